This design comes from an exercise in tuning for small area and a short achievable clock period on the open sky130 flow, not from production work. At most, simulation tests tie the RTL to the original design; equivalence was not proved. The runs stand in the order in which they began. Some may have run side by side, so a run need not build on the results above it, and the first need not be the original design. Some runs may be left out. An edit can pass the tests and still lose a function that they never use. No functional check of the RTL was part of runs 2, 4, 6 to 11 and 13. No activity file was given, so power comes from the tool's default toggle rates.

`design/flow/run.sh`:
```
#!/bin/bash
# synth_recipe.tcl (not shown) runs the flow's synth.tcl, then flattens the netlist and writes it again
# the make line also repeats each setting of config.mk as NAME=value (left out here)
make -C /OpenROAD-flow-scripts/flow DESIGN_CONFIG=/design/flow/config.mk WORK_HOME=/design/flow/orfs CLKGATE_MAP_FILE= SYNTH_SCRIPT=/design/flow/synth_recipe.tcl finish
```
`design/flow/config.mk`:
```
export PLATFORM = sky130hd
export DESIGN_NAME = dvp_frame_writer
export DESIGN_NICKNAME = dvp_frame_writer
export VERILOG_FILES = /design/flow/design.v
export SDC_FILE = /design/flow/constraint.sdc
export NUM_CORES = 4
export LEC_CHECK = 0
export CAP_MARGIN = 20
export CORE_MARGIN = 2
export CORE_UTILIZATION = 40
export SLEW_MARGIN = 20
```
`design/flow/constraint.sdc`:
```
create_clock -name core_clock -period 7.0 [get_ports {sclk}]
set_input_delay 1.4000 -clock core_clock [delete_from_list [all_inputs] [get_ports {sclk}]]
set_output_delay 1.4000 -clock core_clock [all_outputs]
set_load 0.01 [all_outputs]
```
`design/flow/design.v`:
```
module dvp_frame_writer #(
    parameter int BURST_LEN    = 64,
    parameter int FIFO_DEPTH   = 256,
    parameter int FRAME_PIXELS = 307200,
    parameter int ADDR_W       = 20,
    parameter int BASE_ADDR    = 0
) (
    input  logic                        sclk,          
    input  logic                        rst,           
    input  logic                        frame_start,   
    input  logic                        pix_valid,     
    input  logic [15:0]                 pix_data,      
    output logic                        wr_req,        
    output logic [ADDR_W-1:0]           wr_addr,       
    input  logic                        wr_ack,        
    input  logic                        wr_data_rd,    
    output logic [15:0]                 wr_data,       
    output logic [$clog2(FIFO_DEPTH):0] fifo_level,    
    output logic                        overflow,      
    output logic                        frame_done     
);
    localparam int PW     = $clog2(FIFO_DEPTH);
    localparam int LW     = PW + 1;
    localparam int NBURST = FRAME_PIXELS / BURST_LEN;
    localparam int CW     = $clog2(FRAME_PIXELS + 1);
    localparam int BW     = $clog2(NBURST + 1);
    localparam int KW     = $clog2(BURST_LEN + 1);
    typedef enum logic [2:0] {S_IDLE, S_FILL, S_REQ, S_XFER, S_DONE} state_t;
    state_t          state_q, state_d;
    logic [PW-1:0]   wr_ptr_q, wr_ptr_d, rd_ptr_q, rd_ptr_d, rd_next;
    logic [LW-1:0]   level_q, level_d;
    logic [CW-1:0]   in_cnt_q, in_cnt_d;
    logic [BW-1:0]   burst_idx_q, burst_idx_d;
    logic [KW-1:0]   pop_cnt_q, pop_cnt_d;
    logic            pending_q, pending_d;
    logic            overflow_q, overflow_d;
    logic [15:0]     head_q, head_d;
    logic [15:0]     mem_q [FIFO_DEPTH];
    logic accepting, full, in_room, push, pop, last_pop, restart;
    always_comb begin
        state_d     = state_q;
        wr_ptr_d    = wr_ptr_q;
        rd_ptr_d    = rd_ptr_q;
        level_d     = level_q;
        in_cnt_d    = in_cnt_q;
        burst_idx_d = burst_idx_q;
        pop_cnt_d   = pop_cnt_q;
        pending_d   = pending_q;
        overflow_d  = overflow_q;
        head_d      = head_q;
        restart     = 1'b0;
        rd_next     = rd_ptr_q + PW'(1);
        accepting = (state_q == S_FILL || state_q == S_REQ || state_q == S_XFER) && !pending_q;
        full      = (level_q == LW'(FIFO_DEPTH));
        in_room   = (in_cnt_q < CW'(FRAME_PIXELS));
        pop       = (state_q == S_XFER) && wr_data_rd && (level_q != '0);
        last_pop  = pop && (pop_cnt_q == KW'(BURST_LEN - 1));
        case (state_q)
            S_IDLE: if (frame_start) restart = 1'b1;
            S_FILL: begin
                if (frame_start) restart = 1'b1;
                else if (level_q >= LW'(BURST_LEN)) state_d = S_REQ;
            end
            S_REQ: begin
                if (frame_start) pending_d = 1'b1;
                if (wr_ack) state_d = S_XFER;
            end
            S_XFER: begin
                if (frame_start) pending_d = 1'b1;
                if (last_pop) begin
                    if (pending_q || frame_start) restart = 1'b1;
                    else if (burst_idx_q == BW'(NBURST - 1)) state_d = S_DONE;
                    else state_d = S_FILL;
                end
            end
            S_DONE: begin
                if (frame_start) restart = 1'b1;
                else state_d = S_IDLE;
            end
            default: state_d = S_IDLE;
        endcase
        push = accepting && pix_valid && !full && in_room && !restart;
        if (accepting && pix_valid && full && in_room) overflow_d = 1'b1;
        if (push) begin
            wr_ptr_d = wr_ptr_q + PW'(1);
            in_cnt_d = in_cnt_q + CW'(1);
        end
        if (pop) begin
            rd_ptr_d  = rd_next;
            pop_cnt_d = last_pop ? '0 : pop_cnt_q + KW'(1);
        end
        if (last_pop) burst_idx_d = burst_idx_q + BW'(1);
        level_d = level_q + LW'(push) - LW'(pop);
        if (push && (level_q == '0 || (pop && level_q == LW'(1)))) head_d = pix_data;
        else if (pop && level_q > LW'(1)) head_d = mem_q[rd_next];
        if (restart) begin
            state_d     = S_FILL;
            wr_ptr_d    = '0;
            rd_ptr_d    = '0;
            level_d     = '0;
            in_cnt_d    = '0;
            burst_idx_d = '0;
            pop_cnt_d   = '0;
            pending_d   = 1'b0;
            overflow_d  = 1'b0;
        end
    end
    always_ff @(posedge sclk) begin
        if (rst) begin
            state_q     <= S_IDLE;
            wr_ptr_q    <= '0;
            rd_ptr_q    <= '0;
            level_q     <= '0;
            in_cnt_q    <= '0;
            burst_idx_q <= '0;
            pop_cnt_q   <= '0;
            pending_q   <= 1'b0;
            overflow_q  <= 1'b0;
            head_q      <= '0;
        end else begin
            state_q     <= state_d;
            wr_ptr_q    <= wr_ptr_d;
            rd_ptr_q    <= rd_ptr_d;
            level_q     <= level_d;
            in_cnt_q    <= in_cnt_d;
            burst_idx_q <= burst_idx_d;
            pop_cnt_q   <= pop_cnt_d;
            pending_q   <= pending_d;
            overflow_q  <= overflow_d;
            head_q      <= head_d;
        end
    end
    always_ff @(posedge sclk) begin
        if (push) mem_q[wr_ptr_q] <= pix_data;
    end
    assign wr_req     = (state_q == S_REQ);
    assign wr_addr    = ADDR_W'(BASE_ADDR) + ADDR_W'(burst_idx_q * BURST_LEN);
    assign wr_data    = head_q;
    assign fifo_level = level_q;
    assign overflow   = overflow_q;
    assign frame_done = (state_q == S_DONE);
endmodule
```
==> results of run 1 <==
## state kept, by name (all words and copies together) (netlist names)
register / cells
mem_q: 4096
in_cnt_q: 19
head_q: 16
burst_idx_q: 13
level_q: 9
rd_ptr_q: 8
wr_ptr_q: 8
pop_cnt_q: 7
state_q: 3
overflow_q: 1
pending_q: 1
## placed cells by master, fill, tap and decap left out, types with 104 or more instances in the layout
master / netlist / routed
a21boi_0: 258 / 258
a21oi_1: 106 / 104
a22o_1: 224 / 224
a22oi_1: 128 / 128
buf_4: 7 / 418
clkbuf_16: 0 / 431
clkinv_1: 0 / 107
edfxtp_1: 4096 / 4096
mux4_2: 1024 / 1024
nor2_1: 353 / 353
## cells in the mapped netlist, drive strengths merged, types with 3 or more instances
master / n
nor2: 353
o21ai: 76
a41o: 17
mux2i: 4
dfxtp: 85
and3: 7
nand3: 34
nor2b: 10
o41ai: 65
and2: 101
nand3b: 3
ha: 24
a41oi: 32
nand2: 37
nand2b: 3
clkbuf: 327
a211oi: 3
xnor2: 23
or3: 10
inv: 30
a22o: 224
nor3: 7
a22oi: 128
nor4: 3
o31ai: 80
o21bai: 6
buf: 141
mux4: 1024
nand4: 33
a21boi: 258
xor2: 28
a21oi: 106
edfxtp: 4096
## cell families after synthesis
kind of cell | synth area share [%]
flops | 77.4
other cells | 0.00233
xor+xnor | 0.277
buf+inv | 1.25
simple gates | 1.78
mux | 14.3
compound gates | 4.70
fa+ha+maj | 0.199
## final timing paths
kind	depth (start not counted)	endpoint	slack, ps	startpoint
setup reg to reg	10	head_q[3]$_SDFFE_PP0P_	1600	rd_ptr_q[0]$_SDFFE_PP0P_
setup / recovery	10	head_q[3]$_SDFFE_PP0P_	1600	rd_ptr_q[0]$_SDFFE_PP0P_
hold / removal	2	pop_cnt_q[6]$_SDFFE_PP0P_	460	pop_cnt_q[6]$_SDFFE_PP0P_
hold reg to reg	2	pop_cnt_q[6]$_SDFFE_PP0P_	460	pop_cnt_q[6]$_SDFFE_PP0P_
## metal layers
layer	routed length (microns)	share of wire (%)	vias up	track usage (%)
met5	23	0.0055	-	0
met4	13200	3.1	4	6.04
met3	33100	7.9	581	3.24
met2	200000	48	3552	32.4
met1	173000	41	42800	28.9
li1	-	-	32300	-
## critical path: stages, from the launching register on
cell,delay (ps)
dfxtp_4,700
ha_4,690
buf_12,290
buf_4,210
mux4_2,360
a21boi_0,160
o41ai_1,1090
nand4_1,510
a21oi_1,750
a41oi_1,210
a22o_1,240
## cell type report
class / count / area share, %
sequential: 4181 / 67.7
multi-input combinational: 2732 / 18.8
clock buffer: 511 / 6.01
tap: 5265 / 3.57
timing repair buffer: 521 / 2.53
clock inverter: 262 / 1.38
inverter: 30 / 0.0625
antenna: 5 / 0.00679
## power by group
part | switching [mW] | leakage, nW | total, mW | internal (mW)
combinational | 0.575 | 11.6 | 0.690 | 0.115
clock | 9.37 | 6.65 | 22.3 | 13.0
sequential | 0.0178 | 37.5 | 27.5 | 27.5
total | 9.97 | 55.7 | 50.5 | 40.6
==> impl_results.md, run 1 <==
- Max Fanout on Critical Path: 28
- Actual slew at the worst max-slew pin: 1400 ps
- Final Setup Violations: 0
- Worst vdd ir: 0.227 mV
- Total core area: 0.400 sq mm
- FMAX: 185 MHz
- Cts hold-fix bufs: 0
- Largest area contributor in the netlist: edfxtp_1
- Gr usage total: 20.3%
- Initial antenna violation count: 22
- Vias per cell: 5.87
- Vias in the first global route: 79,000
- Die height: 638 microns
- Syn avg cell area: 21.7 sq um
- Run status: timing/DRC/antenna clean
- DRC: 0
- FILL cells: 32,900
- Final Total Pwr: 50.5 mW
- FP Rows: 232
- Post-synth cell types: 64
- Asr flop ratio synth: 0%
- Pwr/cell area: 274 mW/mm^2
- Post-synthesis sequential area ratio: 77.4%
- Worst Path Arrival: 6260 ps
- Final Hold Vio Count: 0
- Routed wire length per instance: 31.1 microns
- First-pass GRT wire length: 597 mm
- Reg clk slew, reported paths: 60 ps
- Dpl cells: 12,700
- Die Wd: 638 microns
- Io pins: 70
- Synth warn: 1
- Hold WS: 461 ps
- Skew final: 57.4 ps
- Die area: 0.408 sq mm
- Dpl cell area: 0.171 sq mm
- Num CTS Buffers: 421
- Top cells by area, synth: edfxtp_1 76%, mux4_2 14%, a22o_1 1.2%
- Max Cap Viol: 0
- Sequential Area: 0.125 sq mm
- Area grow syn2layout: 14.5%
- # Post-CTS Setup Buffers: 0
- Worst-skew pair later-pin latency: 970 ps
- CP required: 7860 ps
- Unrepaired setup endpoints after global routing: false
- Initial Util: 40.3%
- Port buffer count: 62
- Share of cells above drive strength 1: 25.9%
- CP Class: flip-flop to flip-flop
- Ys flop type: edfxtp_1
- Post-Syn Area: 0.161 sq mm
- Max_slew headroom: 6.98%
- Place WS: 1500 ps
- Yosys reg bits: 4,181
- Antenna Nets Post-Route: 0
- Hold Path Class: flip-flop to flip-flop
- Final Cycle Share: 77.1%
- H-tree Lvls: 5
- Minimum clock period: 5400 ps
- CP endpoint kind: flip-flop
- Vias: 79,300
- Multi-input combinational cell area: 0.0346 sq mm
- Nets: 7,934
- DRT Pass-1 Iters: 7
- Post-route cell area: 0.184 sq mm
- CTS tree: done
- Post-DP HPWL: 245 mm
- Drt initial violations: 10,700
- Share of the synthesized area in the top cell type: 76.4%
- Final wirelength: 420 mm
- Final core utilization: 46.1%
- Root Driver: clkbuf_16
- CTS max path bufs: 4
- Fin cells: 13,500
- Final Max Tran Viols: 0
- Leak: 55.7 nW
- GPL Wtd Cong: 0.841
- Clock sinks: 4,181
- TNS Setup: 0 ps
- Post_cts resized: 0
- Setup slack after layout: 1600 ps
- CP startpoint kind: flip-flop
- Largest net degree at the start of global routing: 194
- Remaining global-route overflow: 0
- Synthesized instance count: 7,405
- Number of enable flip-flop cells after synthesis: 4,096
==> run 2, diff against run 1 <==
==> design/flow/design.v (replaced) <==
module dvp_frame_writer #(
    parameter int BURST_LEN    = 64,
    parameter int FIFO_DEPTH   = 256,
    parameter int FRAME_PIXELS = 307200,
    parameter int ADDR_W       = 20,
    parameter int BASE_ADDR    = 0
) (
    input  logic                        sclk,          
    input  logic                        rst,           
    input  logic                        frame_start,   
    input  logic                        pix_valid,     
    input  logic [15:0]                 pix_data,      
    output logic                        wr_req,        
    output logic [ADDR_W-1:0]           wr_addr,       
    input  logic                        wr_ack,        
    input  logic                        wr_data_rd,    
    output logic [15:0]                 wr_data,       
    output logic [$clog2(FIFO_DEPTH):0] fifo_level,    
    output logic                        overflow,      
    output logic                        frame_done     
);
    localparam int LW     = $clog2(FIFO_DEPTH) + 1;
    localparam int NBURST = FRAME_PIXELS / BURST_LEN;
    localparam int CW     = $clog2(FRAME_PIXELS + 1);
    localparam int BW     = $clog2(NBURST + 1);
    localparam int KW     = $clog2(BURST_LEN);
    localparam int SD     = FIFO_DEPTH - 2;            
    logic            idle_q, fill_q, req_q, xfer_q, done_q;
    logic            idle_d, fill_d, req_d, xfer_d, done_d;
    logic [LW-1:0]   level_q, level_d;
    logic [CW-1:0]   in_cnt_q, in_cnt_d;
    logic [BW-1:0]   burst_idx_q, burst_idx_d;
    logic [KW-1:0]   pop_cnt_q, pop_cnt_d;
    logic            pending_q, pending_d;
    logic            in_room_q, in_room_d;             
    logic            overflow_q, overflow_d;
    logic [15:0]     head_q, head_d;
    logic [15:0]     stg_q;                            
    logic            stg_v_q, stg_v_d;
    logic [15:0]     lo_q, lo_d, hi_q, hi_d;
    logic            s_empty, s_full, s_inc, s_dec;
    logic            shift;
    logic [15:0]     srl_q [SD];
    logic [15:0]     srl_rd;
    logic accepting, full, in_room, push, pop, last_pop, restart;
    logic to_head, stg_load, take_srl, take_stg, lvl0, lvl1, lvl_gt1;
    logic [15:0] grp [16];
    always_comb begin
        for (int a = 0; a < 16; a++) begin
            grp[a] = '0;
            for (int b = 0; b < 16; b++)
                if (16 * a + b - 1 >= 0 && 16 * a + b - 1 < SD)
                    grp[a] = grp[a] | ({16{lo_q[b]}} & srl_q[16 * a + b - 1]);
        end
        srl_rd = '0;
        for (int a = 0; a < 16; a++)
            srl_rd = srl_rd | ({16{hi_q[a]}} & grp[a]);
    end
    assign s_empty = lo_q[0] && hi_q[0];
    assign s_full  = lo_q[SD % 16] && hi_q[SD / 16];
    assign shift   = stg_v_q && !s_full;
    always_comb begin
        idle_d      = idle_q;
        fill_d      = fill_q;
        req_d       = req_q;
        xfer_d      = xfer_q;
        done_d      = 1'b0;
        in_cnt_d    = in_cnt_q;
        burst_idx_d = burst_idx_q;
        pop_cnt_d   = pop_cnt_q;
        pending_d   = pending_q;
        overflow_d  = overflow_q;
        head_d      = head_q;
        lo_d        = lo_q;
        hi_d        = hi_q;
        restart     = 1'b0;
        lvl0      = (level_q == '0);
        lvl1      = (level_q == LW'(1));
        lvl_gt1   = !lvl0 && !lvl1;
        accepting = (fill_q || req_q || xfer_q) && !pending_q;
        full      = (level_q == LW'(FIFO_DEPTH));
        in_room   = in_room_q;
        pop       = xfer_q && wr_data_rd && !lvl0;
        last_pop  = pop && (pop_cnt_q == KW'(BURST_LEN - 1));
        if ((idle_q || fill_q || done_q) && frame_start) restart = 1'b1;
        if (fill_q && !frame_start && level_q >= LW'(BURST_LEN)) begin
            fill_d = 1'b0;
            req_d  = 1'b1;
        end
        if ((req_q || xfer_q) && frame_start) pending_d = 1'b1;
        if (req_q && wr_ack) begin
            req_d  = 1'b0;
            xfer_d = 1'b1;
        end
        if (xfer_q && last_pop) begin
            xfer_d = 1'b0;
            if (pending_q || frame_start) restart = 1'b1;
            else if (burst_idx_q == BW'(NBURST - 1)) done_d = 1'b1;
            else fill_d = 1'b1;
        end
        if (done_q && !frame_start) idle_d = 1'b1;
        push = accepting && pix_valid && !full && in_room && !restart;
        if (accepting && pix_valid && full && in_room) overflow_d = 1'b1;
        in_room_d = in_room_q;
        if (push) begin
            in_cnt_d  = in_cnt_q + CW'(1);
            in_room_d = (in_cnt_q != CW'(FRAME_PIXELS - 1));
        end
        if (pop) pop_cnt_d = pop_cnt_q + KW'(1);
        if (last_pop) burst_idx_d = burst_idx_q + BW'(1);
        if (push && !pop) level_d = level_q + LW'(1);
        else if (pop && !push) level_d = level_q - LW'(1);
        else level_d = level_q;
        to_head  = push && (lvl0 || (pop && lvl1));
        stg_load = push && !to_head;
        take_srl = pop && lvl_gt1 && !s_empty;
        take_stg = pop && lvl_gt1 && s_empty;
        if (to_head) head_d = pix_data;
        else if (take_srl) head_d = srl_rd;
        else if (take_stg) head_d = stg_q;
        stg_v_d = stg_load || (stg_v_q && !shift);
        s_inc   = shift && !take_stg;
        s_dec   = take_srl;
        if (s_inc && !s_dec) begin
            lo_d = {lo_q[14:0], lo_q[15]};
            if (lo_q[15]) hi_d = {hi_q[14:0], hi_q[15]};
        end else if (s_dec && !s_inc) begin
            lo_d = {lo_q[0], lo_q[15:1]};
            if (lo_q[0]) hi_d = {hi_q[0], hi_q[15:1]};
        end
        if (restart) begin
            idle_d      = 1'b0;
            fill_d      = 1'b1;
            req_d       = 1'b0;
            xfer_d      = 1'b0;
            done_d      = 1'b0;
            level_d     = '0;
            in_cnt_d    = '0;
            in_room_d   = 1'b1;
            burst_idx_d = '0;
            pop_cnt_d   = '0;
            pending_d   = 1'b0;
            overflow_d  = 1'b0;
            stg_v_d     = 1'b0;
            lo_d        = 16'd1;
            hi_d        = 16'd1;
        end
    end
    always_ff @(posedge sclk) begin
        if (rst) begin
            idle_q      <= 1'b1;
            fill_q      <= 1'b0;
            req_q       <= 1'b0;
            xfer_q      <= 1'b0;
            done_q      <= 1'b0;
            level_q     <= '0;
            in_cnt_q    <= '0;
            in_room_q   <= 1'b1;
            burst_idx_q <= '0;
            pop_cnt_q   <= '0;
            pending_q   <= 1'b0;
            overflow_q  <= 1'b0;
            stg_v_q     <= 1'b0;
            lo_q        <= 16'd1;
            hi_q        <= 16'd1;
        end else begin
            idle_q      <= idle_d;
            fill_q      <= fill_d;
            req_q       <= req_d;
            xfer_q      <= xfer_d;
            done_q      <= done_d;
            level_q     <= level_d;
            in_cnt_q    <= in_cnt_d;
            in_room_q   <= in_room_d;
            burst_idx_q <= burst_idx_d;
            pop_cnt_q   <= pop_cnt_d;
            pending_q   <= pending_d;
            overflow_q  <= overflow_d;
            stg_v_q     <= stg_v_d;
            lo_q        <= lo_d;
            hi_q        <= hi_d;
        end
    end
    always_ff @(posedge sclk) begin
        head_q <= head_d;
        if (stg_load) stg_q <= pix_data;
        if (shift) begin
            srl_q[0] <= stg_q;
            for (int i = 1; i < SD; i++) srl_q[i] <= srl_q[i-1];
        end
    end
    assign wr_req     = req_q;
    assign wr_addr    = ADDR_W'(BASE_ADDR) + ADDR_W'(burst_idx_q * BURST_LEN);
    assign wr_data    = head_q;
    assign fifo_level = level_q;
    assign overflow   = overflow_q;
    assign frame_done = done_q;
endmodule
--- a/design/flow/config.mk
+++ b/design/flow/config.mk
@@ -7,5 +7,8 @@
 export LEC_CHECK = 0
 export CAP_MARGIN = 20
 export CORE_MARGIN = 2
-export CORE_UTILIZATION = 40
+export CORE_UTILIZATION = 55
+export CTS_CLUSTER_DIAMETER = 60
+export CTS_CLUSTER_SIZE = 30
+export SETUP_SLACK_MARGIN = 4.0
 export SLEW_MARGIN = 20
==> impl_results.md, run 2 <==
- H-tree Lvls: 4
- Drt initial violations: 13,300
- Final Cycle Share: 45.0%
- FP Rows: 191
- Skew final: 46.8 ps
- CP required: 7670 ps
- Sequential Area: 0.125 sq mm
- Routed wire length per instance: 36.0 microns
- DRC: 0
- Setup slack after layout: 3850 ps
- R2R Setup Slk: 3850 ps
- Asr flop ratio synth: 0%
- Max_slew headroom: 27.5%
- Num CTS Buffers: 242
- Largest register FFs: 4,064
- CTS max path bufs: 4
- CP Class: flip-flop to flip-flop
- Most frequent cells in the layout: 4,096 x edfxtp_1, 738 x a22o_1, 695 x a221oi_1, 551 x a22oi_1, 265 x clkbuf_16
- Nets: 7,938
- Actual slew at the worst max-slew pin: 1090 ps
- Initial antenna violation count: 23
- Final Setup Violations: 0
- Ys flop type: edfxtp_1
- Worst Path Arrival: 3820 ps
- Area grow syn2layout: 12.5%
- Largest area contributor in the netlist: edfxtp_1
- Post-synthesis sequential area ratio: 83.2%
- Cts hold-fix bufs: 0
- FMAX: 318 MHz
- Io pins: 70
- Final Hold Vio Count: 0
- Reg with most FFs: srl_q
- Top cells by area, synth: edfxtp_1 82%, a22o_1 4.3%, a221oi_1 4.3%
- Place WS: 1490 ps
- Largest net degree at the start of global routing: 206
- Final wirelength: 421 mm
- Vias: 84,000
- Port buffer count: 62
- Share of the synthesized area in the top cell type: 82.0%
- Root Driver: clkbuf_16
- Post-synth cell types: 55
- Final core utilization: 62.3%
- Max Fanout on Critical Path: 8
- Final Max Tran Viols: 0
- CTS tree: done
- Reg clk slew, reported paths: 100 ps
- Run status: timing/DRC/antenna clean
- Synthesized instance count: 7,750
- CP endpoint kind: flip-flop
- Count leader, synth: edfxtp_1
- Multi-input combinational cell area: 0.0241 sq mm
- Hold Path Class: flip-flop to flip-flop
- FILL cells: 18,900
- Top Registers: srl_q (4064), in_cnt_q (19)
- Total core area: 0.271 sq mm
- Unrepaired setup endpoints after global routing: true
- Initial Util: 55.3%
- Worst-skew pair later-pin latency: 950 ps
- Remaining global-route overflow: 0
- Syn avg cell area: 19.4 sq um
- Fin cells: 11,700
- GPL Wtd Cong: 0.794
- First-pass GRT wire length: 582 mm
- TNS Setup: 0 ps
- CP startpoint kind: flip-flop
- Synth warn: 3
- Number of enable flip-flop cells after synthesis: 4,096
- Gr usage total: 29.0%
- Dpl cells: 11,000
- Vias in the first global route: 79,500
- Minimum clock period: 3150 ps
- Top cells by count, synth: 4,096 x edfxtp_1, 739 x a22o_1, 738 x a221oi_1, 593 x a22oi_1, 407 x clkbuf_1
- Die height: 526 microns
- Max Cap Viol: 0
- Post-Syn Area: 0.150 sq mm
- Antenna Nets Post-Route: 0
- Yosys reg bits: 4,184
- Die area: 0.277 sq mm
- Die Wd: 526 microns
- Post-DP HPWL: 198 mm
- DRT Pass-1 Iters: 6
- Vias per cell: 7.18
- Share of cells above drive strength 1: 13.0%
- Clock sinks: 4,184
- Commonest non-fill, non-tap cell in the layout: edfxtp_1
## run 2: changes by cell type after synthesis, sizes merged, moves of 63 or more
cell | previous run | this run
a21oi | 106 | 30
nor2 | 353 | 117
o41ai | 65 | 0
nand4 | 33 | 263
nand3 | 34 | 151
a221oi | 0 | 738
clkbuf | 327 | 407
o31ai | 80 | 17
a22oi | 128 | 593
a21boi | 258 | 1
and2 | 101 | 3
a22o | 224 | 739
mux4 | 1024 | 0
## run 2: per-stage QoR
step	hold WS, ps	area, sq um
3_5_place_dp	433	155000
3_3_place_gp	428	155000
2_1_floorplan	426	150000
5_1_grt	433	169000
6_report	412	169000
4_1_cts	409	167000
## run 2: final timing paths
path                            start                       end  depth (start not counted)
max              lo_q[5]$_SDFFE_PP0P_       head_q[5]$_DFFE_PP_                         10
min          srl_q[125][12]$_DFFE_PP_  srl_q[126][12]$_DFFE_PP_                          0
max reg2reg      lo_q[5]$_SDFFE_PP0P_       head_q[5]$_DFFE_PP_                         10
min reg2reg  srl_q[125][12]$_DFFE_PP_  srl_q[126][12]$_DFFE_PP_                          0
## run 2: cells by family after synthesis
kind of cell / share of synthesized area, %
AO/OA/AOI/OAI: 12.5
XOR/XNOR: 0.239
adder cells (fa/ha/maj): 0.0751
buffers and inverters: 1.38
flip-flops: 83.2
multiplexers: 0.235
other: 0.00250
AND/OR/NAND/NOR: 2.39
## run 2: repair_timing
item,in CTS,in global routing
resized for setup,400,157
gates cloned,32,21
setup buffers,118,34
pin swaps,67,85
endpoints found under the setup margin,3080,1843
## run 2: layout make-up
type / count / share of cell area [%]
repair buffers: 433 / 3.76
multi-input cells: 3036 / 14.3
inverters: 10 / 0.0297
clock buffers: 253 / 3.65
well taps: 3570 / 2.65
diodes: 14 / 0.0208
flip-flops and latches: 4184 / 74.0
clock inverters: 199 / 1.58
## run 2: layer usage
metal | global-route usage [%] | wire length [microns]
met1 | 43.3 | 172000
met2 | 44.3 | 193000
met3 | 5.45 | 44400
met4 | 7.43 | 11200
met5 | 0 | 80
## run 2: worst max-delay path, stage by stage (launching register included)
cell       delay [ps]
dfxtp_4           440
buf_12            170
buf_16            150
buf_4             160
a22oi_1           160
nand4_1           100
o31a_1            290
a2111oi_4         340
nand4_1           540
nor4_4            390
o31ai_1           110
Power of run 2 is not shown: the default activity estimate is doubtful for this run.
==> run 3, diff against run 2 <==
--- a/design/flow/design.v
+++ b/design/flow/design.v
@@ -35,6 +35,7 @@
     logic            in_room_q, in_room_d;             
     logic            overflow_q, overflow_d;
     logic [15:0]     head_q, head_d;
+    logic [15:0]     out_q;                            
     logic [15:0]     stg_q;                            
     logic            stg_v_q, stg_v_d;
     logic [15:0]     lo_q, lo_d, hi_q, hi_d;
@@ -102,15 +103,13 @@
         push = accepting && pix_valid && !full && in_room && !restart;
         if (accepting && pix_valid && full && in_room) overflow_d = 1'b1;
         in_room_d = in_room_q;
-        if (push) begin
-            in_cnt_d  = in_cnt_q + CW'(1);
-            in_room_d = (in_cnt_q != CW'(FRAME_PIXELS - 1));
-        end
-        if (pop) pop_cnt_d = pop_cnt_q + KW'(1);
-        if (last_pop) burst_idx_d = burst_idx_q + BW'(1);
-        if (push && !pop) level_d = level_q + LW'(1);
-        else if (pop && !push) level_d = level_q - LW'(1);
-        else level_d = level_q;
+        if (push) in_room_d = (in_cnt_q != CW'(FRAME_PIXELS - 1));
+        in_cnt_d    = ({CW{push}} & (in_cnt_q + CW'(1))) | ({CW{!push}} & in_cnt_q);
+        pop_cnt_d   = ({KW{pop}} & (pop_cnt_q + KW'(1))) | ({KW{!pop}} & pop_cnt_q);
+        burst_idx_d = ({BW{last_pop}} & (burst_idx_q + BW'(1))) | ({BW{!last_pop}} & burst_idx_q);
+        level_d     = ({LW{push && !pop}} & (level_q + LW'(1)))
+                    | ({LW{pop && !push}} & (level_q - LW'(1)))
+                    | ({LW{push == pop}} & level_q);
         to_head  = push && (lvl0 || (pop && lvl1));
         stg_load = push && !to_head;
         take_srl = pop && lvl_gt1 && !s_empty;
@@ -183,6 +182,7 @@
     end
     always_ff @(posedge sclk) begin
         head_q <= head_d;
+        out_q  <= head_d;
         if (stg_load) stg_q <= pix_data;
         if (shift) begin
             srl_q[0] <= stg_q;
@@ -191,7 +191,7 @@
     end
     assign wr_req     = req_q;
     assign wr_addr    = ADDR_W'(BASE_ADDR) + ADDR_W'(burst_idx_q * BURST_LEN);
-    assign wr_data    = head_q;
+    assign wr_data    = out_q;
     assign fifo_level = level_q;
     assign overflow   = overflow_q;
     assign frame_done = done_q;
--- a/design/flow/config.mk
+++ b/design/flow/config.mk
@@ -7,8 +7,8 @@
 export LEC_CHECK = 0
 export CAP_MARGIN = 20
 export CORE_MARGIN = 2
-export CORE_UTILIZATION = 55
-export CTS_CLUSTER_DIAMETER = 60
+export CORE_UTILIZATION = 70
+export CTS_CLUSTER_DIAMETER = 50
 export CTS_CLUSTER_SIZE = 30
-export SETUP_SLACK_MARGIN = 4.0
+export SETUP_SLACK_MARGIN = 4.3
 export SLEW_MARGIN = 20
==> impl_results.md, run 3 <==
- Run status: timing/DRC/antenna clean
- Post-DP HPWL: 192 mm
- Final Hold Vio Count: 0
- Vias in the first global route: 84,300
- Largest register FFs: 4,064
- Minimum clock period: 3420 ps
- Critical Path Slowest Stage Cell: or3_1
- Yosys reg bits: 4,184
- CTS tree: done
- Die area: 0.218 sq mm
- Final Max Tran Viols: 0
- Crit-path cells: buf_16 -> a22o_1 -> a221oi_1 -> nand4_1 -> a22oi_2 -> nand4_1 -> or3_1 -> a22o_1
- Largest net degree at the start of global routing: 199
- Remaining global-route overflow: 0
- Post-Syn Area: 0.150 sq mm
- Worst-skew pair later-pin latency: 970 ps
- Asr flop ratio synth: 0%
- CP top delay family: simple AND/OR/NAND/NOR gates
- Count leader, synth: edfxtp_1
- Largest area contributor in the netlist: edfxtp_1
- Initial Util: 70.6%
- Top cells by area, synth: edfxtp_1 82%, a22o_1 4.4%, a221oi_1 4.4%
- Reg with most FFs: srl_q
- Port buffer count: 62
- TNS Setup: 0 ps
- Final wirelength: 448 mm
- CTS max path bufs: 4
- Ys flop type: edfxtp_1
- Commonest non-fill, non-tap cell in the layout: edfxtp_1
- CP required: 7720 ps
- Initial antenna violation count: 18
- Vias per cell: 8.02
- CP endpoint kind: flip-flop
- Post-synth cell types: 52
- Area grow syn2layout: 16.2%
- Io pins: 70
- Total core area: 0.213 sq mm
- Max Fanout on Critical Path: 27
- Num CTS Buffers: 310
- Final Cycle Share: 48.9%
- Synthesized instance count: 7,756
- FILL cells: 9,823
- Most frequent cells in the layout: 4,096 x edfxtp_1, 744 x a22o_1, 594 x a221oi_1, 527 x a22oi_1, 339 x clkbuf_16
- Final Setup Violations: 0
- Actual slew at the worst max-slew pin: 1070 ps
- Cts hold-fix bufs: 0
- Die height: 467 microns
- Max Cap Viol: 0
- Unrepaired setup endpoints after global routing: true
- Max_slew headroom: 28.4%
- Worst Path Arrival: 4150 ps
- CP bufs+invs: 1
- Vias: 90,200
- Antenna Nets Post-Route: 0
- Drt initial violations: 17,400
- Root Driver: clkbuf_16
- FMAX: 292 MHz
- Die Wd: 467 microns
- Syn avg cell area: 19.3 sq um
- H-tree Lvls: 5
- Skew final: 45.1 ps
- GPL Wtd Cong: 0.826
- Share of the synthesized area in the top cell type: 82.0%
- Share of cells above drive strength 1: 17.7%
- DRC: 0
- DRT Pass-1 Iters: 6
- First-pass GRT wire length: 611 mm
- Top cells by count, synth: 4,096 x edfxtp_1, 748 x a22o_1, 746 x a221oi_1, 588 x a22oi_1, 327 x clkbuf_1
- Reg clk slew, reported paths: 80 ps
- Number of enable flip-flop cells after synthesis: 4,096
- Gr usage total: 39.5%
- Routed wire length per instance: 39.8 microns
- Nets: 8,193
- Synth warn: 3
- FP Rows: 169
- Hold Path Class: flip-flop to flip-flop
- Post-synthesis sequential area ratio: 83.2%
- CP startpoint kind: flip-flop
- CP Class: flip-flop to flip-flop
- Clock sinks: 4,184
- Crit path largest cell delay: 600 ps
## run 3: cell type report
cell class              instances  area (sq um)  share of cell area [%]
diodes                         22          55.1                  0.0316
flip-flops and latches       4184        125000                    71.6
repair buffers                619         10200                    5.84
well taps                    2821          3530                    2.02
clock buffers                 345          8040                    4.61
multi-input cells            3033         25200                    14.5
inverters                      13          55.1                  0.0316
clock inverters               203          2390                    1.37
## run 3: cells by family after synthesis
kind of cell | synth area share [%]
fa+ha+maj | 0.0834
other cells | 0.00250
buf+inv | 1.41
xor+xnor | 0.228
flops | 83.2
simple gates | 2.35
mux | 0.228
compound gates | 12.5
## run 3: per-stage QoR
stage                     utilization [%]  setup WS [ps]  hold WS [ps]  cells  area (sq um)
after CTS                            80.9           3860           413  11100        172000
after global placement               72.4           1950           428  10300        154000
after global routing                 82.0           3580           423  11200        174000
final                                82.1           3580           423  11200        174000
after detailed placement             72.4           1790           432  10300        154000
after floorplan                         -         -73320           421   7762        150000
## run 3: layer usage
metal  share of wire [%]  vias up  GRT usage [%]
met5               0.018        -              0
met4                 6.2       12           18.3
met3                  15     1453           10.4
met2                  44     8752           58.1
met1                  34    45600           56.5
li1                    -    34300              -
## run 3: worst paths after layout
check,startpoint,end,slack (ps),cells after the start
max,lo_q[4]$_SDFFE_PP0P_,out_q[14]$_DFFE_PP_,3580,8
min reg2reg,srl_q[44][13]$_DFFE_PP_,srl_q[45][13]$_DFFE_PP_,420,0
max reg2reg,lo_q[4]$_SDFFE_PP0P_,out_q[14]$_DFFE_PP_,3580,8
min,srl_q[44][13]$_DFFE_PP_,srl_q[45][13]$_DFFE_PP_,420,0
## run 3: what timing repair did
item | CTS | global route
pin swaps | 175 | 176
endpoints found under the setup margin | 3631 | 1735
setup buffers | 229 | 57
resized for setup | 782 | 297
cloned | 98 | 25
Power of run 3 is not shown: the default activity estimate is doubtful for this run.
==> run 4, diff against run 3 <==
--- a/design/flow/design.v
+++ b/design/flow/design.v
@@ -34,8 +34,10 @@
     logic            pending_q, pending_d;
     logic            in_room_q, in_room_d;             
     logic            overflow_q, overflow_d;
-    logic [15:0]     head_q, head_d;
+    logic [15:0]     head_q;
     logic [15:0]     out_q;                            
+    logic [15:0]     head_new;
+    logic            head_upd;
     logic [15:0]     stg_q;                            
     logic            stg_v_q, stg_v_d;
     logic [15:0]     lo_q, lo_d, hi_q, hi_d;
@@ -71,7 +73,6 @@
         pop_cnt_d   = pop_cnt_q;
         pending_d   = pending_q;
         overflow_d  = overflow_q;
-        head_d      = head_q;
         lo_d        = lo_q;
         hi_d        = hi_q;
         restart     = 1'b0;
@@ -112,11 +113,12 @@
                     | ({LW{push == pop}} & level_q);
         to_head  = push && (lvl0 || (pop && lvl1));
         stg_load = push && !to_head;
-        take_srl = pop && lvl_gt1 && !s_empty;
-        take_stg = pop && lvl_gt1 && s_empty;
-        if (to_head) head_d = pix_data;
-        else if (take_srl) head_d = srl_rd;
-        else if (take_stg) head_d = stg_q;
+        take_srl = pop && !s_empty;
+        take_stg = pop && s_empty && stg_v_q;
+        head_upd = to_head || take_srl || take_stg;
+        if (to_head) head_new = pix_data;
+        else if (take_srl) head_new = srl_rd;
+        else head_new = stg_q;
         stg_v_d = stg_load || (stg_v_q && !shift);
         s_inc   = shift && !take_stg;
         s_dec   = take_srl;
@@ -181,8 +183,8 @@
         end
     end
     always_ff @(posedge sclk) begin
-        head_q <= head_d;
-        out_q  <= head_d;
+        head_q <= head_upd ? head_new : out_q;
+        out_q  <= head_upd ? head_new : head_q;
         if (stg_load) stg_q <= pix_data;
         if (shift) begin
             srl_q[0] <= stg_q;
==> design/flow/config.mk (replaced) <==
export PLATFORM = sky130hd
export DESIGN_NAME = dvp_frame_writer
export DESIGN_NICKNAME = dvp_frame_writer
export VERILOG_FILES = /design/flow/design.v
export SDC_FILE = /design/flow/constraint.sdc
export NUM_CORES = 4
export LEC_CHECK = 0
export ABC_CLOCK_PERIOD_IN_PS = 2000
export CAP_MARGIN = 20
export CORE_MARGIN = 2
export CORE_UTILIZATION = 55
export CTS_CLUSTER_DIAMETER = 60
export CTS_CLUSTER_SIZE = 30
export SETUP_SLACK_MARGIN = 4.0
export SLEW_MARGIN = 20
==> impl_results.md, run 4 <==
- Run status: timing/DRC/antenna clean
- Remaining global-route overflow: 0
- Vias: 85,500
- Largest area contributor in the netlist: edfxtp_1
- Final Setup Violations: 0
- Post-route cell area: 0.170 sq mm
- Final wirelength: 423 mm
- Commonest non-fill, non-tap cell in the layout: edfxtp_1
- DRC: 0
- Total core area: 0.273 sq mm
- Post-synth cell types: 51
- Die height: 527 microns
- Cts hold-fix bufs: 0
- Post-DP HPWL: 202 mm
- Dpl cells: 11,100
- FP Rows: 192
- Post-synthesis sequential area ratio: 83.0%
- Worst-skew pair later-pin latency: 980 ps
- Hold Path Class: flip-flop to flip-flop
- Gr usage total: 29.1%
- Number of enable flip-flop cells after synthesis: 4,080
- DRT Pass-1 Iters: 6
- Top cells by area, synth: edfxtp_1 81%, a221oi_1 4.6%, a22o_1 4.6%
- Die Wd: 527 microns
- Fin cells: 11,800
- Clock sinks: 4,200
- Vias in the first global route: 80,000
- Synth warn: 3
- Largest register FFs: 4,064
- FMAX: 304 MHz
- Share of cells above drive strength 1: 13.4%
- CP Class: flip-flop to flip-flop
- Port buffer count: 62
- Routed wire length per instance: 35.7 microns
- Final core utilization: 62.3%
- TNS Setup: 0 ps
- Actual slew at the worst max-slew pin: 885 ps
- Minimum clock period: 3290 ps
- Initial Util: 55.1%
- Count leader, synth: edfxtp_1
- First-pass GRT wire length: 588 mm
- Antenna Nets Post-Route: 0
- Syn avg cell area: 19.2 sq um
- Ys flop type: edfxtp_1
- Drt initial violations: 13,700
- Nets: 8,061
- Die area: 0.278 sq mm
- Dpl cell area: 0.156 sq mm
- Largest net degree at the start of global routing: 169
- Initial antenna violation count: 26
- Asr flop ratio synth: 0%
- Reg clk slew, reported paths: 100 ps
- CP startpoint kind: flip-flop
- FILL cells: 19,000
- Skew final: 82.9 ps
- Unrepaired setup endpoints after global routing: true
- CTS tree: done
- Post-Syn Area: 0.150 sq mm
- Synthesized instance count: 7,845
- Num CTS Buffers: 241
- CP required: 7860 ps
- Yosys reg bits: 4,200
- Max Fanout on Critical Path: 34
- CTS max path bufs: 4
- Root Driver: clkbuf_16
- GPL Wtd Cong: 0.820
- Area grow syn2layout: 13.0%
- Vias per cell: 7.22
- Most frequent cells in the layout: 4,080 x edfxtp_1, 781 x a22o_1, 743 x a221oi_1, 478 x a22oi_1, 264 x clkbuf_16
- Worst Path Arrival: 4150 ps
- Max Cap Viol: 0
- Top cells by count, synth: 4,080 x edfxtp_1, 786 x a221oi_1, 782 x a22o_1, 506 x a22oi_1, 397 x clkbuf_1
- Reg with most FFs: srl_q
- Max_slew headroom: 41.0%
- Io pins: 70
- Final Cycle Share: 47.0%
- Final Hold Vio Count: 0
- Share of the synthesized area in the top cell type: 81.4%
- CP endpoint kind: flip-flop
- Final Max Tran Viols: 0
- H-tree Lvls: 4
-- run 4: critical path, cell delays in order, from the launching register on --
cell and delay [ps]:
dfxtp_4 440, buf_16 200, a22o_1 270, a221oi_1 270, nand4_1 240, a22oi_2 220, nand4_1 580, nor4_4 540
o211a_1 240, nor3_1 60
-- run 4: path summary, 6_finish.rpt --
kind                    startpoint                endpoint  slack (ps)  cells past startpoint
max          lo_q[13]$_SDFFE_PP0P_        out_q[9]$_DFF_P_        3710                      9
min          srl_q[9][1]$_DFFE_PP_  srl_q[10][1]$_DFFE_PP_         430                      0
max reg2reg  lo_q[13]$_SDFFE_PP0P_        out_q[9]$_DFF_P_        3710                      9
min reg2reg  srl_q[9][1]$_DFFE_PP_  srl_q[10][1]$_DFFE_PP_         430                      0
-- run 4: per-stage QoR --
step / hold slack, ps / setup WS (ps)
2_1_floorplan: 416 / -73440
3_3_place_gp: 428 / 2100
3_5_place_dp: 430 / 2070
4_1_cts: 414 / 3760
5_1_grt: 437 / 3650
6_report: 426 / 3710
-- run 4: area by class of cell --
class | instances | area (sq um) | share of cell area (%)
clock buffers | 256 | 6210 | 3.66
multi-input cells | 3104 | 24400 | 14.4
diodes | 12 | 30.0 | 0.0177
flip-flops and latches | 4200 | 125000 | 73.6
inverters | 12 | 45.0 | 0.0265
repair buffers | 470 | 7020 | 4.13
well taps | 3589 | 4490 | 2.64
clock inverters | 197 | 2700 | 1.59
-- run 4: cell families (layout without fill, tap and decap cells) --
logic type	count (synthesis)	in the layout	synth area share [%]
DFF	4200	4200	83.0
AOI/OAI and AO/OA	2284	2284	12.5
and+or+nand+nor	731	732	2.55
buffers and inverters	548	935	1.41
xor gates and xnor gates	37	37	0.215
muxes	34	34	0.227
adders and majority gates	10	10	0.0831
other	1	19	0.00249
-- run 4: routing by layer --
layer  share of wire [%]  track usage [%]  routed length [microns]  vias up
li1                    -                -                        -    34100
met1                  42             45.2                   175000    45100
met2                  45             42.9                   189000     5631
met3                  11             5.37                    48000      591
met4                 2.3             6.91                     9900       30
met5               0.049                0                      209        -
-- run 4: timing repair --
item	4_1_cts	5_1_grt
pin swaps	64	68
gates resized for setup	491	124
setup endpoints to repair	3012	2225
cloned	44	17
setup buffers	127	47
Power of run 4 is not shown: the default activity estimate is doubtful for this run.
==> run 5, diff against run 4 <==
--- a/design/flow/design.v
+++ b/design/flow/design.v
@@ -34,10 +34,8 @@
     logic            pending_q, pending_d;
     logic            in_room_q, in_room_d;             
     logic            overflow_q, overflow_d;
-    logic [15:0]     head_q;
+    logic [15:0]     head_q, head_d;
     logic [15:0]     out_q;                            
-    logic [15:0]     head_new;
-    logic            head_upd;
     logic [15:0]     stg_q;                            
     logic            stg_v_q, stg_v_d;
     logic [15:0]     lo_q, lo_d, hi_q, hi_d;
@@ -73,6 +71,7 @@
         pop_cnt_d   = pop_cnt_q;
         pending_d   = pending_q;
         overflow_d  = overflow_q;
+        head_d      = head_q;
         lo_d        = lo_q;
         hi_d        = hi_q;
         restart     = 1'b0;
@@ -113,12 +112,11 @@
                     | ({LW{push == pop}} & level_q);
         to_head  = push && (lvl0 || (pop && lvl1));
         stg_load = push && !to_head;
-        take_srl = pop && !s_empty;
-        take_stg = pop && s_empty && stg_v_q;
-        head_upd = to_head || take_srl || take_stg;
-        if (to_head) head_new = pix_data;
-        else if (take_srl) head_new = srl_rd;
-        else head_new = stg_q;
+        take_srl = pop && lvl_gt1 && !s_empty;
+        take_stg = pop && lvl_gt1 && s_empty;
+        if (to_head) head_d = pix_data;
+        else if (take_srl) head_d = srl_rd;
+        else if (take_stg) head_d = stg_q;
         stg_v_d = stg_load || (stg_v_q && !shift);
         s_inc   = shift && !take_stg;
         s_dec   = take_srl;
@@ -183,8 +181,8 @@
         end
     end
     always_ff @(posedge sclk) begin
-        head_q <= head_upd ? head_new : out_q;
-        out_q  <= head_upd ? head_new : head_q;
+        head_q <= head_d;
+        out_q  <= head_d;
         if (stg_load) stg_q <= pix_data;
         if (shift) begin
             srl_q[0] <= stg_q;
==> design/flow/flow/run.sh (new file) <==
#!/bin/bash
# Own flow: the standard layout (standard.sh, unchanged synthesis and steps) with two
# layout options changed: the port buffers are buf_4 cells instead of the resizer's pick,
# and clock tree synthesis inserts no dummy loads.
set -euo pipefail
export BUFFER_PORTS_ARGS="-buffer_cell sky130_fd_sc_hd__buf_4"
export CTS_ARGS="-sink_clustering_enable -repair_clock_nets -sink_clustering_size 30 -sink_clustering_max_diameter 60 -dont_use_dummy_load"
bash standard.sh finish > flow_make.log 2>&1
==> design/flow/standard.sh (new file) <==
#!/bin/bash
# synth_recipe.tcl (not shown) runs the flow's synth.tcl, then flattens the netlist and writes it again
# the make line also repeats each setting of config.mk as NAME=value (left out here)
make -C /OpenROAD-flow-scripts/flow DESIGN_CONFIG=/design/flow/config.mk WORK_HOME=/design/flow/orfs CLKGATE_MAP_FILE= SYNTH_SCRIPT=/design/flow/synth_recipe.tcl "${@:-finish}"
removed: design/flow/run.sh
==> impl_results.md, run 5 <==
- R2R Path End: out_q[14]$_DFFE_PP_
- Total core area: 0.271 sq mm
- FMAX: 311 MHz
- Max Fanout on Critical Path: 75
- R2R Setup Slk: 3790 ps
- Final wirelength: 433 mm
- DRC: 0
- FP Rows: 191
- Initial Util: 55.4%
- Post-DP HPWL: 192 mm
- TNS Setup: 0 ps
- CP required: 7730 ps
- Largest register FFs: 4,064
- Final Hold Vio Count: 0
- Worst Path Arrival: 3940 ps
- Syn avg cell area: 19.3 sq um
- CP endpoint kind: flip-flop
- Synth warn: 3
- Worst-skew pair later-pin latency: 960 ps
- Final Cycle Share: 45.9%
- Root Driver: clkbuf_16
- Number of enable flip-flop cells after synthesis: 4,096
- H-tree Lvls: 4
- Share of the synthesized area in the top cell type: 82.0%
- GPL Wtd Cong: 0.809
- CP Class: flip-flop to flip-flop
- Top cells by count, synth: 4,096 x edfxtp_1, 748 x a22o_1, 746 x a221oi_1, 588 x a22oi_1, 327 x clkbuf_1
- Routed wire length per instance: 37.6 microns
- Vias in the first global route: 79,800
- Top cells by area, synth: edfxtp_1 82%, a22o_1 4.4%, a221oi_1 4.4%
- Minimum clock period: 3210 ps
- Post-Syn Area: 0.150 sq mm
- Ys flop type: edfxtp_1
- Reg clk slew, reported paths: 110 ps
- Final Setup Violations: 0
- CP startpoint kind: flip-flop
- Initial antenna violation count: 17
- Most frequent cells in the layout: 4,096 x edfxtp_1, 747 x a22o_1, 646 x a221oi_1, 544 x a22oi_1, 275 x nand4_1
- First-pass GRT wire length: 591 mm
- Die height: 526 microns
- Reg with most FFs: srl_q
- Die Wd: 526 microns
- Run status: timing/DRC/antenna clean
- Commonest non-fill, non-tap cell in the layout: edfxtp_1
- Reg-to-reg critical path startpoint: lo_q[15]$_SDFFE_PP0P_
- Worst Setup EP: out_q[14]$_DFFE_PP_
- Drt initial violations: 13,500
- Remaining global-route overflow: 0
- Final Max Tran Viols: 0
- Gr usage total: 29.6%
- Max_slew headroom: 29.9%
- Share of cells above drive strength 1: 11.8%
- Max Cap Viol: 0
- CP startpoint: lo_q[15]$_SDFFE_PP0P_
- Clock sinks: 4,184
- Hold Path Class: flip-flop to flip-flop
- Area grow syn2layout: 11.4%
- Cts hold-fix bufs: 0
- Die area: 0.277 sq mm
- DRT Pass-1 Iters: 6
- Nets: 7,963
- Vias: 85,000
- Port buffer count: 62
- Worst Reg-to-Reg Cells: 8
- Synthesized instance count: 7,756
- Skew final: 96.4 ps
- Actual slew at the worst max-slew pin: 1050 ps
- Io pins: 70
- Antenna Nets Post-Route: 0
- CTS max path bufs: 4
- Num CTS Buffers: 242
- Vias per cell: 7.38
- Yosys reg bits: 4,184
- Count leader, synth: edfxtp_1
- Asr flop ratio synth: 0%
- Largest area contributor in the netlist: edfxtp_1
- Post-synthesis sequential area ratio: 83.2%
- Largest net degree at the start of global routing: 206
- Unrepaired setup endpoints after global routing: true
- Post-synth cell types: 52
- CTS tree: done
-- run 5: changes by cell type in the layout (fill, tap and decap cells not counted), moves of 27 or more --
cell	change
nand4_1	+47
a22oi_1	+66
nand3_1	-95
inv_8	-29
a221oi_1	-97
inv_6	-41
clkinv_8	-27
a22o_1	-34
a221oi_2	+57
-- run 5: layer usage --
layer	wire length [microns]	vias up	track usage [%]
met1	173000	44900	44.3
met4	15000	10	9.60
met2	196000	5858	44.3
met5	63	-	0
met3	49700	732	5.56
li1	-	33500	-
-- run 5: critical path, cell delays in order, from the launching register on --
cell and delay [ps]:
dfxtp_4 410, buf_16 210, a22o_1 380, a221oi_2 190, nand4_1 160, a22oi_2 260, nand4_1 450, or3_4 550
a22o_1 190
-- run 5: final cells by class --
| cell class | count | area (sq um) |
|---|---|---|
| Fill cell | 19100 | 104000 |
| Sequential cell | 4184 | 125000 |
| Multi-Input combinational cell | 3033 | 24300 |
| Inverter | 13 | 52.6 |
| Clock buffer | 242 | 6060 |
| Timing Repair Buffer | 457 | 7400 |
| Antenna cell | 15 | 37.5 |
| Tap cell | 3570 | 4470 |
-- run 5: per-stage QoR --
step                      cell area (sq um)  util (%)  hold slack [ps]  cells  setup WS [ps]
after floorplan                      150000         -              421   7762         -73320
after global placement               155000      57.1              427  11000           2240
after detailed placement             155000      57.1              431  11000           2180
after CTS                            165000      60.9              365  11400           3810
after global routing                 167000      61.7              375  11500           3800
final                                167000      61.7              378  11500           3790
-- run 5: worst min path at each step --
stage                                       start                 endpoint  slack [ps]  cells past startpoint
after floorplan               stg_q[10]$_DFFE_PP_   srl_q[0][10]$_DFFE_PP_         420                      0
after global placement    srl_q[103][2]$_DFFE_PP_  srl_q[104][2]$_DFFE_PP_         430                      0
after detailed placement  srl_q[12][13]$_DFFE_PP_  srl_q[13][13]$_DFFE_PP_         430                      0
final                      srl_q[98][9]$_DFFE_PP_   srl_q[99][9]$_DFFE_PP_         380                      0
after CTS                  srl_q[27][8]$_DFFE_PP_   srl_q[28][8]$_DFFE_PP_         360                      0
after global routing       srl_q[98][9]$_DFFE_PP_   srl_q[99][9]$_DFFE_PP_         380                      0
-- run 5: kinds of logic (layout without fill, tap and decap cells) --
kind of cell | after synthesis | in the layout | share of synthesized area (%)
XOR/XNOR | 39 | 39 | 0.228
AND/OR/NAND/NOR | 654 | 654 | 2.35
adder cells (fa/ha/maj) | 10 | 10 | 0.0834
buffers and inverters | 546 | 712 | 1.41
flip-flops | 4184 | 4184 | 83.2
multiplexers | 34 | 34 | 0.228
AO/OA/AOI/OAI | 2288 | 2289 | 12.5
other | 1 | 22 | 0.00250
-- run 5: what timing repair did --
action | in CTS | in global routing
setup buffers | 124 | 52
resized for setup | 241 | 215
gates cloned | 56 | 27
setup endpoints to repair | 2918 | 1506
hold endpoints to repair | 0 | 0
pin swaps | 75 | 108
Power of run 5 is not shown: the default activity estimate is doubtful for this run.
==> run 6, diff against run 5 <==
--- a/design/flow/design.v
+++ b/design/flow/design.v
@@ -34,13 +34,17 @@
     logic            pending_q, pending_d;
     logic            in_room_q, in_room_d;             
     logic            overflow_q, overflow_d;
-    logic [15:0]     head_q, head_d;
+    logic [15:0]     head_q;
     logic [15:0]     out_q;                            
+    logic [15:0]     head_new;
+    logic            head_upd;
     logic [15:0]     stg_q;                            
     logic            stg_v_q, stg_v_d;
     logic [15:0]     lo_q, lo_d, hi_q, hi_d;
     logic            s_empty, s_full, s_inc, s_dec;
     logic            shift;
+    logic [15:0]     shift_c;                          
+    logic [15:0]     hi_ge;                            
     logic [15:0]     srl_q [SD];
     logic [15:0]     srl_rd;
     logic accepting, full, in_room, push, pop, last_pop, restart;
@@ -61,6 +65,12 @@
     assign s_full  = lo_q[SD % 16] && hi_q[SD / 16];
     assign shift   = stg_v_q && !s_full;
     always_comb begin
+        for (int c = 0; c < 16; c++) begin
+            hi_ge[c]   = |(hi_q >> c);
+            shift_c[c] = shift && hi_ge[c];
+        end
+    end
+    always_comb begin
         idle_d      = idle_q;
         fill_d      = fill_q;
         req_d       = req_q;
@@ -71,7 +81,6 @@
         pop_cnt_d   = pop_cnt_q;
         pending_d   = pending_q;
         overflow_d  = overflow_q;
-        head_d      = head_q;
         lo_d        = lo_q;
         hi_d        = hi_q;
         restart     = 1'b0;
@@ -112,11 +121,12 @@
                     | ({LW{push == pop}} & level_q);
         to_head  = push && (lvl0 || (pop && lvl1));
         stg_load = push && !to_head;
-        take_srl = pop && lvl_gt1 && !s_empty;
-        take_stg = pop && lvl_gt1 && s_empty;
-        if (to_head) head_d = pix_data;
-        else if (take_srl) head_d = srl_rd;
-        else if (take_stg) head_d = stg_q;
+        take_srl = pop && !s_empty;
+        take_stg = pop && s_empty && stg_v_q;
+        head_upd = to_head || take_srl || take_stg;
+        if (to_head) head_new = pix_data;
+        else if (take_srl) head_new = srl_rd;
+        else head_new = stg_q;
         stg_v_d = stg_load || (stg_v_q && !shift);
         s_inc   = shift && !take_stg;
         s_dec   = take_srl;
@@ -181,13 +191,12 @@
         end
     end
     always_ff @(posedge sclk) begin
-        head_q <= head_d;
-        out_q  <= head_d;
+        head_q <= head_upd ? head_new : out_q;
+        out_q  <= head_upd ? head_new : head_q;
         if (stg_load) stg_q <= pix_data;
-        if (shift) begin
-            srl_q[0] <= stg_q;
-            for (int i = 1; i < SD; i++) srl_q[i] <= srl_q[i-1];
-        end
+        if (shift_c[0]) srl_q[0] <= stg_q;
+        for (int i = 1; i < SD; i++)
+            if (shift_c[i / 16]) srl_q[i] <= srl_q[i-1];
     end
     assign wr_req     = req_q;
     assign wr_addr    = ADDR_W'(BASE_ADDR) + ADDR_W'(burst_idx_q * BURST_LEN);
==> impl_results.md, run 6 <==
- Vias per cell: 7.43
- Total core area: 0.273 sq mm
- Reg with most FFs: srl_q
- Antenna Nets Post-Route: 0
- First-pass GRT wire length: 624 mm
- H-tree Lvls: 4
- Final Max Tran Viols: 0
- Worst-skew pair later-pin latency: 970 ps
- Clock sinks: 4,200
- DRT Pass-1 Iters: 9
- CP Class: flip-flop to flip-flop
- DRC: 0
- Reg-to-reg critical path startpoint: hi_q[12]$_SDFFE_PP0P_
- Nets: 8,269
- Actual slew at the worst max-slew pin: 1120 ps
- Die area: 0.278 sq mm
- Post-synth cell types: 61
- Worst Path Arrival: 3980 ps
- Crit path largest cell delay: 520 ps
- Vias: 87,800
- Vias in the first global route: 82,200
- Share of the synthesized area in the top cell type: 81.3%
- Final Setup Violations: 0
- Post-DP HPWL: 213 mm
- Final Cycle Share: 47.7%
- Hold Path Class: flip-flop to flip-flop
- Largest net degree at the start of global routing: 165
- Most frequent cells in the layout: 4,080 x edfxtp_1, 928 x a22o_1, 853 x a221oi_1, 322 x clkbuf_16, 299 x nand4_1
- Io pins: 70
- Initial antenna violation count: 13
- Largest area contributor in the netlist: edfxtp_1
- Skew final: 109 ps
- R2R Setup Slk: 3660 ps
- Area grow syn2layout: 16.1%
- Final Hold Vio Count: 0
- Unrepaired setup endpoints after global routing: true
- Yosys reg bits: 4,200
- Max Fanout on Critical Path: 6
- Max Cap Viol: 0
- GPL Wtd Cong: 0.825
- Min-delay src: srl_q[23][1]$_DFFE_PP_
- CP startpoint: hi_q[12]$_SDFFE_PP0P_
- TNS Setup: 0 ps
- Drt initial violations: 14,600
- Post-synthesis sequential area ratio: 82.9%
- Largest register FFs: 4,064
- CTS max path bufs: 4
- Synth warn: 3
- CTS tree: done
- Crit-path cells: or4_4 -> or3_4 -> or4_4 -> nor3_4 -> nand2b_1 -> buf_4 -> buf_6 -> nor2_4 -> nor2_4 -> buf_12 -> buf_16
- Number of enable flip-flop cells after synthesis: 4,080
- Synthesized instance count: 7,741
- Syn avg cell area: 19.5 sq um
- Max_slew headroom: 25.3%
- Num CTS Buffers: 236
- CP endpoint kind: flip-flop
- CP required: 7640 ps
- Ys flop type: edfxtp_1
- Routed wire length per instance: 39.1 microns
- Minimum clock period: 3340 ps
- Count leader, synth: edfxtp_1
- Post-Syn Area: 0.151 sq mm
- FILL cells: 18,200
- Die Wd: 527 microns
- Commonest non-fill, non-tap cell in the layout: edfxtp_1
- CP startpoint kind: flip-flop
- Reg clk slew, reported paths: 100 ps
- FMAX: 299 MHz
- Critical Path Slowest Stage Cell: or4_4
- Remaining global-route overflow: 0
- FP Rows: 192
- Gr usage total: 31.5%
- Final wirelength: 462 mm
- Asr flop ratio synth: 0%
- Top cells by count, synth: 4,080 x edfxtp_1, 935 x a221oi_1, 929 x a22o_1, 424 x clkbuf_1, 299 x nand4_1
- Root Driver: clkbuf_16
- Die height: 527 microns
- Port buffer count: 62
- Top cells by area, synth: edfxtp_1 81%, a221oi_1 5.4%, a22o_1 5.4%
- Initial Util: 55.2%
- Run status: timing/DRC/antenna clean
- Share of cells above drive strength 1: 15.7%
run 6: timing repair:
action / in CTS / in global routing
setup buffers: 216 / 57
hold buffers: 0 / 0
resized for setup: 520 / 197
setup endpoints to repair: 2578 / 2219
cloned: 155 / 130
pin swaps: 137 / 94
run 6: final timing paths:
check,cells past startpoint,end
max reg2reg,11,srl_q[48][0]$_DFFE_PP_
min,0,srl_q[24][1]$_DFFE_PP_
max,11,srl_q[48][0]$_DFFE_PP_
min reg2reg,0,srl_q[24][1]$_DFFE_PP_
run 6: cell type report:
cell class	instances	area [sq um]	area share, %
clock buffers	236	5910	3.38
repair buffers	781	14400	8.24
multi-input cells	2999	25000	14.3
diodes	5	12.5	0.00715
well taps	3589	4490	2.57
inverters	19	73.8	0.0422
flip-flops and latches	4200	125000	71.5
run 6: cells by family after synthesis:
logic type	after synthesis	synth area share, %
buffers and inverters	557	1.44
AND/OR/NAND/NOR	614	2.24
flip-flops	4200	82.9
adder cells (fa/ha/maj)	10	0.0830
AO/OA/AOI/OAI	2293	12.9
multiplexers	34	0.227
other	1	0.00249
XOR/XNOR	32	0.186
run 6: critical path, delay by kind of cell (launching register included):
family | cells | cell delay (ps)
buf+inv | 4 | 660
simple gates | 7 | 2020
flops | 1 | 330
run 6: metrics by stage:
stage / std cells / setup slack (ps) / hold slack (ps) / cell area (sq um) / utilization, %
2_1_floorplan: 7747 / 1160 / 426 / 151000 / -
3_3_place_gp: 11000 / 1900 / 429 / 156000 / 57.0
3_5_place_dp: 11000 / 2030 / 432 / 156000 / 57.0
4_1_cts: 11600 / 3720 / 381 / 171000 / 62.6
5_1_grt: 11800 / 3560 / 398 / 175000 / 64.0
6_report: 11800 / 3660 / 381 / 175000 / 64.0
run 6: layer usage:
metal	track usage [%]	share of wire, %
met1	45.0	38
met2	48.3	46
met3	6.36	11
met4	11.9	4.4
met5	0	0.022
Power of run 6 is not shown: the default activity estimate is doubtful for this run.
==> run 7, diff against run 6 <==
--- a/design/flow/design.v
+++ b/design/flow/design.v
@@ -36,7 +36,6 @@
     logic            overflow_q, overflow_d;
     logic [15:0]     head_q;
     logic [15:0]     out_q;                            
-    logic [15:0]     head_new;
     logic            head_upd;
     logic [15:0]     stg_q;                            
     logic            stg_v_q, stg_v_d;
@@ -56,6 +55,8 @@
             for (int b = 0; b < 16; b++)
                 if (16 * a + b - 1 >= 0 && 16 * a + b - 1 < SD)
                     grp[a] = grp[a] | ({16{lo_q[b]}} & srl_q[16 * a + b - 1]);
+                else if (a == 0 && b == 0)
+                    grp[a] = grp[a] | ({16{lo_q[0]}} & stg_q);
         end
         srl_rd = '0;
         for (int a = 0; a < 16; a++)
@@ -124,9 +125,6 @@
         take_srl = pop && !s_empty;
         take_stg = pop && s_empty && stg_v_q;
         head_upd = to_head || take_srl || take_stg;
-        if (to_head) head_new = pix_data;
-        else if (take_srl) head_new = srl_rd;
-        else head_new = stg_q;
         stg_v_d = stg_load || (stg_v_q && !shift);
         s_inc   = shift && !take_stg;
         s_dec   = take_srl;
@@ -191,8 +189,8 @@
         end
     end
     always_ff @(posedge sclk) begin
-        head_q <= head_upd ? head_new : out_q;
-        out_q  <= head_upd ? head_new : head_q;
+        head_q <= ({16{to_head}} & pix_data) | ({16{take_srl || take_stg}} & srl_rd) | ({16{!head_upd}} & out_q);
+        out_q  <= ({16{to_head}} & pix_data) | ({16{take_srl || take_stg}} & srl_rd) | ({16{!head_upd}} & head_q);
         if (stg_load) stg_q <= pix_data;
         if (shift_c[0]) srl_q[0] <= stg_q;
         for (int i = 1; i < SD; i++)
==> impl_results.md, run 7 <==
- Num CTS Buffers: 238
- Yosys reg bits: 4,200
- CP top delay family: compound AO/OA/AOI/OAI gates
- Clock sinks: 4,200
- Vias in the first global route: 81,500
- Top cells by count, synth: 4,080 x edfxtp_1, 984 x a221oi_1, 977 x a22o_1, 449 x clkbuf_1, 301 x nand4_1
- Unrepaired setup endpoints after global routing: true
- Dpl cells: 11,000
- CTS tree: done
- Drt initial violations: 15,100
- Top cells by area, synth: edfxtp_1 81%, a221oi_1 5.7%, a22o_1 5.7%
- Antenna Nets Post-Route: 0
- DRT Pass-1 Iters: 6
- Reg with most FFs: srl_q
- Asr flop ratio synth: 0%
- Total core area: 0.273 sq mm
- CP bufs+invs: 3
- Final Setup Violations: 0
- Most frequent cells in the layout: 4,080 x edfxtp_1, 976 x a22o_1, 887 x a221oi_1, 303 x clkbuf_16, 301 x nand4_1
- Max_slew headroom: 17.6%
- Fin cells: 11,800
- Final Max Tran Viols: 0
- FILL cells: 18,300
- Setup slack after layout: 3710 ps
- Cts hold-fix bufs: 0
- Initial Util: 55.2%
- Skew final: 98.5 ps
- GPL Wtd Cong: 0.811
- Port buffer count: 62
- DRC: 0
- R2R Setup Slk: 3710 ps
- CP endpoint kind: flip-flop
- Hold depth: 0
- Crit path largest cell delay: 760 ps
- Largest area contributor in the netlist: edfxtp_1
- Nets: 8,223
- FMAX: 304 MHz
- FP Rows: 192
- Post-synth cell types: 51
- Minimum clock period: 3290 ps
- Sequential Area: 0.125 sq mm
- Root Driver: clkbuf_16
- CP Class: flip-flop to flip-flop
- Count leader, synth: edfxtp_1
- Worst Reg-to-Reg Cells: 10
- Vias per cell: 7.50
- Actual slew at the worst max-slew pin: 1240 ps
- Final Hold Vio Count: 0
- Post-Syn Area: 0.151 sq mm
- Remaining global-route overflow: 0
- Initial antenna violation count: 15
- H-tree Lvls: 4
- CP startpoint kind: flip-flop
- Post-DP HPWL: 215 mm
- Final Cycle Share: 47.0%
- Run status: timing/DRC/antenna clean
- WP depth: 10
- Multi-input combinational cell area: 0.0249 sq mm
- CTS max path bufs: 4
- Final wirelength: 469 mm
- Critical Path Slowest Stage Cell: nand4_1
- Max Fanout on Critical Path: 8
- Routed wire length per instance: 39.8 microns
- Area grow syn2layout: 15.4%
- Worst Path Arrival: 4100 ps
- Syn avg cell area: 19.6 sq um
- Share of the synthesized area in the top cell type: 81.4%
- TNS Setup: 0 ps
- Die Wd: 527 microns
- Number of enable flip-flop cells after synthesis: 4,080
- Die area: 0.278 sq mm
- Synthesized instance count: 7,696
- Largest net degree at the start of global routing: 145
- First-pass GRT wire length: 631 mm
- Reg clk slew, reported paths: 110 ps
- Largest register FFs: 4,064
- Die height: 527 microns
- Io pins: 70
- Max Cap Viol: 0
- Synth warn: 3
- Worst-skew pair later-pin latency: 970 ps
- Post-synthesis sequential area ratio: 83.0%
- Ys flop type: edfxtp_1
- Vias: 88,400
- Share of cells above drive strength 1: 15.6%
- CP required: 7810 ps
- Crit-path cells: buf_6 -> buf_16 -> buf_12 -> a22o_1 -> a221oi_2 -> nand4_1 -> a22oi_2 -> nand4_1 -> o21ai_2 -> nand2_1
- Hold Path Class: flip-flop to flip-flop
- CP dominant cell by count: nand4_1
- Commonest non-fill, non-tap cell in the layout: edfxtp_1
- Place WS: 2410 ps
- Gr usage total: 31.9%
==> run 7: through the flow <==
stage / hold WS, ps / utilization, % / cell area [sq um]
2_1_floorplan: 421 / - / 151000
3_3_place_gp: 427 / 57.1 / 156000
3_5_place_dp: 432 / 57.1 / 156000
4_1_cts: 381 / 62.4 / 170000
5_1_grt: 388 / 63.6 / 174000
6_report: 394 / 63.6 / 174000
==> run 7: kinds of logic after synthesis <==
logic type                 after synthesis  synth area share [%]
AOI/OAI and AO/OA                     2293                  13.0
xor gates and xnor gates                35                 0.204
adders and majority gates               10                0.0831
buffers and inverters                  554                  1.42
DFF                                   4200                  83.0
muxes                                   34                 0.227
other                                    1               0.00249
and+or+nand+nor                        569                  2.06
==> run 7: final cells by class <==
class                   instances  share of cell area (%)
flip-flops and latches       4200                    72.0
multi-input cells            2959                    14.3
repair buffers                775                    7.59
clock buffers                 238                    3.43
well taps                    3589                    2.59
inverters                      17                  0.0404
diodes                         11                  0.0159
==> run 7: layer usage <==
layer	vias up	wire [microns]	track usage, %
li1	34200	-	-
met1	46700	184000	47.3
met2	6656	206000	47.1
met3	798	61300	8.07
met4	12	17500	9.70
met5	-	72	0
==> run 7: worst paths after layout <==
check | startpoint | end
worst min register to register | srl_q[220][9]$_DFFE_PP_ | srl_q[221][9]$_DFFE_PP_
worst max register to register | lo_q[12]$_SDFFE_PP0P_ | out_q[10]$_DFF_P_
worst max-delay path | lo_q[12]$_SDFFE_PP0P_ | out_q[10]$_DFF_P_
worst min-delay path | srl_q[220][9]$_DFFE_PP_ | srl_q[221][9]$_DFFE_PP_
==> run 7: what timing repair did <==
action / 4_1_cts / 5_1_grt
endpoints found under the setup margin: 3189 / 2006
setup buffers: 228 / 74
resized for setup: 469 / 209
gates cloned: 145 / 83
pin swaps: 115 / 136
Power of run 7 is not shown: the default activity estimate is doubtful for this run.
==> run 8, diff against run 7 <==
--- a/design/flow/design.v
+++ b/design/flow/design.v
@@ -36,14 +36,16 @@
     logic            overflow_q, overflow_d;
     logic [15:0]     head_q;
     logic [15:0]     out_q;                            
+    logic [15:0]     head_new;
     logic            head_upd;
     logic [15:0]     stg_q;                            
     logic            stg_v_q, stg_v_d;
     logic [15:0]     lo_q, lo_d, hi_q, hi_d;
     logic            s_empty, s_full, s_inc, s_dec;
     logic            shift;
+    logic            shift_q, shift_d;                 
     logic [15:0]     shift_c;                          
-    logic [15:0]     hi_ge;                            
+    logic [15:0]     near_q, near_d;                   
     logic [15:0]     srl_q [SD];
     logic [15:0]     srl_rd;
     logic accepting, full, in_room, push, pop, last_pop, restart;
@@ -55,8 +57,6 @@
             for (int b = 0; b < 16; b++)
                 if (16 * a + b - 1 >= 0 && 16 * a + b - 1 < SD)
                     grp[a] = grp[a] | ({16{lo_q[b]}} & srl_q[16 * a + b - 1]);
-                else if (a == 0 && b == 0)
-                    grp[a] = grp[a] | ({16{lo_q[0]}} & stg_q);
         end
         srl_rd = '0;
         for (int a = 0; a < 16; a++)
@@ -64,12 +64,13 @@
     end
     assign s_empty = lo_q[0] && hi_q[0];
     assign s_full  = lo_q[SD % 16] && hi_q[SD / 16];
-    assign shift   = stg_v_q && !s_full;
+    assign shift   = shift_q;                           
     always_comb begin
-        for (int c = 0; c < 16; c++) begin
-            hi_ge[c]   = |(hi_q >> c);
-            shift_c[c] = shift && hi_ge[c];
-        end
+        near_d[0] = 1'b1;
+        for (int c = 1; c < 16; c++)
+            near_d[c] = (|(hi_q >> c)) || (hi_q[c-1] && lo_q[15]);
+        for (int c = 0; c < 16; c++)
+            shift_c[c] = shift_q && near_q[c];
     end
     always_comb begin
         idle_d      = idle_q;
@@ -125,7 +126,11 @@
         take_srl = pop && !s_empty;
         take_stg = pop && s_empty && stg_v_q;
         head_upd = to_head || take_srl || take_stg;
+        if (to_head) head_new = pix_data;
+        else if (take_srl) head_new = srl_rd;
+        else head_new = stg_q;
         stg_v_d = stg_load || (stg_v_q && !shift);
+        shift_d = stg_v_d && !level_d[LW-1];
         s_inc   = shift && !take_stg;
         s_dec   = take_srl;
         if (s_inc && !s_dec) begin
@@ -149,6 +154,7 @@
             pending_d   = 1'b0;
             overflow_d  = 1'b0;
             stg_v_d     = 1'b0;
+            shift_d     = 1'b0;
             lo_d        = 16'd1;
             hi_d        = 16'd1;
         end
@@ -168,6 +174,7 @@
             pending_q   <= 1'b0;
             overflow_q  <= 1'b0;
             stg_v_q     <= 1'b0;
+            shift_q     <= 1'b0;
             lo_q        <= 16'd1;
             hi_q        <= 16'd1;
         end else begin
@@ -184,13 +191,15 @@
             pending_q   <= pending_d;
             overflow_q  <= overflow_d;
             stg_v_q     <= stg_v_d;
+            shift_q     <= shift_d;
             lo_q        <= lo_d;
             hi_q        <= hi_d;
         end
     end
     always_ff @(posedge sclk) begin
-        head_q <= ({16{to_head}} & pix_data) | ({16{take_srl || take_stg}} & srl_rd) | ({16{!head_upd}} & out_q);
-        out_q  <= ({16{to_head}} & pix_data) | ({16{take_srl || take_stg}} & srl_rd) | ({16{!head_upd}} & head_q);
+        near_q <= near_d;
+        head_q <= head_upd ? head_new : out_q;
+        out_q  <= head_upd ? head_new : head_q;
         if (stg_load) stg_q <= pix_data;
         if (shift_c[0]) srl_q[0] <= stg_q;
         for (int i = 1; i < SD; i++)
==> impl_results.md, run 8 <==
- Vias: 84,600
- Share of cells above drive strength 1: 11.5%
- Final Setup Violations: 0
- Commonest non-fill, non-tap cell in the layout: edfxtp_1
- Max Fanout on Critical Path: 10
- Top cells by count, synth: 4,080 x edfxtp_1, 929 x a221oi_1, 926 x a22o_1, 458 x clkbuf_1, 300 x nand4_1
- Post-Syn Area: 0.151 sq mm
- Post-synth cell types: 63
- Initial Util: 55.3%
- Die Wd: 528 microns
- Actual slew at the worst max-slew pin: 1130 ps
- Largest net degree at the start of global routing: 194
- Final Max Tran Viols: 0
- Run status: timing/DRC/antenna clean
- FMAX: 318 MHz
- Share of the synthesized area in the top cell type: 81.0%
- Post-DP HPWL: 224 mm
- First-pass GRT wire length: 600 mm
- Hold Path Class: flip-flop to flip-flop
- Number of enable flip-flop cells after synthesis: 4,080
- Crit path largest cell delay: 490 ps
- Synthesized instance count: 7,783
- Port buffer count: 62
- Final Hold Vio Count: 0
- Gr usage total: 30.0%
- Count leader, synth: edfxtp_1
- Setup slack after layout: 3860 ps
- Max_slew headroom: 24.9%
- H-tree Lvls: 4
- Top cells by area, synth: edfxtp_1 81%, a221oi_1 5.4%, a22o_1 5.4%
- CTS tree: done
- Routed wire length per instance: 37.5 microns
- Fin cells: 11,500
- Crit-path cells: buf_12 -> buf_16 -> buf_12 -> a22o_1 -> a221oi_1 -> nand4_1 -> a22oi_2 -> nand4_1 -> nor3_2 -> nor2_1
- Num CTS Buffers: 239
- Post-synthesis sequential area ratio: 82.8%
- Initial antenna violation count: 17
- Worst Reg-to-Reg Cells: 10
- Io pins: 70
- Yosys reg bits: 4,216
- CP endpoint kind: flip-flop
- Final wirelength: 432 mm
- CP bufs+invs: 3
- CP required: 7800 ps
- Hold depth: 0
- CTS max path bufs: 4
- Worst-skew pair later-pin latency: 950 ps
- Unrepaired setup endpoints after global routing: true
- Die area: 0.279 sq mm
- Reg clk slew, reported paths: 90 ps
- Die height: 528 microns
- Antenna Nets Post-Route: 0
- Asr flop ratio synth: 0%
- Root Driver: clkbuf_16
- Worst Path Arrival: 3950 ps
- Ys flop type: edfxtp_1
- Syn avg cell area: 19.4 sq um
- Skew final: 83.6 ps
- GPL Wtd Cong: 0.843
- Clock sinks: 4,216
- Largest area contributor in the netlist: edfxtp_1
- CP Class: flip-flop to flip-flop
- Area grow syn2layout: 10.3%
- TNS Setup: 0 ps
- Vias in the first global route: 80,000
- Cts hold-fix bufs: 0
- Synth warn: 3
- Place WS: 1990 ps
- Dpl cells: 11,100
- Max Cap Viol: 0
- Vias per cell: 7.35
- CP startpoint kind: flip-flop
- Critical Path Slowest Stage Cell: nand4_1
- Remaining global-route overflow: 0
- DRT Pass-1 Iters: 6
- CP top delay family: simple AND/OR/NAND/NOR gates
- Total core area: 0.274 sq mm
- FP Rows: 192
- DRC: 0
- Most frequent cells in the layout: 4,080 x edfxtp_1, 925 x a22o_1, 866 x a221oi_1, 300 x nand4_1, 251 x clkbuf_16
- Minimum clock period: 3140 ps
- Reg with most FFs: srl_q
- Nets: 7,946
- WP depth: 10
- Final Cycle Share: 44.9%
- FILL cells: 19,100
- Largest register FFs: 4,064
- Drt initial violations: 13,500
[run 8: cell count changes after synthesis, sizes merged, moves of 12 or more]
cell,delta
o21ai,+26
a222oi,+16
and2,+12
a22oi,+37
inv,+15
mux2i,+16
nand2,-22
nor2,+29
a221oi,-55
nor3,+16
a22o,-51
dfxtp,+16
[run 8: cell type report]
cell class,count,area [sq um],area share (%)
repair buffers,413,5900,3.54
diodes,8,20.0,0.0120
multi-input cells,3012,24900,14.9
clock buffers,239,5980,3.59
well taps,3589,4490,2.69
flip-flops and latches,4216,125000,75.2
inverters,32,120,0.0720
[run 8: layer usage]
metal  wire length (microns)  part of all wire, %  vias up  global-route usage, %
met5                      36               0.0083        -                      0
met4                   13700                  3.2        6                   8.46
met3                   52600                   12      630                   7.25
met2                  189000                   44     5668                   43.5
met1                  177000                   41    44700                   45.5
li1                        -                    -    33600                      -
[run 8: cell families (layout without fill, tap and decap cells)]
kind of cell	Yosys count	after routing	share of synthesized area, %
multiplexers	50	50	0.332
flip-flops	4216	4216	82.8
other	1	15	0.00248
adder cells (fa/ha/maj)	10	10	0.0828
AND/OR/NAND/NOR	620	627	2.27
buffers and inverters	568	684	1.44
XOR/XNOR	28	28	0.162
AO/OA/AOI/OAI	2290	2290	12.9
[run 8: final timing paths]
kind                                  from                       end  slack, ps
hold / removal    srl_q[199][13]$_DFFE_PP_  srl_q[200][13]$_DFFE_PP_        390
hold reg to reg   srl_q[199][13]$_DFFE_PP_  srl_q[200][13]$_DFFE_PP_        390
setup reg to reg     lo_q[11]$_SDFFE_PP0P_         out_q[13]$_DFF_P_       3860
setup / recovery     lo_q[11]$_SDFFE_PP0P_         out_q[13]$_DFF_P_       3860
[run 8: timing repair]
action                      CTS  global route
hold endpoints to repair      0             0
cloned                       39            14
gates resized for setup     256           119
pin swaps                   103           115
setup buffers                96            24
setup endpoints to repair  1238           675
[run 8: metrics by stage]
step / util [%] / hold WS [ps] / area (sq um)
global route: 60.9 / 397 / 167000
floorplan: - / 426 / 151000
finish: 60.9 / 385 / 167000
global placement: 57.1 / 428 / 156000
CTS: 60.5 / 389 / 166000
detailed placement: 57.1 / 434 / 156000
Power of run 8 is not shown: the default activity estimate is doubtful for this run.
==> run 9, diff against run 8 <==
--- a/design/flow/config.mk
+++ b/design/flow/config.mk
@@ -13,3 +13,4 @@
 export CTS_CLUSTER_SIZE = 30
 export SETUP_SLACK_MARGIN = 4.0
 export SLEW_MARGIN = 20
+export TNS_END_PERCENT = 10
==> impl_results.md, run 9 <==
- Run status: timing/DRC/antenna clean
- Yosys reg bits: 4,216
- Max Cap Viol: 0
- Top cells by count, synth: 4,080 x edfxtp_1, 929 x a221oi_1, 926 x a22o_1, 458 x clkbuf_1, 300 x nand4_1
- Actual slew at the worst max-slew pin: 1260 ps
- Ys flop type: edfxtp_1
- Io pins: 70
- Die Wd: 528 microns
- Post-Syn Area: 0.151 sq mm
- GPL Wtd Cong: 0.838
- Final Hold Vio Count: 0
- Count leader, synth: edfxtp_1
- Unrepaired setup endpoints after global routing: true
- CP top delay family: simple AND/OR/NAND/NOR gates
- Dpl cells: 11,100
- Top cells by area, synth: edfxtp_1 81%, a221oi_1 5.4%, a22o_1 5.4%
- Die height: 528 microns
- Commonest non-fill, non-tap cell in the layout: edfxtp_1
- Cts hold-fix bufs: 0
- Fin cells: 11,600
- CP endpoint kind: flip-flop
- Largest net degree at the start of global routing: 177
- Synth warn: 3
- Worst Setup EP: out_q[12]$_DFF_P_
- CTS max path bufs: 4
- Reg clk slew, reported paths: 110 ps
- DRC: 0
- Vias: 85,800
- Initial antenna violation count: 21
- Root Driver: clkbuf_16
- Reg-to-reg critical path startpoint: lo_q[4]$_SDFFE_PP0P_
- Critical Path Slowest Stage Cell: nand4_1
- CP startpoint: lo_q[4]$_SDFFE_PP0P_
- Final Setup Violations: 0
- WP depth: 11
- Max_slew headroom: 15.9%
- Hold Path Class: flip-flop to flip-flop
- Hold depth: 0
- Post-DP HPWL: 231 mm
- Final Max Tran Viols: 0
- Initial Util: 55.3%
- Vias per cell: 7.41
- R2R Setup Slk: 3710 ps
- Routed wire length per instance: 38.2 microns
- Largest register FFs: 4,064
- Crit-path cells: buf_6 -> buf_16 -> buf_16 -> a22o_1 -> a221oi_2 -> nand4_1 -> a22oi_2 -> nand4_1 -> nor3_2 -> buf_4 -> nor2_1
- Antenna Nets Post-Route: 0
- TNS Setup: 0 ps
- Num CTS Buffers: 241
- Max Fanout on Critical Path: 7
- Asr flop ratio synth: 0%
- Reg with most FFs: srl_q
- Vias in the first global route: 80,400
- Largest area contributor in the netlist: edfxtp_1
- Hold WS: 413 ps
- Port buffer count: 62
- Clock sinks: 4,216
- Share of cells above drive strength 1: 11.8%
- Final wirelength: 441 mm
- Post-synthesis sequential area ratio: 82.8%
- Worst-skew pair later-pin latency: 970 ps
- Number of enable flip-flop cells after synthesis: 4,080
- CP startpoint kind: flip-flop
- CP bufs+invs: 4
- Remaining global-route overflow: 0
- FP Rows: 192
- Post-synth cell types: 63
- R2R Path End: out_q[12]$_DFF_P_
- CTS tree: done
- Most frequent cells in the layout: 4,080 x edfxtp_1, 926 x a22o_1, 874 x a221oi_1, 300 x nand4_1, 258 x buf_4
- Nets: 8,006
- Total core area: 0.274 sq mm
- H-tree Lvls: 4
- Worst Reg-to-Reg Cells: 11
- Gr usage total: 30.4%
- Die area: 0.279 sq mm
- First-pass GRT wire length: 608 mm
- DRT Pass-1 Iters: 8
- CP Class: flip-flop to flip-flop
- Synthesized instance count: 7,783
- Syn avg cell area: 19.4 sq um
- Final Cycle Share: 47.0%
- Skew final: 119 ps
- CP required: 7850 ps
- Worst Path Arrival: 4140 ps
- Crit path largest cell delay: 580 ps
- Place WS: 1630 ps
- FMAX: 304 MHz
- Area grow syn2layout: 10.6%
- Setup slack after layout: 3710 ps
- Minimum clock period: 3290 ps
- Share of the synthesized area in the top cell type: 81.0%
- Drt initial violations: 14,700
run 9: cell types whose count changed in the layout (fill, tap and decap cells not counted), sizes merged:
| cell | previous run | this run |
|---|---|---|
| clkinvlp | 0 | 1 |
| and2 | 20 | 18 |
| clkbuf | 251 | 249 |
| diode | 8 | 4 |
| inv | 32 | 31 |
| bufbuf | 25 | 27 |
| buf | 376 | 438 |
run 9: layout make-up:
cell class / count / area, sq um
diodes: 4 / 10.0
clock buffers: 241 / 6030
fillers: 19200 / 106000
inverters: 32 / 124
multi-input cells: 3010 / 24800
flip-flops and latches: 4216 / 125000
well taps: 3589 / 4490
repair buffers: 473 / 6500
run 9: logic make-up (layout without fill, tap and decap cells):
logic type	Yosys count	count (layout)	synth area share, %
simple gates	620	625	2.27
xor+xnor	28	28	0.162
mux	50	50	0.332
flops	4216	4216	82.8
buf+inv	568	746	1.44
other cells	1	11	0.00248
fa+ha+maj	10	10	0.0828
compound gates	2290	2290	12.9
run 9: worst min-delay path by stage:
stage	from	to
final	srl_q[90][13]$_DFFE_PP_	srl_q[91][13]$_DFFE_PP_
after global routing	srl_q[222][7]$_DFFE_PP_	srl_q[223][7]$_DFFE_PP_
after CTS	srl_q[222][7]$_DFFE_PP_	srl_q[223][7]$_DFFE_PP_
after detailed placement	srl_q[132][4]$_DFFE_PP_	srl_q[133][4]$_DFFE_PP_
after global placement	srl_q[147][8]$_DFFE_PP_	srl_q[148][8]$_DFFE_PP_
after floorplan	srl_q[244][0]$_DFFE_PP_	srl_q[245][0]$_DFFE_PP_
run 9: layer usage:
metal | share of wire (%) | global-route usage, % | up-vias
met4 | 2.8 | 7.63 | 12
met1 | 41 | 46.5 | 45600
met3 | 12 | 7.09 | 602
li1 | - | - | 33800
met5 | 0.018 | 0 | -
met2 | 44 | 44.3 | 5776
run 9: repair_timing:
item	4_1_cts	5_1_grt
setup buffers	133	46
cloned	32	12
pin swaps	89	82
resized for setup	264	115
setup endpoints to repair	954	1417
run 9: per-stage QoR:
step                cell area (sq um)  utilization, %
finish                         167000            61.1
global route                   167000            61.1
CTS                            166000            60.7
detailed placement             156000            57.1
global placement               156000            57.1
floorplan                      151000               -
Power of run 9 is not shown: the default activity estimate is doubtful for this run.
==> run 10, diff against run 9 <==
--- a/design/flow/design.v
+++ b/design/flow/design.v
@@ -41,6 +41,7 @@
     logic [15:0]     stg_q;                            
     logic            stg_v_q, stg_v_d;
     logic [15:0]     lo_q, lo_d, hi_q, hi_d;
+    logic [15:0]     lo_n_q;                           
     logic            s_empty, s_full, s_inc, s_dec;
     logic            shift;
     logic            shift_q, shift_d;                 
@@ -51,12 +52,14 @@
     logic accepting, full, in_room, push, pop, last_pop, restart;
     logic to_head, stg_load, take_srl, take_stg, lvl0, lvl1, lvl_gt1;
     logic [15:0] grp [16];
+    logic [15:0] lo_sel [16];
     always_comb begin
+        for (int b = 0; b < 16; b++) lo_sel[b] = {{8{!lo_n_q[b]}}, {8{lo_q[b]}}};
         for (int a = 0; a < 16; a++) begin
             grp[a] = '0;
             for (int b = 0; b < 16; b++)
                 if (16 * a + b - 1 >= 0 && 16 * a + b - 1 < SD)
-                    grp[a] = grp[a] | ({16{lo_q[b]}} & srl_q[16 * a + b - 1]);
+                    grp[a] = grp[a] | (lo_sel[b] & srl_q[16 * a + b - 1]);
         end
         srl_rd = '0;
         for (int a = 0; a < 16; a++)
@@ -176,6 +179,7 @@
             stg_v_q     <= 1'b0;
             shift_q     <= 1'b0;
             lo_q        <= 16'd1;
+            lo_n_q      <= ~16'd1;
             hi_q        <= 16'd1;
         end else begin
             idle_q      <= idle_d;
@@ -193,6 +197,7 @@
             stg_v_q     <= stg_v_d;
             shift_q     <= shift_d;
             lo_q        <= lo_d;
+            lo_n_q      <= ~lo_d;
             hi_q        <= hi_d;
         end
     end
--- a/design/flow/config.mk
+++ b/design/flow/config.mk
@@ -13,4 +13,3 @@
 export CTS_CLUSTER_SIZE = 30
 export SETUP_SLACK_MARGIN = 4.0
 export SLEW_MARGIN = 20
-export TNS_END_PERCENT = 10
==> impl_results.md, run 10 <==
- Share of cells above drive strength 1: 10.1%
- Final Cycle Share: 43.2%
- Share of the synthesized area in the top cell type: 79.1%
- Gr usage total: 30.2%
- Minimum clock period: 3020 ps
- Syn avg cell area: 18.2 sq um
- CP endpoint kind: flip-flop
- Post-Syn Area: 0.155 sq mm
- Die area: 0.286 sq mm
- FMAX: 331 MHz
- Worst Path Arrival: 3820 ps
- Area grow syn2layout: 10.1%
- DRT Pass-1 Iters: 8
- Yosys reg bits: 4,232
- Num CTS Buffers: 264
- Crit path largest cell delay: 560 ps
- Critical Path Slowest Stage Cell: nand4_1
- Die height: 535 microns
- CTS max path bufs: 4
- Crit-path cells: buf_6 -> nor2b_1 -> a2111oi_2 -> nand4_1 -> a22oi_2 -> nand4_1 -> o31ai_4 -> nand3_1
- Synth warn: 4
- Commonest non-fill, non-tap cell in the layout: edfxtp_1
- CP required: 7790 ps
- Final Hold Vio Count: 0
- Reg clk slew, reported paths: 110 ps
- CP startpoint kind: flip-flop
- Vias per cell: 7.14
- Root Driver: clkbuf_16
- H-tree Lvls: 5
- Top cells by count, synth: 4,080 x edfxtp_1, 929 x nor2b_1, 701 x a22o_1, 467 x a221oi_1, 455 x clkbuf_1
- Asr flop ratio synth: 0%
- CP Class: flip-flop to flip-flop
- Post-synthesis sequential area ratio: 81.0%
- Total core area: 0.280 sq mm
- Max_slew headroom: 15.5%
- TNS Setup: 0 ps
- GPL Wtd Cong: 0.841
- Final Max Tran Viols: 0
- Synthesized instance count: 8,504
- Largest register FFs: 4,064
- Vias: 88,200
- Nets: 8,655
- Port buffer count: 62
- Most frequent cells in the layout: 4,080 x edfxtp_1, 929 x nor2b_1, 701 x a22o_1, 467 x a221oi_1, 275 x clkbuf_16
- Largest net degree at the start of global routing: 161
- Top cells by area, synth: edfxtp_1 79%, a22o_1 4.0%, nor2b_1 3.8%
- Actual slew at the worst max-slew pin: 1270 ps
- Final wirelength: 448 mm
- DRC: 0
- Initial Util: 55.4%
- Run status: timing/DRC/antenna clean
- Drt initial violations: 14,200
- Routed wire length per instance: 36.2 microns
- Post-synth cell types: 63
- Ys flop type: edfxtp_1
- Vias in the first global route: 83,300
- Max Cap Viol: 0
- Hold Path Class: flip-flop to flip-flop
- Antenna Nets Post-Route: 0
- FP Rows: 194
- Clock sinks: 4,232
- Count leader, synth: edfxtp_1
- Io pins: 70
- Skew final: 68.9 ps
- Unrepaired setup endpoints after global routing: true
- Initial antenna violation count: 24
- First-pass GRT wire length: 620 mm
- Die Wd: 535 microns
- Post-DP HPWL: 234 mm
- Number of enable flip-flop cells after synthesis: 4,080
- Max Fanout on Critical Path: 11
- Largest area contributor in the netlist: edfxtp_1
- Remaining global-route overflow: 0
- CTS tree: done
- Worst-skew pair later-pin latency: 910 ps
- Reg with most FFs: srl_q
- Final Setup Violations: 0
- CP dominant cell by count: nand4_1
run 10: cell families (layout without fill, tap and decap cells):
kind of cell    after synthesis  in the layout  share of synthesized area (%)
other cells                   1             15                        0.00242
mux                          39             39                          0.252
fa+ha+maj                     8              8                         0.0646
buf+inv                     573            677                           1.42
simple gates               1603           1612                           6.05
xor+xnor                     34             34                          0.192
flops                      4232           4232                           81.0
compound gates             2014           2014                           11.0
run 10: area by class of cell:
cell class,instances,area (sq um)
Sequential cell,4232,126000
Timing Repair Buffer,362,4960
Multi-Input combinational cell,3714,28400
Clock buffer,264,6610
Inverter,51,277
Tap cell,3724,4660
Antenna cell,8,20.0
Fill cell,20000,109000
run 10: final timing paths:
check                     startpoint                       to  slack [ps]  depth (start not counted)
max            lo_n_q[14]$_SDFF_PP1_         out_q[8]$_DFF_P_        3980                          8
min          srl_q[129][0]$_DFFE_PP_  srl_q[130][0]$_DFFE_PP_         380                          0
max reg2reg    lo_n_q[14]$_SDFF_PP1_         out_q[8]$_DFF_P_        3980                          8
min reg2reg  srl_q[129][0]$_DFFE_PP_  srl_q[130][0]$_DFFE_PP_         380                          0
run 10: critical path: cells and delay by family, from the launching register on:
family / cells / cell delay (ps)
AND/OR/NAND/NOR: 4 / 990
buffers and inverters: 1 / 280
flip-flops: 1 / 470
AO/OA/AOI/OAI: 3 / 1170
run 10: routing by layer:
metal / global-route usage, % / wire, microns / vias up
li1: - / - / 35100
met1: 46.9 / 187000 / 46500
met2: 44.0 / 197000 / 5936
met3: 6.36 / 53900 / 580
met4: 6.78 / 10000 / 10
met5: 0 / 78 / -
run 10: repair_timing:
item | CTS | global route
hold buffers | 0 | 0
gates cloned | 21 | 13
resized for setup | 245 | 230
setup buffers | 56 | 47
pin swaps | 42 | 61
setup endpoints to repair | 3264 | 280
run 10: stage by stage:
step	util (%)	setup slack, ps	instances	hold slack, ps	instance area, sq um
after global routing	61.0	3830	12400	396	171000
after CTS	60.4	3920	12300	381	169000
after global placement	57.2	2830	11900	409	160000
final	61.0	3980	12400	381	171000
after detailed placement	57.2	2780	11900	416	160000
after floorplan	-	2170	8510	402	155000
Power of run 10 is not shown: the default activity estimate is doubtful for this run.
==> run 11, diff against run 10 <==
--- a/design/flow/design.v
+++ b/design/flow/design.v
@@ -41,7 +41,6 @@
     logic [15:0]     stg_q;                            
     logic            stg_v_q, stg_v_d;
     logic [15:0]     lo_q, lo_d, hi_q, hi_d;
-    logic [15:0]     lo_n_q;                           
     logic            s_empty, s_full, s_inc, s_dec;
     logic            shift;
     logic            shift_q, shift_d;                 
@@ -52,14 +51,12 @@
     logic accepting, full, in_room, push, pop, last_pop, restart;
     logic to_head, stg_load, take_srl, take_stg, lvl0, lvl1, lvl_gt1;
     logic [15:0] grp [16];
-    logic [15:0] lo_sel [16];
     always_comb begin
-        for (int b = 0; b < 16; b++) lo_sel[b] = {{8{!lo_n_q[b]}}, {8{lo_q[b]}}};
         for (int a = 0; a < 16; a++) begin
             grp[a] = '0;
             for (int b = 0; b < 16; b++)
                 if (16 * a + b - 1 >= 0 && 16 * a + b - 1 < SD)
-                    grp[a] = grp[a] | (lo_sel[b] & srl_q[16 * a + b - 1]);
+                    grp[a] = grp[a] | ({16{lo_q[b]}} & srl_q[16 * a + b - 1]);
         end
         srl_rd = '0;
         for (int a = 0; a < 16; a++)
@@ -179,7 +176,6 @@
             stg_v_q     <= 1'b0;
             shift_q     <= 1'b0;
             lo_q        <= 16'd1;
-            lo_n_q      <= ~16'd1;
             hi_q        <= 16'd1;
         end else begin
             idle_q      <= idle_d;
@@ -197,7 +193,6 @@
             stg_v_q     <= stg_v_d;
             shift_q     <= shift_d;
             lo_q        <= lo_d;
-            lo_n_q      <= ~lo_d;
             hi_q        <= hi_d;
         end
     end
--- a/design/flow/config.mk
+++ b/design/flow/config.mk
@@ -8,7 +8,7 @@
 export ABC_CLOCK_PERIOD_IN_PS = 2000
 export CAP_MARGIN = 20
 export CORE_MARGIN = 2
-export CORE_UTILIZATION = 55
+export CORE_UTILIZATION = 65
 export CTS_CLUSTER_DIAMETER = 60
 export CTS_CLUSTER_SIZE = 30
 export SETUP_SLACK_MARGIN = 4.0
==> impl_results.md, run 11 <==
- Syn avg cell area: 19.4 sq um
- DRC: 0
- Drt initial violations: 14,800
- Post-Syn Area: 0.151 sq mm
- Top cells by area, synth: edfxtp_1 81%, a221oi_1 5.4%, a22o_1 5.4%
- Unrepaired setup endpoints after global routing: true
- Max Fanout on Critical Path: 9
- CTS max path bufs: 3
- TNS Setup: 0 ps
- Initial antenna violation count: 16
- Actual slew at the worst max-slew pin: 1180 ps
- Hold depth: 0
- Minimum clock period: 3430 ps
- First-pass GRT wire length: 591 mm
- Share of the synthesized area in the top cell type: 81.0%
- Remaining global-route overflow: 0
- Vias in the first global route: 79,600
- Dpl cells: 10,500
- Most frequent cells in the layout: 4,080 x edfxtp_1, 925 x a22o_1, 845 x a221oi_1, 300 x nand4_1, 227 x clkbuf_16
- GPL Wtd Cong: 0.853
- Synth warn: 3
- Final Hold Vio Count: 0
- Synthesized instance count: 7,783
- H-tree Lvls: 4
- Largest register FFs: 4,064
- Ys flop type: edfxtp_1
- Number of enable flip-flop cells after synthesis: 4,080
- Share of cells above drive strength 1: 11.8%
- Max_slew headroom: 21.3%
- Reg with most FFs: srl_q
- Reg clk slew, reported paths: 110 ps
- Run status: timing/DRC/antenna clean
- Yosys reg bits: 4,216
- Min-delay src: srl_q[70][15]$_DFFE_PP_
- Cts hold-fix bufs: 0
- CP required: 7720 ps
- Final core utilization: 71.6%
- Area grow syn2layout: 9.85%
- Die height: 486 microns
- Largest net degree at the start of global routing: 178
- Gr usage total: 35.1%
- CP endpoint kind: flip-flop
- Final wirelength: 434 mm
- R2R Setup Slk: 3570 ps
- Count leader, synth: edfxtp_1
- Routed wire length per instance: 39.6 microns
- Place WS: 2090 ps
- Commonest non-fill, non-tap cell in the layout: edfxtp_1
- Hold Path Class: flip-flop to flip-flop
- Post-synth cell types: 63
- Asr flop ratio synth: 0%
- WHS Endpoint: srl_q[71][15]$_DFFE_PP_
- Setup slack after layout: 3570 ps
- CP startpoint kind: flip-flop
- Max Cap Viol: 0
- Reg-to-reg critical path startpoint: lo_q[0]$_SDFFE_PP1P_
- FP Rows: 177
- DRT Pass-1 Iters: 6
- Clock sinks: 4,216
- Total core area: 0.232 sq mm
- Post-synthesis sequential area ratio: 82.8%
- CTS tree: done
- CP Class: flip-flop to flip-flop
- Io pins: 70
- Worst Path Arrival: 4140 ps
- Die Wd: 486 microns
- FMAX: 292 MHz
- Antenna Nets Post-Route: 0
- Fin cells: 11,000
- Final Max Tran Viols: 0
- Num CTS Buffers: 206
- Die area: 0.236 sq mm
- Vias: 85,900
- Worst-skew pair later-pin latency: 890 ps
- Port buffer count: 62
- Final Setup Violations: 0
- R2R Path End: head_q[10]$_DFF_P_
- Top cells by count, synth: 4,080 x edfxtp_1, 929 x a221oi_1, 926 x a22o_1, 458 x clkbuf_1, 300 x nand4_1
- Skew final: 75.1 ps
- Initial Util: 65.2%
- Final Cycle Share: 49.0%
- Nets: 7,953
- Post-DP HPWL: 221 mm
- Worst Reg-to-Reg Cells: 11
- Root Driver: clkbuf_16
- Largest area contributor in the netlist: edfxtp_1
- Vias per cell: 7.83
run 11: cell count changes in the layout (fill, tap and decap cells not counted), sizes merged, moves of 66 or more:
cell	previous run	this run
a22o	701	928
nor2b	929	2
a221oi	467	929
a2111oi	304	2
nand3	100	21
buf	337	403
nand2	114	40
run 11: metal layers:
layer	part of all wire, %	wire, microns	vias to the layer above	global-route usage, %
li1	-	-	33700	-
met1	39	169000	44800	54.1
met2	44	189000	6736	50.5
met3	14	61000	689	8.75
met4	3.4	14700	10	10.2
met5	0.013	57	-	0
run 11: worst max-delay path by stage:
stage	from	to	slack (ps)	cells past startpoint
after floorplan	shift_q$_SDFF_PP0_	srl_q[160][0]$_DFFE_PP_	1130	1
after global placement	wr_data_rd	hi_q[0]$_SDFFE_PP1P_	1660	13
after detailed placement	wr_data_rd	hi_q[0]$_SDFFE_PP1P_	2090	13
after CTS	lo_q[1]$_SDFFE_PP0P_	head_q[10]$_DFF_P_	3730	10
after global routing	lo_q[0]$_SDFFE_PP1P_	head_q[10]$_DFF_P_	3640	9
final	lo_q[0]$_SDFFE_PP1P_	head_q[10]$_DFF_P_	3570	11
run 11: worst max-delay path, stage by stage, from the launching register on:
cell and delay (ps):
dfxtp_4 440, buf_12 180, buf_16 180, buf_16 170, a22o_1 250, a221oi_1 200
nand4_1 180, a22oi_2 350, nand4_1 600, nor3_2 400, buf_4 180, nor2_1 50
run 11: through the flow:
| stage | hold WS, ps | area, sq um |
|---|---|---|
| detailed placement | 433 | 155000 |
| floorplan | 426 | 151000 |
| finish | 410 | 166000 |
| global route | 414 | 166000 |
| global placement | 428 | 155000 |
| CTS | 398 | 164000 |
run 11: final cells by class:
type / count / area [sq um]
Fill cell: 14000 / 65800
Tap cell: 3043 / 3810
Multi-Input combinational cell: 3015 / 25100
Clock buffer: 206 / 5150
Antenna cell: 4 / 10.0
Sequential cell: 4216 / 125000
Inverter: 32 / 124
Timing Repair Buffer: 450 / 6600
run 11: kinds of logic after synthesis:
group | Yosys count | synth area share [%]
flip-flops | 4216 | 82.8
AO/OA/AOI/OAI | 2290 | 12.9
AND/OR/NAND/NOR | 620 | 2.27
buffers and inverters | 568 | 1.44
multiplexers | 50 | 0.332
XOR/XNOR | 28 | 0.162
adder cells (fa/ha/maj) | 10 | 0.0828
other | 1 | 0.00248
run 11: what timing repair did:
item / 4_1_cts / 5_1_grt
setup buffers: 105 / 49
gates cloned: 41 / 28
endpoints found under the setup margin: 1183 / 535
resized for setup: 248 / 182
hold endpoints to repair: 0 / 0
pin swaps: 99 / 174
Power of run 11 is not shown: the default activity estimate is doubtful for this run.
==> run 12, diff against run 11 <==
==> design/flow/design.v: back to that of run 3 <==
==> design/flow/run.sh (new file) <==
#!/bin/bash
# synth_recipe.tcl (not shown) runs the flow's synth.tcl, then flattens the netlist and writes it again
# the make line also repeats each setting of config.mk as NAME=value (left out here)
make -C /OpenROAD-flow-scripts/flow DESIGN_CONFIG=/design/flow/config.mk WORK_HOME=/design/flow/orfs CLKGATE_MAP_FILE= SYNTH_SCRIPT=/design/flow/synth_recipe.tcl finish
--- a/design/flow/config.mk
+++ b/design/flow/config.mk
@@ -5,10 +5,9 @@
 export SDC_FILE = /design/flow/constraint.sdc
 export NUM_CORES = 4
 export LEC_CHECK = 0
-export ABC_CLOCK_PERIOD_IN_PS = 2000
 export CAP_MARGIN = 20
 export CORE_MARGIN = 2
-export CORE_UTILIZATION = 65
+export CORE_UTILIZATION = 55
 export CTS_CLUSTER_DIAMETER = 60
 export CTS_CLUSTER_SIZE = 30
 export SETUP_SLACK_MARGIN = 4.0
removed: design/flow/flow/run.sh
removed: design/flow/standard.sh
==> impl_results.md, run 12 <==
- Largest register FFs: 4,064
- Hold Path Class: flip-flop to flip-flop
- Antenna Nets Post-Route: 0
- Total core area: 0.271 sq mm
- CP top delay family: flip-flops
- GPL Wtd Cong: 0.798
- Max Fanout on Critical Path: 1
- Max_slew headroom: 25.1%
- Routed wire length per instance: 36.6 microns
- Port buffer count: 62
- Post-synth cell types: 52
- Most frequent cells in the layout: 4,096 x edfxtp_1, 746 x a22o_1, 692 x a221oi_1, 557 x a22oi_1, 275 x nand4_1
- Crit-path cells: buf_2
- Reg-to-reg critical path startpoint: lo_q[2]$_SDFFE_PP0P_
- Share of cells above drive strength 1: 12.9%
- First-pass GRT wire length: 590 mm
- Worst-skew pair later-pin latency: 980 ps
- Number of enable flip-flop cells after synthesis: 4,096
- Worst Reg-to-Reg Cells: 9
- R2R Path End: out_q[9]$_DFFE_PP_
- Vias: 85,000
- Die area: 0.277 sq mm
- Num CTS Buffers: 240
- Count leader, synth: edfxtp_1
- Reg clk slew, reported paths: 90 ps
- Final Hold Vio Count: 0
- H-tree Lvls: 4
- Gr usage total: 29.4%
- Vias in the first global route: 79,800
- Area grow syn2layout: 12.6%
- Worst Path Arrival: 1750 ps
- Minimum clock period: 3150 ps
- Post-synthesis sequential area ratio: 83.2%
- CP bufs+invs: 1
- Skew final: 52.2 ps
- WHS Endpoint: srl_q[98][8]$_DFFE_PP_
- Largest net degree at the start of global routing: 192
- Crit path largest cell delay: 600 ps
- Synthesized instance count: 7,756
- Synth warn: 3
- Initial antenna violation count: 16
- Largest area contributor in the netlist: edfxtp_1
- Final wirelength: 428 mm
- R2R Setup Slk: 3880 ps
- Root Driver: clkbuf_16
- Nets: 7,934
- Final Max Tran Viols: 0
- Min-delay src: srl_q[97][8]$_DFFE_PP_
- Die height: 526 microns
- Yosys reg bits: 4,184
- Syn avg cell area: 19.3 sq um
- Ys flop type: edfxtp_1
- Hold WS: 422 ps
- Drt initial violations: 13,900
- Final Cycle Share: 45.0%
- Final core utilization: 62.3%
- Actual slew at the worst max-slew pin: 1120 ps
- Sequential Area: 0.125 sq mm
- Top cells by count, synth: 4,096 x edfxtp_1, 748 x a22o_1, 746 x a221oi_1, 588 x a22oi_1, 327 x clkbuf_1
- Multi-input combinational cell area: 0.0240 sq mm
- DRT Pass-1 Iters: 8
- Share of the synthesized area in the top cell type: 82.0%
- CP endpoint kind: output pin
- CTS tree: done
- Run status: timing/DRC/antenna clean
- Unrepaired setup endpoints after global routing: true
- FILL cells: 19,000
- Asr flop ratio synth: 0%
- Io pins: 70
- Dpl cell area: 0.155 sq mm
- Post-Syn Area: 0.150 sq mm
- CP required: 5600 ps
- Post-DP HPWL: 191 mm
- Hold depth: 0
- Post-route cell area: 0.169 sq mm
- FP Rows: 191
- Reg with most FFs: srl_q
- Critical Path Slowest Stage Cell: edfxtp_1
- Top cells by area, synth: edfxtp_1 82%, a22o_1 4.4%, a221oi_1 4.4%
- CP Class: flip-flop to output pin
- Cts hold-fix bufs: 0
- Remaining global-route overflow: 0
- Vias per cell: 7.26
- CTS max path bufs: 4
- Commonest non-fill, non-tap cell in the layout: edfxtp_1
- Clock sinks: 4,184
- TNS Setup: 0 ps
- Final Setup Violations: 0
- CP startpoint kind: flip-flop
- Die Wd: 526 microns
- Initial Util: 55.4%
- FMAX: 317 MHz
- Max Cap Viol: 0
- DRC: 0
[run 12: cell types whose count changed in the layout (fill, tap and decap cells not counted), sizes merged, moves of 42 or more]
cell,before,now
a221oi,929,746
a22o,928,748
a22oi,261,588
buf,403,337
clkbuf,228,270
clkinv,0,68
dfxtp,136,88
inv,31,121
nand3,21,129
o21ai,49,105
[run 12: metrics by stage]
| step | worst slack (ps) | instances |
|---|---|---|
| floorplan | -73320 | 7762 |
| global placement | 2010 | 11000 |
| detailed placement | 1930 | 11000 |
| CTS | 3810 | 11600 |
| global route | 3830 | 11700 |
| finish | 3850 | 11700 |
[run 12: final cells by class]
cell class	count	area share [%]
antenna	13	0.0193
clock buffer	249	3.61
clock inverter	202	1.61
inverter	13	0.0311
multi-input combinational	3033	14.2
sequential	4184	73.9
tap	3570	2.64
timing repair buffer	430	3.95
[run 12: cells by family after synthesis]
family	after synthesis	share of synthesized area [%]
other cells	1	0.00250
simple gates	654	2.35
compound gates	2288	12.5
flops	4184	83.2
buf+inv	546	1.41
fa+ha+maj	10	0.0834
xor+xnor	39	0.228
mux	34	0.228
[run 12: worst max-delay path by stage]
| stage | from | end | slack, ps | cells after the start |
|---|---|---|---|---|
| 3_3_place_gp | wr_data_rd | hi_q[0]$_SDFFE_PP1P_ | 2010 | 14 |
| 2_1_floorplan | hi_q[15]$_SDFFE_PP0P_ | hi_q[0]$_SDFFE_PP1P_ | -73320 | 8 |
| 5_1_grt | lo_q[0]$_SDFFE_PP1P_ | out_q[14]$_DFFE_PP_ | 3830 | 8 |
| 3_5_place_dp | wr_data_rd | hi_q[7]$_SDFFE_PP0P_ | 1930 | 13 |
| 6_report | out_q[9]$_DFFE_PP_ | wr_data[9] | 3850 | 1 |
| 4_1_cts | out_q[9]$_DFFE_PP_ | wr_data[9] | 3810 | 1 |
[run 12: timing repair]
item / in CTS / in global routing
endpoints found under the setup margin: 2368 / 1143
setup buffers: 131 / 17
resized for setup: 421 / 163
hold endpoints to repair: 0 / 0
gates cloned: 53 / 22
pin swaps: 66 / 87
[run 12: metal layers]
| layer | track usage (%) | vias to the layer above | wire length (microns) |
|---|---|---|---|
| met5 | 0 | - | 13 |
| met4 | 8.71 | 2 | 14200 |
| met3 | 5.04 | 659 | 47000 |
| met1 | 43.7 | 44800 | 171000 |
| met2 | 45.2 | 5751 | 196000 |
| li1 | - | 33700 | - |
Power of run 12 is not shown: the default activity estimate is doubtful for this run.
==> run 13, diff against run 12 <==
--- a/design/flow/design.v
+++ b/design/flow/design.v
@@ -24,60 +24,70 @@
     localparam int CW     = $clog2(FRAME_PIXELS + 1);
     localparam int BW     = $clog2(NBURST + 1);
     localparam int KW     = $clog2(BURST_LEN);
-    localparam int SD     = FIFO_DEPTH - 2;            
+    localparam int BD     = (FIFO_DEPTH - 2) / 2;      
+    localparam int NH     = (BD + 16) / 16;            
     logic            idle_q, fill_q, req_q, xfer_q, done_q;
     logic            idle_d, fill_d, req_d, xfer_d, done_d;
     logic [LW-1:0]   level_q, level_d;
     logic [CW-1:0]   in_cnt_q, in_cnt_d;
+    logic            in_room_q, in_room_d;             
     logic [BW-1:0]   burst_idx_q, burst_idx_d;
     logic [KW-1:0]   pop_cnt_q, pop_cnt_d;
     logic            pending_q, pending_d;
-    logic            in_room_q, in_room_d;             
     logic            overflow_q, overflow_d;
-    logic [15:0]     head_q, head_d;
+    logic [15:0]     head_q;
     logic [15:0]     out_q;                            
+    logic [15:0]     head_new;
+    logic            head_upd;
     logic [15:0]     stg_q;                            
     logic            stg_v_q, stg_v_d;
-    logic [15:0]     lo_q, lo_d, hi_q, hi_d;
-    logic            s_empty, s_full, s_inc, s_dec;
-    logic            shift;
-    logic [15:0]     srl_q [SD];
-    logic [15:0]     srl_rd;
+    logic            stg_b_q, stg_b_d;                 
+    logic            par_q, par_d;                     
+    logic            shift_q, shift_d;                 
+    logic            nb_q, nb_d;                       
+    logic [1:0][15:0]   lo_q, lo_d;
+    logic [1:0][NH-1:0] hi_q, hi_d;
+    logic [1:0][NH-1:0] near_q, near_d;                
+    logic [1:0][NH-1:0] b_en;                          
+    logic [1:0][15:0]   rd_q;                          
+    logic [1:0]      b_empty, b_inc, b_dec;
+    logic            banks_empty;
     logic accepting, full, in_room, push, pop, last_pop, restart;
-    logic to_head, stg_load, take_srl, take_stg, lvl0, lvl1, lvl_gt1;
-    logic [15:0] grp [16];
+    logic to_head, stg_load, take_bank, take_stg, lvl0, lvl1;
+    always_comb
+        for (int k = 0; k < 2; k++)
+            b_en[k] = {NH{shift_q && stg_b_q == 1'(k)}} & near_q[k];
+    dvp_fw_bank #(.BD(BD), .NH(NH)) u_bank0 (
+        .clk(sclk), .en(b_en[0]), .din(stg_q), .lo(lo_q[0]), .hi(hi_q[0]), .rd_q(rd_q[0])
+    );
+    dvp_fw_bank #(.BD(BD), .NH(NH)) u_bank1 (
+        .clk(sclk), .en(b_en[1]), .din(stg_q), .lo(lo_q[1]), .hi(hi_q[1]), .rd_q(rd_q[1])
+    );
     always_comb begin
-        for (int a = 0; a < 16; a++) begin
-            grp[a] = '0;
-            for (int b = 0; b < 16; b++)
-                if (16 * a + b - 1 >= 0 && 16 * a + b - 1 < SD)
-                    grp[a] = grp[a] | ({16{lo_q[b]}} & srl_q[16 * a + b - 1]);
-        end
-        srl_rd = '0;
-        for (int a = 0; a < 16; a++)
-            srl_rd = srl_rd | ({16{hi_q[a]}} & grp[a]);
-    end
-    assign s_empty = lo_q[0] && hi_q[0];
-    assign s_full  = lo_q[SD % 16] && hi_q[SD / 16];
-    assign shift   = stg_v_q && !s_full;
+        for (int k = 0; k < 2; k++) begin
+            b_empty[k]   = lo_q[k][0] && hi_q[k][0];
+            near_d[k][0] = 1'b1;
+            for (int c = 1; c < NH; c++)
+                near_d[k][c] = (|(hi_q[k] >> c)) || (hi_q[k][c-1] && lo_q[k][15]);
+        end
+        banks_empty = b_empty[0] && b_empty[1];
+    end
     always_comb begin
         idle_d      = idle_q;
         fill_d      = fill_q;
         req_d       = req_q;
         xfer_d      = xfer_q;
         done_d      = 1'b0;
-        in_cnt_d    = in_cnt_q;
-        burst_idx_d = burst_idx_q;
-        pop_cnt_d   = pop_cnt_q;
         pending_d   = pending_q;
         overflow_d  = overflow_q;
-        head_d      = head_q;
         lo_d        = lo_q;
         hi_d        = hi_q;
+        nb_d        = nb_q;
+        par_d       = par_q;
+        stg_b_d     = stg_b_q;
         restart     = 1'b0;
         lvl0      = (level_q == '0);
         lvl1      = (level_q == LW'(1));
-        lvl_gt1   = !lvl0 && !lvl1;
         accepting = (fill_q || req_q || xfer_q) && !pending_q;
         full      = (level_q == LW'(FIFO_DEPTH));
         in_room   = in_room_q;
@@ -110,22 +120,33 @@
         level_d     = ({LW{push && !pop}} & (level_q + LW'(1)))
                     | ({LW{pop && !push}} & (level_q - LW'(1)))
                     | ({LW{push == pop}} & level_q);
-        to_head  = push && (lvl0 || (pop && lvl1));
-        stg_load = push && !to_head;
-        take_srl = pop && lvl_gt1 && !s_empty;
-        take_stg = pop && lvl_gt1 && s_empty;
-        if (to_head) head_d = pix_data;
-        else if (take_srl) head_d = srl_rd;
-        else if (take_stg) head_d = stg_q;
-        stg_v_d = stg_load || (stg_v_q && !shift);
-        s_inc   = shift && !take_stg;
-        s_dec   = take_srl;
-        if (s_inc && !s_dec) begin
-            lo_d = {lo_q[14:0], lo_q[15]};
-            if (lo_q[15]) hi_d = {hi_q[14:0], hi_q[15]};
-        end else if (s_dec && !s_inc) begin
-            lo_d = {lo_q[0], lo_q[15:1]};
-            if (lo_q[0]) hi_d = {hi_q[0], hi_q[15:1]};
+        to_head   = push && (lvl0 || (pop && lvl1));
+        stg_load  = push && !to_head;
+        take_bank = pop && !banks_empty;
+        take_stg  = pop && banks_empty && stg_v_q;
+        head_upd = to_head || take_bank || take_stg;
+        if (to_head) head_new = pix_data;
+        else if (take_stg) head_new = stg_q;
+        else if (nb_q) head_new = rd_q[1];
+        else head_new = rd_q[0];
+        if (stg_load) begin
+            stg_b_d = par_q;
+            par_d   = !par_q;
+        end
+        stg_v_d = stg_load || (stg_v_q && !shift_q);
+        shift_d = stg_v_d && !level_d[LW-1];
+        if (take_bank) nb_d = !nb_q;
+        else if (banks_empty && shift_q && !take_stg) nb_d = stg_b_q;
+        for (int k = 0; k < 2; k++) begin
+            b_inc[k] = shift_q && (stg_b_q == 1'(k)) && !take_stg;
+            b_dec[k] = take_bank && (nb_q == 1'(k));
+            if (b_inc[k] && !b_dec[k]) begin
+                lo_d[k] = {lo_q[k][14:0], lo_q[k][15]};
+                if (lo_q[k][15]) hi_d[k] = {hi_q[k][NH-2:0], hi_q[k][NH-1]};
+            end else if (b_dec[k] && !b_inc[k]) begin
+                lo_d[k] = {lo_q[k][0], lo_q[k][15:1]};
+                if (lo_q[k][0]) hi_d[k] = {hi_q[k][0], hi_q[k][NH-1:1]};
+            end
         end
         if (restart) begin
             idle_d      = 1'b0;
@@ -141,8 +162,11 @@
             pending_d   = 1'b0;
             overflow_d  = 1'b0;
             stg_v_d     = 1'b0;
-            lo_d        = 16'd1;
-            hi_d        = 16'd1;
+            shift_d     = 1'b0;
+            for (int k = 0; k < 2; k++) begin
+                lo_d[k] = 16'd1;
+                hi_d[k] = NH'(1);
+            end
         end
     end
     always_ff @(posedge sclk) begin
@@ -160,8 +184,9 @@
             pending_q   <= 1'b0;
             overflow_q  <= 1'b0;
             stg_v_q     <= 1'b0;
-            lo_q        <= 16'd1;
-            hi_q        <= 16'd1;
+            shift_q     <= 1'b0;
+            lo_q        <= {2{16'd1}};
+            hi_q        <= {2{NH'(1)}};
         end else begin
             idle_q      <= idle_d;
             fill_q      <= fill_d;
@@ -176,18 +201,19 @@
             pending_q   <= pending_d;
             overflow_q  <= overflow_d;
             stg_v_q     <= stg_v_d;
+            shift_q     <= shift_d;
             lo_q        <= lo_d;
             hi_q        <= hi_d;
         end
     end
     always_ff @(posedge sclk) begin
-        head_q <= head_d;
-        out_q  <= head_d;
+        nb_q    <= nb_d;
+        par_q   <= par_d;
+        stg_b_q <= stg_b_d;
+        head_q  <= head_upd ? head_new : out_q;
+        out_q   <= head_upd ? head_new : head_q;
         if (stg_load) stg_q <= pix_data;
-        if (shift) begin
-            srl_q[0] <= stg_q;
-            for (int i = 1; i < SD; i++) srl_q[i] <= srl_q[i-1];
-        end
+        near_q  <= near_d;
     end
     assign wr_req     = req_q;
     assign wr_addr    = ADDR_W'(BASE_ADDR) + ADDR_W'(burst_idx_q * BURST_LEN);
@@ -196,3 +222,37 @@
     assign overflow   = overflow_q;
     assign frame_done = done_q;
 endmodule
+module dvp_fw_bank #(
+    parameter int BD = 127,
+    parameter int NH = 8
+) (
+    input  logic          clk,
+    input  logic [NH-1:0] en,
+    input  logic [15:0]   din,
+    input  logic [15:0]   lo,      
+    input  logic [NH-1:0] hi,
+    output logic [15:0]   rd_q
+);
+    logic [15:0] mem [BD];
+    logic [15:0] grp [NH];
+    logic [15:0] rd_d;
+    always_comb begin
+        for (int a = 0; a < NH; a++) begin
+            grp[a] = '0;
+            for (int b = 0; b < 16; b++)
+                if (16 * a + b - 1 >= 0 && 16 * a + b - 1 < BD)
+                    grp[a] = grp[a] | ({16{lo[b]}} & mem[16 * a + b - 1]);
+                else if (a == 0 && b == 0)
+                    grp[a] = grp[a] | ({16{lo[0]}} & din);
+        end
+        rd_d = '0;
+        for (int a = 0; a < NH; a++)
+            rd_d = rd_d | ({16{hi[a]}} & grp[a]);
+    end
+    always_ff @(posedge clk) begin
+        rd_q <= rd_d;
+        if (en[0]) mem[0] <= din;
+        for (int i = 1; i < BD; i++)
+            if (en[i / 16]) mem[i] <= mem[i-1];
+    end
+endmodule
==> design/flow/flow/run.sh (new file) <==
#!/bin/bash
# Own flow: the standard layout (standard.sh, unchanged synthesis and steps) with two
# layout options changed: the port buffers are buf_4 cells instead of the resizer's pick,
# and clock tree synthesis inserts no dummy loads.
set -euo pipefail
export BUFFER_PORTS_ARGS="-buffer_cell sky130_fd_sc_hd__buf_4"
export CTS_ARGS="-sink_clustering_enable -repair_clock_nets -sink_clustering_size 30 -sink_clustering_max_diameter 60 -dont_use_dummy_load"
bash standard.sh finish > flow_make.log 2>&1
==> design/flow/standard.sh (new file) <==
#!/bin/bash
# synth_recipe.tcl (not shown) runs the flow's synth.tcl, then flattens the netlist and writes it again
# the make line also repeats each setting of config.mk as NAME=value (left out here)
make -C /OpenROAD-flow-scripts/flow DESIGN_CONFIG=/design/flow/config.mk WORK_HOME=/design/flow/orfs CLKGATE_MAP_FILE= SYNTH_SCRIPT=/design/flow/synth_recipe.tcl "${@:-finish}"
--- a/design/flow/config.mk
+++ b/design/flow/config.mk
@@ -5,6 +5,7 @@
 export SDC_FILE = /design/flow/constraint.sdc
 export NUM_CORES = 4
 export LEC_CHECK = 0
+export ABC_CLOCK_PERIOD_IN_PS = 2000
 export CAP_MARGIN = 20
 export CORE_MARGIN = 2
 export CORE_UTILIZATION = 55
removed: design/flow/run.sh
==> impl_results.md, run 13 <==
- Run status: timing/DRC/antenna clean
- Largest area contributor in the netlist: edfxtp_1
- Top cells by count, synth: 4,083 x edfxtp_1, 1,030 x a221oi_1, 1,026 x a22o_1, 470 x clkbuf_1, 307 x nand4_1
- Number of enable flip-flop cells after synthesis: 4,083
- Root Driver: clkbuf_16
- Max_slew headroom: 18.8%
- Final Setup Violations: 0
- Area grow syn2layout: 7.41%
- CTS tree: done
- Ys flop type: edfxtp_1
- Share of the synthesized area in the top cell type: 79.9%
- Synthesized instance count: 7,973
- Dpl cell area: 0.158 sq mm
- Commonest non-fill, non-tap cell in the layout: edfxtp_1
- Vias per cell: 7.19
- Nets: 7,916
- Count leader, synth: edfxtp_1
- CTS max path bufs: 4
- Total core area: 0.277 sq mm
- Gr usage total: 26.6%
- Worst Path Arrival: 3530 ps
- Multi-input combinational cell area: 0.0251 sq mm
- Post-Syn Area: 0.153 sq mm
- Final Max Tran Viols: 0
- H-tree Lvls: 4
- Hold Path Class: flip-flop to flip-flop
- Wl on met1: 162 mm
- FMAX: 330 MHz
- Unrepaired setup endpoints after global routing: true
- Clock sinks: 4,266
- Sequential Area: 0.126 sq mm
- Post-DP HPWL: 205 mm
- Initial Util: 55.4%
- DRT Pass-1 Iters: 8
- Most frequent cells in the layout: 4,083 x edfxtp_1, 1,030 x a221oi_1, 1,024 x a22o_1, 307 x nand4_1, 242 x clkbuf_16
- Met2 wire length: 186 mm
- Top Registers: u_bank0.mem (2032), u_bank1.mem (2032), lo_q (32)
- FP Rows: 193
- Die Wd: 532 microns
- Max layer used: met4
- Num CTS Buffers: 242
- Post-synthesis sequential area ratio: 82.3%
- R2R Setup Slk: 3970 ps
- CP startpoint: stg_b_q$_DFFE_PP_
- CP endpoint kind: flip-flop
- Worst Reg-to-Reg Cells: 2
- Reg-to-reg critical path startpoint: stg_b_q$_DFFE_PP_
- Cts hold-fix bufs: 0
- Port buffer count: 62
- Final wirelength: 392 mm
- Reg clk slew, reported paths: 80 ps
- Die height: 532 microns
- Vias: 83,300
- Final Cycle Share: 43.3%
- Synth warn: 4
- Max Fanout on Critical Path: 152
- Worst Setup EP: u_bank1.mem[52][4]$_DFFE_PP_
- DRC: 0
- TNS Setup: 0 ps
- Routed wire length per instance: 33.8 microns
- Top cells by area, synth: edfxtp_1 80%, a221oi_1 5.9%, a22o_1 5.9%
- Syn avg cell area: 19.2 sq um
- Io pins: 70
- Vias in the first global route: 80,500
- Largest net degree at the start of global routing: 194
- Antenna Nets Post-Route: 0
- Remaining global-route overflow: 0
- Final Hold Vio Count: 0
- Yosys reg bits: 4,266
- Crit-path cells: and3_4 -> buf_12
- Asr flop ratio synth: 0%
- Max Cap Viol: 0
- Worst-skew pair later-pin latency: 960 ps
- Initial antenna violation count: 6
- R2R Path End: u_bank1.mem[52][4]$_DFFE_PP_
- First-pass GRT wire length: 562 mm
- Actual slew at the worst max-slew pin: 1220 ps
- Post-synth cell types: 61
- CP required: 7500 ps
- CP startpoint kind: flip-flop
- Die area: 0.283 sq mm
- Critical Path Slowest Stage Cell: and3_4
- CP Class: flip-flop to flip-flop
- Drt initial violations: 11,000
- FILL cells: 20,100
- Skew final: 80.2 ps
- Post-route cell area: 0.165 sq mm
- Share of cells above drive strength 1: 7.35%
- Met3 routed WL: 31.6 mm
- Minimum clock period: 3030 ps
- Crit path largest cell delay: 890 ps
- GPL Wtd Cong: 0.811
run 13: changes by cell type in the layout (fill, tap and decap cells not counted), moves of 53 or more:
| cell | delta |
|---|---|
| dfxtp_1 | +103 |
| nand3_1 | -101 |
| a22oi_1 | -430 |
| a22o_1 | +278 |
| buf_16 | -62 |
| a221oi_2 | -53 |
| mux2i_1 | +62 |
| a221oi_1 | +338 |
| a21oi_1 | +71 |
| o21ai_0 | -70 |
run 13: critical path, delay by kind of cell, from the launching register on:
| kind | cells | cell delay, ps |
|---|---|---|
| flops | 1 | 790 |
| simple gates | 1 | 890 |
| buf+inv | 1 | 510 |
run 13: how the worst min path moves through the flow:
| stage | to | cells past startpoint | startpoint | slack (ps) |
|---|---|---|---|---|
| 2_1_floorplan | stg_b_q$_DFFE_PP_ | 0 | par_q$_DFFE_PP_ | 430 |
| 3_3_place_gp | u_bank0.mem[54][3]$_DFFE_PP_ | 0 | u_bank0.mem[53][3]$_DFFE_PP_ | 430 |
| 3_5_place_dp | u_bank0.mem[2][7]$_DFFE_PP_ | 0 | u_bank0.mem[1][7]$_DFFE_PP_ | 430 |
| 4_1_cts | u_bank1.mem[1][2]$_DFFE_PP_ | 0 | u_bank1.mem[0][2]$_DFFE_PP_ | 370 |
| 5_1_grt | u_bank1.mem[12][2]$_DFFE_PP_ | 0 | u_bank1.mem[11][2]$_DFFE_PP_ | 370 |
| 6_report | u_bank1.mem[1][2]$_DFFE_PP_ | 0 | u_bank1.mem[0][2]$_DFFE_PP_ | 380 |
run 13: final cells by class:
type,instances,share of cell area [%]
Tap cell,3705,2.81
Inverter,38,0.0896
Multi-Input combinational cell,3106,15.2
Sequential cell,4266,76.7
Antenna cell,3,0.00456
Clock buffer,242,3.67
Timing Repair Buffer,228,1.47
run 13: cells by family (layout without fill, tap and decap cells):
| family | Yosys count | in the layout | share of synthesized area [%] |
|---|---|---|---|
| XOR/XNOR | 23 | 23 | 0.131 |
| AND/OR/NAND/NOR | 580 | 587 | 2.12 |
| buffers and inverters | 615 | 508 | 1.54 |
| flip-flops | 4266 | 4266 | 82.3 |
| multiplexers | 98 | 98 | 0.641 |
| AO/OA/AOI/OAI | 2378 | 2379 | 13.2 |
| adder cells (fa/ha/maj) | 12 | 12 | 0.0979 |
| other | 1 | 10 | 0.00244 |
run 13: through the flow:
step	utilization, %	std cells	hold slack (ps)	worst slack, ps
after floorplan	-	7979	426	2870
after global placement	57.1	11300	428	2600
after CTS	59.4	11600	368	3880
final	59.5	11600	377	3970
after global routing	59.5	11600	374	3860
after detailed placement	57.1	11300	432	2460
run 13: what timing repair did:
item	in CTS	in global routing
cloned	10	4
pin swaps	13	9
setup buffers	8	0
endpoints found under the setup margin	1258	642
gates resized for setup	58	23
run 13: metal layers:
metal | vias up | GRT usage (%)
met2 | 4269 | 42.2
met3 | 590 | 3.82
li1 | 34000 | -
met4 | 0 | 7.59
met1 | 44400 | 38.9
met5 | - | 0
Power of run 13 is not shown: the default activity estimate is doubtful for this run.
==> run 14, diff against run 13 <==
--- a/design/flow/design.v
+++ b/design/flow/design.v
@@ -44,6 +44,7 @@
     logic            stg_b_q, stg_b_d;                 
     logic            par_q, par_d;                     
     logic            shift_q, shift_d;                 
+    logic [1:0]      sh_q, sh_d;                       
     logic            nb_q, nb_d;                       
     logic [1:0][15:0]   lo_q, lo_d;
     logic [1:0][NH-1:0] hi_q, hi_d;
@@ -56,7 +57,7 @@
     logic to_head, stg_load, take_bank, take_stg, lvl0, lvl1;
     always_comb
         for (int k = 0; k < 2; k++)
-            b_en[k] = {NH{shift_q && stg_b_q == 1'(k)}} & near_q[k];
+            b_en[k] = {NH{sh_q[k]}} & near_q[k];
     dvp_fw_bank #(.BD(BD), .NH(NH)) u_bank0 (
         .clk(sclk), .en(b_en[0]), .din(stg_q), .lo(lo_q[0]), .hi(hi_q[0]), .rd_q(rd_q[0])
     );
@@ -135,6 +136,7 @@
         end
         stg_v_d = stg_load || (stg_v_q && !shift_q);
         shift_d = stg_v_d && !level_d[LW-1];
+        sh_d    = {shift_d && stg_b_d, shift_d && !stg_b_d};
         if (take_bank) nb_d = !nb_q;
         else if (banks_empty && shift_q && !take_stg) nb_d = stg_b_q;
         for (int k = 0; k < 2; k++) begin
@@ -163,6 +165,7 @@
             overflow_d  = 1'b0;
             stg_v_d     = 1'b0;
             shift_d     = 1'b0;
+            sh_d        = 2'b00;
             for (int k = 0; k < 2; k++) begin
                 lo_d[k] = 16'd1;
                 hi_d[k] = NH'(1);
@@ -185,6 +188,7 @@
             overflow_q  <= 1'b0;
             stg_v_q     <= 1'b0;
             shift_q     <= 1'b0;
+            sh_q        <= 2'b00;
             lo_q        <= {2{16'd1}};
             hi_q        <= {2{NH'(1)}};
         end else begin
@@ -202,6 +206,7 @@
             overflow_q  <= overflow_d;
             stg_v_q     <= stg_v_d;
             shift_q     <= shift_d;
+            sh_q        <= sh_d;
             lo_q        <= lo_d;
             hi_q        <= hi_d;
         end
==> impl_results.md, run 14 <==
- Top cells by area, synth: edfxtp_1 80%, a22o_1 5.9%, a221oi_1 5.9%
- FMAX: 335 MHz
- Die height: 532 microns
- R2R Path End: u_bank1.rd_q[11]$_DFF_P_
- GPL Wtd Cong: 0.814
- Hold WS: 379 ps
- Max_slew headroom: 21.6%
- Antenna Nets Post-Route: 0
- Synth warn: 4
- Asr flop ratio synth: 0%
- Reg clk slew, reported paths: 90 ps
- Syn avg cell area: 19.2 sq um
- Gr usage total: 26.5%
- Yosys reg bits: 4,268
- Final Max Tran Viols: 0
- CP required: 7720 ps
- H-tree Lvls: 4
- CP startpoint kind: flip-flop
- Commonest non-fill, non-tap cell in the layout: edfxtp_1
- TNS Setup: 0 ps
- Port buffer count: 62
- Top Registers: u_bank0.mem (2032), u_bank1.mem (2032), lo_q (32)
- Area grow syn2layout: 7.37%
- Final Setup Violations: 0
- Largest area contributor in the netlist: edfxtp_1
- Clock sinks: 4,268
- Run status: timing/DRC/antenna clean
- Post-DP HPWL: 203 mm
- Worst Reg-to-Reg Cells: 6
- Die area: 0.283 sq mm
- Minimum clock period: 2980 ps
- Worst-skew pair later-pin latency: 960 ps
- FP Rows: 193
- Root Driver: clkbuf_16
- Share of the synthesized area in the top cell type: 79.9%
- Drt initial violations: 12,000
- Post-Syn Area: 0.153 sq mm
- Final Cycle Share: 42.6%
- Actual slew at the worst max-slew pin: 1180 ps
- Number of enable flip-flop cells after synthesis: 4,082
- Largest net degree at the start of global routing: 181
- Synthesized instance count: 7,996
- Share of cells above drive strength 1: 7.38%
- Final Hold Vio Count: 0
- Worst Path Arrival: 3710 ps
- Io pins: 70
- DRC: 0
- CTS max path bufs: 4
- Vias per cell: 7.17
- Post-synthesis sequential area ratio: 82.4%
- Unrepaired setup endpoints after global routing: true
- Max Cap Viol: 0
- CP Class: flip-flop to flip-flop
- Initial antenna violation count: 22
- Reg-to-reg critical path startpoint: lo_q[24]$_SDFFE_PP0P_
- Vias in the first global route: 79,900
- Skew final: 131 ps
- Count leader, synth: edfxtp_1
- Hold depth: 0
- Min-delay src: u_bank1.mem[81][1]$_DFFE_PP_
- Nets: 7,919
- First-pass GRT wire length: 557 mm
- Die Wd: 532 microns
- Final wirelength: 389 mm
- Initial Util: 55.4%
- CTS tree: done
- CP endpoint kind: flip-flop
- Remaining global-route overflow: 0
- Post-synth cell types: 62
- Ys flop type: edfxtp_1
- Top cells by count, synth: 4,082 x edfxtp_1, 1,026 x a22o_1, 1,025 x a221oi_1, 480 x clkbuf_1, 301 x nand4_1
- Routed wire length per instance: 33.6 microns
- Hold Path Class: flip-flop to flip-flop
- R2R Setup Slk: 4020 ps
- DRT Pass-1 Iters: 6
- WHS Endpoint: u_bank1.mem[82][1]$_DFFE_PP_
- Vias: 83,100
- Total core area: 0.277 sq mm
- Most frequent cells in the layout: 4,082 x edfxtp_1, 1,025 x a221oi_1, 1,024 x a22o_1, 301 x nand4_1, 246 x clkbuf_16
- Num CTS Buffers: 244
- Max Fanout on Critical Path: 30
[run 14: changes by cell type after synthesis, moves of 7 or more]
cell,previous run,this run
clkbuf_1,470,480
inv_1,37,16
nand3_1,25,39
o21ai_0,12,30
nand2_1,41,99
a21oi_1,105,59
a211oi_1,32,16
o41ai_1,7,0
nor4_1,10,30
mux2i_1,96,67
buf_1,87,78
a31oi_1,4,39
[run 14: through the flow]
step / cells / setup slack, ps / util [%] / cell area, sq um
after CTS: 11600 / 4010 / 59.3 / 164000
after floorplan: 8002 / 1080 / - / 153000
final: 11600 / 4020 / 59.4 / 165000
after detailed placement: 11300 / 2370 / 57.1 / 158000
after global routing: 11600 / 3990 / 59.4 / 165000
after global placement: 11300 / 2510 / 57.1 / 158000
[run 14: cells by family after synthesis]
group | count (synthesis) | share of synthesized area (%)
AND/OR/NAND/NOR | 659 | 2.35
multiplexers | 69 | 0.452
other | 1 | 0.00245
flip-flops | 4268 | 82.4
buffers and inverters | 600 | 1.51
AO/OA/AOI/OAI | 2364 | 13.1
adder cells (fa/ha/maj) | 12 | 0.0979
XOR/XNOR | 23 | 0.131
[run 14: metal layers]
| layer | wire length [microns] | part of all wire (%) | track usage [%] | up-vias |
|---|---|---|---|---|
| li1 | - | - | - | 34000 |
| met1 | 167000 | 43 | 40.9 | 44000 |
| met2 | 172000 | 44 | 38.7 | 4597 |
| met3 | 40200 | 10 | 5.98 | 532 |
| met4 | 8740 | 2.2 | 6.17 | 28 |
| met5 | 176 | 0.045 | 0 | - |
[run 14: worst max-delay path by stage]
stage | from | end | slack [ps] | cells after the start
2_1_floorplan | sh_q[0]$_SDFF_PP0_ | u_bank0.mem[100][0]$_DFFE_PP_ | 1080 | 1
3_3_place_gp | wr_data_rd | hi_q[0]$_SDFFE_PP1P_ | 2510 | 15
3_5_place_dp | wr_data_rd | hi_q[12]$_SDFFE_PP0P_ | 2370 | 14
4_1_cts | out_q[9]$_DFF_P_ | wr_data[9] | 4010 | 1
5_1_grt | level_q[8]$_SDFF_PP0_ | fifo_level[8] | 3990 | 1
6_report | lo_q[24]$_SDFFE_PP0P_ | u_bank1.rd_q[11]$_DFF_P_ | 4020 | 6
[run 14: layout make-up]
class / count / area, sq um
Antenna cell: 3 / 7.51
Clock buffer: 244 / 6110
Fill cell: 20000 / 112000
Inverter: 17 / 80.1
Multi-Input combinational cell: 3137 / 25000
Sequential cell: 4268 / 126000
Tap cell: 3705 / 4640
Timing Repair Buffer: 216 / 2310
Timing Repair inverter: 1 / 8.76
[run 14: worst max-delay path, cell delays in order (launching register included)]
cell,delay (ps)
dfxtp_4,540
buf_4,360
buf_4,360
a221oi_1,370
nand4_1,290
a22oi_1,450
nand4_1,340
[run 14: repair_timing]
action | CTS | global route
hold buffers | 0 | 0
setup buffers | 3 | 4
gates resized for setup | 43 | 39
pin swaps | 2 | 8
endpoints found under the setup margin | 220 | 82
cloned | 2 | 4
Power of run 14 is not shown: the default activity estimate is doubtful for this run.
==> run 15, diff against run 14 <==
--- a/design/flow/config.mk
+++ b/design/flow/config.mk
@@ -11,5 +11,5 @@
 export CORE_UTILIZATION = 55
 export CTS_CLUSTER_DIAMETER = 60
 export CTS_CLUSTER_SIZE = 30
-export SETUP_SLACK_MARGIN = 4.0
+export SETUP_SLACK_MARGIN = 4.2
 export SLEW_MARGIN = 20
==> impl_results.md, run 15 <==
- Run status: timing/DRC/antenna clean
- Max Fanout on Critical Path: 5
- Skew final: 128 ps
- CTS tree: done
- Minimum clock period: 2900 ps
- CTS max path bufs: 4
- Unrepaired setup endpoints after global routing: true
- H-tree Lvls: 4
- Vias per cell: 7.23
- Count leader, synth: edfxtp_1
- CP dominant cell by count: buf_6
- Final wirelength: 397 mm
- Largest area contributor in the netlist: edfxtp_1
- Vias in the first global route: 80,400
- Nets: 7,979
- FP Rows: 193
- Antenna Nets Post-Route: 0
- Final Max Tran Viols: 0
- First-pass GRT wire length: 563 mm
- TNS Setup: 0 ps
- Worst-skew pair later-pin latency: 960 ps
- Synthesized instance count: 7,996
- DRT Pass-1 Iters: 6
- Largest net degree at the start of global routing: 181
- Worst Path Arrival: 1500 ps
- Top Registers: u_bank0.mem (2032), u_bank1.mem (2032), lo_q (32)
- Top cells by area, synth: edfxtp_1 80%, a22o_1 5.9%, a221oi_1 5.9%
- GPL Wtd Cong: 0.814
- Hold depth: 0
- FMAX: 345 MHz
- Top cells by count, synth: 4,082 x edfxtp_1, 1,026 x a22o_1, 1,025 x a221oi_1, 480 x clkbuf_1, 301 x nand4_1
- R2R Path End: u_bank1.rd_q[0]$_DFF_P_
- Final Hold Vio Count: 0
- Vias: 84,300
- Hold Path Class: flip-flop to flip-flop
- Io pins: 70
- Gr usage total: 26.6%
- Max Cap Viol: 0
- CP bufs+invs: 2
- Met3 routed WL: 38.5 mm
- Max layer used: met5
- Synth warn: 4
- Commonest non-fill, non-tap cell in the layout: edfxtp_1
- Share of cells above drive strength 1: 8.57%
- Num CTS Buffers: 244
- Root Driver: clkbuf_16
- Met2 wire length: 177 mm
- Die area: 0.283 sq mm
- Port buffer count: 62
- CP endpoint kind: output pin
- Critical Path Slowest Stage Cell: dfxtp_4
- CP Class: flip-flop to output pin
- Reg-to-reg critical path startpoint: lo_q[25]$_SDFFE_PP0P_
- Reg clk slew, reported paths: 90 ps
- Share of the synthesized area in the top cell type: 79.9%
- Crit-path cells: buf_6 -> buf_6
- CP startpoint kind: flip-flop
- Min-delay src: u_bank1.mem[81][1]$_DFFE_PP_
- Ys flop type: edfxtp_1
- Yosys reg bits: 4,268
- Die height: 532 microns
- Worst Reg-to-Reg Cells: 6
- WHS Endpoint: u_bank1.mem[82][1]$_DFFE_PP_
- Die Wd: 532 microns
- Number of enable flip-flop cells after synthesis: 4,082
- Routed wire length per instance: 34.0 microns
- DRC: 0
- Total core area: 0.277 sq mm
- Area grow syn2layout: 8.17%
- Clock sinks: 4,268
- Remaining global-route overflow: 0
- Post-synthesis sequential area ratio: 82.4%
- Asr flop ratio synth: 0%
- Post-Syn Area: 0.153 sq mm
- Syn avg cell area: 19.2 sq um
- Max_slew headroom: 22.3%
- Drt initial violations: 12,400
- Most frequent cells in the layout: 4,082 x edfxtp_1, 1,025 x a221oi_1, 1,024 x a22o_1, 301 x nand4_1, 252 x clkbuf_16
- Post-DP HPWL: 203 mm
- Initial antenna violation count: 18
- Actual slew at the worst max-slew pin: 1170 ps
- Post-synth cell types: 62
- CP top delay family: flip-flops
- Final Cycle Share: 41.4%
- Final Setup Violations: 0
- R2R Setup Slk: 4190 ps
- Initial Util: 55.4%
- Crit path largest cell delay: 360 ps
- Wl on met1: 173 mm
- CP required: 5600 ps
## run 15: cells by family (layout without fill, tap and decap cells)
kind of cell	count (synthesis)	count (layout)	synth area share, %
multiplexers	69	69	0.452
AND/OR/NAND/NOR	659	664	2.35
AO/OA/AOI/OAI	2364	2366	13.1
flip-flops	4268	4268	82.4
adder cells (fa/ha/maj)	12	12	0.0979
XOR/XNOR	23	23	0.131
other	1	15	0.00245
buffers and inverters	600	534	1.51
## run 15: how the worst max path moves through the flow
stage,from,endpoint,slack [ps],cells after the start
final,level_q[1]$_SDFF_PP0_,fifo_level[1],4100,2
after global routing,level_q[1]$_SDFF_PP0_,fifo_level[1],4070,2
after CTS,out_q[3]$_DFF_P_,wr_data[3],4110,1
after detailed placement,wr_data_rd,hi_q[12]$_SDFFE_PP0P_,2370,14
after global placement,wr_data_rd,hi_q[0]$_SDFFE_PP1P_,2510,15
after floorplan,sh_q[0]$_SDFF_PP0_,u_bank0.mem[100][0]$_DFFE_PP_,1080,1
## run 15: repair_timing
action,4_1_cts,5_1_grt
setup buffers,32,24
endpoints found under the hold margin,0,0
pin swaps,10,17
gates resized for setup,181,48
gates cloned,6,11
hold buffers,0,0
setup endpoints to repair,478,919
## run 15: cell type report
| type | instances | area, sq um |
|---|---|---|
| tap | 3705 | 4640 |
| timing repair inverter | 1 | 8.76 |
| fill | 19900 | 111000 |
| antenna | 8 | 20.0 |
| inverter | 17 | 76.3 |
| sequential | 4268 | 127000 |
| timing repair buffer | 272 | 3280 |
| multi-input combinational | 3141 | 25200 |
| clock buffer | 244 | 6110 |
## run 15: routing by layer
| layer | GRT usage [%] | vias up |
|---|---|---|
| met5 | 0 | - |
| met4 | 5.48 | 16 |
| met3 | 4.14 | 501 |
| met2 | 39.3 | 4760 |
| met1 | 42.4 | 44900 |
| li1 | - | 34100 |
## run 15: stage by stage
stage	area, sq um	instances	hold slack, ps	worst slack (ps)	util, %
2_1_floorplan	153000	8002	427	1080	-
3_3_place_gp	158000	11300	427	2510	57.1
3_5_place_dp	158000	11300	433	2370	57.1
4_1_cts	165000	11600	383	4110	59.6
5_1_grt	166000	11600	391	4070	59.9
6_report	166000	11700	374	4100	59.9
Power of run 15 is not shown: the default activity estimate is doubtful for this run.
==> run 16, diff against run 15 <==
==> design/flow/config.mk (replaced) <==
export PLATFORM = sky130hd
export DESIGN_NAME = dvp_frame_writer
export DESIGN_NICKNAME = dvp_frame_writer
export VERILOG_FILES = /design/flow/design.v
export SDC_FILE = /design/flow/constraint.sdc
export NUM_CORES = 4
export LEC_CHECK = 0
export ABC_AREA = 1
export CAP_MARGIN = 20
export CORE_MARGIN = 2
export CORE_UTILIZATION = 55
export CTS_CLUSTER_DIAMETER = 60
export CTS_CLUSTER_SIZE = 30
export SETUP_SLACK_MARGIN = 4.4
export SLEW_MARGIN = 20
==> impl_results.md, run 16 <==
- Run status: timing/DRC/antenna clean
- Nets: 12,200
- Drt initial violations: 13,900
- Post-synthesis sequential area ratio: 78.5%
- CP bufs+invs: 1
- WP depth: 1
- Die Wd: 545 microns
- Area grow syn2layout: 8.79%
- Post-Syn Area: 0.161 sq mm
- Count leader, synth: nand2_1
- TNS Setup: 0 ps
- Adder-cell share of the synthesized area: 0.0933%
- Share of cells above drive strength 1: 7.15%
- Total core area: 0.291 sq mm
- FP Rows: 198
- Post-synthesis mux area share: 0.112%
- Asr flop ratio synth: 0%
- Worst-skew pair later-pin latency: 930 ps
- Die height: 545 microns
- Top Registers: u_bank0.mem (2032), u_bank1.mem (2032), lo_q (32)
- Reg-to-reg critical path startpoint: lo_q[8]$_SDFFE_PP0P_
- Final wirelength: 435 mm
- Unrepaired setup endpoints after global routing: true
- First-pass GRT wire length: 626 mm
- Vias: 98,000
- Worst Path Arrival: 1380 ps
- Share of the synthesized area in the top cell type: 76.1%
- Worst Reg-to-Reg Cells: 7
- Syn avg cell area: 13.3 sq um
- Multi-input combinational cell area: 0.0314 sq mm
- Synthesized instance count: 12,100
- Post-synth cell types: 52
- Critical Path Slowest Stage Cell: dfxtp_2
- Post-DP HPWL: 233 mm
- CP startpoint: out_q[9]$_DFF_P_
- CP required: 5600 ps
- Final Setup Violations: 0
- Root Driver: clkbuf_16
- Final Hold Vio Count: 0
- Hold Path Class: flip-flop to flip-flop
- Vias in the first global route: 91,900
- H-tree Lvls: 5
- Crit path largest cell delay: 370 ps
- Gr usage total: 28.6%
- Port buffer count: 62
- Simple-Gate Fraction of Synth Area: 15.7%
- DRC: 0
- FILL cells: 22,500
- Actual slew at the worst max-slew pin: 1160 ps
- Max Fanout on Critical Path: 2
- Worst Setup EP: wr_data[9]
- Final Max Tran Viols: 0
- Clock sinks: 4,268
- Initial Util: 55.3%
- Routed wire length per instance: 27.0 microns
- Commonest non-fill, non-tap cell in the layout: nand2_1
- Top cells by count, synth: 4,637 x nand2_1, 4,082 x edfxtp_1, 633 x nand4_1, 604 x nor2_1, 455 x clkbuf_1
- Top cells by area, synth: edfxtp_1 76%, nand2_1 11%, nand4_1 2.5%
- Skew final: 75.6 ps
- Compound-Gate Fraction of Synth Area: 3.28%
- Final Cycle Share: 39.7%
- Die area: 0.297 sq mm
- CP endpoint kind: output pin
- Reg clk slew, reported paths: 90 ps
- Io pins: 70
- Main combinational cell family by area after synthesis: simple AND/OR/NAND/NOR gates
- Largest net degree at the start of global routing: 176
- Initial antenna violation count: 19
- DRT Pass-1 Iters: 6
- Crit-path cells: buf_6
- Yosys reg bits: 4,268
- R2R Setup Slk: 4340 ps
- GPL Wtd Cong: 0.849
- Xor and xnor area share after synthesis: 0.120%
- Sequential Area: 0.127 sq mm
- Num CTS Buffers: 277
- Antenna Nets Post-Route: 0
- FMAX: 360 MHz
- Most frequent cells in the layout: 4,632 x nand2_1, 4,082 x edfxtp_1, 633 x nand4_1, 590 x nor2_1, 307 x inv_1
- Remaining global-route overflow: 0
- CP Class: flip-flop to output pin
- CTS max path bufs: 4
- Vias per cell: 6.09
- Largest area contributor in the netlist: edfxtp_1
- Max_slew headroom: 22.7%
- CP startpoint kind: flip-flop
- Minimum clock period: 2780 ps
- Max Cap Viol: 0
- Number of enable flip-flop cells after synthesis: 4,082
- Ys flop type: edfxtp_1
- CP top delay family: flip-flops
- R2R Path End: u_bank0.rd_q[9]$_DFF_P_
- CTS tree: done
- Synth warn: 4
[run 16: changes by cell type in the layout (fill, tap and decap cells not counted), sizes merged, moves of 108 or more]
cell	before	now
inv	18	322
nand2	99	4648
a221oi	1025	65
nand4	301	638
a22o	1028	284
nand3	41	149
a22oi	128	0
o21ai	31	155
nor2	113	612
[run 16: repair_timing]
action,CTS,global route
setup buffers,79,31
gates resized for setup,216,67
setup endpoints to repair,1518,1446
cloned,17,9
hold buffers,0,0
pin swaps,8,17
[run 16: area by class of cell]
class / count / share of cell area, %
well taps: 3900 / 2.79
diodes: 18 / 0.0257
repair buffers: 333 / 2.23
clock buffers: 277 / 3.96
repair inverters: 9 / 0.0286
flip-flops and latches: 4268 / 72.3
multi-input cells: 6928 / 17.9
inverters: 344 / 0.796
[run 16: per-stage QoR]
step                      instance area (sq um)  std cells  util, %  hold slack, ps  setup slack [ps]
after global placement                   166000      15600     56.9             413              1590
after CTS                                174000      16000     59.9             397              4160
after global routing                     175000      16100     60.2             404              4180
after detailed placement                 166000      15600     56.9             409              1650
after floorplan                          161000      12100        -             403              1290
final                                    175000      16100     60.2             396              4220
[run 16: worst min path at each step]
stage / cells after the start / startpoint / end / slack, ps
6_report: 0 / u_bank1.mem[87][10]$_DFFE_PP_ / u_bank1.mem[88][10]$_DFFE_PP_ / 400
5_1_grt: 0 / u_bank1.mem[87][14]$_DFFE_PP_ / u_bank1.mem[88][14]$_DFFE_PP_ / 400
4_1_cts: 0 / u_bank1.mem[87][10]$_DFFE_PP_ / u_bank1.mem[88][10]$_DFFE_PP_ / 400
3_5_place_dp: 2 / head_q[6]$_DFF_P_ / out_q[6]$_DFF_P_ / 410
3_3_place_gp: 2 / head_q[12]$_DFF_P_ / out_q[12]$_DFF_P_ / 410
2_1_floorplan: 2 / head_q[10]$_DFF_P_ / out_q[10]$_DFF_P_ / 400
[run 16: metal layers]
| layer | vias to the layer above | global-route usage [%] | routed length, microns |
|---|---|---|---|
| li1 | 42600 | - | - |
| met1 | 49900 | 44.3 | 189000 |
| met2 | 4836 | 42.7 | 192000 |
| met3 | 603 | 3.70 | 40200 |
| met4 | 6 | 8.10 | 13200 |
| met5 | - | 0 | 34 |
[run 16: logic make-up (layout without fill, tap and decap cells)]
kind of cell	Yosys count	after routing
compound gates	724	724
xor+xnor	22	22
fa+ha+maj	12	12
buf+inv	906	963
flops	4268	4268
mux	16	16
other cells	1	25
simple gates	6145	6147
Power of run 16 is not shown: the default activity estimate is doubtful for this run.
==> run 17, diff against run 16 <==
==> design/flow/flow/run.sh (replaced) <==
#!/bin/bash
# Own flow: the standard layout (standard.sh, unchanged synthesis and steps) with two
# layout options changed: the port buffers are buf_4 cells instead of the resizer's pick,
# and clock tree synthesis inserts no dummy loads.
set -euo pipefail
export BUFFER_PORTS_ARGS="-buffer_cell sky130_fd_sc_hd__buf_4"
export CTS_ARGS="-sink_clustering_enable -repair_clock_nets -sink_clustering_size 18 -sink_clustering_max_diameter 45 -dont_use_dummy_load -sink_clustering_buffer sky130_fd_sc_hd__clkbuf_8"
bash standard.sh finish > flow_make.log 2>&1
--- a/design/flow/config.mk
+++ b/design/flow/config.mk
@@ -5,7 +5,7 @@
 export SDC_FILE = /design/flow/constraint.sdc
 export NUM_CORES = 4
 export LEC_CHECK = 0
-export ABC_AREA = 1
+export ABC_CLOCK_PERIOD_IN_PS = 2000
 export CAP_MARGIN = 20
 export CORE_MARGIN = 2
 export CORE_UTILIZATION = 55
==> impl_results.md, run 17 <==
- Largest area contributor in the netlist: edfxtp_1
- Vias per cell: 7.22
- CP bufs+invs: 1
- Ys flop type: edfxtp_1
- Run status: timing/DRC/antenna clean
- Worst Path Arrival: 1430 ps
- Final wirelength: 410 mm
- Worst-skew pair later-pin latency: 940 ps
- Io pins: 70
- CTS max path bufs: 4
- H-tree Lvls: 5
- Die height: 532 microns
- Post-synth cell types: 62
- Reg clk slew, reported paths: 110 ps
- Asr flop ratio synth: 0%
- CP endpoint kind: output pin
- Max Cap Viol: 0
- Nets: 8,276
- R2R Path End: sh_q[1]$_SDFF_PP0_
- Share of the synthesized area in the top cell type: 79.9%
- Commonest non-fill, non-tap cell in the layout: edfxtp_1
- First-pass GRT wire length: 582 mm
- Worst Reg-to-Reg Cells: 14
- Critical Path Slowest Stage Cell: dfxtp_4
- Clock sinks: 4,268
- Unrepaired setup endpoints after global routing: true
- Top cells by area, synth: edfxtp_1 80%, a22o_1 5.9%, a221oi_1 5.9%
- Root Driver: clkbuf_16
- Crit-path cells: buf_6
- Synth warn: 4
- Fin cells: 12,000
- Dpl cells: 11,300
- Die area: 0.283 sq mm
- Reg-to-reg critical path startpoint: level_q[2]$_SDFF_PP0_
- Area grow syn2layout: 9.56%
- CTS tree: done
- Minimum clock period: 2830 ps
- Final Cycle Share: 40.4%
- Largest net degree at the start of global routing: 181
- Gr usage total: 27.8%
- Top Registers: u_bank0.mem (2032), u_bank1.mem (2032), lo_q (32)
- Total core area: 0.277 sq mm
- Initial antenna violation count: 20
- Max_slew headroom: 25.7%
- Actual slew at the worst max-slew pin: 1110 ps
- Number of enable flip-flop cells after synthesis: 4,082
- Remaining global-route overflow: 0
- Yosys reg bits: 4,268
- GPL Wtd Cong: 0.814
- FMAX: 354 MHz
- CP Class: flip-flop to output pin
- Vias: 86,300
- Die Wd: 532 microns
- Synthesized instance count: 7,996
- FILL cells: 19,800
- Hold WS: 383 ps
- Top cells by count, synth: 4,082 x edfxtp_1, 1,026 x a22o_1, 1,025 x a221oi_1, 480 x clkbuf_1, 301 x nand4_1
- Final Max Tran Viols: 0
- Vias in the first global route: 82,800
- CP required: 5600 ps
- Place WS: 2370 ps
- Cts hold-fix bufs: 0
- Port buffer count: 62
- Count leader, synth: edfxtp_1
- CP top delay family: flip-flops
- Antenna Nets Post-Route: 0
- Max layer used: met5
- Most frequent cells in the layout: 4,082 x edfxtp_1, 1,024 x a22o_1, 1,024 x a221oi_1, 422 x clkbuf_8, 301 x nand4_1
- Share of cells above drive strength 1: 12.3%
- Hold depth: 0
- Drt initial violations: 12,900
- FP Rows: 193
- Sequential Area: 0.127 sq mm
- Max Fanout on Critical Path: 2
- Syn avg cell area: 19.2 sq um
- Initial Util: 55.4%
- Multi-input combinational cell area: 0.0254 sq mm
- Hold Path Class: flip-flop to flip-flop
- DRT Pass-1 Iters: 6
- CP startpoint kind: flip-flop
- Met2 wire length: 181 mm
- Post-Syn Area: 0.153 sq mm
- Routed wire length per instance: 34.3 microns
- Post-DP HPWL: 203 mm
- DRC: 0
- Final Setup Violations: 0
- Setup slack after layout: 4170 ps
- TNS Setup: 0 ps
- Post-synthesis sequential area ratio: 82.4%
- Min-delay src: u_bank0.mem[78][0]$_DFFE_PP_
- Met3 routed WL: 42.5 mm
- R2R Setup Slk: 4290 ps
- Crit path largest cell delay: 400 ps
- Skew final: 84.1 ps
- WHS Endpoint: u_bank0.mem[79][0]$_DFFE_PP_
- Final Hold Vio Count: 0
- Num CTS Buffers: 459
- Wl on met1: 177 mm
==> run 17: cell count changes after synthesis, moves of 68 or more <==
cell,change
nand2_1,-4538
a221oi_1,+960
a22o_1,+742
nor2_1,-491
nand4_1,-332
inv_1,-316
a22oi_1,+128
o21ai_0,-118
nand3_1,-99
a21oi_1,-85
buf_1,+68
==> run 17: cell type report <==
cell class	instances	area share (%)
Clock buffer	459	4.01
Antenna cell	5	0.00745
Sequential cell	4268	75.3
Timing Repair inverter	1	0.00521
Inverter	17	0.0514
Tap cell	3705	2.76
Timing Repair Buffer	353	2.72
Multi-Input combinational cell	3142	15.1
==> run 17: logic make-up (layout without fill, tap and decap cells) <==
kind of cell	count (synthesis)	in the layout	synth area share (%)
fa+ha+maj	12	12	0.0979
xor+xnor	23	23	0.131
other cells	1	12	0.00245
flops	4268	4268	82.4
simple gates	659	665	2.35
buf+inv	600	830	1.51
mux	69	69	0.452
compound gates	2364	2366	13.1
==> run 17: routing by layer <==
metal / GRT usage (%) / vias up
met5: 0 / -
met4: 7.02 / 12
met3: 4.62 / 634
met2: 40.5 / 5389
met1: 43.8 / 45600
li1: - / 34700
==> run 17: worst max-delay path by stage <==
stage / startpoint / endpoint / slack, ps / cells after the start
finish: out_q[8]$_DFF_P_ / wr_data[8] / 4170 / 1
global route: out_q[8]$_DFF_P_ / wr_data[8] / 4130 / 1
CTS: out_q[7]$_DFF_P_ / wr_data[7] / 4110 / 1
detailed placement: wr_data_rd / hi_q[12]$_SDFFE_PP0P_ / 2370 / 14
global placement: wr_data_rd / hi_q[0]$_SDFFE_PP1P_ / 2510 / 15
floorplan: sh_q[0]$_SDFF_PP0_ / u_bank0.mem[100][0]$_DFFE_PP_ / 1080 / 1
==> run 17: per-stage QoR <==
step	utilization, %	instance area [sq um]
after global routing	60.7	168000
after CTS	60.2	167000
after detailed placement	57.1	158000
after floorplan	-	153000
final	60.7	168000
after global placement	57.1	158000
==> run 17: repair_timing <==
item	in CTS	in global routing
setup buffers	60	66
pin swaps	36	41
cloned	20	9
setup endpoints to repair	1946	983
gates resized for setup	246	88
==> run 17: worst register-to-register path, stage by stage (launching register included) <==
cell	delay, ps
dfxtp_4	340
buf_4	130
buf_4	160
nor3b_4	230
a31o_4	210
buf_12	140
inv_12	50
buf_4	120
buf_4	180
ha_4	220
inv_4	100
a21oi_1	50
o31a_1	330
nor2_4	220
o211a_1	190
Power of run 17 is not shown: the default activity estimate is doubtful for this run.
==> run 18, diff against run 17 <==
==> design/flow/flow/run.sh (replaced) <==
#!/bin/bash
# Own flow: the standard layout (standard.sh, unchanged synthesis and steps) with two
# layout options changed: the port buffers are buf_4 cells instead of the resizer's pick,
# and clock tree synthesis inserts no dummy loads.
set -euo pipefail
export BUFFER_PORTS_ARGS="-buffer_cell sky130_fd_sc_hd__buf_4"
export CTS_ARGS="-sink_clustering_enable -repair_clock_nets -sink_clustering_size 30 -sink_clustering_max_diameter 60 -dont_use_dummy_load"
bash standard.sh finish > flow_make.log 2>&1
==> impl_results.md, run 18 <==
- Root Driver: clkbuf_16
- Routed wire length per instance: 34.8 microns
- H-tree Lvls: 4
- Min-delay src: u_bank1.mem[81][1]$_DFFE_PP_
- WHS Endpoint: u_bank1.mem[82][1]$_DFFE_PP_
- Drt initial violations: 13,400
- Critical Path Slowest Stage Cell: dfxtp_4
- Gr usage total: 27.6%
- R2R Path End: lo_q[0]$_SDFFE_PP1P_
- Share of cells above drive strength 1: 10.4%
- Grt met3 use: 4.52%
- CP startpoint kind: flip-flop
- FP Rows: 193
- Unrepaired setup endpoints after global routing: true
- Io pins: 70
- Final core utilization: 60.6%
- Area grow syn2layout: 9.41%
- Initial Util: 55.4%
- Largest net degree at the start of global routing: 181
- Final Hold Vio Count: 0
- CP top delay family: flip-flops
- Syn avg cell area: 19.2 sq um
- CP endpoint kind: output pin
- Num CTS Buffers: 244
- Post-Syn Area: 0.153 sq mm
- Vias: 85,400
- Reg-to-reg critical path startpoint: level_q[1]$_SDFF_PP0_
- Die height: 532 microns
- Worst Reg-to-Reg Cells: 16
- Worst-skew pair later-pin latency: 960 ps
- TNS Setup: 0 ps
- Synthesized instance count: 7,996
- Dpl cell area: 0.158 sq mm
- Top cells by count, synth: 4,082 x edfxtp_1, 1,026 x a22o_1, 1,025 x a221oi_1, 480 x clkbuf_1, 301 x nand4_1
- CP Class: flip-flop to output pin
- Clock sinks: 4,268
- Number of enable flip-flop cells after synthesis: 4,082
- CP required: 5600 ps
- Post-route cell area: 0.168 sq mm
- GR Layer Usage met2: 40.5%
- Crit path largest cell delay: 390 ps
- Post-synthesis sequential area ratio: 82.4%
- Total core area: 0.277 sq mm
- Minimum clock period: 2830 ps
- Post-synth cell types: 62
- Final Max Tran Viols: 0
- Final Setup Violations: 0
- CTS tree: done
- Share of the synthesized area in the top cell type: 79.9%
- Top Registers: u_bank0.mem (2032), u_bank1.mem (2032), lo_q (32)
- DRC: 0
- Vias in the first global route: 81,100
- Reg clk slew, reported paths: 90 ps
- CP bufs+invs: 1
- Commonest non-fill, non-tap cell in the layout: edfxtp_1
- Skew final: 127 ps
- Die Wd: 532 microns
- Hold WS: 377 ps
- Post-DP HPWL: 203 mm
- Remaining global-route overflow: 0
- Worst Path Arrival: 1430 ps
- Crit-path cells: buf_6
- Actual slew at the worst max-slew pin: 1170 ps
- Met1 GRT Util: 43.8%
- Top cells by area, synth: edfxtp_1 80%, a22o_1 5.9%, a221oi_1 5.9%
- Run status: timing/DRC/antenna clean
- Cts hold-fix bufs: 0
- Max Cap Viol: 0
- GPL Wtd Cong: 0.814
- Initial antenna violation count: 23
- R2R Setup Slk: 4310 ps
- CTS max path bufs: 4
- Die area: 0.283 sq mm
- Yosys reg bits: 4,268
- First-pass GRT wire length: 578 mm
- Max_slew headroom: 21.9%
- Nets: 8,083
- Vias per cell: 7.27
- Port buffer count: 62
- Final wirelength: 409 mm
- Ys flop type: edfxtp_1
- Count leader, synth: edfxtp_1
- DRT Pass-1 Iters: 8
- Largest area contributor in the netlist: edfxtp_1
- Hold depth: 0
- FMAX: 353 MHz
- Asr flop ratio synth: 0%
- Synth warn: 4
- Most frequent cells in the layout: 4,082 x edfxtp_1, 1,024 x a22o_1, 1,024 x a221oi_1, 301 x nand4_1, 253 x clkbuf_16
- Final Cycle Share: 40.4%
- Hold Path Class: flip-flop to flip-flop
- GR peak layer: met1
- Antenna Nets Post-Route: 0
- Max Fanout on Critical Path: 2
[run 18: cell counts after synthesis]
Identical to the previous run, type by type.
[run 18: timing repair]
| item | CTS | global route |
|---|---|---|
| cloned | 22 | 10 |
| setup endpoints to repair | 1959 | 1106 |
| setup buffers | 74 | 72 |
| gates resized for setup | 267 | 107 |
| pin swaps | 32 | 52 |
[run 18: worst max path at each step]
stage,startpoint,to,slack [ps],cells past startpoint
final,out_q[3]$_DFF_P_,wr_data[3],4170,1
after global routing,out_q[11]$_DFF_P_,wr_data[11],4140,1
after CTS,out_q[3]$_DFF_P_,wr_data[3],4110,1
after detailed placement,wr_data_rd,hi_q[12]$_SDFFE_PP0P_,2370,14
after global placement,wr_data_rd,hi_q[0]$_SDFFE_PP1P_,2510,15
after floorplan,sh_q[0]$_SDFF_PP0_,u_bank0.mem[100][0]$_DFFE_PP_,1080,1
[run 18: routing by layer]
layer  wire length [microns]  share of wire (%)
met5                      80              0.020
met4                    9080                2.2
met2                  181000                 44
met3                   42200                 10
met1                  177000                 43
[run 18: cell families (layout without fill, tap and decap cells)]
| kind of cell | count (synthesis) | after routing | share of synthesized area, % |
|---|---|---|---|
| buffers and inverters | 600 | 637 | 1.51 |
| adder cells (fa/ha/maj) | 12 | 12 | 0.0979 |
| other | 1 | 10 | 0.00245 |
| AND/OR/NAND/NOR | 659 | 665 | 2.35 |
| XOR/XNOR | 23 | 23 | 0.131 |
| flip-flops | 4268 | 4268 | 82.4 |
| AO/OA/AOI/OAI | 2364 | 2366 | 13.1 |
| multiplexers | 69 | 69 | 0.452 |
[run 18: through the flow]
stage / setup WS [ps] / cells
6_report: 4170 / 11800
5_1_grt: 4140 / 11800
3_5_place_dp: 2370 / 11300
4_1_cts: 4110 / 11700
3_3_place_gp: 2510 / 11300
2_1_floorplan: 1080 / 8002
[run 18: final cells by class]
class / count / area [sq um]
repair buffers: 375 / 4870
inverters: 17 / 93.8
repair inverters: 1 / 8.76
diodes: 3 / 7.51
clock buffers: 244 / 6110
fillers: 19700 / 109000
multi-input cells: 3142 / 25500
flip-flops and latches: 4268 / 127000
well taps: 3705 / 4640
Power of run 18 is not shown: the default activity estimate is doubtful for this run.
==> run 19, diff against run 18 <==
--- a/design/flow/config.mk
+++ b/design/flow/config.mk
@@ -8,7 +8,7 @@
 export ABC_CLOCK_PERIOD_IN_PS = 2000
 export CAP_MARGIN = 20
 export CORE_MARGIN = 2
-export CORE_UTILIZATION = 55
+export CORE_UTILIZATION = 62
 export CTS_CLUSTER_DIAMETER = 60
 export CTS_CLUSTER_SIZE = 30
 export SETUP_SLACK_MARGIN = 4.4
==> impl_results.md, run 19 <==
- Post-synth cell types: 62
- Top Registers: u_bank0.mem (2032), u_bank1.mem (2032), lo_q (32)
- Share of the synthesized area in the top cell type: 79.9%
- Top cells by area, synth: edfxtp_1 80%, a22o_1 5.9%, a221oi_1 5.9%
- Final Cycle Share: 39.7%
- FILL cells: 15,900
- Max Fanout on Critical Path: 6
- Post-DP HPWL: 202 mm
- H-tree Lvls: 4
- Worst-skew pair later-pin latency: 910 ps
- Worst Reg-to-Reg Cells: 17
- Vias per cell: 7.66
- Largest net degree at the start of global routing: 177
- Num CTS Buffers: 216
- Final Max Tran Viols: 0
- TNS Setup: 0 ps
- Initial Util: 62.4%
- Post-route cell area: 0.166 sq mm
- Io pins: 70
- CP startpoint kind: flip-flop
- Initial antenna violation count: 22
- Crit-path cells: inv_4 -> ha_4 -> nor3b_4 -> buf_4 -> a31o_4 -> buf_12 -> inv_16 -> nand2_8 -> o21ai_4 -> nor2_4 -> ha_4 -> buf_12 -> nor2b_4 -> a22o_4 -> buf_12 -> nor2_4 -> a211oi_2
- Cts hold-fix bufs: 0
- Post-synthesis sequential area ratio: 82.4%
- Reg clk slew, reported paths: 110 ps
- Post-Syn Area: 0.153 sq mm
- Min-delay src: u_bank1.mem[11][12]$_DFFE_PP_
- Asr flop ratio synth: 0%
- CP endpoint kind: flip-flop
- DRC: 0
- Share of cells above drive strength 1: 9.55%
- Vias in the first global route: 80,300
- FMAX: 360 MHz
- DRT Pass-1 Iters: 6
- Antenna Nets Post-Route: 0
- R2R Setup Slk: 4220 ps
- WHS Endpoint: u_bank1.mem[12][12]$_DFFE_PP_
- Commonest non-fill, non-tap cell in the layout: edfxtp_1
- Die Wd: 501 microns
- CP startpoint: level_q[1]$_SDFF_PP0_
- Drt initial violations: 14,100
- CP Class: flip-flop to flip-flop
- CP top delay family: compound AO/OA/AOI/OAI gates
- Total core area: 0.246 sq mm
- R2R Path End: hi_q[5]$_SDFFE_PP0P_
- Area grow syn2layout: 8.27%
- Minimum clock period: 2780 ps
- Crit path largest cell delay: 380 ps
- GPL Wtd Cong: 0.817
- Dpl cell area: 0.157 sq mm
- Final wirelength: 405 mm
- Routed wire length per instance: 36.2 microns
- Worst Path Arrival: 3520 ps
- Vias: 85,700
- Port buffer count: 62
- Synthesized instance count: 7,996
- Clock sinks: 4,268
- Largest area contributor in the netlist: edfxtp_1
- Count leader, synth: edfxtp_1
- Unrepaired setup endpoints after global routing: true
- Run status: timing/DRC/antenna clean
- Number of enable flip-flop cells after synthesis: 4,082
- FP Rows: 182
- CTS tree: done
- First-pass GRT wire length: 568 mm
- CP bufs+invs: 6
- Synth warn: 4
- Top cells by count, synth: 4,082 x edfxtp_1, 1,026 x a22o_1, 1,025 x a221oi_1, 480 x clkbuf_1, 301 x nand4_1
- CP dominant cell by count: buf_12
- Most frequent cells in the layout: 4,082 x edfxtp_1, 1,024 x a22o_1, 1,024 x a221oi_1, 301 x nand4_1, 224 x clkbuf_16
- Yosys reg bits: 4,268
- Final Hold Vio Count: 0
- Remaining global-route overflow: 0
- Actual slew at the worst max-slew pin: 1160 ps
- Max Cap Viol: 0
- Nets: 8,008
- Critical Path Slowest Stage Cell: dfxtp_4
- Syn avg cell area: 19.2 sq um
- Root Driver: clkbuf_16
- CTS max path bufs: 3
- Hold Path Class: flip-flop to flip-flop
- Max_slew headroom: 23.0%
- Gr usage total: 31.0%
- Hold depth: 0
- Ys flop type: edfxtp_1
- Die area: 0.251 sq mm
- Final Setup Violations: 0
- CP required: 7740 ps
- Die height: 501 microns
- Reg-to-reg critical path startpoint: level_q[1]$_SDFF_PP0_
- Skew final: 86.4 ps
run 19: cell counts after synthesis:
No cell type changed its count.
run 19: worst max-delay path by stage:
stage	slack, ps	end	cells after the start
after floorplan	1080	u_bank0.mem[100][0]$_DFFE_PP_	1
after global placement	2560	hi_q[0]$_SDFFE_PP1P_	15
after detailed placement	2400	hi_q[5]$_SDFFE_PP0P_	14
after CTS	4180	wr_data[3]	1
after global routing	4160	hi_q[5]$_SDFFE_PP0P_	17
final	4220	hi_q[5]$_SDFFE_PP0P_	17
run 19: per-stage QoR:
| step | util [%] | setup WS [ps] | hold slack [ps] | instances |
|---|---|---|---|---|
| floorplan | - | 1080 | 427 | 8002 |
| global placement | 64.0 | 2560 | 428 | 10800 |
| detailed placement | 64.0 | 2400 | 432 | 10800 |
| CTS | 67.0 | 4180 | 391 | 11100 |
| global route | 67.5 | 4160 | 411 | 11200 |
| finish | 67.5 | 4220 | 396 | 11200 |
run 19: cells by family (layout without fill, tap and decap cells):
family,Yosys count,count (layout),share of synthesized area (%)
xor+xnor,23,23,0.131
mux,69,69,0.452
compound gates,2364,2366,13.1
other cells,1,13,0.00245
fa+ha+maj,12,12,0.0979
flops,4268,4268,82.4
simple gates,659,669,2.35
buf+inv,600,558,1.51
run 19: layer usage:
layer	GRT usage, %	share of wire, %
met4	5.85	1.9
met3	5.65	12
met2	44.4	44
met5	0	0.034
met1	50.6	43
run 19: layout make-up:
type	instances	area (sq um)	area share, %
Antenna cell	6	15.0	0.00904
Clock buffer	216	5410	3.26
Inverter	17	92.6	0.0558
Multi-Input combinational cell	3146	25500	15.4
Sequential cell	4268	127000	76.2
Tap cell	3220	4030	2.43
Timing Repair Buffer	324	4400	2.65
Timing Repair inverter	1	8.76	0.00527
run 19: repair_timing:
item,in CTS,in global routing
resized for setup,260,106
pin swaps,35,60
gates cloned,24,13
setup buffers,45,53
setup endpoints to repair,1505,1392
Power of run 19 is not shown: the default activity estimate is doubtful for this run.

==> afterwards: timing with drivers on the ports <==
No port has a modelled driver above. Below, the same layouts with a new extraction and two added sets of constraints.
Step 1 sets driving cells, clkbuf_16 on the clock port and buf_2 on the other inputs (assumed; they add their load-dependent delay and slew).
Step 2, shift: input delay + t, output delay - t, t = (earliest + latest rising clock arrival at the registers) / 2. This alone moves slack from input paths to output paths.
a / b / c = ideal / step 1 / step 2; a / b = the first two.
run	shift t [ns]	setup slack, ns	latest minus earliest clock arrival (ns)	worst data-port slew with drivers (ns)
run 1	1.051	1.604 / 1.604 / 1.516	0.058 / 0.058	0.15
run 2	1.023	3.851 / 3.820 / 2.979	0.074 / 0.074	0.22
run 3	1.066	3.578 / 3.578 / 2.896	0.057 / 0.057	0.21
run 4	1.046	3.711 / 3.711 / 2.981	0.095 / 0.095	0.13
run 5	1.016	3.787 / 3.775 / 3.183	0.148 / 0.148	0.19
run 6	1.016	3.658 / 3.658 / 3.393	0.120 / 0.121	0.07
run 7	1.038	3.711 / 3.711 / 3.412	0.112 / 0.111	0.07
run 8	1.024	3.855 / 3.855 / 3.401	0.108 / 0.108	0.09
run 9	1.018	3.709 / 3.709 / 3.158	0.128 / 0.129	0.09
run 10	0.986	3.976 / 3.959 / 3.270	0.095 / 0.096	0.10
run 11	0.972	3.572 / 3.572 / 3.208	0.077 / 0.077	0.16
run 12	1.048	3.849 / 3.748 / 3.159	0.066 / 0.066	0.23
run 13	1.008	3.970 / 3.953 / 3.289	0.102 / 0.103	0.04
run 14	1.004	4.015 / 3.928 / 3.383	0.140 / 0.140	0.11
run 15	1.005	4.103 / 3.996 / 3.495	0.137 / 0.138	0.13
run 16	1.006	4.220 / 4.105 / 3.611	0.081 / 0.081	0.05
run 17	0.990	4.174 / 4.069 / 3.453	0.118 / 0.117	0.12
run 18	1.000	4.169 / 4.068 / 3.545	0.137 / 0.137	0.12
run 19	0.964	4.220 / 4.128 / 3.475	0.088 / 0.087	0.14
After both steps every run listed still meets setup and hold. For run 2, which loses most, drivers alone change the setup slack by -0.031 ns; drivers and shift together by -0.872 ns.
